Background: an optimization exercise with open tools, aiming at small area. Do not read the settings as production practice. Where RTL was checked, it was by simulation tests only, not by an equivalence proof against the original. The runs stand in the order in which they began. Some may have run side by side, so a run need not build on the results above it, and the first need not be the original design. Some runs may be left out. An edit can pass the tests and still lose a function that they never use. Only the layout flow was run in runs 1 to 5 and 7; the RTL was not checked for function there. Power is estimated from default activity; no workload was simulated.

===== flow/config.mk =====
export PLATFORM = sky130hd
export DESIGN_NAME = md_exec_unit
export DESIGN_NICKNAME = md_exec_unit
export VERILOG_FILES = /design/flow/design.v
export SDC_FILE = /design/flow/constraint.sdc
export NUM_CORES = 4
export LEC_CHECK = 0
export CAP_MARGIN = 20
export CORE_MARGIN = 2
export CORE_UTILIZATION = 40
export SLEW_MARGIN = 20

===== flow/constraint.sdc =====
create_clock -name core_clock -period 5.5 [get_ports {clk}]
set_input_delay 1.1000 -clock core_clock [delete_from_list [all_inputs] [get_ports {clk}]]
set_output_delay 1.1000 -clock core_clock [all_outputs]
set_load 0.01 [all_outputs]

===== flow/design.v =====
    localparam int unsigned XLEN  = 64;
    localparam int unsigned HALF  = XLEN / 2;
    localparam int unsigned ACC_W = 2 * XLEN;
    localparam int unsigned CNT_W = 7;
    localparam logic [3:0] MD_MUL    = 4'd0;
    localparam logic [3:0] MD_MULH   = 4'd1;
    localparam logic [3:0] MD_MULHSU = 4'd2;
    localparam logic [3:0] MD_MULHU  = 4'd3;
    localparam logic [3:0] MD_DIV    = 4'd4;
    localparam logic [3:0] MD_DIVU   = 4'd5;
    localparam logic [3:0] MD_REM    = 4'd6;
    localparam logic [3:0] MD_REMU   = 4'd7;
    localparam logic [3:0] MD_MULW   = 4'd8;
    localparam logic [3:0] MD_DIVW   = 4'd9;
    localparam logic [3:0] MD_DIVUW  = 4'd10;
    localparam logic [3:0] MD_REMW   = 4'd11;
    localparam logic [3:0] MD_REMUW  = 4'd12;
    localparam logic [1:0] MD_IDLE = 2'd0;
    localparam logic [1:0] MD_BUSY = 2'd1;
    localparam logic [1:0] MD_FIX  = 2'd2;
    localparam logic [1:0] MD_DONE = 2'd3;
    function automatic logic is_md_op(input logic [3:0] f_op);
        is_md_op = (f_op <= 4'd12);
    endfunction
    function automatic logic is_div(input logic [3:0] f_op);
        case (f_op)
            MD_DIV, MD_DIVU, MD_REM, MD_REMU,
            MD_DIVW, MD_DIVUW, MD_REMW, MD_REMUW: is_div = 1'b1;
            default:                              is_div = 1'b0;
        endcase
    endfunction
    function automatic logic is_rem(input logic [3:0] f_op);
        case (f_op)
            MD_REM, MD_REMU, MD_REMW, MD_REMUW: is_rem = 1'b1;
            default:                            is_rem = 1'b0;
        endcase
    endfunction
    function automatic logic is_signed_a(input logic [3:0] f_op);
        case (f_op)
            MD_MULH, MD_MULHSU, MD_DIV, MD_REM, MD_DIVW, MD_REMW: is_signed_a = 1'b1;
            default:                                              is_signed_a = 1'b0;
        endcase
    endfunction
    function automatic logic is_signed_b(input logic [3:0] f_op);
        case (f_op)
            MD_MULH, MD_DIV, MD_REM, MD_DIVW, MD_REMW: is_signed_b = 1'b1;
            default:                                   is_signed_b = 1'b0;
        endcase
    endfunction
    function automatic logic is_word(input logic [3:0] f_op);
        case (f_op)
            MD_MULW, MD_DIVW, MD_DIVUW, MD_REMW, MD_REMUW: is_word = 1'b1;
            default:                                       is_word = 1'b0;
        endcase
    endfunction
    function automatic logic is_high(input logic [3:0] f_op);
        case (f_op)
            MD_MULH, MD_MULHSU, MD_MULHU: is_high = 1'b1;
            default:                      is_high = 1'b0;
        endcase
    endfunction
module md_add66
(
    input  logic [65:0] x,
    input  logic [65:0] y,
    input  logic        cin,
    output logic [65:0] sum
);
    assign sum = x + y + {65'd0, cin};
endmodule
module md_exec_unit
(
    input  logic               clk,
    input  logic               reset,
    input  logic               req_valid,
    input  logic [3:0]         op,
    input  logic [63:0]        srca,
    input  logic [63:0]        srcb,
    input  logic               hold,
    input  logic               flush,
    output logic               exe_is_waiting,
    output logic               result_valid,
    output logic [63:0]        result
);
    localparam int unsigned XLEN  = 64;
    localparam int unsigned HALF  = XLEN / 2;
    localparam int unsigned ACC_W = 2 * XLEN;
    localparam int unsigned CNT_W = 7;
    localparam logic [3:0] MD_MUL    = 4'd0;
    localparam logic [3:0] MD_MULH   = 4'd1;
    localparam logic [3:0] MD_MULHSU = 4'd2;
    localparam logic [3:0] MD_MULHU  = 4'd3;
    localparam logic [3:0] MD_DIV    = 4'd4;
    localparam logic [3:0] MD_DIVU   = 4'd5;
    localparam logic [3:0] MD_REM    = 4'd6;
    localparam logic [3:0] MD_REMU   = 4'd7;
    localparam logic [3:0] MD_MULW   = 4'd8;
    localparam logic [3:0] MD_DIVW   = 4'd9;
    localparam logic [3:0] MD_DIVUW  = 4'd10;
    localparam logic [3:0] MD_REMW   = 4'd11;
    localparam logic [3:0] MD_REMUW  = 4'd12;
    localparam logic [1:0] MD_IDLE = 2'd0;
    localparam logic [1:0] MD_BUSY = 2'd1;
    localparam logic [1:0] MD_FIX  = 2'd2;
    localparam logic [1:0] MD_DONE = 2'd3;
    function automatic logic is_md_op(input logic [3:0] f_op);
        is_md_op = (f_op <= 4'd12);
    endfunction
    function automatic logic is_div(input logic [3:0] f_op);
        case (f_op)
            MD_DIV, MD_DIVU, MD_REM, MD_REMU,
            MD_DIVW, MD_DIVUW, MD_REMW, MD_REMUW: is_div = 1'b1;
            default:                              is_div = 1'b0;
        endcase
    endfunction
    function automatic logic is_rem(input logic [3:0] f_op);
        case (f_op)
            MD_REM, MD_REMU, MD_REMW, MD_REMUW: is_rem = 1'b1;
            default:                            is_rem = 1'b0;
        endcase
    endfunction
    function automatic logic is_signed_a(input logic [3:0] f_op);
        case (f_op)
            MD_MULH, MD_MULHSU, MD_DIV, MD_REM, MD_DIVW, MD_REMW: is_signed_a = 1'b1;
            default:                                              is_signed_a = 1'b0;
        endcase
    endfunction
    function automatic logic is_signed_b(input logic [3:0] f_op);
        case (f_op)
            MD_MULH, MD_DIV, MD_REM, MD_DIVW, MD_REMW: is_signed_b = 1'b1;
            default:                                   is_signed_b = 1'b0;
        endcase
    endfunction
    function automatic logic is_word(input logic [3:0] f_op);
        case (f_op)
            MD_MULW, MD_DIVW, MD_DIVUW, MD_REMW, MD_REMUW: is_word = 1'b1;
            default:                                       is_word = 1'b0;
        endcase
    endfunction
    function automatic logic is_high(input logic [3:0] f_op);
        case (f_op)
            MD_MULH, MD_MULHSU, MD_MULHU: is_high = 1'b1;
            default:                      is_high = 1'b0;
        endcase
    endfunction
    localparam logic [2:0] P_IDLE  = 3'd0;
    localparam logic [2:0] P_PRE   = 3'd1;   
    localparam logic [2:0] P_INIT  = 3'd2;   
    localparam logic [2:0] P_STEP  = 3'd3;   
    localparam logic [2:0] P_POST0 = 3'd4;   
    localparam logic [2:0] P_POST  = 3'd5;   
    localparam logic [2:0] P_REPL  = 3'd6;   
    localparam logic [2:0] P_DONE  = 3'd7;
    logic [2:0]  ph;
    logic [5:0]  cnt;
    logic [3:0]  op_q;
    logic [65:0] H;
    logic [63:0] L;
    logic [63:0] M;
    logic        na_q;
    logic        seen;
    logic        allone;
    logic        idle, accept, f_div, f_rem, f_w, f_sa, f_sb, f_high;
    logic        term, dneg, hsign, divmode, en, s, q, raw, negact, lin, cnt_inc;
    logic [65:0] mext, y, S;
    always_comb begin
        idle   = (ph == P_IDLE);
        accept = idle & req_valid & ~flush & is_md_op(op);
        f_div  = is_div(op_q);
        f_rem  = is_rem(op_q);
        f_w    = is_word(op_q);
        f_sa   = is_signed_a(op_q);
        f_sb   = is_signed_b(op_q);
        f_high = is_high(op_q);
        term   = (&cnt[4:0]) & (cnt[5] | f_w);
        dneg   = f_sb & (f_w ? M[31] : M[63]);
        hsign  = f_w ? ((ph == P_POST) ? H[32] : H[33]) : H[65];
        divmode = (ph == P_INIT) | ((ph == P_STEP) & f_div);
        en = 1'b0;
        s  = 1'b0;
        case (ph)
            P_STEP: begin
                if (f_div) begin
                    en = 1'b1;
                    s  = ~hsign ^ dneg;
                end else begin
                    en = L[0];
                    s  = f_sa & term;
                end
            end
            P_POST: begin
                en = f_rem & hsign & (cnt == 6'd0);
                s  = dneg;
            end
            default: ;
        endcase
        mext        = {{2{f_sb & M[63]}}, M};
        mext[32]    = f_w ? (f_sb & M[31]) : M[32];
        y           = ({66{en}} & mext) ^ {66{s}};
        q           = ~(f_w ? S[32] : S[65]);
        raw = S[0];
        if ((ph == P_PRE) | ((ph == P_POST) & f_div & ~f_rem)) raw = L[0];
        else if (ph == P_REPL)                                  raw = L[63];
        negact = 1'b0;
        if (ph == P_PRE)       negact = na_q;
        else if (ph == P_POST) negact = f_div & (f_rem ? na_q : ((na_q ^ dneg) & ~allone));
        lin = raw ^ (negact & seen);
        cnt_inc = (ph == P_PRE) | (ph == P_STEP) | (ph == P_POST) | (ph == P_REPL);
    end
    md_add66 u_add (
        .x   (H),
        .y   (y),
        .cin (s),
        .sum (S)
    );
    always_ff @(posedge clk) begin
        if (idle) begin
            M    <= srcb;
            op_q <= op;
            na_q <= is_signed_a(op) & (is_word(op) ? srca[31] : srca[63]);
        end
        if (idle | (ph == P_PRE))  H <= '0;
        else if (divmode)          H <= {S[64:0], L[63]};
        else                       H <= {S[65], S[65:1]};
        if (idle)                  L <= srca;
        else if (divmode)          L <= {L[62:0], q};
        else if (ph != P_DONE)     L <= {lin, L[63:1]};
        if ((ph == P_PRE) | (ph == P_POST)) seen <= seen | raw;
        else                                seen <= 1'b0;
        if (ph == P_INIT)                   allone <= 1'b1;
        else if ((ph == P_STEP) & f_div)    allone <= allone & q;
    end
    always_ff @(posedge clk or negedge reset) begin
        if (!reset) begin
            ph  <= P_IDLE;
            cnt <= '0;
        end else if (flush) begin
            ph  <= P_IDLE;
            cnt <= '0;
        end else begin
            cnt <= cnt_inc ? cnt + 6'd1 : (idle ? 6'd0 : cnt);
            case (ph)
                P_IDLE:  if (accept) ph <= is_div(op) ? P_PRE : P_STEP;
                P_PRE:   if (term) ph <= P_INIT;
                P_INIT:  ph <= P_STEP;
                P_STEP:  if (term) ph <= f_div ? (f_rem ? P_POST0 : P_POST)
                                          : (f_high ? P_POST : (f_w ? P_REPL : P_DONE));
                P_POST0: ph <= P_POST;
                P_POST:  if (term) ph <= f_w ? P_REPL : P_DONE;
                P_REPL:  if (term) ph <= P_DONE;
                default: if (!hold) ph <= P_IDLE;    
            endcase
        end
    end
    assign exe_is_waiting = reset & (accept | ((ph != P_IDLE) & (ph != P_DONE)));
    assign result_valid   = (ph == P_DONE);
    assign result         = L;
endmodule

===== flow/run.sh =====
#!/bin/bash
# synth_recipe.tcl (not shown) runs the flow's synth.tcl, then flattens the netlist and writes it again
# the make line also repeats each setting of config.mk as NAME=value (left out here)
make -C /OpenROAD-flow-scripts/flow DESIGN_CONFIG=/design/flow/config.mk WORK_HOME=/design/flow/orfs CLKGATE_MAP_FILE= SYNTH_SCRIPT=/design/flow/synth_recipe.tcl finish

==> implementation parameters, run 1 <==
Parameter                              Value

Status
  Status ... complete, no violations

Clock network
  Cell chosen for the clock root ... clkbuf_16
  Clock tree from TritonCTS ... done
  Clock H-tree levels ... 1
  Number of buffers inserted during clock tree synthesis ... 26
  Clock insertion delay at the later pin of the skew report ... approximately 540 ps
  Clock transition at the registers of the reported paths ... roughly 60 ps
  Maximum buffer depth of the clock tree ... 3
  TritonCTS sink count ... 211
  Hold_buf cts ... 0

Synthesis
  Netlist cell types ... 76
  Yosys warning total ... 1
  Most used DFF post-synth ... edfxtp_1
  Number of enable-type register cells in the synthesized netlist ... 133
  Area share of xor/xnor cells in the synthesized design ... 0.08633
  Dominant combinational cell family by area after synthesis ... compound AO/OA/AOI/OAI gates
  Cell area after technology mapping ... 13900 um^2
  Fraction of the mapped netlist area in compound gates ... 0.2037
  Post-synthesis register bit count ... 211
  Post-Syn Instances ... 1657
  Post-synth ARST share ... 0.04265
  Nets in the synthesized netlist ... 1862
  Mux cell area share after synthesis ... 0.003601
  Avg Cell Area, Syn ... around 8.4 um^2
  Area fraction in and, or, nand and nor cells after synthesis ... 0.2009
  Sequential area share after synthesis ... 0.4029
  Synthesized-area fraction occupied by adder cells ... 0.06175

Floorplanning
  X dimension of the die ... ~190 um
  Height of the die ... 190.4 um
  Core Region ... about 34000 um^2
  Top-level I/O count ... around 200
  Std-Cell Rows ... 68
  Total Die Area ... 36260 um^2
  Initial Utilization ... 0.4044

Setup path
  Worst setup startpoint ... cnt[0]$_DFFE_PN0P_
  Slowest cell delay on critical path ... 470 ps
  Critical path type ... reg -> reg
  Critical path buffers and inverters ... 2
  Critical path cell sequence ... ha_1 > and3_1 > ha_1 > nand3_1 > a21oi_1 > a211o_1 > or2_4 > buf_4 > xnor2_1 > ha_1 > a21o_1 > a31o_2 > and4_1 > a2111oi_2 > o41a_1 > a31oi_1 > o21bai_2 > o211ai_1 > buf_4 > xor2_1 > nand2_1 > a21oi_1
  Dominant delay contributor by cell family on the critical path ... compound AO/OA/AOI/OAI gates
  Register-to-Register Path Depth ... 22
  Arrival time of data at the critical path endpoint ... between 5000 and 6000 ps
  Largest fanout of any net on the critical path ... 13
  Critical register-to-register path endpoint ... H[42]$_SDFF_PP0_
  Sort of element at the end of the critical path ... register
  Required time worst endpoint ... between 5000 and 6000 ps
  Cell with the largest stage delay on the worst path ... dfrtp_1
  Slack of the worst reg-to-reg path ... 250 ps
  Startpoint kind of the worst setup timing path ... register
  Most prevalent standard cell on the critical path ... ha_1
  FF-to-FF Start ... cnt[0]$_DFFE_PN0P_

Job
  Max-cap violations ... 0

Global routing
  Global routing usage on met1 ... 0.2992
  Wire length of the first global-routing pass ... between 60000 and 70000 um
  Met2 layer usage reported by global route ... 0.3613
  Number of antenna violations at the first check in global routing ... 1
  Via count of the first global-routing pass ... about 13k
  Met3 track demand over resource in global routing ... 0.05926
  Busiest layer in global routing ... met2
  Maximum number of pins on one net before global-route repair ... around 90
  Gr usage total ... 0.2244
  Overflow left after global routing ... 0

Route
  Overall via count from detail_route ... 12.84k
  Number of DRC markers in iteration 0 ... roughly 850
  Post-DR wirelength/cell ... 17.87 um
  Antenna viol nets, final ... 0
  Number of DRC violations after detailed routing ... 0
  TritonRoute pass-1 iters ... 4
  Total routed wirelength ... between 40000 and 50000 um
  DR vias/cell ... about 5.5

STA
  Fin Setup TNS ... 0 ps
  Minimum period implied by the final worst setup slack ... 5251 ps
  Final clock period utilization by the worst path ... 0.9548
  Worst Tran Pin Value ... around 800 ps
  Worst setup skew after layout ... about 9.5 ps
  Achievable clock frequency ... 190.4 MHz
  Final setup violation count ... 0
  Final count of hold timing violations ... 0
  Max-slew violation count ... 0
  Relative slew slack ... 0.4543

Power
  Peak ir drop on the vdd network ... around 0.28 mV
  Total power density per cell area ... 365.9 nW/um^2
  Leakage power total ... slightly below 7 nW

Final layout
  Design area ... around 18000 um^2
  Leading cell type in the layout, fill and taps excluded ... nand2_1
  Highest-count cells in the layout ignoring fill and taps ... nand2_1, clkdlybuf4s50_1, nor2_1, a21oi_1, edfxtp_1
  Final #Nets ... between 2k and 2.5k
  Number of standard cells in the layout, taps in and fillers out ... ~2.3k
  Share of layout cells above drive strength 1 ... 0.08675
  Number of inserted diodes ... 0
  Area growth syn-to-layout ... 27.46%

Placed design
  GPL Wtd Cong ... ~0.9
  Post-detailed-placement cell area ... around 17000 um^2
  # placed instances ... ~2.3k
  I/O Buffers ... between 200 and 250
  Post-detailed-placement half-perimeter wirelength ... approximately 30000 um

Hold path
  Hold endpoint ... seen$_SDFF_PN0_
  Hold Crit Depth ... 2
  Launch point of the worst hold path ... seen$_SDFF_PN0_
  Class of the tightest hold or removal check ... reg -> reg
## where the power goes
| group | switching (mW) | internal, mW |
|---|---|---|
| combinational | 1.28 | 0.992 |
| clock | 0.690 | 1.04 |
| sequential | 0.305 | 2.18 |
## cells in the mapped netlist (6+ instances only)
library cell | instances | area share
nand2_1 | 339 | 0.092
a21oi_1 | 152 | 0.055
nor2_1 | 150 | 0.041
edfxtp_1 | 133 | 0.29
xnor2_1 | 107 | 0.067
clkbuf_1 | 103 | 0.028
a31oi_1 | 70 | 0.032
o21ai_0 | 70 | 0.025
dfxtp_1 | 69 | 0.099
ha_1 | 67 | 0.060
nand4_1 | 36 | 0.016
inv_1 | 34 | 0.0092
a21o_1 | 32 | 0.017
xor2_1 | 30 | 0.019
nand3_1 | 27 | 0.0097
nor3_1 | 17 | 0.0061
o21a_1 | 16 | 0.0086
o21bai_1 | 16 | 0.0086
a211oi_1 | 13 | 0.0070
buf_1 | 11 | 0.0030
and3_1 | 10 | 0.0045
nor2b_1 | 10 | 0.0045
o211ai_1 | 10 | 0.0054
dfrtp_1 | 9 | 0.016
o22ai_1 | 9 | 0.0041
o31ai_1 | 7 | 0.0038
and2_1 | 6 | 0.0027
nor4_1 | 6 | 0.0027
## through the flow
stage	setup slack (ps)	hold WS, ps	total power, mW	utilization
final	248.6	451.9	6.483	0.5154
after detailed placement	9.770	447.5	4.738	0.4850
after floorplan	229.0	425.8	3.676	-
after global placement	32.45	436.5	4.720	0.4850
after global routing	-5.918	512.2	6.854	0.5154
after CTS	8.509	455.6	6.516	0.5109
## worst max path at each step
| stage | to | slack (ps) | cells after the start |
|---|---|---|---|
| final | H[42]$_SDFF_PP0_ | 250 | 22 |
| after global routing | H[42]$_SDFF_PP0_ | -6 | 20 |
| after CTS | H[60]$_SDFF_PP0_ | 9 | 19 |
| after detailed placement | H[60]$_SDFF_PP0_ | 10 | 19 |
| after global placement | H[60]$_SDFF_PP0_ | 30 | 19 |
| after floorplan | H[60]$_SDFF_PP0_ | 230 | 22 |
## per-layer routing
metal | up-vias | part of all wire
met5 | - | 0
met4 | 0 | 0.025
met3 | 69 | 0.074
met2 | 371 | 0.45
met1 | 6087 | 0.45
li1 | 6317 | -
## worst min-delay path, stage by stage, from the launching register on
cell and delay [ps]:
dfxtp_1 310, inv_1 50, a21oi_1 50
## kinds of logic (layout without fill, tap and decap cells)
kind of cell / count (synthesis) / count (layout)
buffers and inverters: 150 / 372
flip-flops: 211 / 211
adder cells (fa/ha/maj): 68 / 68
AND/OR/NAND/NOR: 637 / 637
AO/OA/AOI/OAI: 449 / 449
XOR/XNOR: 137 / 137
multiplexers: 5 / 5
## area by class of cell
cell class                      instances  area, um^2
Clock buffer                           38       715.7
Clock inverter                         10       136.4
Fill cell                            3319       16660
Inverter                               35       132.6
Multi-Input combinational cell       1296        7850
Sequential cell                       211        5600
Tap cell                              455       569.3
Timing Repair Buffer                  289        2713
## state kept, by name, indices dropped and copies added (netlist names)
signal	flops
ph	3
allone	1
na_q	1
H	66
cnt	6
L	64
seen	1
M	64
f_div	1
op_q	4
## timing repair
action / in CTS / in global routing
setup buffers: 5 / 11
setup endpoints to repair: 1 / 28
cloned: 0 / 0
resized for setup: 0 / 17
pin swaps: 0 / 4
==> run 2: changes to the inputs <==
--- a/flow/design.v
+++ b/flow/design.v
@@ -68,3 +68,22 @@
 );
-    assign sum = x + y + {65'd0, cin};
+    localparam int K  = 11;
+    localparam int NB = (66 + K - 1) / K;
+    localparam int NP = NB * K;
+    logic [NP-1:0] p, g, sfull;
+    logic [NB:0]   bc;
+    assign p  = {{(NP-66){1'b0}}, x ^ y};
+    assign g  = {{(NP-66){1'b0}}, x & y};
+    assign bc[0] = cin;
+    for (genvar i = 0; i < NB; i++) begin : blk
+        logic [K:0] gg, pp;
+        assign gg[0] = 1'b0;
+        assign pp[0] = 1'b1;
+        for (genvar j = 0; j < K; j++) begin : b
+            assign gg[j+1] = g[i*K+j] | (p[i*K+j] & gg[j]);
+            assign pp[j+1] = p[i*K+j] & pp[j];
+            assign sfull[i*K+j] = p[i*K+j] ^ (gg[j] | (pp[j] & bc[i]));
+        end
+        assign bc[i+1] = gg[K] | (pp[K] & bc[i]);
+    end
+    assign sum = sfull[65:0];
 endmodule
@@ -153,4 +172,4 @@
     localparam logic [2:0] P_DONE  = 3'd7;
-    logic [2:0]  ph;
-    logic [5:0]  cnt;
+    logic [2:0]  ph, ph_n;
+    logic [5:0]  cnt, cnt_n;
     logic [3:0]  op_q;
@@ -159,7 +178,9 @@
     logic [63:0] M;
-    logic        na_q;
+    logic        na_q, dneg_q;
     logic        seen;
     logic        allone;
-    logic        idle, accept, f_div, f_rem, f_w, f_sa, f_sb, f_high;
-    logic        term, dneg, hsign, divmode, en, s, q, raw, negact, lin, cnt_inc;
+    logic        k_idle, k_clrh, k_divm, k_done, k_sdyn, k_enl, k_sbase, k_enhs;
+    logic        idle, accept, f_div, f_rem, f_w, f_sa, f_high;
+    logic        n_div, n_rem, n_w, n_sa, n_dneg;
+    logic        term, term_n, hs_step, hs_post, en, s, q, raw, negact, lin, cnt_inc;
     logic [65:0] mext, y, S;
@@ -170,30 +191,33 @@
         f_rem  = is_rem(op_q);
-        f_w    = is_word(op_q);
+        f_w    = op_q[3];
         f_sa   = is_signed_a(op_q);
-        f_sb   = is_signed_b(op_q);
         f_high = is_high(op_q);
         term   = (&cnt[4:0]) & (cnt[5] | f_w);
-        dneg   = f_sb & (f_w ? M[31] : M[63]);
-        hsign  = f_w ? ((ph == P_POST) ? H[32] : H[33]) : H[65];
-        divmode = (ph == P_INIT) | ((ph == P_STEP) & f_div);
-        en = 1'b0;
-        s  = 1'b0;
+        cnt_inc = (ph == P_PRE) | (ph == P_STEP) | (ph == P_POST) | (ph == P_REPL);
+        ph_n = ph;
         case (ph)
-            P_STEP: begin
-                if (f_div) begin
-                    en = 1'b1;
-                    s  = ~hsign ^ dneg;
-                end else begin
-                    en = L[0];
-                    s  = f_sa & term;
-                end
-            end
-            P_POST: begin
-                en = f_rem & hsign & (cnt == 6'd0);
-                s  = dneg;
-            end
-            default: ;
-        endcase
-        mext        = {{2{f_sb & M[63]}}, M};
-        mext[32]    = f_w ? (f_sb & M[31]) : M[32];
+            P_IDLE:  if (accept) ph_n = is_div(op) ? P_PRE : P_STEP;
+            P_PRE:   if (term) ph_n = P_INIT;
+            P_INIT:  ph_n = P_STEP;
+            P_STEP:  if (term) ph_n = f_div ? (f_rem ? P_POST0 : P_POST)
+                                     : (f_high ? P_POST : (f_w ? P_REPL : P_DONE));
+            P_POST0: ph_n = P_POST;
+            P_POST:  if (term) ph_n = f_w ? P_REPL : P_DONE;
+            P_REPL:  if (term) ph_n = P_DONE;
+            default: if (!hold) ph_n = P_IDLE;    
+        endcase
+        if (flush) ph_n = P_IDLE;
+        cnt_n = (flush | idle) ? 6'd0 : (cnt_inc ? cnt + 6'd1 : cnt);
+        n_div  = idle ? is_div(op)      : f_div;
+        n_rem  = idle ? is_rem(op)      : f_rem;
+        n_w    = idle ? op[3]           : f_w;
+        n_sa   = idle ? is_signed_a(op) : f_sa;
+        n_dneg = dneg_q;
+        term_n = (&cnt_n[4:0]) & (cnt_n[5] | n_w);
+        hs_step = f_w ? H[33] : H[65];
+        hs_post = f_w ? H[32] : H[65];
+        en = (k_enl & L[0]) | k_sdyn | (k_enhs & hs_post);
+        s  = k_sdyn ? (hs_step ^ ~dneg_q) : k_sbase;
+        mext        = {{2{is_signed_b(op_q) & M[63]}}, M};
+        mext[32]    = f_w ? dneg_q : M[32];
         y           = ({66{en}} & mext) ^ {66{s}};
@@ -205,5 +229,4 @@
         if (ph == P_PRE)       negact = na_q;
-        else if (ph == P_POST) negact = f_div & (f_rem ? na_q : ((na_q ^ dneg) & ~allone));
+        else if (ph == P_POST) negact = f_div & (f_rem ? na_q : ((na_q ^ dneg_q) & ~allone));
         lin = raw ^ (negact & seen);
-        cnt_inc = (ph == P_PRE) | (ph == P_STEP) | (ph == P_POST) | (ph == P_REPL);
     end
@@ -216,13 +239,14 @@
     always_ff @(posedge clk) begin
-        if (idle) begin
-            M    <= srcb;
-            op_q <= op;
-            na_q <= is_signed_a(op) & (is_word(op) ? srca[31] : srca[63]);
+        if (k_idle) begin
+            M      <= srcb;
+            op_q   <= op;
+            na_q   <= is_signed_a(op) & (op[3] ? srca[31] : srca[63]);
+            dneg_q <= is_signed_b(op) & (op[3] ? srcb[31] : srcb[63]);
         end
-        if (idle | (ph == P_PRE))  H <= '0;
-        else if (divmode)          H <= {S[64:0], L[63]};
+        if (k_clrh)                H <= '0;
+        else if (k_divm)           H <= {S[64:0], L[63]};
         else                       H <= {S[65], S[65:1]};
-        if (idle)                  L <= srca;
-        else if (divmode)          L <= {L[62:0], q};
-        else if (ph != P_DONE)     L <= {lin, L[63:1]};
+        if (k_idle)                L <= srca;
+        else if (k_divm)           L <= {L[62:0], q};
+        else if (!k_done)          L <= {lin, L[63:1]};
         if ((ph == P_PRE) | (ph == P_POST)) seen <= seen | raw;
@@ -230,3 +254,3 @@
         if (ph == P_INIT)                   allone <= 1'b1;
-        else if ((ph == P_STEP) & f_div)    allone <= allone & q;
+        else if (k_sdyn)                    allone <= allone & q;
     end
@@ -234,20 +258,23 @@
         if (!reset) begin
-            ph  <= P_IDLE;
-            cnt <= '0;
-        end else if (flush) begin
-            ph  <= P_IDLE;
-            cnt <= '0;
+            ph      <= P_IDLE;
+            cnt     <= '0;
+            k_idle  <= 1'b1;
+            k_clrh  <= 1'b1;
+            k_divm  <= 1'b0;
+            k_done  <= 1'b0;
+            k_sdyn  <= 1'b0;
+            k_enl   <= 1'b0;
+            k_sbase <= 1'b0;
+            k_enhs  <= 1'b0;
         end else begin
-            cnt <= cnt_inc ? cnt + 6'd1 : (idle ? 6'd0 : cnt);
-            case (ph)
-                P_IDLE:  if (accept) ph <= is_div(op) ? P_PRE : P_STEP;
-                P_PRE:   if (term) ph <= P_INIT;
-                P_INIT:  ph <= P_STEP;
-                P_STEP:  if (term) ph <= f_div ? (f_rem ? P_POST0 : P_POST)
-                                          : (f_high ? P_POST : (f_w ? P_REPL : P_DONE));
-                P_POST0: ph <= P_POST;
-                P_POST:  if (term) ph <= f_w ? P_REPL : P_DONE;
-                P_REPL:  if (term) ph <= P_DONE;
-                default: if (!hold) ph <= P_IDLE;    
-            endcase
+            ph      <= ph_n;
+            cnt     <= cnt_n;
+            k_idle  <= (ph_n == P_IDLE);
+            k_clrh  <= (ph_n == P_IDLE) | (ph_n == P_PRE);
+            k_divm  <= (ph_n == P_INIT) | ((ph_n == P_STEP) & n_div);
+            k_done  <= (ph_n == P_DONE);
+            k_sdyn  <= (ph_n == P_STEP) & n_div;
+            k_enl   <= (ph_n == P_STEP) & ~n_div;
+            k_sbase <= ((ph_n == P_STEP) & ~n_div & n_sa & term_n) | ((ph_n == P_POST) & n_dneg);
+            k_enhs  <= (ph_n == P_POST) & n_rem & (cnt_n == 6'd0);
         end
--- a/flow/config.mk
+++ b/flow/config.mk
@@ -7,5 +7,7 @@
 export LEC_CHECK = 0
-export CAP_MARGIN = 20
+export ABC_AREA = 1
+export CAP_MARGIN = 0
 export CORE_MARGIN = 2
-export CORE_UTILIZATION = 40
-export SLEW_MARGIN = 20
+export CORE_UTILIZATION = 65
+export CTS_BUF_LIST = sky130_fd_sc_hd__clkbuf_4
+export SLEW_MARGIN = 0
==> run 2 against run 1 <==
Area after synthesis shrank 10%. First-iteration DRC count is 7.3% higher. Highest routed layer unchanged. Via count fell by 15%. Setup slack better by 220 ps. Clock power fell by 16%. Largest cell class unchanged. Sequential power fell by 17%. Cell count is 18% lower. Die area decreased by 44%. Critical path depth is 19 higher. Fmax up 4.4%. Clock skew is 43 ps higher. Non-clock buffer count fell by 75.
==> implementation parameters, run 2 <==
Parameter                              Value

Placed design
  Post-detailed-placement half-perimeter wirelength ... 22570 um (-25%)
  I/O Buffers ... 202 (unchanged)
  GPL Wtd Cong ... 0.9179 (+1.8%)
  Post-detailed-placement cell area ... 14670 um^2 (-12%)

Power
  Leakage power total ... 6.674 nW (-3.7%)
  Comb pwr share ... 0.152 (-0.198)
  Internal power ... 3.025 mW (-28%)
  Total power density per cell area ... 269.6 nW/um^2 (-26%)
  Total net switching power ... 1.137 mW (-50%)
  Post-route total power ... 4.162 mW (-36%)
  Net switching share of the total power ... 0.2731 (-0.07758)
  Register share of total power ... 0.498 (+0.115)
  Peak ir drop on the vdd network ... 0.1995 mV (-29%)
  Clock share of power ... 0.351 (+0.084)

Route
  Total routed wirelength ... 32680 um (-22%)
  Overall via count from detail_route ... 10.89k (-15%)
  Post-DR wirelength/cell ... 17.06 um (-4.5%)
  Number of DRC violations after detailed routing ... 0 (unchanged)
  TritonRoute pass-1 iters ... 8 (+4)
  Number of DRC markers in iteration 0 ... 907 (+7.3%)
  Antenna viol nets, final ... 0 (unchanged)
  DR vias/cell ... 5.682 (+3.3%)

Final layout
  Final #Nets ... 1844 (-11%)
  Area growth syn-to-layout ... 23.54%
  Regs by FF count ... H x66, L x64, M x64
  Fillcell total ... 1215 (-63%)
  Leading cell type in the layout, fill and taps excluded ... nand2_1
  Flip-flop count of the largest register, all copies and words added ... 66 (unchanged)
  Total area of multi-input combinational cells ... 5854 um^2 (-25%)
  Design area ... 15440 um^2 (-13%)
  Register with the highest flop count ... H
  End-of-flow core utilization ... 0.8227 (+0.3072)
  Highest-count cells in the layout ignoring fill and taps ... nand2_1, clkdlybuf4s50_1, nor2_1, inv_1, edfxtp_1
  Share of layout cells above drive strength 1 ... 0.08566 (-0.001085)
  Area of all sequential standard cells ... 5838 um^2 (+4.2%)

Floorplanning
  Top-level I/O count ... 203 (unchanged)
  Core Region ... 18770 um^2 (-45%)
  Std-Cell Rows ... 50 (-26%)
  X dimension of the die ... 142.7 um (-25%)
  Height of the die ... 142.7 um (-25%)
  Total Die Area ... 20350 um^2 (-44%)
  Initial Utilization ... 0.6659 (+0.2616)

STA
  Achievable clock frequency ... 198.7 MHz (+4.4%)
  Final clock period utilization by the worst path ... 0.9149 (-0.03992)
  Max-slew violation count ... 0 (unchanged)
  Final count of hold timing violations ... 0 (unchanged)
  Final setup violation count ... 0 (unchanged)
  Minimum period implied by the final worst setup slack ... 5032 ps (-219.6 ps)
  Fin Setup TNS ... 0 ps (unchanged)
  Relative slew slack ... 0.2062 (-0.2481)
  Worst Tran Pin Value ... 1189 ps (+370.4 ps)
  RSZ-0062 raised after global routing ... false
  Worst setup skew after layout ... 52.04 ps (+42.54 ps)

Setup path
  Sort of element at the end of the critical path ... register
  Largest fanout of any net on the critical path ... 29 (+16)
  Critical path type ... reg -> reg
  Required time worst endpoint ... 6090 ps (+130 ps)
  Slack of the worst reg-to-reg path ... 470 ps (+220 ps)
  FF-to-FF Start ... op_q[3]$_DFFE_PP_
  Cell with the largest stage delay on the worst path ... edfxtp_1
  Most prevalent standard cell on the critical path ... nand2_1
  Worst setup startpoint ... op_q[3]$_DFFE_PP_
  Startpoint kind of the worst setup timing path ... register
  Slowest cell delay on critical path ... 530 ps (+60 ps)
  Arrival time of data at the critical path endpoint ... 5620 ps (-90 ps)

Global routing
  Wire length of the first global-routing pass ... 52200 um (-21%)
  Gr usage total ... 0.3215 (+0.09712)
  Maximum number of pins on one net before global-route repair ... 84 (-5.6%)
  Number of antenna violations at the first check in global routing ... 1 (unchanged)
  Overflow left after global routing ... 0 (unchanged)
  Via count of the first global-routing pass ... 10.88k (-14%)

Synthesis
  Cell area after technology mapping ... 12500 um^2 (-10%)
  Number of enable-type register cells in the synthesized netlist ... 134 (+0.75%)
  Most repeated cell in the gate-level netlist after synthesis ... nand2_1
  Post-Syn Instances ... 1427 (-14%)
  Most numerous cell types in the synthesized netlist ... nand2_1, nor2_1, inv_1
  Area contributors post-synth ... edfxtp_1, dfxtp_1, xor2_1
  Nets in the synthesized netlist ... 1636 (-12%)
  Most used DFF post-synth ... edfxtp_1
  Fraction of post-synthesis cell area in the top cell type by area ... 0.3220 (+0.03462)
  Avg Cell Area, Syn ... 8.758 um^2 (+4.4%)
  Yosys warning total ... 1 (unchanged)
  Netlist cell types ... 47 (-38%)
  Library cell occupying the most area in the post-synthesis netlist ... edfxtp_1
  Post-synth ARST share ... 0.07727 (+0.03462)
  Sequential area share after synthesis ... 0.4667 (+0.06380)
  Post-synthesis register bit count ... 220 (+4.3%)

Clock network
  Clock H-tree levels ... 2 (+1)
  Resize count post-CTS ... 0 (unchanged)
  Cell chosen for the clock root ... clkbuf_4
  Number of buffers inserted during clock tree synthesis ... 56 (+120%)
  Clock transition at the registers of the reported paths ... 80 ps (+20 ps)
  Maximum buffer depth of the clock tree ... 3 (unchanged)
  Clock tree from TritonCTS ... done
  Post-CTS repair timing setup buffer count ... 0 (-5)
  Clock insertion delay at the later pin of the skew report ... 690 ps (+150 ps)
  TritonCTS sink count ... 220 (+4.3%)
  Hold_buf cts ... 0 (unchanged)

Job
  Max-cap violations ... 0 (unchanged)

Status
  Status ... complete, no violations

Hold path
  Class of the tightest hold or removal check ... reg -> reg
  Launch point of the worst hold path ... allone$_SDFFE_PP1P_
run 2: logic make-up (layout without fill, tap and decap cells):
logic type      after synthesis  count (layout)  share of synthesized area
xor+xnor                    116             116                    0.08189
fa+ha+maj                    72              72                    0.07508
flops                       220             220                     0.4667
compound gates              265             265                     0.1250
buf+inv                     214             468                    0.06597
other cells                   0               1                          0
simple gates                540             540                     0.1853
run 2: metrics by stage:
step / setup WS (ps) / hold slack (ps) / cells
floorplan: 732.1 / 419.1 / 1427
global placement: 603.3 / 445.7 / 1811
detailed placement: 336.2 / 449.4 / 1811
CTS: 321.6 / 461.5 / 1915
global route: 19.37 / 500.1 / 1916
finish: 468.1 / 459.4 / 1916
run 2: power groups by stage:
stage / clock (mW) / combinational (mW) / sequential [mW]
final: 1.46 / 0.632 / 2.07
after global routing: 1.56 / 0.680 / 2.09
after CTS: 1.48 / 0.628 / 2.07
after detailed placement: 0 / 0.623 / 2.10
after global placement: 0 / 0.611 / 2.10
after floorplan: 0 / 0.253 / 2.09
run 2: path summary, 6_finish.rpt:
kind | to | cells past startpoint
max | H[57]$_SDFF_PP0_ | 41
min | allone$_SDFFE_PP1P_ | 2
min in group asynchronous | cnt[3]$_DFF_PN0_ | 2
min reg2reg | allone$_SDFFE_PP1P_ | 2
max in group asynchronous | k_idle$_DFF_PN1_ | 2
max reg2reg | H[57]$_SDFF_PP0_ | 41
run 2: layout make-up:
cell class              count  area share
inverters                 150     0.03720
multi-input cells         993      0.3792
well taps                 234     0.01896
diodes                      1   0.0001621
clock inverters            15    0.005511
repair buffers            214      0.1376
clock buffers              89     0.04327
flip-flops and latches    220      0.3781
run 2: worst max-delay path: cells and delay by family (launching register included):
kind            cells  cell delay [ps]
buf+inv             3              210
simple gates       33             2710
fa+ha+maj           2              750
flops               1              530
xor+xnor            2              210
compound gates      1              510
run 2: layer usage:
layer / up-vias / wire [um] / GRT usage
met1: 5030 / 12810 / 0.3828
met3: 84 / 3053 / 0.09121
met5: - / 0 / 0
li1: 5288 / - / -
met2: 485 / 15830 / 0.5579
met4: 0 / 992 / 0.1152
==> run 3: changes to the inputs <==
--- a/flow/config.mk
+++ b/flow/config.mk
@@ -12,2 +12,3 @@
 export CTS_BUF_LIST = sky130_fd_sc_hd__clkbuf_4
+export GPL_TIMING_DRIVEN = 0
 export SLEW_MARGIN = 0
==> run 3 against run 2 <==
Still clean. Fmax down 3.5%. Final area grew 1.4%. Wire length increased by 6.8%. Register-to-register slack lost 180 ps. Critical path depth up 3. Largest power group unchanged.
==> implementation parameters, run 3 <==
Parameter                              Value

Status
  Status ... complete, no violations

Job
  Max-cap violations ... 0 (unchanged)

Route
  Total routed wirelength ... 34910 um (+6.8%)
  Number of DRC markers in iteration 0 ... 1065 (+17%)
  DR vias/cell ... 5.768 (+1.5%)
  Antenna viol nets, final ... 0 (unchanged)
  Post-DR wirelength/cell ... 17.62 um (+3.3%)
  TritonRoute pass-1 iters ... 7 (-1)
  Overall via count from detail_route ... 11.43k (+5.0%)
  Number of DRC violations after detailed routing ... 0 (unchanged)

Floorplanning
  Top-level I/O count ... 203 (unchanged)
  X dimension of the die ... 142.7 um (unchanged)
  Height of the die ... 142.7 um (unchanged)
  Initial Utilization ... 0.6659 (unchanged)
  Std-Cell Rows ... 50 (unchanged)
  Total Die Area ... 20350 um^2 (unchanged)
  Core Region ... 18770 um^2 (unchanged)

Final layout
  Highest-count cells in the layout ignoring fill and taps ... nand2_1, clkdlybuf4s50_1, nor2_1, inv_1, edfxtp_1
  Fillcell total ... 1203 (-0.99%)
  Number of standard cells in the layout, taps in and fillers out ... 1981 (+3.4%)
  Regs by FF count ... H x66, L x64, M x64
  Flip-flop count of the largest register, all copies and words added ... 66 (unchanged)
  Register with the highest flop count ... H
  Area growth syn-to-layout ... 25.26%
  Leading cell type in the layout, fill and taps excluded ... nand2_1
  Share of layout cells above drive strength 1 ... 0.08481 (-0.0008495)
  Final #Nets ... 1904 (+3.3%)

Clock network
  Maximum buffer depth of the clock tree ... 3 (unchanged)
  Clock insertion delay at the later pin of the skew report ... 720 ps (+30 ps)
  Clock tree from TritonCTS ... done
  TritonCTS sink count ... 220 (unchanged)
  Number of buffers inserted during clock tree synthesis ... 58 (+3.6%)
  Clock H-tree levels ... 2 (unchanged)
  Clock transition at the registers of the reported paths ... 70 ps (about the same)
  Cell chosen for the clock root ... clkbuf_4

Setup path
  Most prevalent standard cell on the critical path ... nand2_1
  Largest fanout of any net on the critical path ... 10 (-66%)
  Arrival time of data at the critical path endpoint ... 5830 ps (+210 ps)
  Startpoint kind of the worst setup timing path ... register
  Required time worst endpoint ... 6110 ps (+20 ps)
  Slowest cell delay on critical path ... 410 ps (-120 ps)
  Cell with the largest stage delay on the worst path ... fa_1
  Sort of element at the end of the critical path ... register
  Critical path type ... reg -> reg

Placed design
  GPL Wtd Cong ... 0.9432 (+2.8%)
  I/O Buffers ... 202 (unchanged)
  Dpl ws ... -447.5 ps (-783.7 ps)
  Post-detailed-placement half-perimeter wirelength ... 24860 um (+10%)
  # placed instances ... 1863 (+2.9%)

Synthesis
  Area contributors post-synth ... edfxtp_1, dfxtp_1, xor2_1
  Post-synth ARST share ... 0.07727 (unchanged)
  Most repeated cell in the gate-level netlist after synthesis ... nand2_1
  Avg Cell Area, Syn ... 8.758 um^2 (unchanged)
  Most numerous cell types in the synthesized netlist ... nand2_1, nor2_1, inv_1
  Number of enable-type register cells in the synthesized netlist ... 134 (unchanged)
  Post-synthesis register bit count ... 220 (unchanged)
  Library cell occupying the most area in the post-synthesis netlist ... edfxtp_1
  Cell area after technology mapping ... 12500 um^2 (unchanged)
  Most used DFF post-synth ... edfxtp_1
  Fraction of post-synthesis cell area in the top cell type by area ... 0.3220 (unchanged)
  Post-Syn Instances ... 1427 (unchanged)
  Nets in the synthesized netlist ... 1636 (unchanged)
  Sequential area share after synthesis ... 0.4667 (unchanged)
  Yosys warning total ... 1 (unchanged)
  Netlist cell types ... 47 (unchanged)

STA
  Max-slew violation count ... 0 (unchanged)
  Relative slew slack ... 0.3694 (+0.1632)
  Worst Tran Pin Value ... 938.6 ps (-250.3 ps)
  Worst setup skew after layout ... 41.72 ps (-10.33 ps)
  Final count of hold timing violations ... 0 (unchanged)
  Final clock period utilization by the worst path ... 0.9479 (+0.03302)
  Minimum period implied by the final worst setup slack ... 5213 ps (+181.6 ps)
  Final setup violation count ... 0 (unchanged)
  Worst setup slack after layout ... 286.5 ps (-181.6 ps)
  Achievable clock frequency ... 191.8 MHz (-3.5%)

Global routing
  Maximum number of pins on one net before global-route repair ... 73 (-13%)
  Via count of the first global-routing pass ... 11.34k (+4.3%)
  Met3 track demand over resource in global routing ... 0.09859 (+0.007378)
  Busiest layer in global routing ... met2
  Gr usage total ... 0.3394 (+0.01789)
  Met2 layer usage reported by global route ... 0.5752 (+0.01721)
  Overflow left after global routing ... 0 (unchanged)
  Number of antenna violations at the first check in global routing ... 2 (+1)
  Wire length of the first global-routing pass ... 54120 um (+3.7%)
  Global routing usage on met1 ... 0.3928 (+0.009977)

Power
  Post-route total power ... 4.146 mW (-0.39%)
  Peak ir drop on the vdd network ... 0.2004 mV (+0.43%)
  Leakage power total ... 6.772 nW (+1.5%)
  Total power density per cell area ... 264.8 nW/um^2 (-1.8%)

Hold path
  Class of the tightest hold or removal check ... reg -> reg
-- run 3: per-stage QoR --
stage                     cell area, um^2  hold slack (ps)  TNS [ps]  utilization
after floorplan                     12500            419.1         0            -
after global placement              14810            438.7    -720.9       0.7893
after detailed placement            14820            451.1     -1626       0.7899
after CTS                           15570            463.1         0       0.8295
after global routing                15650            471.8    -137.7       0.8340
final                               15660            457.4         0       0.8341
-- run 3: area by class of cell --
cell class / instances / area, um^2 / area share
multi-input combinational: 993 / 5858 / 0.3742
timing repair buffer: 209 / 2074 / 0.1325
antenna: 2 / 5.005 / 0.0003197
clock buffer: 84 / 630.6 / 0.04028
sequential: 220 / 5837 / 0.3728
tap: 234 / 292.8 / 0.01870
clock inverter: 26 / 106.4 / 0.006793
inverter: 150 / 573.1 / 0.03660
buffer: 63 / 277.8 / 0.01774
-- run 3: kinds of logic after synthesis --
logic type	Yosys count	synth area share
XOR/XNOR	116	0.08189
adder cells (fa/ha/maj)	72	0.07508
buffers and inverters	214	0.06597
AND/OR/NAND/NOR	540	0.1853
AO/OA/AOI/OAI	265	0.1250
flip-flops	220	0.4667
-- run 3: timing repair --
action / CTS / global route
hold endpoints to repair: 0 / 0
pin swaps: 0 / 4
setup endpoints to repair: 10 / 12
hold buffers: 0 / 0
resized for setup: 5 / 22
setup buffers: 0 / 7
-- run 3: layer usage --
metal,routed length (um),vias up
met5,0,-
met4,1473,0
met3,3646,117
met2,16730,622
met1,13070,5276
li1,-,5411
-- run 3: worst max-delay path: cells and delay by family, from the launching register on --
family	cells	cell delay (ps)
simple gates	33	2690
buf+inv	6	660
fa+ha+maj	2	630
xor+xnor	2	380
compound gates	1	370
flops	1	340
-- run 3: power by group --
part | switching [mW] | internal, mW | total [mW]
Clock | 0.715 | 0.707 | 1.42
Combinational | 0.331 | 0.319 | 0.650
Sequential | 0.139 | 1.93 | 2.07
Total | 1.18 | 2.96 | 4.15
-- run 3: worst paths after layout --
check / cells past startpoint / start / endpoint / slack [ps]
max reg2reg: 44 / op_q[3]$_DFFE_PP_ / H[57]$_SDFF_PP0_ / 290
min: 2 / allone$_SDFFE_PP1P_ / allone$_SDFFE_PP1P_ / 460
min in group asynchronous: 1 / reset / cnt[0]$_DFF_PN0_ / 860
min reg2reg: 2 / allone$_SDFFE_PP1P_ / allone$_SDFFE_PP1P_ / 460
max in group asynchronous: 1 / reset / ph[2]$_DFF_PN0_ / 4110
max: 44 / op_q[3]$_DFFE_PP_ / H[57]$_SDFF_PP0_ / 290
==> run 4: changes to the inputs <==
==> flow/flow/run.sh (new file) <==
#!/bin/bash
# Standard layout, except that the port buffers are the smallest buffer cell.
set -euo pipefail
export BUFFER_PORTS_ARGS="-buffer_cell sky130_fd_sc_hd__buf_1"
bash standard.sh > standard_sh.log 2>&1
==> flow/standard.sh (new file) <==
#!/bin/bash
# synth_recipe.tcl (not shown) runs the flow's synth.tcl, then flattens the netlist and writes it again
# the make line also repeats each setting of config.mk as NAME=value (left out here)
make -C /OpenROAD-flow-scripts/flow DESIGN_CONFIG=/design/flow/config.mk WORK_HOME=/design/flow/orfs CLKGATE_MAP_FILE= SYNTH_SCRIPT=/design/flow/synth_recipe.tcl "${@:-finish}"
--- a/flow/config.mk
+++ b/flow/config.mk
@@ -12,3 +12,2 @@
 export CTS_BUF_LIST = sky130_fd_sc_hd__clkbuf_4
-export GPL_TIMING_DRIVEN = 0
 export SLEW_MARGIN = 0
removed: flow/run.sh
==> run 4 against run 3 <==
Critical path depth down 3. Still clean. Clock power up 8%. Sequential share of layout area up 3.8 points. Worst hold slack worse by 94 ps. Sequential cell count unchanged. Area after synthesis unchanged. Non-clock buffer count down 60. Wire length down 14%.
==> implementation parameters, run 4 <==
Parameter                              Value

Clock network
  Clock H-tree levels ... 2 (unchanged)
  Maximum buffer depth of the clock tree ... 3 (unchanged)
  Clock tree from TritonCTS ... done
  Clock insertion delay at the later pin of the skew report ... 680 ps (-40 ps)
  Number of buffers inserted during clock tree synthesis ... 58 (unchanged)
  Hold_buf cts ... 0 (unchanged)
  Cell chosen for the clock root ... clkbuf_4
  Post-CTS repair timing setup buffer count ... 0 (unchanged)
  TritonCTS sink count ... 220 (unchanged)
  Resize count post-CTS ... 0 (-5)
  Clock transition at the registers of the reported paths ... 70 ps (about the same)

Floorplanning
  X dimension of the die ... 142.7 um (unchanged)
  Core Region ... 18770 um^2 (unchanged)
  Std-Cell Rows ... 50 (unchanged)
  Top-level I/O count ... 203 (unchanged)
  Height of the die ... 142.7 um (unchanged)
  Initial Utilization ... 0.6659 (unchanged)
  Total Die Area ... 20350 um^2 (unchanged)

Synthesis
  Area share of xor/xnor cells in the synthesized design ... 0.08189 (unchanged)
  Number of enable-type register cells in the synthesized netlist ... 134 (unchanged)
  Cell area after technology mapping ... 12500 um^2 (unchanged)
  Nets in the synthesized netlist ... 1636 (unchanged)
  Yosys warning total ... 1 (unchanged)
  Synthesized-area fraction occupied by adder cells ... 0.07508 (unchanged)
  Mux cell area share after synthesis ... 0 (unchanged)
  Sequential area share after synthesis ... 0.4667 (unchanged)
  Netlist cell types ... 47 (unchanged)
  Most repeated cell in the gate-level netlist after synthesis ... nand2_1
  Fraction of post-synthesis cell area in the top cell type by area ... 0.3220 (unchanged)
  Post-synthesis register bit count ... 220 (unchanged)
  Area contributors post-synth ... edfxtp_1, dfxtp_1, xor2_1
  Area fraction in and, or, nand and nor cells after synthesis ... 0.1853 (unchanged)
  Post-synth ARST share ... 0.07727 (unchanged)
  Post-Syn Instances ... 1427 (unchanged)
  Dominant combinational cell family by area after synthesis ... simple AND/OR/NAND/NOR gates
  Most numerous cell types in the synthesized netlist ... nand2_1, nor2_1, inv_1
  Avg Cell Area, Syn ... 8.758 um^2 (unchanged)
  Most used DFF post-synth ... edfxtp_1
  Library cell occupying the most area in the post-synthesis netlist ... edfxtp_1
  Fraction of the mapped netlist area in compound gates ... 0.1250 (unchanged)

Route
  Total routed wirelength ... 29980 um (-14%)
  Number of DRC markers in iteration 0 ... 844 (-21%)
  Post-DR wirelength/cell ... 15.62 um (-11%)
  DR vias/cell ... 5.594 (-3.0%)
  Number of DRC violations after detailed routing ... 0 (unchanged)
  TritonRoute pass-1 iters ... 5 (-2)
  Overall via count from detail_route ... 10.74k (-6.0%)
  Antenna viol nets, final ... 0 (unchanged)

Setup path
  Critical path buffers and inverters ... 3 (-3)
  Cell with the largest stage delay on the worst path ... edfxtp_1
  Sort of element at the end of the critical path ... register
  Most prevalent standard cell on the critical path ... nand2_1
  Startpoint kind of the worst setup timing path ... register
  Slowest cell delay on critical path ... 540 ps (+130 ps)
  Dominant delay contributor by cell family on the critical path ... simple AND/OR/NAND/NOR gates
  Critical path type ... reg -> reg
  Required time worst endpoint ... 6080 ps (-30 ps)
  Arrival time of data at the critical path endpoint ... 5610 ps (-220 ps)
  Largest fanout of any net on the critical path ... 30 (+20)

Hold path
  Class of the tightest hold or removal check ... in -> async

Placed design
  Post-detailed-placement half-perimeter wirelength ... 20590 um (-17%)
  Dpl ws ... 341.7 ps (+789.2 ps)
  GPL Wtd Cong ... 0.9077 (-3.8%)
  # placed instances ... 1809 (-2.9%)
  I/O Buffers ... 202 (unchanged)

STA
  Achievable clock frequency ... 198.8 MHz (+3.6%)
  Max-slew violation count ... 0 (unchanged)
  Final count of hold timing violations ... 0 (unchanged)
  Fin Setup TNS ... 0 ps (unchanged)
  Worst Tran Pin Value ... 1194 ps (+255.9 ps)
  Worst setup slack after layout ... 469.3 ps (+182.7 ps)
  Relative slew slack ... 0.2037 (-0.1658)
  Final setup violation count ... 0 (unchanged)
  Worst setup skew after layout ... 28.27 ps (-13.45 ps)
  Final clock period utilization by the worst path ... 0.9147 (-0.03322)
  Minimum period implied by the final worst setup slack ... 5031 ps (-182.7 ps)

Final layout
  Register with the highest flop count ... H
  Regs by FF count ... H x66, L x64, M x64
  Flip-flop count of the largest register, all copies and words added ... 66 (unchanged)
  Share of layout cells above drive strength 1 ... 0.08605 (+0.001240)
  Area growth syn-to-layout ... 13.80%
  Final #Nets ... 1844 (-3.2%)
  Leading cell type in the layout, fill and taps excluded ... nand2_1
  Number of standard cells in the layout, taps in and fillers out ... 1920 (-3.1%)
  Highest-count cells in the layout ignoring fill and taps ... nand2_1, buf_1, nor2_1, inv_1, edfxtp_1
  End-of-flow core utilization ... 0.7578 (-0.07633)

Global routing
  Gr usage total ... 0.2986 (-0.04081)
  Via count of the first global-routing pass ... 10.47k (-7.7%)
  Maximum number of pins on one net before global-route repair ... 90 (+23%)
  Overflow left after global routing ... 0 (unchanged)
  Wire length of the first global-routing pass ... 49190 um (-9.1%)
  Number of antenna violations at the first check in global routing ... 1 (-1)

Power
  Peak ir drop on the vdd network ... 0.2089 mV (+4.2%)
  Leakage power total ... 6.144 nW (-9.3%)
  Total power density per cell area ... 285.9 nW/um^2 (+8.0%)

Status
  Status ... complete, no violations

Job
  Max-cap violations ... 0 (unchanged)
[run 4: worst paths after layout]
check | start | slack, ps | endpoint | cells past startpoint
min | reset | 360 | ph[0]$_DFF_PN0_ | 2
max in group asynchronous | reset | 4880 | k_idle$_DFF_PN1_ | 2
min reg2reg | allone$_SDFFE_PP1P_ | 450 | allone$_SDFFE_PP1P_ | 2
max reg2reg | op_q[3]$_DFFE_PP_ | 470 | H[57]$_SDFF_PP0_ | 41
min in group core_clock | allone$_SDFFE_PP1P_ | 450 | allone$_SDFFE_PP1P_ | 2
max | op_q[3]$_DFFE_PP_ | 470 | H[57]$_SDFF_PP0_ | 41
[run 4: through the flow]
stage                     total power [mW]  cell area [um^2]  hold slack (ps)
after floorplan                      2.348             12500            419.1
after global placement               2.550             13400            440.5
after detailed placement             2.556             13400            441.2
after CTS                            4.097             14210            317.6
after global routing                 4.243             14220            354.7
final                                4.066             14220            363.3
[run 4: final cells by class]
type                    count  area (um^2)
well taps                 234        292.8
clock inverters            19        127.6
clock buffers              91        683.2
inverters                 150        574.3
multi-input cells         993         5854
repair buffers            212        849.6
flip-flops and latches    220         5838
diodes                      1        2.502
fillers                  1413         4546
[run 4: where the power goes]
part / total, mW / switching [mW] / internal (mW) / leakage (nW)
sequential: 2.07 / 0.133 / 1.94 / 2.17
clock: 1.53 / 0.688 / 0.846 / 0.481
combinational: 0.463 / 0.309 / 0.155 / 3.50
total: 4.07 / 1.13 / 2.94 / 6.14
[run 4: metal layers]
layer | track usage | vias to the layer above | part of all wire
met5 | 0 | - | 0
met4 | 0.1021 | 0 | 0.024
met3 | 0.07411 | 61 | 0.085
met2 | 0.4906 | 460 | 0.47
met1 | 0.3888 | 4905 | 0.42
li1 | - | 5314 | -
[run 4: worst reg2reg max path, delay by kind of cell, from the launching register on]
kind                     cells  cell delay [ps]
AND/OR/NAND/NOR             33             2680
adder cells (fa/ha/maj)      2              760
flip-flops                   1              540
XOR/XNOR                     2              240
buffers and inverters        3              210
AO/OA/AOI/OAI                1              500
[run 4: kinds of logic after synthesis]
group | Yosys count
flops | 220
buf+inv | 214
simple gates | 540
fa+ha+maj | 72
xor+xnor | 116
compound gates | 265
==> run 5: changes to the inputs <==
==> flow/run.sh (new file) <==
#!/bin/bash
# synth_recipe.tcl (not shown) runs the flow's synth.tcl, then flattens the netlist and writes it again
# the make line also repeats each setting of config.mk as NAME=value (left out here)
make -C /OpenROAD-flow-scripts/flow DESIGN_CONFIG=/design/flow/config.mk WORK_HOME=/design/flow/orfs CLKGATE_MAP_FILE= SYNTH_SCRIPT=/design/flow/synth_recipe.tcl finish
--- a/flow/config.mk
+++ b/flow/config.mk
@@ -11,3 +11,4 @@
 export CORE_UTILIZATION = 65
-export CTS_BUF_LIST = sky130_fd_sc_hd__clkbuf_4
+export CTS_BUF_LIST = sky130_fd_sc_hd__clkbuf_8
+export CTS_CLUSTER_SIZE = 40
 export SLEW_MARGIN = 0
removed: flow/flow/run.sh
removed: flow/standard.sh
==> run 5 against run 4 <==
Global-route usage rose by 2.6 points. Critical path type unchanged. Highest routed layer unchanged. Utilization rose by 6.6 points. Register-to-register slack got worse by 40 ps.
==> implementation parameters, run 5 <==
Parameter                              Value

Setup path
  Most prevalent standard cell on the critical path ... a21oi_1
  Arrival time of data at the critical path endpoint ... 5540 ps (-70 ps)
  Critical path type ... reg -> reg
  Slowest cell delay on critical path ... 540 ps (about the same)
  Required time worst endpoint ... 5970 ps (-110 ps)
  Startpoint kind of the worst setup timing path ... register
  Largest fanout of any net on the critical path ... 38 (+27%)
  Sort of element at the end of the critical path ... register
  Cell with the largest stage delay on the worst path ... edfxtp_1

Clock network
  Cell chosen for the clock root ... clkbuf_8
  Clock tree from TritonCTS ... done
  Clock insertion delay at the later pin of the skew report ... 550 ps (-130 ps)
  Post-CTS repair timing setup buffer count ... 0 (unchanged)
  Clock H-tree levels ... 2 (unchanged)
  TritonCTS sink count ... 220 (unchanged)
  Maximum buffer depth of the clock tree ... 3 (unchanged)
  Number of buffers inserted during clock tree synthesis ... 39 (-33%)
  Clock transition at the registers of the reported paths ... 60 ps (about the same)

Placed design
  GPL Wtd Cong ... 0.9179 (+1.1%)
  I/O Buffers ... 202 (unchanged)
  Post-detailed-placement half-perimeter wirelength ... 22570 um (+9.6%)

STA
  RSZ-0062 raised after global routing ... false
  Final clock period utilization by the worst path ... 0.9223 (+0.007604)
  Final count of hold timing violations ... 0 (unchanged)
  Worst setup skew after layout ... 26.14 ps (-2.130 ps)
  Worst Tran Pin Value ... 1159 ps (-35.23 ps)
  Fin Setup TNS ... 0 ps (unchanged)
  Final setup violation count ... 0 (unchanged)
  Minimum period implied by the final worst setup slack ... 5073 ps (+41.82 ps)
  Relative slew slack ... 0.2260 (+0.02236)
  Achievable clock frequency ... 197.1 MHz (-0.82%)
  Max-slew violation count ... 0 (unchanged)

Route
  Number of DRC markers in iteration 0 ... 882 (+4.5%)
  Overall via count from detail_route ... 10.82k (+0.74%)
  DR vias/cell ... 5.746 (+2.7%)
  Post-DR wirelength/cell ... 17.45 um (+12%)
  Antenna viol nets, final ... 0 (unchanged)
  Total routed wirelength ... 32860 um (+9.6%)
  Number of DRC violations after detailed routing ... 0 (unchanged)
  TritonRoute pass-1 iters ... 8 (+3)

Synthesis
  Most used DFF post-synth ... edfxtp_1
  Library cell occupying the most area in the post-synthesis netlist ... edfxtp_1
  Area contributors post-synth ... edfxtp_1, dfxtp_1, xor2_1
  Post-synth ARST share ... 0.07727 (unchanged)
  Most numerous cell types in the synthesized netlist ... nand2_1, nor2_1, inv_1
  Avg Cell Area, Syn ... 8.758 um^2 (unchanged)
  Netlist cell types ... 47 (unchanged)
  Post-synthesis register bit count ... 220 (unchanged)
  Most repeated cell in the gate-level netlist after synthesis ... nand2_1
  Cell area after technology mapping ... 12500 um^2 (unchanged)
  Yosys warning total ... 1 (unchanged)
  Fraction of post-synthesis cell area in the top cell type by area ... 0.3220 (unchanged)
  Number of enable-type register cells in the synthesized netlist ... 134 (unchanged)
  Post-Syn Instances ... 1427 (unchanged)
  Sequential area share after synthesis ... 0.4667 (unchanged)
  Nets in the synthesized netlist ... 1636 (unchanged)

Final layout
  Register with the highest flop count ... H
  Leading cell type in the layout, fill and taps excluded ... nand2_1
  Highest-count cells in the layout ignoring fill and taps ... nand2_1, clkdlybuf4s50_1, nor2_1, inv_1, edfxtp_1
  Number of inserted diodes ... 0 (-1)
  Flip-flop count of the largest register, all copies and words added ... 66 (unchanged)
  Fillcell total ... 1230 (-13%)
  Share of layout cells above drive strength 1 ... 0.06367 (-0.02238)
  Final #Nets ... 1827 (-0.92%)
  Area growth syn-to-layout ... 23.68%
  Regs by FF count ... H x66, L x64, M x64

Status
  Status ... complete, no violations

Floorplanning
  Std-Cell Rows ... 50 (unchanged)
  Height of the die ... 142.7 um (unchanged)
  Top-level I/O count ... 203 (unchanged)
  Initial Utilization ... 0.6659 (unchanged)
  X dimension of the die ... 142.7 um (unchanged)
  Total Die Area ... 20350 um^2 (unchanged)
  Core Region ... 18770 um^2 (unchanged)

Global routing
  Maximum number of pins on one net before global-route repair ... 84 (-6.7%)
  Wire length of the first global-routing pass ... 52470 um (+6.7%)
  Overflow left after global routing ... 0 (unchanged)
  Number of antenna violations at the first check in global routing ... 0 (-1)
  Via count of the first global-routing pass ... 10.76k (+2.8%)
  Gr usage total ... 0.3248 (+0.02619)

Power
  Post-route total power ... 4.200 mW (+3.3%)
  Total power density per cell area ... 271.7 nW/um^2 (-5.0%)
  Leakage power total ... 6.661 nW (+8.4%)
  Peak ir drop on the vdd network ... 0.2733 mV (+31%)

Job
  Max-cap violations ... 0 (unchanged)

Hold path
  Class of the tightest hold or removal check ... reg -> reg
run 5: cell types whose count changed in the layout (fill, tap and decap cells not counted), moves of 10 or more:
cell             before  now
inv_1               144  158
buf_1               202    0
clkinv_1             14    4
clkdlybuf4s50_1       0  202
clkbuf_8              0   45
clkbuf_4             91    0
run 5: kinds of logic after synthesis:
| logic type | synth area share |
|---|---|
| AND/OR/NAND/NOR | 0.1853 |
| AO/OA/AOI/OAI | 0.1250 |
| buffers and inverters | 0.06597 |
| XOR/XNOR | 0.08189 |
| flip-flops | 0.4667 |
| adder cells (fa/ha/maj) | 0.07508 |
run 5: final cells by class:
class,instances,area (um^2),share of cell area
clock buffers,45,619.3,0.04007
inverters,150,574.3,0.03715
clock inverters,27,145.1,0.009390
well taps,234,292.8,0.01894
flip-flops and latches,220,5838,0.3777
multi-input cells,993,5863,0.3793
repair buffers,214,2125,0.1374
run 5: path summary, 6_finish.rpt:
kind	from	endpoint	slack, ps	cells past startpoint
setup / recovery	op_q[3]$_DFFE_PP_	H[54]$_SDFF_PP0_	430	26
setup reg to reg	op_q[3]$_DFFE_PP_	H[54]$_SDFF_PP0_	430	26
min in group asynchronous	reset	k_enhs$_DFF_PN0_	900	2
hold reg to reg	allone$_SDFFE_PP1P_	allone$_SDFFE_PP1P_	460	2
hold / removal	allone$_SDFFE_PP1P_	allone$_SDFFE_PP1P_	460	2
max in group asynchronous	reset	k_clrh$_DFF_PN1_	4330	2
run 5: through the flow:
| step | setup WS (ps) | hold slack [ps] | util | instance area (um^2) | cells |
|---|---|---|---|---|---|
| 6_report | 427.4 | 456.8 | 0.8236 | 15460 | 1883 |
| 5_1_grt | 7.272 | 497.7 | 0.8236 | 15460 | 1883 |
| 4_1_cts | 314.8 | 459.7 | 0.8226 | 15440 | 1883 |
| 3_5_place_dp | 336.2 | 449.4 | 0.7819 | 14670 | 1811 |
| 3_3_place_gp | 603.3 | 445.7 | 0.7819 | 14670 | 1811 |
| 2_1_floorplan | 732.1 | 419.1 | - | 12500 | 1427 |
run 5: critical path: cells and delay by family (launching register included):
kind                     cells  cell delay, ps
adder cells (fa/ha/maj)      2             630
flip-flops                   1             540
AO/OA/AOI/OAI               12            2280
buffers and inverters        5             620
XOR/XNOR                     1             280
AND/OR/NAND/NOR              6             650
run 5: timing repair:
| item | 4_1_cts | 5_1_grt |
|---|---|---|
| gates resized for setup | 0 | 2 |
| setup endpoints to repair | 0 | 6 |
| hold buffers | 0 | 0 |
run 5: layer usage:
metal  track usage  routed length [um]  vias up
li1              -                   -     5219
met3       0.09021                2954      100
met4        0.1214                1157        0
met5             0                   0        -
met2        0.5547               15930      492
met1        0.3937               12810     5008
run 5: power breakdown:
group	internal (mW)	switching [mW]	leakage, nW
clock network	0.797	0.697	0.439
registers	1.94	0.138	2.17
logic	0.311	0.321	4.06
==> run 6: changes to the inputs <==
--- a/flow/design.v
+++ b/flow/design.v
@@ -68,3 +68,3 @@
 );
-    localparam int K  = 11;
+    localparam int K  = 5;
     localparam int NB = (66 + K - 1) / K;
@@ -181,3 +181,3 @@
     logic        allone;
-    logic        k_idle, k_clrh, k_divm, k_done, k_sdyn, k_enl, k_sbase, k_enhs;
+    logic        k_idle, k_clrh, k_divm, k_done, k_shr, k_sdyn, k_enl, k_sbase, k_enhs;
     logic        idle, accept, f_div, f_rem, f_w, f_sa, f_high;
@@ -248,5 +248,6 @@
         else                       H <= {S[65], S[65:1]};
-        if (k_idle)                L <= srca;
-        else if (k_divm)           L <= {L[62:0], q};
-        else if (!k_done)          L <= {lin, L[63:1]};
+        L <= ({64{k_idle}} & srca)
+           | ({64{k_divm}} & {L[62:0], q})
+           | ({64{k_shr}}  & {lin, L[63:1]})
+           | ({64{k_done}} & L);
         if ((ph == P_PRE) | (ph == P_POST)) seen <= seen | raw;
@@ -264,2 +265,3 @@
             k_done  <= 1'b0;
+            k_shr   <= 1'b0;
             k_sdyn  <= 1'b0;
@@ -275,2 +277,3 @@
             k_done  <= (ph_n == P_DONE);
+            k_shr   <= (ph_n != P_IDLE) & (ph_n != P_DONE) & ~((ph_n == P_INIT) | ((ph_n == P_STEP) & n_div));
             k_sdyn  <= (ph_n == P_STEP) & n_div;
==> flow/flow/run.sh (new file) <==
#!/bin/bash
# Standard layout, except that the port buffers are the smallest buffer cell.
set -euo pipefail
export BUFFER_PORTS_ARGS="-buffer_cell sky130_fd_sc_hd__buf_1"
bash standard.sh > standard_sh.log 2>&1
==> flow/standard.sh (new file) <==
#!/bin/bash
# synth_recipe.tcl (not shown) runs the flow's synth.tcl, then flattens the netlist and writes it again
# the make line also repeats each setting of config.mk as NAME=value (left out here)
make -C /OpenROAD-flow-scripts/flow DESIGN_CONFIG=/design/flow/config.mk WORK_HOME=/design/flow/orfs CLKGATE_MAP_FILE= SYNTH_SCRIPT=/design/flow/synth_recipe.tcl "${@:-finish}"
--- a/flow/config.mk
+++ b/flow/config.mk
@@ -11,4 +11,3 @@
 export CORE_UTILIZATION = 65
-export CTS_BUF_LIST = sky130_fd_sc_hd__clkbuf_8
-export CTS_CLUSTER_SIZE = 40
+export CTS_BUF_LIST = sky130_fd_sc_hd__clkbuf_4
 export SLEW_MARGIN = 0
removed: flow/run.sh
==> run 6 against run 5 <==
Still clean. Count of clock-buffer cells in the layout grew 40. Worst hold slack lost 53 ps. Clock skew grew 29 ps. Cell count grew 2.4%. Sequential cell count grew 1. Critical path depth grew 14. Via count shrank 3.7%. Sequential share of layout area grew 0.094 points. Setup slack gained 190 ps. Critical path type unchanged.
==> implementation parameters, run 6 <==
Parameter                              Value

Status
  Status ... complete, no violations

STA
  Minimum period implied by the final worst setup slack ... 4878 ps (-194.4 ps)
  Worst setup skew after layout ... 55.60 ps (+29.46 ps)
  RSZ-0062 raised after global routing ... false
  Max-slew violation count ... 0 (unchanged)
  Final setup violation count ... 0 (unchanged)
  Relative slew slack ... 0.2109 (-0.01519)
  Final clock period utilization by the worst path ... 0.8869 (-0.03535)
  Fin Setup TNS ... 0 ps (unchanged)
  Worst Tran Pin Value ... 1182 ps (+23.18 ps)
  Achievable clock frequency ... 205.0 MHz (+4.0%)
  Final count of hold timing violations ... 0 (unchanged)

Floorplanning
  Top-level I/O count ... 203 (unchanged)
  X dimension of the die ... 140.6 um (-1.4%)
  Std-Cell Rows ... 49 (-2.0%)
  Total Die Area ... 19780 um^2 (-2.8%)
  Height of the die ... 140.6 um (-1.4%)
  Initial Utilization ... 0.6686 (+0.002641)
  Core Region ... 18150 um^2 (-3.3%)

Clock network
  TritonCTS sink count ... 221 (+0.45%)
  Clock insertion delay at the later pin of the skew report ... 680 ps (+130 ps)
  Cell chosen for the clock root ... clkbuf_4
  Number of buffers inserted during clock tree synthesis ... 57 (+46%)
  Clock transition at the registers of the reported paths ... 70 ps (about the same)
  Clock tree from TritonCTS ... done
  Maximum buffer depth of the clock tree ... 3 (unchanged)
  Clock H-tree levels ... 2 (unchanged)

Global routing
  Global routing usage on met1 ... 0.3630 (-0.03069)
  Maximum number of pins on one net before global-route repair ... 97 (+15%)
  Busiest layer in global routing ... met2
  Number of antenna violations at the first check in global routing ... 0 (unchanged)
  Met3 track demand over resource in global routing ... 0.07269 (-0.01752)
  Via count of the first global-routing pass ... 10.24k (-4.8%)
  Wire length of the first global-routing pass ... 47400 um (-9.7%)
  Met2 layer usage reported by global route ... 0.4881 (-0.06659)
  Overflow left after global routing ... 0 (unchanged)
  Gr usage total ... 0.2888 (-0.03597)

Synthesis
  Avg Cell Area, Syn ... 8.402 um^2 (-4.1%)
  Area contributors post-synth ... dfxtp_1, edfxtp_1, inv_1
  Sequential area share after synthesis ... 0.4300 (-0.03668)
  Yosys warning total ... 1 (unchanged)
  Netlist cell types ... 45 (-4.3%)
  Post-Syn Instances ... 1444 (+1.2%)
  Post-synth ARST share ... 0.08145 (+0.004175)
  Post-synthesis register bit count ... 221 (+0.45%)
  Most repeated cell in the gate-level netlist after synthesis ... inv_1
  Most numerous cell types in the synthesized netlist ... inv_1, nand2_1, a21oi_1, dfxtp_1, o21ai_0
  Number of enable-type register cells in the synthesized netlist ... 70 (-48%)
  Most used DFF post-synth ... dfxtp_1
  Fraction of post-synthesis cell area in the top cell type by area ... 0.2194 (-0.1025)
  Cell area after technology mapping ... 12130 um^2 (-2.9%)
  Library cell occupying the most area in the post-synthesis netlist ... dfxtp_1
  Nets in the synthesized netlist ... 1660 (+1.5%)

Setup path
  Critical path type ... reg -> reg
  Slowest cell delay on critical path ... 490 ps (-50 ps)
  Startpoint kind of the worst setup timing path ... register
  Required time worst endpoint ... 6080 ps (+110 ps)
  Critical path buffers and inverters ... 4 (-1)
  Arrival time of data at the critical path endpoint ... 5460 ps (-80 ps)
  Dominant delay contributor by cell family on the critical path ... simple AND/OR/NAND/NOR gates
  Most prevalent standard cell on the critical path ... nand2_1
  Sort of element at the end of the critical path ... register
  Largest fanout of any net on the critical path ... 21 (-45%)
  Cell with the largest stage delay on the worst path ... edfxtp_1

Route
  Number of DRC violations after detailed routing ... 0 (unchanged)
  Number of DRC markers in iteration 0 ... 581 (-34%)
  Post-DR wirelength/cell ... 14.77 um (-15%)
  Overall via count from detail_route ... 10.42k (-3.7%)
  Antenna viol nets, final ... 0 (unchanged)
  DR vias/cell ... 5.404 (-5.9%)
  TritonRoute pass-1 iters ... 5 (-3)
  Total routed wirelength ... 28480 um (-13%)

Placed design
  I/O Buffers ... 202 (unchanged)
  Post-detailed-placement half-perimeter wirelength ... 20070 um (-11%)
  GPL Wtd Cong ... 0.8714 (-5.1%)

Final layout
  Highest-count cells in the layout ignoring fill and taps ... inv_1, nand2_1, buf_1, dfxtp_1, a21oi_1
  Final #Nets ... 1867 (+2.2%)
  Area growth syn-to-layout ... 13.68%
  Fillcell total ... 1413 (+15%)
  Register with the highest flop count ... H
  Share of layout cells above drive strength 1 ... 0.07357 (+0.009898)
  Regs by FF count ... H x66, L x64, M x64
  Leading cell type in the layout, fill and taps excluded ... inv_1
  Number of inserted diodes ... 0 (unchanged)
  Flip-flop count of the largest register, all copies and words added ... 66 (unchanged)

Power
  Peak ir drop on the vdd network ... 0.2682 mV (-1.8%)
  Leakage power total ... 6.570 nW (-1.4%)
  Total power density per cell area ... 291.3 nW/um^2 (+7.2%)
  Post-route total power ... 4.018 mW (-4.3%)

Hold path
  Class of the tightest hold or removal check ... in -> async

Job
  Max-cap violations ... 0 (unchanged)
## run 6: cell families (layout without fill, tap and decap cells)
group / count (synthesis) / count (layout) / share of synthesized area
AOI/OAI and AO/OA: 390 / 390 / 0.1869
xor gates and xnor gates: 115 / 115 / 0.08302
adders and majority gates: 79 / 79 / 0.08889
buffers and inverters: 303 / 558 / 0.09487
DFF: 221 / 221 / 0.4300
and+or+nand+nor: 336 / 336 / 0.1163
## run 6: final timing paths
check	from	endpoint	slack, ps	cells past startpoint
setup / recovery	op_q[3]$_DFFE_PP_	H[60]$_SDFF_PP0_	620	40
hold / removal	reset	ph[2]$_DFF_PN0_	400	2
setup reg to reg	op_q[3]$_DFFE_PP_	H[60]$_SDFF_PP0_	620	40
hold reg to reg	allone$_SDFFE_PP1P_	allone$_SDFFE_PP1P_	460	2
max in group asynchronous	reset	k_clrh$_DFF_PN1_	4830	2
min in group core_clock	allone$_SDFFE_PP1P_	allone$_SDFFE_PP1P_	460	2
## run 6: cell type report
class | instances | area, um^2 | area share
Timing Repair Buffer | 212 | 833.3 | 0.06041
Clock inverter | 22 | 118.9 | 0.008618
Multi-Input combinational cell | 920 | 5792 | 0.4199
Sequential cell | 221 | 5223 | 0.3786
Clock buffer | 85 | 638.1 | 0.04626
Inverter | 239 | 902.1 | 0.06540
Tap cell | 229 | 286.5 | 0.02077
## run 6: routing by layer
layer,routed length (um),up-vias
li1,-,5271
met1,12210,4783
met2,13580,294
met3,1876,71
met4,809,0
met5,0,-
## run 6: metrics by stage
| step | worst slack (ps) | util | instance area, um^2 | hold slack, ps | std cells |
|---|---|---|---|---|---|
| finish | 621.9 | 0.7601 | 13790 | 404.0 | 1928 |
| global route | 42.12 | 0.7601 | 13790 | 392.8 | 1928 |
| global placement | 643.3 | 0.7169 | 13010 | 441.1 | 1820 |
| CTS | 479.2 | 0.7586 | 13770 | 366.1 | 1927 |
| floorplan | 568.1 | - | 12130 | 419.1 | 1444 |
| detailed placement | 507.3 | 0.7169 | 13010 | 440.8 | 1820 |
## run 6: timing repair
action                     CTS  global route
setup endpoints to repair    0             1
setup buffers                0             1
resized for setup            0             2
hold buffers                 0             0
## run 6: where the power goes
part	switching, mW	internal (mW)
sequential	0.143	1.88
clock	0.672	0.757
combinational	0.367	0.204
total	1.18	2.84
==> run 7: changes to the inputs <==
--- a/flow/design.v
+++ b/flow/design.v
@@ -181,3 +181,4 @@
     logic        allone;
-    logic        k_idle, k_clrh, k_divm, k_done, k_shr, k_sdyn, k_enl, k_sbase, k_enhs;
+    logic        k_sdyn, k_enl, k_sbase, k_enhs;
+    logic        k_idle, k_clrh, k_divm, k_done, k_shr;
     logic        idle, accept, f_div, f_rem, f_w, f_sa, f_high;
@@ -188,2 +189,7 @@
         idle   = (ph == P_IDLE);
+        k_idle = idle;
+        k_clrh = (ph == P_IDLE) | (ph == P_PRE);
+        k_divm = (ph == P_INIT) | ((ph == P_STEP) & is_div(op_q));
+        k_done = (ph == P_DONE);
+        k_shr  = ~k_clrh & ~k_divm & ~k_done | (ph == P_PRE);
         accept = idle & req_valid & ~flush & is_md_op(op);
@@ -261,7 +267,2 @@
             cnt     <= '0;
-            k_idle  <= 1'b1;
-            k_clrh  <= 1'b1;
-            k_divm  <= 1'b0;
-            k_done  <= 1'b0;
-            k_shr   <= 1'b0;
             k_sdyn  <= 1'b0;
@@ -273,7 +274,2 @@
             cnt     <= cnt_n;
-            k_idle  <= (ph_n == P_IDLE);
-            k_clrh  <= (ph_n == P_IDLE) | (ph_n == P_PRE);
-            k_divm  <= (ph_n == P_INIT) | ((ph_n == P_STEP) & n_div);
-            k_done  <= (ph_n == P_DONE);
-            k_shr   <= (ph_n != P_IDLE) & (ph_n != P_DONE) & ~((ph_n == P_INIT) | ((ph_n == P_STEP) & n_div));
             k_sdyn  <= (ph_n == P_STEP) & n_div;
==> flow/flow/run.sh (replaced) <==
#!/bin/bash
# Standard layout, except: the port buffers are the smallest buffer cell, and
# clock tree synthesis inserts no dummy loads.
set -euo pipefail
export BUFFER_PORTS_ARGS="-buffer_cell sky130_fd_sc_hd__buf_1"
export CTS_ARGS="-sink_clustering_enable -repair_clock_nets -buf_list sky130_fd_sc_hd__clkbuf_4 -dont_use_dummy_load"
bash standard.sh > standard_sh.log 2>&1
==> run 7 against run 6 <==
Register-to-register slack better by 40 ps. Sequential cell count is 5 lower. Total power is 16% lower. Combinational power is 28% lower. Highest routed layer unchanged. Via count is 2.1% higher. Sequential power is 5% lower.
==> implementation parameters, run 7 <==
Parameter                              Value

Route
  Total routed wirelength ... 29280 um (+2.8%)
  DR vias/cell ... 5.538 (+2.5%)
  Number of DRC markers in iteration 0 ... 586 (+0.86%)
  Overall via count from detail_route ... 10.64k (+2.1%)
  Post-DR wirelength/cell ... 15.24 um (+3.2%)
  Number of DRC violations after detailed routing ... 0 (unchanged)
  Antenna viol nets, final ... 0 (unchanged)
  TritonRoute pass-1 iters ... 5 (unchanged)

Final layout
  Design area ... 13410 um^2 (-2.8%)
  Leading cell type in the layout, fill and taps excluded ... nand2_1
  Share of layout cells above drive strength 1 ... 0.05792 (-0.01565)
  Number of inserted diodes ... 0 (unchanged)
  Flip-flop count of the largest register, all copies and words added ... 66 (unchanged)
  Final #Nets ... 1910 (+2.3%)
  Regs by FF count ... H x66, L x64, M x64
  Area growth syn-to-layout ... 11.77%
  Number of standard cells in the layout, taps in and fillers out ... 1921 (-0.36%)
  Fillcell total ... 1451 (+2.7%)
  Total area of multi-input combinational cells ... 6123 um^2 (+5.7%)
  Register with the highest flop count ... H
  Highest-count cells in the layout ignoring fill and taps ... nand2_1, buf_1, inv_1, dfxtp_1, nor2_1
  Area of all sequential standard cells ... 5090 um^2 (-2.5%)

Synthesis
  Most repeated cell in the gate-level netlist after synthesis ... nand2_1
  Post-Syn Instances ... 1480 (+2.5%)
  Most used DFF post-synth ... dfxtp_1
  Nets in the synthesized netlist ... 1696 (+2.2%)
  Fraction of post-synthesis cell area in the top cell type by area ... 0.2219 (+0.002495)
  Post-synthesis register bit count ... 216 (-2.3%)
  Sequential area share after synthesis ... 0.4243 (-0.005750)
  Cell area after technology mapping ... 12000 um^2 (-1.1%)
  Number of enable-type register cells in the synthesized netlist ... 70 (unchanged)
  Avg Cell Area, Syn ... 8.106 um^2 (-3.5%)
  Netlist cell types ... 45 (unchanged)
  Yosys warning total ... 1 (unchanged)
  Area contributors post-synth ... dfxtp_1, edfxtp_1, nand2_1
  Most numerous cell types in the synthesized netlist ... nand2_1, inv_1, dfxtp_1
  Library cell occupying the most area in the post-synthesis netlist ... dfxtp_1
  Post-synth ARST share ... 0.06019 (-0.02126)

Job
  Max-cap violations ... 0 (unchanged)

Setup path
  Largest fanout of any net on the critical path ... 22 (+4.8%)
  Required time worst endpoint ... 6050 ps (-30 ps)
  Slowest cell delay on critical path ... 470 ps (-20 ps)
  Most prevalent standard cell on the critical path ... nand2_1
  Startpoint kind of the worst setup timing path ... register
  Arrival time of data at the critical path endpoint ... 5390 ps (-70 ps)
  Sort of element at the end of the critical path ... register
  Cell with the largest stage delay on the worst path ... a221o_4
  Critical path type ... reg -> reg
  Register-to-Register Path Depth ... 41 (+2.5%)

Floorplanning
  Std-Cell Rows ... 49 (unchanged)
  Core Region ... 18020 um^2 (-0.68%)
  Top-level I/O count ... 203 (unchanged)
  X dimension of the die ... 139.9 um (-0.55%)
  Initial Utilization ... 0.6656 (-0.003018)
  Height of the die ... 139.9 um (-0.55%)
  Total Die Area ... 19560 um^2 (-1.1%)

Clock network
  Maximum buffer depth of the clock tree ... 3 (unchanged)
  Number of buffers inserted during clock tree synthesis ... 56 (-1.8%)
  Clock transition at the registers of the reported paths ... 60 ps (about the same)
  TritonCTS sink count ... 216 (-2.3%)
  Cell chosen for the clock root ... clkbuf_4
  Clock tree from TritonCTS ... done
  Clock H-tree levels ... 2 (unchanged)
  Clock insertion delay at the later pin of the skew report ... 660 ps (-20 ps)

Global routing
  Via count of the first global-routing pass ... 10.35k (+1.0%)
  Overflow left after global routing ... 0 (unchanged)
  Number of antenna violations at the first check in global routing ... 0 (unchanged)
  Wire length of the first global-routing pass ... 47980 um (+1.2%)
  Maximum number of pins on one net before global-route repair ... 87 (-10%)
  Gr usage total ... 0.2948 (+0.006014)

STA
  RSZ-0062 raised after global routing ... false
  Worst setup skew after layout ... 71.73 ps (+16.13 ps)
  Max-slew violation count ... 0 (unchanged)
  Relative slew slack ... 0.2593 (+0.04842)
  Final count of hold timing violations ... 0 (unchanged)
  Worst Tran Pin Value ... 1109 ps (-72.95 ps)
  Final setup violation count ... 0 (unchanged)
  Fin Setup TNS ... 0 ps (unchanged)
  Achievable clock frequency ... 206.5 MHz (+0.74%)
  Min Hold Slack ... 467.1 ps (+63.04 ps)
  Final clock period utilization by the worst path ... 0.8804 (-0.006498)
  Minimum period implied by the final worst setup slack ... 4842 ps (-35.74 ps)

Power
  Total power density per cell area ... 250.3 nW/um^2 (-14%)
  Leakage power total ... 6.288 nW (-4.3%)
  Peak ir drop on the vdd network ... 0.2152 mV (-20%)

Hold path
  Hold Crit Depth ... 2
  Class of the tightest hold or removal check ... reg -> reg

Placed design
  # placed instances ... 1863 (+2.4%)
  Post-detailed-placement cell area ... 12960 um^2 (-0.40%)
  I/O Buffers ... 202 (unchanged)
  Post-detailed-placement half-perimeter wirelength ... 20720 um (+3.2%)
  GPL Wtd Cong ... 0.8897 (+2.1%)

Status
  Status ... complete, no violations
-- run 7: final timing paths --
check                      slack (ps)             endpoint                start
min in group asynchronous         510     k_enhs$_DFF_PN0_                reset
min                               470  allone$_SDFFE_PP1P_  allone$_SDFFE_PP1P_
max                               660     H[60]$_SDFF_PP0_    op_q[3]$_DFFE_PN_
min reg2reg                       470  allone$_SDFFE_PP1P_  allone$_SDFFE_PP1P_
max reg2reg                       660     H[60]$_SDFF_PP0_    op_q[3]$_DFFE_PN_
max in group asynchronous        4420     cnt[1]$_DFF_PN0_                reset
-- run 7: cell type report --
type | instances | share of cell area
clock buffer | 56 | 0.03135
inverter | 159 | 0.04451
multi-input combinational | 1043 | 0.4567
sequential | 216 | 0.3796
tap | 229 | 0.02137
timing repair buffer | 218 | 0.06644
-- run 7: power breakdown --
| part | leakage [nW] | total (mW) | internal (mW) | switching, mW |
|---|---|---|---|---|
| clock network | 0.258 | 1.04 | 0.459 | 0.578 |
| logic | 4.03 | 0.413 | 0.141 | 0.272 |
| registers | 2.00 | 1.91 | 1.80 | 0.110 |
-- run 7: kinds of logic after synthesis --
logic type | share of synthesized area
DFF | 0.4243
adders and majority gates | 0.08990
AOI/OAI and AO/OA | 0.1189
xor gates and xnor gates | 0.08615
buffers and inverters | 0.06936
and+or+nand+nor | 0.2114
-- run 7: what timing repair did --
item | CTS | global route
gates resized for setup | 0 | 2
hold buffers | 0 | 0
setup buffers | 0 | 2
setup endpoints to repair | 0 | 3
-- run 7: per-stage QoR --
stage	setup slack, ps	utilization	total power, mW
6_report	657.6	0.7439	3.356
5_1_grt	97.65	0.7439	3.515
4_1_cts	382.5	0.7422	3.377
3_5_place_dp	418.9	0.7189	2.343
3_3_place_gp	594.1	0.7189	2.334
2_1_floorplan	810.3	-	2.159
-- run 7: worst max-delay path: cells and delay by family (launching register included) --
kind / cells / cell delay (ps)
XOR/XNOR: 1 / 190
flip-flops: 1 / 450
AND/OR/NAND/NOR: 31 / 2370
adder cells (fa/ha/maj): 2 / 710
buffers and inverters: 4 / 270
AO/OA/AOI/OAI: 3 / 780
-- run 7: metal layers --
| layer | vias to the layer above | GRT usage | wire [um] |
|---|---|---|---|
| met5 | - | 0 | 0 |
| met4 | 0 | 0.1153 | 981 |
| met3 | 85 | 0.06710 | 2000 |
| met2 | 378 | 0.4922 | 13820 |
| met1 | 4901 | 0.3732 | 12470 |
| li1 | 5275 | - | - |
==> run 8: changes to the inputs <==
--- a/flow/design.v
+++ b/flow/design.v
@@ -182,3 +182,3 @@
     logic        k_sdyn, k_enl, k_sbase, k_enhs;
-    logic        k_idle, k_clrh, k_divm, k_done, k_shr;
+    logic        k_idle, k_clrh, k_divm, k_done, k_shr, k_hmul;
     logic        idle, accept, f_div, f_rem, f_w, f_sa, f_high;
@@ -193,2 +193,3 @@
         k_done = (ph == P_DONE);
+        k_hmul = ~k_clrh & ~k_divm;
         k_shr  = ~k_clrh & ~k_divm & ~k_done | (ph == P_PRE);
@@ -226,3 +227,3 @@
         s  = k_sdyn ? (hs_step ^ ~dneg_q) : k_sbase;
-        mext        = {{2{is_signed_b(op_q) & M[63]}}, M};
+        mext        = {{2{dneg_q}}, M};
         mext[32]    = f_w ? dneg_q : M[32];
@@ -251,5 +252,3 @@
         end
-        if (k_clrh)                H <= '0;
-        else if (k_divm)           H <= {S[64:0], L[63]};
-        else                       H <= {S[65], S[65:1]};
+        H <= ({66{k_divm}} & {S[64:0], L[63]}) | ({66{k_hmul}} & {S[65], S[65:1]});
         L <= ({64{k_idle}} & srca)
@@ -264,17 +263,11 @@
     always_ff @(posedge clk or negedge reset) begin
-        if (!reset) begin
-            ph      <= P_IDLE;
-            cnt     <= '0;
-            k_sdyn  <= 1'b0;
-            k_enl   <= 1'b0;
-            k_sbase <= 1'b0;
-            k_enhs  <= 1'b0;
-        end else begin
-            ph      <= ph_n;
-            cnt     <= cnt_n;
-            k_sdyn  <= (ph_n == P_STEP) & n_div;
-            k_enl   <= (ph_n == P_STEP) & ~n_div;
-            k_sbase <= ((ph_n == P_STEP) & ~n_div & n_sa & term_n) | ((ph_n == P_POST) & n_dneg);
-            k_enhs  <= (ph_n == P_POST) & n_rem & (cnt_n == 6'd0);
-        end
+        if (!reset) ph <= P_IDLE;
+        else        ph <= ph_n;
+    end
+    always_ff @(posedge clk) begin
+        cnt     <= cnt_n;
+        k_sdyn  <= (ph_n == P_STEP) & n_div;
+        k_enl   <= (ph_n == P_STEP) & ~n_div;
+        k_sbase <= ((ph_n == P_STEP) & ~n_div & n_sa & term_n) | ((ph_n == P_POST) & n_dneg);
+        k_enhs  <= (ph_n == P_POST) & n_rem & (cnt_n == 6'd0);
     end
==> run 8 against run 7 <==
Critical endpoint is now H[62]$_DFF_P_. Register-to-register slack got worse by 40 ps. Highest routed layer unchanged. Clock skew decreased by 22 ps. Synthesized cell count decreased by 12%. Sequential cell count unchanged.
==> implementation parameters, run 8 <==
Parameter                              Value

Status
  Status ... complete, no violations

Route
  Overall via count from detail_route ... 9919 (-6.8%)
  Number of DRC markers in iteration 0 ... 552 (-5.8%)
  DR vias/cell ... 5.691 (+2.8%)
  Antenna viol nets, final ... 0 (unchanged)
  Post-DR wirelength/cell ... 16.08 um (+5.5%)
  Total routed wirelength ... 28020 um (-4.3%)
  TritonRoute pass-1 iters ... 6 (+1)
  Number of DRC violations after detailed routing ... 0 (unchanged)

Setup path
  Arrival time of data at the critical path endpoint ... 5380 ps (about the same)
  Critical path type ... reg -> reg
  Startpoint kind of the worst setup timing path ... register
  Cell with the largest stage delay on the worst path ... a221o_2
  Required time worst endpoint ... 6000 ps (-50 ps)
  Largest fanout of any net on the critical path ... 26 (+18%)
  Most prevalent standard cell on the critical path ... nand2_1
  Slowest cell delay on critical path ... 480 ps (about the same)
  Sort of element at the end of the critical path ... register

Synthesis
  Fraction of post-synthesis cell area in the top cell type by area ... 0.2519 (+0.02993)
  Synthesized-area fraction occupied by adder cells ... 0.09489 (+0.004988)
  Post-synth ARST share ... 0.01389 (-0.04630)
  Yosys warning total ... 1 (unchanged)
  Post-synthesis register bit count ... 216 (unchanged)
  Dominant combinational cell family by area after synthesis ... compound AO/OA/AOI/OAI gates
  Area share of xor/xnor cells in the synthesized design ... 0.08785 (+0.001697)
  Cell area after technology mapping ... 11370 um^2 (-5.3%)
  Most numerous cell types in the synthesized netlist ... nand2_1, dfxtp_1, inv_1
  Sequential area share after synthesis ... 0.4434 (+0.01914)
  Netlist cell types ... 44 (-2.2%)
  Area contributors post-synth ... dfxtp_1, edfxtp_1, nand2_1
  Avg Cell Area, Syn ... 8.743 um^2 (+7.9%)
  Area fraction in and, or, nand and nor cells after synthesis ... 0.1485 (-0.06291)
  Library cell occupying the most area in the post-synthesis netlist ... dfxtp_1
  Mux cell area share after synthesis ... 0 (unchanged)
  Fraction of the mapped netlist area in compound gates ... 0.1608 (+0.04193)
  Number of enable-type register cells in the synthesized netlist ... 70 (unchanged)
  Most used DFF post-synth ... dfxtp_1
  Most repeated cell in the gate-level netlist after synthesis ... nand2_1
  Nets in the synthesized netlist ... 1516 (-11%)
  Post-Syn Instances ... 1300 (-12%)

Placed design
  Dpl ws ... 509.4 ps (+90.47 ps)
  Post-detailed-placement half-perimeter wirelength ... 19810 um (-4.4%)
  # placed instances ... 1686 (-9.5%)
  I/O Buffers ... 202 (unchanged)
  GPL Wtd Cong ... 0.8935 (+0.43%)

STA
  Relative slew slack ... 0.2629 (+0.003663)
  RSZ-0062 raised after global routing ... false
  Fin Setup TNS ... 0 ps (unchanged)
  Final count of hold timing violations ... 0 (unchanged)
  Minimum period implied by the final worst setup slack ... 4880 ps (+37.23 ps)
  Final setup violation count ... 0 (unchanged)
  Max-slew violation count ... 0 (unchanged)
  Min Hold Slack ... 276.9 ps (-190.1 ps)
  Worst setup slack after layout ... 620.4 ps (-37.23 ps)
  Worst setup skew after layout ... 49.54 ps (-22.20 ps)
  Worst Tran Pin Value ... 1104 ps (-5.093 ps)
  Final clock period utilization by the worst path ... 0.8872 (+0.006769)
  Achievable clock frequency ... 204.9 MHz (-0.76%)

Global routing
  Maximum number of pins on one net before global-route repair ... 80 (-8.0%)
  Met2 layer usage reported by global route ... 0.5075 (+0.01537)
  Busiest layer in global routing ... met2
  Met3 track demand over resource in global routing ... 0.07308 (+0.005977)
  Overflow left after global routing ... 0 (unchanged)
  Via count of the first global-routing pass ... 9629 (-6.9%)
  Global routing usage on met1 ... 0.3682 (-0.004985)
  Gr usage total ... 0.3012 (+0.006372)
  Wire length of the first global-routing pass ... 44710 um (-6.8%)
  Number of antenna violations at the first check in global routing ... 1 (+1)

Final layout
  Highest-count cells in the layout ignoring fill and taps ... nand2_1, buf_1, dfxtp_1, inv_1, xor2_1
  Regs by FF count ... H x66, L x64, M x64
  Final #Nets ... 1735 (-9.2%)
  Flip-flop count of the largest register, all copies and words added ... 66 (unchanged)
  Number of standard cells in the layout, taps in and fillers out ... 1743 (-9.3%)
  Register with the highest flop count ... H
  Area growth syn-to-layout ... 12.31%
  Share of layout cells above drive strength 1 ... 0.06658 (+0.008659)
  Leading cell type in the layout, fill and taps excluded ... nand2_1

Power
  Total power density per cell area ... 267.3 nW/um^2 (+6.8%)
  Peak ir drop on the vdd network ... 0.2472 mV (+15%)
  Leakage power total ... 5.278 nW (-16%)

Job
  Max-cap violations ... 0 (unchanged)

Clock network
  Clock tree from TritonCTS ... done
  Clock transition at the registers of the reported paths ... 60 ps (about the same)
  Cell chosen for the clock root ... clkbuf_4
  Resize count post-CTS ... 0 (unchanged)
  TritonCTS sink count ... 216 (unchanged)
  Number of buffers inserted during clock tree synthesis ... 55 (-1.8%)
  Clock H-tree levels ... 2 (unchanged)
  Clock insertion delay at the later pin of the skew report ... 670 ps (about the same)
  Maximum buffer depth of the clock tree ... 3 (unchanged)

Floorplanning
  Initial Utilization ... 0.6617 (-0.003843)
  X dimension of the die ... 136.2 um (-2.6%)
  Std-Cell Rows ... 48 (-2.0%)
  Height of the die ... 136.2 um (-2.6%)
  Top-level I/O count ... 203 (unchanged)
  Core Region ... 17180 um^2 (-4.7%)
  Total Die Area ... 18560 um^2 (-5.1%)

Hold path
  Class of the tightest hold or removal check ... in -> async
run 8: cell types whose count changed in the layout (fill, tap and decap cells not counted), sizes merged, moves of 26 or more:
| cell | change |
|---|---|
| nand2 | -85 |
| nand3 | -32 |
| nand4 | -26 |
| nor2 | -53 |
| o22ai | +61 |
run 8: cells by family after synthesis:
group | count (synthesis)
flip-flops | 216
AO/OA/AOI/OAI | 289
XOR/XNOR | 114
adder cells (fa/ha/maj) | 79
buffers and inverters | 195
AND/OR/NAND/NOR | 407
run 8: where the power goes:
| part | leakage, nW | internal (mW) | switching (mW) |
|---|---|---|---|
| Clock | 0.253 | 0.451 | 0.562 |
| Combinational | 3.08 | 0.156 | 0.326 |
| Sequential | 1.94 | 1.81 | 0.106 |
| Total | 5.28 | 2.42 | 0.994 |
run 8: area by class of cell:
class / instances / area [um^2]
multi-input cells: 889 / 5632
flip-flops and latches: 216 / 5040
fillers: 1386 / 4412
repair buffers: 217 / 870.8
inverters: 140 / 525.5
clock buffers: 55 / 412.9
well taps: 225 / 281.5
diodes: 1 / 2.502
run 8: metal layers:
| metal | share of wire | vias up |
|---|---|---|
| met3 | 0.072 | 68 |
| met1 | 0.42 | 4589 |
| met5 | 0 | - |
| li1 | - | 4897 |
| met4 | 0.032 | 0 |
| met2 | 0.48 | 365 |
run 8: worst max-delay path, delay by kind of cell, from the launching register on:
family          cells  cell delay [ps]
compound gates      2              570
xor+xnor            2              400
fa+ha+maj           2              790
buf+inv             2              200
flops               1              460
simple gates       29             2260
run 8: worst paths after layout:
kind / endpoint / slack [ps] / from / cells past startpoint
worst max register to register: H[62]$_DFF_P_ / 620 / op_q[3]$_DFFE_PN_ / 37
worst min-delay path: ph[1]$_DFF_PN0_ / 280 / reset / 1
worst min register to register: allone$_SDFFE_PP1P_ / 460 / allone$_SDFFE_PP1P_ / 2
max in group asynchronous: ph[0]$_DFF_PN0_ / 5000 / reset / 1
min in group core_clock: allone$_SDFFE_PP1P_ / 460 / allone$_SDFFE_PP1P_ / 2
worst max-delay path: H[62]$_DFF_P_ / 620 / op_q[3]$_DFFE_PN_ / 37
run 8: per-stage QoR:
| step | cell area [um^2] | power, mW | utilization |
|---|---|---|---|
| CTS | 12750 | 3.441 | 0.7426 |
| global placement | 12340 | 2.414 | 0.7185 |
| finish | 12760 | 3.412 | 0.7432 |
| detailed placement | 12340 | 2.422 | 0.7185 |
| global route | 12760 | 3.579 | 0.7432 |
| floorplan | 11370 | 2.215 | - |
run 8: what timing repair did:
item,CTS,global route
hold buffers,0,0
setup buffers,0,1
endpoints found under the setup margin,0,2
==> run 9: changes to the inputs <==
==> flow/flow/run.sh (replaced) <==
#!/bin/bash
set -euo pipefail
export BUFFER_PORTS_ARGS="-buffer_cell sky130_fd_sc_hd__buf_1"
export CTS_ARGS="-sink_clustering_enable -repair_clock_nets -buf_list sky130_fd_sc_hd__clkbuf_8 -dont_use_dummy_load -sink_clustering_size 20 -sink_clustering_max_diameter 80"
bash standard.sh > standard_sh.log 2>&1
==> run 9 against run 8 <==
Sequential cell count is the same. Fmax fell by 0.16%. Critical path depth up 4. Setup slack worse by 7.7 ps. Largest cell class unchanged. Worst hold slack gained 130 ps. Via count is 2.5% lower. Total power shrank 8.7%. Combinational power barely moved. Non-clock buffer count unchanged. Global-route usage shrank 0.60 points. Utilization is 1.3 points lower. Die area unchanged.
==> implementation parameters, run 9 <==
Parameter                              Value

Route
  Number of DRC violations after detailed routing ... 0 (unchanged)
  TritonRoute pass-1 iters ... 6 (unchanged)
  Overall via count from detail_route ... 9667 (-2.5%)
  Total routed wirelength ... 27710 um (-1.1%)
  DR vias/cell ... 5.683 (-0.13%)
  Post-DR wirelength/cell ... 16.29 um (+1.3%)
  Antenna viol nets, final ... 0 (unchanged)
  Number of DRC markers in iteration 0 ... 534 (-3.3%)

Synthesis
  Sequential area share after synthesis ... 0.4434 (unchanged)
  Yosys warning total ... 1 (unchanged)
  Post-synthesis register bit count ... 216 (unchanged)
  Post-Syn Instances ... 1300 (unchanged)
  Area contributors post-synth ... dfxtp_1, edfxtp_1, nand2_1
  Avg Cell Area, Syn ... 8.743 um^2 (unchanged)
  Fraction of post-synthesis cell area in the top cell type by area ... 0.2519 (unchanged)
  Library cell occupying the most area in the post-synthesis netlist ... dfxtp_1
  Post-synth ARST share ... 0.01389 (unchanged)
  Cell area after technology mapping ... 11370 um^2 (unchanged)
  Most numerous cell types in the synthesized netlist ... nand2_1, dfxtp_1, inv_1
  Netlist cell types ... 44 (unchanged)
  Most used DFF post-synth ... dfxtp_1
  Most repeated cell in the gate-level netlist after synthesis ... nand2_1
  Nets in the synthesized netlist ... 1516 (unchanged)
  Number of enable-type register cells in the synthesized netlist ... 70 (unchanged)

Clock network
  Resize count post-CTS ... 0 (unchanged)
  Clock tree from TritonCTS ... done
  Clock H-tree levels ... 1 (-1)
  Clock transition at the registers of the reported paths ... 130 ps (+70 ps)
  Clock insertion delay at the later pin of the skew report ... 520 ps (-150 ps)
  TritonCTS sink count ... 216 (unchanged)
  Maximum buffer depth of the clock tree ... 3 (unchanged)
  Number of buffers inserted during clock tree synthesis ... 14 (-75%)
  Cell chosen for the clock root ... clkbuf_8

Setup path
  Slowest cell delay on critical path ... 490 ps (about the same)
  Sort of element at the end of the critical path ... register
  Worst setup startpoint ... op_q[3]$_DFFE_PN_
  Cell with the largest stage delay on the worst path ... edfxtp_1
  Slack of the worst reg-to-reg path ... 610 ps (about the same)
  Critical register-to-register path endpoint ... H[62]$_DFF_P_
  FF-to-FF Start ... op_q[3]$_DFFE_PN_
  Critical path type ... reg -> reg
  Startpoint kind of the worst setup timing path ... register
  Required time worst endpoint ... 5890 ps (-110 ps)
  Register-to-Register Path Depth ... 41 (+11%)
  Most prevalent standard cell on the critical path ... nand2_1
  Arrival time of data at the critical path endpoint ... 5270 ps (-110 ps)
  Critical path buffers and inverters ... 2 (unchanged)
  Largest fanout of any net on the critical path ... 26 (unchanged)
  Path length in cells of the critical path ... 41 (+11%)
  Dominant delay contributor by cell family on the critical path ... simple AND/OR/NAND/NOR gates
  CP endpoint ... H[62]$_DFF_P_

Placed design
  # placed instances ... 1686 (unchanged)
  Post-detailed-placement half-perimeter wirelength ... 19810 um (unchanged)
  GPL Wtd Cong ... 0.8935 (unchanged)
  I/O Buffers ... 202 (unchanged)

Power
  Comb pwr share ... 0.155 (+0.014)
  Internal power ... 2.197 mW (-9.1%)
  Total power density per cell area ... 248.5 nW/um^2 (-7.0%)
  Total net switching power ... 0.9196 mW (-7.5%)
  Peak ir drop on the vdd network ... 0.3331 mV (+35%)
  Post-route total power ... 3.116 mW (-8.7%)
  Clock share of power ... 0.231 (-0.066)
  Net switching share of the total power ... 0.2951 (+0.003716)
  Leakage power total ... 5.125 nW (-2.9%)
  Register share of total power ... 0.614 (+0.052)

Final layout
  Flip-flop count of the largest register, all copies and words added ... 66 (unchanged)
  Leading cell type in the layout, fill and taps excluded ... nand2_1
  End-of-flow core utilization ... 0.7302 (-0.01297)
  Share of layout cells above drive strength 1 ... 0.04065 (-0.02593)
  Area growth syn-to-layout ... 10.35%
  Number of inserted diodes ... 0 (-1)
  Regs by FF count ... H x66, L x64, M x64
  Final #Nets ... 1694 (-2.4%)
  Number of standard cells in the layout, taps in and fillers out ... 1701 (-2.4%)
  Highest-count cells in the layout ignoring fill and taps ... nand2_1, buf_1, dfxtp_1, inv_1, xor2_1
  Register with the highest flop count ... H

STA
  RSZ-0062 raised after global routing ... false
  Minimum period implied by the final worst setup slack ... 4887 ps (+7.718 ps)
  Relative slew slack ... 0.2455 (-0.01749)
  Worst Tran Pin Value ... 1131 ps (+26.20 ps)
  Final count of hold timing violations ... 0 (unchanged)
  Achievable clock frequency ... 204.6 MHz (-0.16%)
  Fin Setup TNS ... 0 ps (unchanged)
  Final setup violation count ... 0 (unchanged)
  Max-slew violation count ... 0 (unchanged)
  Worst setup skew after layout ... 38.09 ps (-11.45 ps)
  Final clock period utilization by the worst path ... 0.8886 (+0.001403)

Global routing
  Number of antenna violations at the first check in global routing ... 0 (-1)
  Wire length of the first global-routing pass ... 44170 um (-1.2%)
  Overflow left after global routing ... 0 (unchanged)
  Gr usage total ... 0.2952 (-0.005972)
  Maximum number of pins on one net before global-route repair ... 80 (unchanged)
  Via count of the first global-routing pass ... 9332 (-3.1%)

Floorplanning
  Height of the die ... 136.2 um (unchanged)
  X dimension of the die ... 136.2 um (unchanged)
  Std-Cell Rows ... 48 (unchanged)
  Total Die Area ... 18560 um^2 (unchanged)
  Core Region ... 17180 um^2 (unchanged)
  Initial Utilization ... 0.6617 (unchanged)
  Top-level I/O count ... 203 (unchanged)

Status
  Status ... complete, no violations

Hold path
  Class of the tightest hold or removal check ... in -> async

Job
  Max-cap violations ... 0 (unchanged)
-- run 9: changes by cell type in the layout (fill, tap and decap cells not counted) --
cell	previous run	this run
clkbuf_4	55	0
clkbuf_8	0	14
diode_2	1	0
-- run 9: kinds of logic after synthesis --
logic type	count (synthesis)	synth area share
AO/OA/AOI/OAI	289	0.1608
XOR/XNOR	114	0.08785
adder cells (fa/ha/maj)	79	0.09489
buffers and inverters	195	0.06451
flip-flops	216	0.4434
AND/OR/NAND/NOR	407	0.1485
-- run 9: how the worst min path moves through the flow --
stage,depth (start not counted),start,slack (ps),to
final,1,reset,410,ph[1]$_DFF_PN0_
after global routing,1,reset,390,ph[2]$_DFF_PN0_
after CTS,1,reset,390,ph[1]$_DFF_PN0_
after detailed placement,2,allone$_SDFFE_PP1P_,440,allone$_SDFFE_PP1P_
after global placement,2,allone$_SDFFE_PP1P_,430,allone$_SDFFE_PP1P_
after floorplan,2,allone$_SDFFE_PP1P_,410,allone$_SDFFE_PP1P_
-- run 9: power groups by stage --
stage	combinational (mW)	clock [mW]	sequential, mW
floorplan	0.253	0	1.96
global placement	0.467	0	1.95
detailed placement	0.477	0	1.95
CTS	0.480	0.733	1.91
global route	0.537	0.784	1.93
finish	0.482	0.720	1.91
-- run 9: metrics by stage --
stage               hold WS [ps]  instance area [um^2]  setup slack (ps)
detailed placement         442.5                 12340             509.4
global route               390.9                 12540             75.52
global placement           434.9                 12340             709.2
CTS                        392.0                 12530             449.8
finish                     407.5                 12540             612.7
floorplan                  413.6                 11370             840.6
-- run 9: repair_timing --
| item | in CTS | in global routing |
|---|---|---|
| setup buffers | 0 | 1 |
| endpoints found under the setup margin | 0 | 2 |
| hold buffers | 0 | 0 |
| hold endpoints to repair | 0 | 0 |
-- run 9: metal layers --
layer,up-vias,track usage,wire length [um],part of all wire
li1,4780,-,-,-
met1,4500,0.3772,11630,0.42
met2,331,0.5050,13380,0.48
met3,56,0.05518,1853,0.067
met4,0,0.09722,843,0.030
met5,-,0,0,0
-- run 9: cell type report --
type	count	area, um^2
fillers	1400	4634
repair buffers	217	870.8
inverters	140	525.5
well taps	225	281.5
multi-input cells	889	5632
clock buffers	14	192.7
flip-flops and latches	216	5040
==> run 10: changes to the inputs <==
--- a/flow/design.v
+++ b/flow/design.v
@@ -253,6 +253,3 @@
         H <= ({66{k_divm}} & {S[64:0], L[63]}) | ({66{k_hmul}} & {S[65], S[65:1]});
-        L <= ({64{k_idle}} & srca)
-           | ({64{k_divm}} & {L[62:0], q})
-           | ({64{k_shr}}  & {lin, L[63:1]})
-           | ({64{k_done}} & L);
+        L <= ~(~(({64{k_idle}} & srca) | ({64{k_done}} & L)) & ~(({64{k_divm}} & {L[62:0], q}) | ({64{k_shr}} & {lin, L[63:1]})));
         if ((ph == P_PRE) | (ph == P_POST)) seen <= seen | raw;
==> flow/flow/run.sh (replaced) <==
#!/bin/bash
set -euo pipefail
export BUFFER_PORTS_ARGS="-buffer_cell sky130_fd_sc_hd__buf_1"
export CTS_ARGS="-sink_clustering_enable -repair_clock_nets -dont_use_dummy_load -buf_list sky130_fd_sc_hd__clkbuf_4 -sink_clustering_size 9 -sink_clustering_max_diameter 50"
bash standard.sh > standard_sh.log 2>&1
==> run 10 against run 9 <==
Still clean on timing, DRC and antenna. Die area decreased by 0.53%. Worst hold slack got worse by 170 ps. Non-clock buffer count unchanged. Utilization decreased by 0.15 points. Clock skew increased by 19 ps. Setup slack improved by 0.74 ps. Count of clock-buffer cells in the layout increased by 15. Synthesized cell count decreased by 2.2%. Total power increased by 1.6%. Sequential share of layout area increased by 0.084 points. Critical endpoint is now H[60]$_DFF_P_.
==> implementation parameters, run 10 <==
Parameter                              Value

Status
  Status ... complete, no violations

Final layout
  Number of standard cells in the layout, taps in and fillers out ... 1689 (-0.71%)
  Leading cell type in the layout, fill and taps excluded ... nand2_1
  Fillcell total ... 1381 (-1.4%)
  End-of-flow core utilization ... 0.7287 (-0.001529)
  Regs by FF count ... H x66, L x64, M x64
  Register with the highest flop count ... H
  Area growth syn-to-layout ... 10.71%
  Highest-count cells in the layout ignoring fill and taps ... nand2_1, buf_1, dfxtp_1, inv_1, xor2_1
  Share of layout cells above drive strength 1 ... 0.04853 (+0.007880)
  Design area ... 12520 um^2 (-0.21%)
  Final #Nets ... 1681 (-0.77%)
  Flip-flop count of the largest register, all copies and words added ... 66 (unchanged)

Global routing
  Maximum number of pins on one net before global-route repair ... 89 (+11%)
  Gr usage total ... 0.3080 (+0.01277)
  Via count of the first global-routing pass ... 9667 (+3.6%)
  Overflow left after global routing ... 0 (unchanged)
  Wire length of the first global-routing pass ... 46030 um (+4.2%)
  Number of antenna violations at the first check in global routing ... 1 (+1)

STA
  Final clock period utilization by the worst path ... 0.8885 (about the same)
  Worst setup slack after layout ... 613.4 ps (+0.7370 ps)
  Fin Setup TNS ... 0 ps (unchanged)
  RSZ-0062 raised after global routing ... false
  Final count of hold timing violations ... 0 (unchanged)
  Achievable clock frequency ... 204.6 MHz (about the same)
  Min Hold Slack ... 238.0 ps (-169.6 ps)
  Worst setup skew after layout ... 56.97 ps (+18.88 ps)
  Max-slew violation count ... 0 (unchanged)
  Relative slew slack ... 0.3002 (+0.05475)
  Minimum period implied by the final worst setup slack ... 4887 ps (-0.7370 ps)
  Worst Tran Pin Value ... 1050 ps (-80.88 ps)
  Final setup violation count ... 0 (unchanged)

Clock network
  TritonCTS sink count ... 216 (unchanged)
  Clock insertion delay at the later pin of the skew report ... 690 ps (+170 ps)
  Clock H-tree levels ... 1 (unchanged)
  Cell chosen for the clock root ... clkbuf_4
  Maximum buffer depth of the clock tree ... 3 (unchanged)
  Clock transition at the registers of the reported paths ... 110 ps (-20 ps)
  Clock tree from TritonCTS ... done
  Number of buffers inserted during clock tree synthesis ... 29 (+15)

Synthesis
  Number of enable-type register cells in the synthesized netlist ... 70 (unchanged)
  Library cell occupying the most area in the post-synthesis netlist ... dfxtp_1
  Most repeated cell in the gate-level netlist after synthesis ... nand2_1
  Fraction of post-synthesis cell area in the top cell type by area ... 0.2532 (+0.001366)
  Most numerous cell types in the synthesized netlist ... nand2_1, dfxtp_1, inv_1
  Area contributors post-synth ... dfxtp_1, edfxtp_1, xor2_1
  Most used DFF post-synth ... dfxtp_1
  Netlist cell types ... 40 (-9.1%)
  Sequential area share after synthesis ... 0.4458 (+0.002405)
  Post-synth ARST share ... 0.01389 (unchanged)
  Yosys warning total ... 1 (unchanged)
  Nets in the synthesized netlist ... 1488 (-1.8%)
  Cell area after technology mapping ... 11300 um^2 (-0.54%)
  Post-synthesis register bit count ... 216 (unchanged)
  Post-Syn Instances ... 1272 (-2.2%)
  Avg Cell Area, Syn ... 8.887 um^2 (+1.6%)

Floorplanning
  Total Die Area ... 18460 um^2 (-0.53%)
  Top-level I/O count ... 203 (unchanged)
  Std-Cell Rows ... 48 (unchanged)
  X dimension of the die ... 135.9 um (-0.26%)
  Core Region ... 17180 um^2 (unchanged)
  Height of the die ... 135.9 um (-0.26%)
  Initial Utilization ... 0.6581 (-0.003569)

Job
  Max-cap violations ... 0 (unchanged)

Setup path
  Largest fanout of any net on the critical path ... 27 (+3.8%)
  Required time worst endpoint ... 6030 ps (+140 ps)
  Arrival time of data at the critical path endpoint ... 5410 ps (+140 ps)
  Sort of element at the end of the critical path ... register
  Startpoint kind of the worst setup timing path ... register
  Most prevalent standard cell on the critical path ... nand2_1
  Cell with the largest stage delay on the worst path ... a221o_4
  Critical path type ... reg -> reg
  Slowest cell delay on critical path ... 500 ps (about the same)

Placed design
  Post-detailed-placement cell area ... 12280 um^2 (-0.52%)
  I/O Buffers ... 202 (unchanged)
  # placed instances ... 1658 (-1.7%)
  GPL Wtd Cong ... 0.9200 (+3.0%)
  Post-detailed-placement half-perimeter wirelength ... 20180 um (+1.9%)
  Dpl ws ... 329.5 ps (-179.8 ps)

Route
  DR vias/cell ... 5.700 (+0.30%)
  Number of DRC markers in iteration 0 ... 609 (+14%)
  Post-DR wirelength/cell ... 16.89 um (+3.7%)
  Antenna viol nets, final ... 0 (unchanged)
  Overall via count from detail_route ... 9628 (-0.40%)
  TritonRoute pass-1 iters ... 5 (-1)
  Number of DRC violations after detailed routing ... 0 (unchanged)
  Total routed wirelength ... 28530 um (+3.0%)

Power
  Peak ir drop on the vdd network ... 0.1890 mV (-43%)
  Clock share of power ... 0.241 (+0.010)
  Post-route total power ... 3.166 mW (+1.6%)
  Leakage power total ... 5.164 nW (+0.75%)
  Total net switching power ... 0.9553 mW (+3.9%)
  Net switching share of the total power ... 0.3018 (+0.006672)
  Internal power ... 2.211 mW (+0.63%)
  Comb pwr share ... 0.153 (-0.002)
  Register share of total power ... 0.606 (-0.008)
  Total power density per cell area ... 252.9 nW/um^2 (+1.8%)

Hold path
  Class of the tightest hold or removal check ... in -> async
==> run 10: final timing paths <==
path,from,to,slack (ps),depth (start not counted)
worst min register to register,allone$_SDFFE_PP1P_,allone$_SDFFE_PP1P_,460,2
worst max register to register,op_q[3]$_DFFE_PN_,H[60]$_DFF_P_,610,41
max in group asynchronous,reset,ph[1]$_DFF_PN0_,5050,1
min in group core_clock,allone$_SDFFE_PP1P_,allone$_SDFFE_PP1P_,460,2
worst min-delay path,reset,ph[0]$_DFF_PN0_,240,1
worst max-delay path,op_q[3]$_DFFE_PN_,H[60]$_DFF_P_,610,41
==> run 10: critical path: cells and delay by family, from the launching register on <==
| kind | cells | cell delay, ps |
|---|---|---|
| AOI/OAI and AO/OA | 2 | 600 |
| DFF | 1 | 410 |
| adders and majority gates | 2 | 760 |
| buffers and inverters | 2 | 240 |
| and+or+nand+nor | 33 | 2480 |
| xor gates and xnor gates | 2 | 260 |
==> run 10: kinds of logic after synthesis <==
logic type                 synth area share
AOI/OAI and AO/OA                    0.1666
buffers and inverters               0.06442
adders and majority gates           0.09541
xor gates and xnor gates            0.08910
and+or+nand+nor                      0.1387
DFF                                  0.4458
==> run 10: final cells by class <==
| type | instances | area, um^2 | area share |
|---|---|---|---|
| antenna | 1 | 2.502 | 0.0001999 |
| clock buffer | 29 | 217.7 | 0.01739 |
| sequential | 216 | 5040 | 0.4027 |
| tap | 225 | 281.5 | 0.02249 |
| inverter | 138 | 518.0 | 0.04139 |
| multi-input combinational | 863 | 5585 | 0.4463 |
| timing repair buffer | 217 | 870.8 | 0.06958 |
==> run 10: power groups by stage <==
stage	combinational, mW	clock (mW)	sequential (mW)
3_5_place_dp	0.478	0	1.95
3_3_place_gp	0.472	0	1.95
5_1_grt	0.537	0.840	1.93
6_report	0.484	0.762	1.92
4_1_cts	0.481	0.777	1.92
2_1_floorplan	0.262	0	1.96
==> run 10: repair_timing <==
item | 4_1_cts | 5_1_grt
gates resized for setup | 0 | 1
endpoints found under the setup margin | 0 | 12
hold endpoints to repair | 0 | 0
hold buffers | 0 | 0
setup buffers | 0 | 1
==> run 10: routing by layer <==
layer | vias to the layer above | part of all wire | routed length [um] | GRT usage
met2 | 335 | 0.49 | 13970 | 0.5449
met4 | 0 | 0.032 | 907 | 0.1105
met3 | 67 | 0.069 | 1963 | 0.06189
li1 | 4762 | - | - | -
met5 | - | 0 | 0 | 0
met1 | 4464 | 0.41 | 11700 | 0.3727
==> run 11: changes to the inputs <==
==> flow/flow/run.sh (replaced) <==
#!/bin/bash
set -euo pipefail
export BUFFER_PORTS_ARGS="-buffer_cell sky130_fd_sc_hd__buf_1"
export CTS_ARGS="-sink_clustering_enable -repair_clock_nets -dont_use_dummy_load -buf_list sky130_fd_sc_hd__clkbuf_8 -sink_clustering_size 16 -sink_clustering_max_diameter 60"
bash standard.sh > standard_sh.log 2>&1
==> run 11 against run 10 <==
Largest power group unchanged. Critical path type unchanged. Still clean on timing, DRC and antenna. Area after synthesis unchanged. Combinational power hardly changed. Register-to-register slack got worse by 20 ps. Sequential power about the same. Via count down 0.34%. Count of clock-buffer cells in the layout decreased by 10. Clock skew decreased by 25 ps. Worst hold slack better by 160 ps. Total power rose by 1.9%. Clock power increased by 7.6%. Sequential cell count is the same.
==> implementation parameters, run 11 <==
Parameter                              Value

Clock network
  Cell chosen for the clock root ... clkbuf_8
  TritonCTS sink count ... 216 (unchanged)
  Number of buffers inserted during clock tree synthesis ... 19 (-34%)
  Hold_buf cts ... 0 (unchanged)
  Clock transition at the registers of the reported paths ... 100 ps (about the same)
  Maximum buffer depth of the clock tree ... 3 (unchanged)
  Clock H-tree levels ... 1 (unchanged)
  Clock tree from TritonCTS ... done
  Clock insertion delay at the later pin of the skew report ... 530 ps (-160 ps)

Setup path
  Critical path type ... reg -> reg
  Required time worst endpoint ... 5870 ps (-160 ps)
  Startpoint kind of the worst setup timing path ... register
  Arrival time of data at the critical path endpoint ... 5270 ps (-140 ps)
  Cell with the largest stage delay on the worst path ... a221o_4
  Slowest cell delay on critical path ... 500 ps (about the same)
  Sort of element at the end of the critical path ... register
  Most prevalent standard cell on the critical path ... nand2_1
  Largest fanout of any net on the critical path ... 27 (unchanged)

Final layout
  Number of standard cells in the layout, taps in and fillers out ... 1678 (-0.65%)
  Share of layout cells above drive strength 1 ... 0.04198 (-0.006548)
  Design area ... 12560 um^2 (+0.33%)
  Highest-count cells in the layout ignoring fill and taps ... nand2_1, buf_1, dfxtp_1, inv_1, xor2_1
  Final #Nets ... 1671 (-0.59%)
  Flip-flop count of the largest register, all copies and words added ... 66 (unchanged)
  Regs by FF count ... H x66, L x64, M x64
  Area growth syn-to-layout ... 11.08%
  End-of-flow core utilization ... 0.7311 (+0.002404)
  Register with the highest flop count ... H
  Leading cell type in the layout, fill and taps excluded ... nand2_1
  Number of inserted diodes ... 0 (-1)

Synthesis
  Cell area after technology mapping ... 11300 um^2 (unchanged)
  Post-synth ARST share ... 0.01389 (unchanged)
  Most numerous cell types in the synthesized netlist ... nand2_1, dfxtp_1, inv_1
  Number of enable-type register cells in the synthesized netlist ... 70 (unchanged)
  Nets in the synthesized netlist ... 1488 (unchanged)
  Netlist cell types ... 40 (unchanged)
  Fraction of post-synthesis cell area in the top cell type by area ... 0.2532 (unchanged)
  Most used DFF post-synth ... dfxtp_1
  Most repeated cell in the gate-level netlist after synthesis ... nand2_1
  Post-synthesis register bit count ... 216 (unchanged)
  Post-Syn Instances ... 1272 (unchanged)
  Sequential area share after synthesis ... 0.4458 (unchanged)
  Area contributors post-synth ... dfxtp_1, edfxtp_1, xor2_1
  Library cell occupying the most area in the post-synthesis netlist ... dfxtp_1
  Yosys warning total ... 1 (unchanged)
  Avg Cell Area, Syn ... 8.887 um^2 (unchanged)

Floorplanning
  X dimension of the die ... 135.9 um (unchanged)
  Total Die Area ... 18460 um^2 (unchanged)
  Height of the die ... 135.9 um (unchanged)
  Core Region ... 17180 um^2 (unchanged)
  Top-level I/O count ... 203 (unchanged)
  Std-Cell Rows ... 48 (unchanged)
  Initial Utilization ... 0.6581 (unchanged)

Power
  Internal power ... 2.280 mW (+3.2%)
  Total net switching power ... 0.9449 mW (-1.1%)
  Comb pwr share ... 0.150 (-0.003)
  Leakage power total ... 5.167 nW (about the same)
  Clock share of power ... 0.254 (+0.013)
  Post-route total power ... 3.225 mW (+1.9%)
  Register share of total power ... 0.595 (-0.011)
  Peak ir drop on the vdd network ... 0.2384 mV (+26%)
  Net switching share of the total power ... 0.2930 (-0.008777)
  Total power density per cell area ... 256.8 nW/um^2 (+1.5%)

Route
  Total routed wirelength ... 28380 um (-0.54%)
  Overall via count from detail_route ... 9595 (-0.34%)
  Antenna viol nets, final ... 0 (unchanged)
  Number of DRC markers in iteration 0 ... 635 (+4.3%)
  TritonRoute pass-1 iters ... 7 (+2)
  Post-DR wirelength/cell ... 16.91 um (+0.11%)
  Number of DRC violations after detailed routing ... 0 (unchanged)
  DR vias/cell ... 5.718 (+0.31%)

Placed design
  # placed instances ... 1658 (unchanged)
  I/O Buffers ... 202 (unchanged)
  Post-detailed-placement cell area ... 12280 um^2 (unchanged)
  Post-detailed-placement half-perimeter wirelength ... 20180 um (unchanged)
  GPL Wtd Cong ... 0.9200 (unchanged)
  Dpl ws ... 329.5 ps (unchanged)

Status
  Status ... complete, no violations

STA
  Minimum period implied by the final worst setup slack ... 4902 ps (+15.83 ps)
  Worst Tran Pin Value ... 1027 ps (-22.32 ps)
  Achievable clock frequency ... 204.0 MHz (-0.32%)
  RSZ-0062 raised after global routing ... false
  Worst setup skew after layout ... 31.66 ps (-25.31 ps)
  Final count of hold timing violations ... 0 (unchanged)
  Worst setup slack after layout ... 597.6 ps (-15.83 ps)
  Final clock period utilization by the worst path ... 0.8914 (+0.002878)
  Relative slew slack ... 0.3151 (+0.01488)
  Max-slew violation count ... 0 (unchanged)
  Fin Setup TNS ... 0 ps (unchanged)
  Final setup violation count ... 0 (unchanged)
  Min Hold Slack ... 398.6 ps (+160.6 ps)

Hold path
  Class of the tightest hold or removal check ... in -> async

Global routing
  Number of antenna violations at the first check in global routing ... 0 (-1)
  Wire length of the first global-routing pass ... 45530 um (-1.1%)
  Maximum number of pins on one net before global-route repair ... 89 (unchanged)
  Gr usage total ... 0.3054 (-0.002614)
  Via count of the first global-routing pass ... 9556 (-1.1%)
  Overflow left after global routing ... 0 (unchanged)

Job
  Max-cap violations ... 0 (unchanged)
[run 11: cell count changes in the layout (fill, tap and decap cells not counted)]
cell / change
clkbuf_8: +19
diode_2: -1
clkbuf_4: -29
[run 11: layout make-up]
type,count,area [um^2]
Clock buffer,19,261.5
Fill cell,1376,4619
Inverter,138,518.0
Multi-Input combinational cell,863,5585
Sequential cell,216,5040
Tap cell,225,281.5
Timing Repair Buffer,217,870.8
[run 11: worst max-delay path, delay by kind of cell, from the launching register on]
| kind | cells | cell delay (ps) |
|---|---|---|
| XOR/XNOR | 2 | 260 |
| buffers and inverters | 2 | 230 |
| flip-flops | 1 | 400 |
| adder cells (fa/ha/maj) | 2 | 760 |
| AND/OR/NAND/NOR | 33 | 2460 |
| AO/OA/AOI/OAI | 2 | 600 |
[run 11: logic make-up after synthesis]
logic type,count (synthesis),synth area share
buffers and inverters,193,0.06442
flip-flops,216,0.4458
AO/OA/AOI/OAI,290,0.1666
adder cells (fa/ha/maj),79,0.09541
XOR/XNOR,115,0.08910
AND/OR/NAND/NOR,379,0.1387
[run 11: timing repair]
action | 4_1_cts | 5_1_grt
endpoints found under the setup margin | 0 | 14
endpoints found under the hold margin | 0 | 0
setup buffers | 0 | 1
gates resized for setup | 0 | 1
[run 11: worst paths after layout]
kind                                startpoint             endpoint  slack, ps  cells past startpoint
setup / recovery             op_q[3]$_DFFE_PN_        H[60]$_DFF_P_        600                     41
hold / removal                           reset      ph[2]$_DFF_PN0_        400                      1
setup reg to reg             op_q[3]$_DFFE_PN_        H[60]$_DFF_P_        600                     41
hold reg to reg            allone$_SDFFE_PP1P_  allone$_SDFFE_PP1P_        450                      2
max in group asynchronous                reset      ph[1]$_DFF_PN0_       4920                      1
min in group core_clock    allone$_SDFFE_PP1P_  allone$_SDFFE_PP1P_        450                      2
[run 11: routing by layer]
layer | global-route usage | vias up | part of all wire
met2 | 0.5418 | 349 | 0.49
met3 | 0.05593 | 70 | 0.067
met1 | 0.3691 | 4451 | 0.41
met5 | 0 | - | 0
met4 | 0.1157 | 0 | 0.037
li1 | - | 4725 | -
[run 11: power by group through the flow]
stage	clock network, mW	registers [mW]	logic (mW)
after floorplan	0	1.96	0.262
after global placement	0	1.95	0.472
after detailed placement	0	1.95	0.478
after CTS	0.836	1.92	0.480
after global routing	0.892	1.93	0.537
final	0.820	1.92	0.485
==> run 12: changes to the inputs <==
==> flow/flow/run.sh (replaced) <==
#!/bin/bash
# The standard layout (standard.sh), with two changes:
# - the port buffers are the smallest buffer cell, sky130_fd_sc_hd__buf_1;
# - clock tree synthesis inserts no dummy loads and clusters up to 9 sinks
#   per clkbuf_4 leaf buffer.
# All of the make output goes to standard_sh.log; ORFS keeps its per-step
# logs under orfs/logs.
set -euo pipefail
export BUFFER_PORTS_ARGS="-buffer_cell sky130_fd_sc_hd__buf_1"
export CTS_ARGS="-sink_clustering_enable -repair_clock_nets -dont_use_dummy_load -buf_list sky130_fd_sc_hd__clkbuf_4 -sink_clustering_size 9 -sink_clustering_max_diameter 50"
bash standard.sh > standard_sh.log 2>&1
==> run 12 against run 11 <==
Still clean on timing, DRC and antenna. Non-clock buffer count unchanged. Sequential power barely moved. First-iteration DRC count fell by 4.1%. Sequential cell count is the same. Final area is 0.33% lower. Clock power down 7.1%.
==> implementation parameters, run 12 <==
Parameter                              Value

Status
  Status ... complete, no violations

Clock network
  Cell chosen for the clock root ... clkbuf_4
  Hold_buf cts ... 0 (unchanged)
  Clock tree from TritonCTS ... done
  Clock insertion delay at the later pin of the skew report ... 690 ps (+160 ps)
  Maximum buffer depth of the clock tree ... 3 (unchanged)
  Clock transition at the registers of the reported paths ... 110 ps (about the same)
  TritonCTS sink count ... 216 (unchanged)
  Number of buffers inserted during clock tree synthesis ... 29 (+10)
  Clock H-tree levels ... 1 (unchanged)

Final layout
  Fillcell total ... 1381 (+0.36%)
  Final #Nets ... 1681 (+0.60%)
  Regs by FF count ... H x66, L x64, M x64
  Flip-flop count of the largest register, all copies and words added ... 66 (unchanged)
  Highest-count cells in the layout ignoring fill and taps ... nand2_1, buf_1, dfxtp_1, inv_1, xor2_1
  Share of layout cells above drive strength 1 ... 0.04853 (+0.006548)
  Leading cell type in the layout, fill and taps excluded ... nand2_1
  Area growth syn-to-layout ... 10.71%
  End-of-flow core utilization ... 0.7287 (-0.002404)
  Register with the highest flop count ... H

Power
  Comb pwr share ... 0.153 (+0.003)
  Post-route total power ... 3.166 mW (-1.8%)
  Leakage power total ... 5.164 nW (about the same)
  Internal power ... 2.211 mW (-3.1%)
  Peak ir drop on the vdd network ... 0.1890 mV (-21%)
  Register share of total power ... 0.606 (+0.011)
  Clock share of power ... 0.241 (-0.013)
  Total power density per cell area ... 252.9 nW/um^2 (-1.5%)
  Total net switching power ... 0.9553 mW (+1.1%)
  Net switching share of the total power ... 0.3018 (+0.008777)

Synthesis
  Nets in the synthesized netlist ... 1488 (unchanged)
  Cell area after technology mapping ... 11300 um^2 (unchanged)
  Area contributors post-synth ... dfxtp_1, edfxtp_1, xor2_1
  Sequential area share after synthesis ... 0.4458 (unchanged)
  Post-synth ARST share ... 0.01389 (unchanged)
  Library cell occupying the most area in the post-synthesis netlist ... dfxtp_1
  Fraction of post-synthesis cell area in the top cell type by area ... 0.2532 (unchanged)
  Post-synthesis register bit count ... 216 (unchanged)
  Most used DFF post-synth ... dfxtp_1
  Yosys warning total ... 1 (unchanged)
  Post-Syn Instances ... 1272 (unchanged)
  Avg Cell Area, Syn ... 8.887 um^2 (unchanged)
  Most repeated cell in the gate-level netlist after synthesis ... nand2_1
  Number of enable-type register cells in the synthesized netlist ... 70 (unchanged)
  Most numerous cell types in the synthesized netlist ... nand2_1, dfxtp_1, inv_1
  Netlist cell types ... 40 (unchanged)

Route
  DR vias/cell ... 5.700 (-0.31%)
  Overall via count from detail_route ... 9628 (+0.34%)
  TritonRoute pass-1 iters ... 5 (-2)
  Post-DR wirelength/cell ... 16.89 um (-0.11%)
  Antenna viol nets, final ... 0 (unchanged)
  Number of DRC markers in iteration 0 ... 609 (-4.1%)
  Number of DRC violations after detailed routing ... 0 (unchanged)
  Total routed wirelength ... 28530 um (+0.54%)

STA
  Worst Tran Pin Value ... 1050 ps (+22.32 ps)
  Fin Setup TNS ... 0 ps (unchanged)
  Final setup violation count ... 0 (unchanged)
  RSZ-0062 raised after global routing ... false
  Min Hold Slack ... 238.0 ps (-160.6 ps)
  Relative slew slack ... 0.3002 (-0.01488)
  Achievable clock frequency ... 204.6 MHz (+0.32%)
  Max-slew violation count ... 0 (unchanged)
  Final count of hold timing violations ... 0 (unchanged)
  Worst setup skew after layout ... 56.97 ps (+25.31 ps)
  Final clock period utilization by the worst path ... 0.8885 (-0.002878)
  Minimum period implied by the final worst setup slack ... 4887 ps (-15.83 ps)

Hold path
  Class of the tightest hold or removal check ... in -> async

Setup path
  Critical path type ... reg -> reg
  Most prevalent standard cell on the critical path ... nand2_1
  Register-to-Register Path Depth ... 41 (unchanged)
  Slack of the worst reg-to-reg path ... 610 ps (+20 ps)
  Sort of element at the end of the critical path ... register
  Required time worst endpoint ... 6030 ps (+160 ps)
  Cell with the largest stage delay on the worst path ... a221o_4
  Slowest cell delay on critical path ... 500 ps (about the same)
  Startpoint kind of the worst setup timing path ... register
  Largest fanout of any net on the critical path ... 27 (unchanged)
  Critical register-to-register path endpoint ... H[60]$_DFF_P_
  FF-to-FF Start ... op_q[3]$_DFFE_PN_
  Arrival time of data at the critical path endpoint ... 5410 ps (+140 ps)

Floorplanning
  Core Region ... 17180 um^2 (unchanged)
  Initial Utilization ... 0.6581 (unchanged)
  Std-Cell Rows ... 48 (unchanged)
  Total Die Area ... 18460 um^2 (unchanged)
  Height of the die ... 135.9 um (unchanged)
  X dimension of the die ... 135.9 um (unchanged)
  Top-level I/O count ... 203 (unchanged)

Global routing
  Maximum number of pins on one net before global-route repair ... 89 (unchanged)
  Met2 layer usage reported by global route ... 0.5449 (+0.003086)
  Number of antenna violations at the first check in global routing ... 1 (+1)
  Gr usage total ... 0.3080 (+0.002614)
  Wire length of the first global-routing pass ... 46030 um (+1.1%)
  Met3 track demand over resource in global routing ... 0.06189 (+0.005966)
  Global routing usage on met1 ... 0.3727 (+0.003560)
  Busiest layer in global routing ... met2
  Via count of the first global-routing pass ... 9667 (+1.2%)
  Overflow left after global routing ... 0 (unchanged)

Placed design
  GPL Wtd Cong ... 0.9200 (unchanged)
  Post-detailed-placement half-perimeter wirelength ... 20180 um (unchanged)
  I/O Buffers ... 202 (unchanged)

Job
  Max-cap violations ... 0 (unchanged)
run 12: worst max path at each step:
stage	slack (ps)	to	start	cells after the start
after global routing	20	H[60]$_DFF_P_	op_q[3]$_DFFE_PN_	41
after floorplan	820	H[60]$_DFF_P_	op_q[3]$_DFFE_PN_	44
after CTS	310	H[60]$_DFF_P_	op_q[3]$_DFFE_PN_	41
after detailed placement	330	H[60]$_DFF_P_	op_q[3]$_DFFE_PN_	41
after global placement	500	H[60]$_DFF_P_	op_q[3]$_DFFE_PN_	41
final	610	H[60]$_DFF_P_	op_q[3]$_DFFE_PN_	41
run 12: per-stage QoR:
stage                     instance area, um^2  std cells  setup WS (ps)
after floorplan                         11300       1272          819.5
after global placement                  12280       1658          500.0
after detailed placement                12280       1658          329.5
after CTS                               12500       1687          312.3
after global routing                    12520       1689          23.24
final                                   12520       1689          613.4
run 12: cell families (layout without fill, tap and decap cells):
| logic type | after synthesis | after routing | synth area share |
|---|---|---|---|
| and+or+nand+nor | 379 | 379 | 0.1387 |
| AOI/OAI and AO/OA | 290 | 290 | 0.1666 |
| DFF | 216 | 216 | 0.4458 |
| buffers and inverters | 193 | 384 | 0.06442 |
| xor gates and xnor gates | 115 | 115 | 0.08910 |
| adders and majority gates | 79 | 79 | 0.09541 |
| other | 0 | 1 | 0 |
run 12: area by class of cell:
| type | count | area, um^2 | share of cell area |
|---|---|---|---|
| multi-input cells | 863 | 5585 | 0.4463 |
| well taps | 225 | 281.5 | 0.02249 |
| diodes | 1 | 2.502 | 0.0001999 |
| flip-flops and latches | 216 | 5040 | 0.4027 |
| repair buffers | 217 | 870.8 | 0.06958 |
| clock buffers | 29 | 217.7 | 0.01739 |
| inverters | 138 | 518.0 | 0.04139 |
run 12: critical path, delay by kind of cell (launching register included):
family	cells	cell delay, ps
simple gates	33	2480
buf+inv	2	240
xor+xnor	2	260
fa+ha+maj	2	760
flops	1	410
compound gates	2	600
run 12: routing by layer:
metal | vias up | wire length (um)
li1 | 4762 | -
met3 | 67 | 1963
met4 | 0 | 907
met1 | 4464 | 11700
met2 | 335 | 13970
met5 | - | 0
run 12: power by group through the flow:
stage                     logic (mW)  clock network [mW]  registers, mW
after global placement         0.472                   0           1.95
after floorplan                0.262                   0           1.96
after CTS                      0.481               0.777           1.92
final                          0.484               0.762           1.92
after global routing           0.537               0.840           1.93
after detailed placement       0.478                   0           1.95
run 12: repair_timing:
item,in CTS,in global routing
endpoints found under the setup margin,0,12
gates resized for setup,0,1
setup buffers,0,1
==> run 13: changes to the inputs <==
--- a/flow/config.mk
+++ b/flow/config.mk
@@ -10,4 +10,3 @@
 export CORE_MARGIN = 2
-export CORE_UTILIZATION = 65
-export CTS_BUF_LIST = sky130_fd_sc_hd__clkbuf_4
+export CORE_UTILIZATION = 78
 export SLEW_MARGIN = 0
==> run 13 against run 12 <==
Still clean on timing, DRC and antenna. Sequential power hardly changed. Critical path depth is the same. Count of clock-buffer cells in the layout fell by 2. Die area down 16%. Wire length up 5.4%. Clock skew increased by 6.8 ps. Register-to-register slack lost 70 ps. Via count rose by 7.0%. Sequential cell count unchanged. Utilization rose by 16 points. Final area shrank 0.51%. Critical endpoint unchanged. Highest routed layer unchanged.
==> implementation parameters, run 13 <==
Parameter                              Value

STA
  Relative slew slack ... 0.3141 (+0.01393)
  Max-slew violation count ... 0 (unchanged)
  Minimum period implied by the final worst setup slack ... 4961 ps (+74.69 ps)
  Final setup violation count ... 0 (unchanged)
  Final clock period utilization by the worst path ... 0.9021 (+0.01358)
  Final count of hold timing violations ... 0 (unchanged)
  RSZ-0062 raised after global routing ... false
  Worst setup skew after layout ... 63.80 ps (+6.826 ps)
  Min Hold Slack ... 275.8 ps (+37.89 ps)
  Worst Tran Pin Value ... 1028 ps (-22.03 ps)
  Fin Setup TNS ... 0 ps (unchanged)
  Achievable clock frequency ... 201.6 MHz (-1.5%)

Setup path
  Largest fanout of any net on the critical path ... 28 (+3.7%)
  Arrival time of data at the critical path endpoint ... 5500 ps (+90 ps)
  Cell with the largest stage delay on the worst path ... edfxtp_1
  Startpoint kind of the worst setup timing path ... register
  Required time worst endpoint ... 6040 ps (about the same)
  Most prevalent standard cell on the critical path ... nand2_1
  Sort of element at the end of the critical path ... register
  Critical path type ... reg -> reg
  Slowest cell delay on critical path ... 460 ps (-40 ps)

Final layout
  Design area ... 12450 um^2 (-0.51%)
  Share of layout cells above drive strength 1 ... 0.04788 (-0.0006508)
  Final #Nets ... 1680 (-0.059%)
  Fillcell total ... 754 (-45%)
  Register with the highest flop count ... H
  Highest-count cells in the layout ignoring fill and taps ... nand2_1, buf_1, dfxtp_1, inv_1, xor2_1
  Flip-flop count of the largest register, all copies and words added ... 66 (unchanged)
  Total area of multi-input combinational cells ... 5585 um^2 (unchanged)
  Area growth syn-to-layout ... 10.15%
  Leading cell type in the layout, fill and taps excluded ... nand2_1
  Regs by FF count ... H x66, L x64, M x64
  Area of all sequential standard cells ... 5040 um^2 (unchanged)

Route
  Antenna viol nets, final ... 0 (unchanged)
  TritonRoute pass-1 iters ... 5 (unchanged)
  DR vias/cell ... 6.271 (+10%)
  Total routed wirelength ... 30070 um (+5.4%)
  Number of DRC markers in iteration 0 ... 1144 (+88%)
  Number of DRC violations after detailed routing ... 0 (unchanged)
  Overall via count from detail_route ... 10.30k (+7.0%)
  Post-DR wirelength/cell ... 18.30 um (+8.3%)

Synthesis
  Fraction of the mapped netlist area in compound gates ... 0.1666 (unchanged)
  Nets in the synthesized netlist ... 1488 (unchanged)
  Avg Cell Area, Syn ... 8.887 um^2 (unchanged)
  Area fraction in and, or, nand and nor cells after synthesis ... 0.1387 (unchanged)
  Post-Syn Instances ... 1272 (unchanged)
  Post-synth ARST share ... 0.01389 (unchanged)
  Most used DFF post-synth ... dfxtp_1
  Cell area after technology mapping ... 11300 um^2 (unchanged)
  Mux cell area share after synthesis ... 0 (unchanged)
  Dominant combinational cell family by area after synthesis ... compound AO/OA/AOI/OAI gates
  Most repeated cell in the gate-level netlist after synthesis ... nand2_1
  Number of enable-type register cells in the synthesized netlist ... 70 (unchanged)
  Most numerous cell types in the synthesized netlist ... nand2_1, dfxtp_1, inv_1
  Yosys warning total ... 1 (unchanged)
  Synthesized-area fraction occupied by adder cells ... 0.09541 (unchanged)
  Sequential area share after synthesis ... 0.4458 (unchanged)
  Library cell occupying the most area in the post-synthesis netlist ... dfxtp_1
  Fraction of post-synthesis cell area in the top cell type by area ... 0.2532 (unchanged)
  Area contributors post-synth ... dfxtp_1, edfxtp_1, xor2_1
  Area share of xor/xnor cells in the synthesized design ... 0.08910 (unchanged)
  Netlist cell types ... 40 (unchanged)
  Post-synthesis register bit count ... 216 (unchanged)

Global routing
  Wire length of the first global-routing pass ... 47530 um (+3.3%)
  Gr usage total ... 0.3699 (+0.06193)
  Number of antenna violations at the first check in global routing ... 0 (-1)
  Via count of the first global-routing pass ... 9939 (+2.8%)
  Maximum number of pins on one net before global-route repair ... 85 (-4.5%)
  Overflow left after global routing ... 0 (unchanged)

Power
  Leakage power total ... 5.160 nW (about the same)
  Total power density per cell area ... 252.4 nW/um^2 (-0.20%)
  Peak ir drop on the vdd network ... 0.2322 mV (+23%)

Placed design
  I/O Buffers ... 202 (unchanged)
  GPL Wtd Cong ... 0.9152 (-0.52%)
  Post-detailed-placement half-perimeter wirelength ... 21580 um (+7.0%)
  Post-detailed-placement cell area ... 12210 um^2 (-0.56%)

Clock network
  Cell chosen for the clock root ... clkbuf_4
  Number of buffers inserted during clock tree synthesis ... 27 (-6.9%)
  Clock tree from TritonCTS ... done
  Maximum buffer depth of the clock tree ... 3 (unchanged)
  Clock transition at the registers of the reported paths ... 100 ps (about the same)
  Clock H-tree levels ... 1 (unchanged)
  Hold_buf cts ... 0 (unchanged)
  Clock insertion delay at the later pin of the skew report ... 680 ps (about the same)
  TritonCTS sink count ... 216 (unchanged)

Floorplanning
  Std-Cell Rows ... 43 (-10%)
  Initial Utilization ... 0.8050 (+0.1469)
  Top-level I/O count ... 203 (unchanged)
  Core Region ... 14040 um^2 (-18%)
  X dimension of the die ... 124.4 um (-8.5%)
  Height of the die ... 124.4 um (-8.5%)
  Total Die Area ... 15470 um^2 (-16%)

Status
  Status ... complete, no violations

Hold path
  Class of the tightest hold or removal check ... in -> async

Job
  Max-cap violations ... 0 (unchanged)
run 13: routing by layer:
metal,track usage,up-vias,wire length (um)
li1,-,4756,-
met1,0.4657,4759,11340
met2,0.6474,677,14830
met3,0.06314,111,2911
met4,0.1243,0,981
met5,0,-,0
run 13: stage by stage:
| step | worst slack [ps] | cells | utilization | power (mW) |
|---|---|---|---|---|
| finish | 538.7 | 1643 | 0.8868 | 3.143 |
| global route | 17.50 | 1642 | 0.8866 | 3.267 |
| CTS | 368.4 | 1639 | 0.8839 | 3.126 |
| detailed placement | 345.6 | 1612 | 0.8695 | 2.433 |
| global placement | 669.6 | 1612 | 0.8695 | 2.410 |
| floorplan | 819.5 | 1272 | - | 2.223 |
run 13: cell families (layout without fill, tap and decap cells):
group                      after synthesis  count (layout)
AOI/OAI and AO/OA                      290             290
xor gates and xnor gates               115             115
adders and majority gates               79              79
buffers and inverters                  193             383
DFF                                    216             216
other                                    0               1
and+or+nand+nor                        379             379
run 13: critical path: cells and delay by family (launching register included):
kind                     cells  cell delay [ps]
AO/OA/AOI/OAI                2              480
XOR/XNOR                     2              410
adder cells (fa/ha/maj)      2              770
buffers and inverters        2              270
flip-flops                   1              460
AND/OR/NAND/NOR             33             2490
run 13: path summary, 6_finish.rpt:
check / startpoint / endpoint / slack [ps] / cells after the start
worst max-delay path: op_q[3]$_DFFE_PN_ / H[60]$_DFF_P_ / 540 / 41
worst min-delay path: reset / ph[1]$_DFF_PN0_ / 280 / 1
worst max register to register: op_q[3]$_DFFE_PN_ / H[60]$_DFF_P_ / 540 / 41
worst min register to register: allone$_SDFFE_PP1P_ / allone$_SDFFE_PP1P_ / 480 / 2
max in group asynchronous: reset / ph[2]$_DFF_PN0_ / 5050 / 1
min in group core_clock: allone$_SDFFE_PP1P_ / allone$_SDFFE_PP1P_ / 480 / 2
run 13: timing repair:
| item | in CTS | in global routing |
|---|---|---|
| resized for setup | 0 | 2 |
| setup endpoints to repair | 0 | 7 |
| setup buffers | 0 | 3 |
run 13: layout make-up:
class	instances	area share
diodes	1	0.0002010
clock buffers	27	0.01628
inverters	138	0.04160
multi-input cells	863	0.4486
flip-flops and latches	216	0.4047
well taps	180	0.01809
repair buffers	218	0.07054
run 13: where the power goes:
group	switching (mW)	internal (mW)	leakage, nW	total [mW]
clock network	0.501	0.225	0.124	0.726
logic	0.330	0.165	3.10	0.495
registers	0.116	1.81	1.94	1.92
==> run 14: changes to the inputs <==
==> flow/flow/run.sh (replaced) <==
#!/bin/bash
set -euo pipefail
export BUFFER_PORTS_ARGS="-buffer_cell sky130_fd_sc_hd__buf_1"
export CTS_ARGS="-sink_clustering_enable -repair_clock_nets -dont_use_dummy_load -buf_list sky130_fd_sc_hd__clkbuf_16 -sink_clustering_size 27 -sink_clustering_max_diameter 80"
bash standard.sh > standard_sh.log 2>&1
--- a/flow/config.mk
+++ b/flow/config.mk
@@ -10,3 +10,4 @@
 export CORE_MARGIN = 2
-export CORE_UTILIZATION = 78
+export CORE_UTILIZATION = 65
+export CTS_BUF_LIST = sky130_fd_sc_hd__clkbuf_4
 export SLEW_MARGIN = 0
==> run 14 against run 13 <==
Area after synthesis unchanged. Highest routed layer unchanged. Register-to-register slack improved by 20 ps. Critical path type unchanged. Fmax up 0.48%. Wire length fell by 6.0%.
==> implementation parameters, run 14 <==
Parameter                              Value

Synthesis
  Avg Cell Area, Syn ... 8.887 um^2 (unchanged)
  Post-Syn Instances ... 1272 (unchanged)
  Most used DFF post-synth ... dfxtp_1
  Post-synthesis register bit count ... 216 (unchanged)
  Most repeated cell in the gate-level netlist after synthesis ... nand2_1
  Sequential area share after synthesis ... 0.4458 (unchanged)
  Netlist cell types ... 40 (unchanged)
  Library cell occupying the most area in the post-synthesis netlist ... dfxtp_1
  Yosys warning total ... 1 (unchanged)
  Post-synth ARST share ... 0.01389 (unchanged)
  Number of enable-type register cells in the synthesized netlist ... 70 (unchanged)
  Most numerous cell types in the synthesized netlist ... nand2_1, dfxtp_1, inv_1
  Fraction of post-synthesis cell area in the top cell type by area ... 0.2532 (unchanged)
  Cell area after technology mapping ... 11300 um^2 (unchanged)
  Area contributors post-synth ... dfxtp_1, edfxtp_1, xor2_1
  Nets in the synthesized netlist ... 1488 (unchanged)

Route
  Overall via count from detail_route ... 9561 (-7.2%)
  Number of DRC markers in iteration 0 ... 582 (-49%)
  DR vias/cell ... 5.722 (-8.8%)
  Post-DR wirelength/cell ... 16.92 um (-7.5%)
  Total routed wirelength ... 28270 um (-6.0%)
  TritonRoute pass-1 iters ... 6 (+1)
  Antenna viol nets, final ... 0 (unchanged)
  Number of DRC violations after detailed routing ... 0 (unchanged)

Setup path
  Required time worst endpoint ... 5840 ps (-200 ps)
  Slack of the worst reg-to-reg path ... 560 ps (+20 ps)
  Slowest cell delay on critical path ... 500 ps (+40 ps)
  Register-to-Register Path Depth ... 41 (unchanged)
  Most prevalent standard cell on the critical path ... nand2_1
  Arrival time of data at the critical path endpoint ... 5280 ps (-220 ps)
  Dominant delay contributor by cell family on the critical path ... simple AND/OR/NAND/NOR gates
  Sort of element at the end of the critical path ... register
  Critical path type ... reg -> reg
  Startpoint kind of the worst setup timing path ... register
  Critical path buffers and inverters ... 2 (unchanged)
  Cell with the largest stage delay on the worst path ... a221o_4
  Critical register-to-register path endpoint ... H[60]$_DFF_P_
  FF-to-FF Start ... op_q[3]$_DFFE_PN_
  Largest fanout of any net on the critical path ... 27 (-3.6%)

Floorplanning
  Core Region ... 17180 um^2 (+22%)
  Total Die Area ... 18460 um^2 (+19%)
  X dimension of the die ... 135.9 um (+9.2%)
  Initial Utilization ... 0.6581 (-0.1469)
  Top-level I/O count ... 203 (unchanged)
  Height of the die ... 135.9 um (+9.2%)
  Std-Cell Rows ... 48 (+12%)

Final layout
  Area of all sequential standard cells ... 5040 um^2 (unchanged)
  Final #Nets ... 1664 (-0.95%)
  Regs by FF count ... H x66, L x64, M x64
  Highest-count cells in the layout ignoring fill and taps ... nand2_1, buf_1, dfxtp_1, inv_1, xor2_1
  Register with the highest flop count ... H
  Fillcell total ... 1364 (+81%)
  Number of inserted diodes ... 0 (-1)
  Share of layout cells above drive strength 1 ... 0.03734 (-0.01054)
  Leading cell type in the layout, fill and taps excluded ... nand2_1
  Flip-flop count of the largest register, all copies and words added ... 66 (unchanged)
  Area growth syn-to-layout ... 11.42%
  Total area of multi-input combinational cells ... 5585 um^2 (unchanged)

Global routing
  Number of antenna violations at the first check in global routing ... 0 (unchanged)
  Overflow left after global routing ... 0 (unchanged)
  Maximum number of pins on one net before global-route repair ... 89 (+4.7%)
  Wire length of the first global-routing pass ... 45430 um (-4.4%)
  Gr usage total ... 0.3043 (-0.06566)
  Via count of the first global-routing pass ... 9513 (-4.3%)

Hold path
  Class of the tightest hold or removal check ... in -> async

STA
  Max-slew violation count ... 0 (unchanged)
  Achievable clock frequency ... 202.5 MHz (+0.48%)
  Fin Setup TNS ... 0 ps (unchanged)
  Minimum period implied by the final worst setup slack ... 4938 ps (-23.67 ps)
  Final clock period utilization by the worst path ... 0.8977 (-0.004305)
  Worst setup slack after layout ... 562.4 ps (+23.68 ps)
  Worst Tran Pin Value ... 1027 ps (-0.2155 ps)
  RSZ-0062 raised after global routing ... false
  Final count of hold timing violations ... 0 (unchanged)
  Relative slew slack ... 0.3150 (+0.0008980)
  Final setup violation count ... 0 (unchanged)
  Worst setup skew after layout ... 38.19 ps (-25.60 ps)

Placed design
  Post-detailed-placement half-perimeter wirelength ... 20180 um (-6.5%)
  I/O Buffers ... 202 (unchanged)
  GPL Wtd Cong ... 0.9200 (+0.52%)
  Dpl ws ... 329.5 ps (-16.08 ps)

Clock network
  Number of buffers inserted during clock tree synthesis ... 12 (-56%)
  Clock insertion delay at the later pin of the skew report ... 480 ps (-200 ps)
  Maximum buffer depth of the clock tree ... 3 (unchanged)
  Clock tree from TritonCTS ... done
  Cell chosen for the clock root ... clkbuf_16
  Clock transition at the registers of the reported paths ... 100 ps (about the same)
  TritonCTS sink count ... 216 (unchanged)
  Clock H-tree levels ... 1 (unchanged)

Power
  Peak ir drop on the vdd network ... 0.2584 mV (+11%)
  Total power density per cell area ... 261.6 nW/um^2 (+3.6%)
  Leakage power total ... 5.178 nW (+0.35%)

Status
  Status ... complete, no violations

Job
  Max-cap violations ... 0 (unchanged)
==> run 14: cell counts after synthesis <==
Identical to the previous run, type by type.
==> run 14: report_power, final <==
part | switching, mW | internal [mW] | total [mW]
clock network | 0.496 | 0.394 | 0.890
logic | 0.322 | 0.163 | 0.485
registers | 0.113 | 1.81 | 1.92
total | 0.932 | 2.36 | 3.29
==> run 14: repair_timing <==
action	CTS	global route
setup buffers	0	1
endpoints found under the setup margin	0	15
resized for setup	0	1
hold endpoints to repair	0	0
hold buffers	0	0
==> run 14: per-layer routing <==
metal	part of all wire	routed length, um	vias up	track usage
met5	0	0	-	0
li1	-	-	4709	-
met2	0.50	14100	309	0.5457
met3	0.056	1583	62	0.05369
met1	0.41	11680	4481	0.3691
met4	0.032	903	0	0.1030
==> run 14: cell families after synthesis <==
kind of cell,Yosys count,share of synthesized area
and+or+nand+nor,379,0.1387
AOI/OAI and AO/OA,290,0.1666
xor gates and xnor gates,115,0.08910
buffers and inverters,193,0.06442
DFF,216,0.4458
adders and majority gates,79,0.09541
==> run 14: metrics by stage <==
| step | area (um^2) | hold slack [ps] | power (mW) | utilization | cells |
|---|---|---|---|---|---|
| 2_1_floorplan | 11300 | 419.1 | 2.223 | - | 1272 |
| 3_3_place_gp | 12280 | 436.7 | 2.427 | 0.7148 | 1658 |
| 3_5_place_dp | 12280 | 438.9 | 2.431 | 0.7148 | 1658 |
| 4_1_cts | 12580 | 431.0 | 3.305 | 0.7323 | 1670 |
| 5_1_grt | 12600 | 443.3 | 3.431 | 0.7333 | 1671 |
| 6_report | 12600 | 428.8 | 3.295 | 0.7333 | 1671 |
==> run 14: layout make-up <==
cell class | instances | area share
clock buffers | 12 | 0.02384
inverters | 138 | 0.04112
multi-input cells | 863 | 0.4434
flip-flops and latches | 216 | 0.4001
well taps | 225 | 0.02235
repair buffers | 217 | 0.06914
==> run 14: worst register-to-register path, delay by kind of cell, from the launching register on <==
family	cells	cell delay, ps
and+or+nand+nor	33	2500
xor gates and xnor gates	2	270
AOI/OAI and AO/OA	2	600
buffers and inverters	2	230
adders and majority gates	2	770
DFF	1	410
==> run 14: worst max-delay path by stage <==
| stage | startpoint | endpoint | slack (ps) | cells past startpoint |
|---|---|---|---|---|
| after floorplan | op_q[3]$_DFFE_PN_ | H[60]$_DFF_P_ | 820 | 44 |
| after global placement | op_q[3]$_DFFE_PN_ | H[60]$_DFF_P_ | 500 | 41 |
| after detailed placement | op_q[3]$_DFFE_PN_ | H[60]$_DFF_P_ | 330 | 41 |
| after CTS | op_q[3]$_DFFE_PN_ | H[60]$_DFF_P_ | 260 | 41 |
| after global routing | op_q[3]$_DFFE_PN_ | H[60]$_DFF_P_ | 1 | 41 |
| final | op_q[3]$_DFFE_PN_ | H[60]$_DFF_P_ | 560 | 41 |
==> run 15: changes to the inputs <==
==> flow/run.sh (new file) <==
#!/bin/bash
# synth_recipe.tcl (not shown) runs the flow's synth.tcl, then flattens the netlist and writes it again
# the make line also repeats each setting of config.mk as NAME=value (left out here)
make -C /OpenROAD-flow-scripts/flow DESIGN_CONFIG=/design/flow/config.mk WORK_HOME=/design/flow/orfs CLKGATE_MAP_FILE= SYNTH_SCRIPT=/design/flow/synth_recipe.tcl finish
--- a/flow/config.mk
+++ b/flow/config.mk
@@ -12,2 +12,4 @@
 export CTS_BUF_LIST = sky130_fd_sc_hd__clkbuf_4
+export CTS_CLUSTER_DIAMETER = 50
+export CTS_CLUSTER_SIZE = 9
 export SLEW_MARGIN = 0
removed: flow/flow/run.sh
removed: flow/standard.sh
==> run 15 against run 14 <==
Combinational power increased by 36%. Cell count is 2.6% higher. Synthesized cell count stayed put. Global-route usage rose by 1.2 points. Worst hold slack better by 29 ps. Clock skew about the same. Total power increased by 7.3%. Via count is 3.5% higher. Critical path depth is 2 lower. Still clean on timing, DRC and antenna. Area after synthesis is the same.
==> implementation parameters, run 15 <==
Parameter                              Value

Power
  Register share of total power ... 0.544 (-0.039)
  Total power density per cell area ... 253.4 nW/um^2 (-3.1%)
  Peak ir drop on the vdd network ... 0.2501 mV (-3.2%)
  Post-route total power ... 3.535 mW (+7.3%)
  Total net switching power ... 1.004 mW (+7.7%)
  Comb pwr share ... 0.186 (+0.039)
  Internal power ... 2.532 mW (+7.2%)
  Leakage power total ... 5.814 nW (+12%)
  Net switching share of the total power ... 0.2838 (+0.001053)
  Clock share of power ... 0.270 (about the same)

Synthesis
  Synthesized-area fraction occupied by adder cells ... 0.09541 (unchanged)
  Dominant combinational cell family by area after synthesis ... compound AO/OA/AOI/OAI gates
  Most used DFF post-synth ... dfxtp_1
  Most numerous cell types in the synthesized netlist ... nand2_1, dfxtp_1, inv_1
  Nets in the synthesized netlist ... 1488 (unchanged)
  Area contributors post-synth ... dfxtp_1, edfxtp_1, xor2_1
  Fraction of post-synthesis cell area in the top cell type by area ... 0.2532 (unchanged)
  Fraction of the mapped netlist area in compound gates ... 0.1666 (unchanged)
  Cell area after technology mapping ... 11300 um^2 (unchanged)
  Area fraction in and, or, nand and nor cells after synthesis ... 0.1387 (unchanged)
  Avg Cell Area, Syn ... 8.887 um^2 (unchanged)
  Number of enable-type register cells in the synthesized netlist ... 70 (unchanged)
  Library cell occupying the most area in the post-synthesis netlist ... dfxtp_1
  Post-Syn Instances ... 1272 (unchanged)
  Post-synthesis register bit count ... 216 (unchanged)
  Yosys warning total ... 1 (unchanged)
  Area share of xor/xnor cells in the synthesized design ... 0.08910 (unchanged)
  Post-synth ARST share ... 0.01389 (unchanged)
  Sequential area share after synthesis ... 0.4458 (unchanged)
  Most repeated cell in the gate-level netlist after synthesis ... nand2_1
  Mux cell area share after synthesis ... 0 (unchanged)
  Netlist cell types ... 40 (unchanged)

Final layout
  Design area ... 13950 um^2 (+11%)
  Share of layout cells above drive strength 1 ... 0.06389 (+0.02654)
  Area growth syn-to-layout ... 23.42%
  Flip-flop count of the largest register, all copies and words added ... 66 (unchanged)
  Regs by FF count ... H x66, L x64, M x64
  Leading cell type in the layout, fill and taps excluded ... nand2_1
  Register with the highest flop count ... H
  Highest-count cells in the layout ignoring fill and taps ... nand2_1, clkdlybuf4s50_1, dfxtp_1, inv_1, xor2_1
  Final #Nets ... 1682 (+1.1%)
  Number of standard cells in the layout, taps in and fillers out ... 1714 (+2.6%)

STA
  Final clock period utilization by the worst path ... 0.8952 (-0.002517)
  Worst setup slack after layout ... 576.2 ps (+13.84 ps)
  Minimum period implied by the final worst setup slack ... 4924 ps (-13.84 ps)
  Final setup violation count ... 0 (unchanged)
  RSZ-0062 raised after global routing ... false
  Fin Setup TNS ... 0 ps (unchanged)
  Worst Tran Pin Value ... 1233 ps (+205.6 ps)
  Max-slew violation count ... 0 (unchanged)
  Worst setup skew after layout ... 38.11 ps (-0.08340 ps)
  Achievable clock frequency ... 203.1 MHz (+0.28%)
  Relative slew slack ... 0.1762 (-0.1389)
  Final count of hold timing violations ... 0 (unchanged)

Global routing
  Number of antenna violations at the first check in global routing ... 2 (+2)
  Wire length of the first global-routing pass ... 46950 um (+3.3%)
  Overflow left after global routing ... 0 (unchanged)
  Gr usage total ... 0.3165 (+0.01221)
  Via count of the first global-routing pass ... 9830 (+3.3%)
  Maximum number of pins on one net before global-route repair ... 76 (-15%)

Clock network
  Hold_buf cts ... 0 (unchanged)
  TritonCTS sink count ... 216 (unchanged)
  Number of buffers inserted during clock tree synthesis ... 29 (+17)
  Clock insertion delay at the later pin of the skew report ... 690 ps (+210 ps)
  Maximum buffer depth of the clock tree ... 3 (unchanged)
  Clock transition at the registers of the reported paths ... 90 ps (about the same)
  Cell chosen for the clock root ... clkbuf_4
  Clock H-tree levels ... 1 (unchanged)
  Clock tree from TritonCTS ... done

Route
  DR vias/cell ... 5.774 (+0.91%)
  Number of DRC violations after detailed routing ... 0 (unchanged)
  Total routed wirelength ... 29390 um (+4.0%)
  Overall via count from detail_route ... 9896 (+3.5%)
  Post-DR wirelength/cell ... 17.15 um (+1.4%)
  TritonRoute pass-1 iters ... 7 (+1)
  Antenna viol nets, final ... 0 (unchanged)
  Number of DRC markers in iteration 0 ... 651 (+12%)

Setup path
  Slowest cell delay on critical path ... 490 ps (about the same)
  Cell with the largest stage delay on the worst path ... edfxtp_1
  Arrival time of data at the critical path endpoint ... 5460 ps (+180 ps)
  Sort of element at the end of the critical path ... register
  Critical path buffers and inverters ... 3 (+1)
  Largest fanout of any net on the critical path ... 13 (-52%)
  Most prevalent standard cell on the critical path ... nand2_1
  Critical path type ... reg -> reg
  Required time worst endpoint ... 6030 ps (+190 ps)
  Startpoint kind of the worst setup timing path ... register
  Dominant delay contributor by cell family on the critical path ... simple AND/OR/NAND/NOR gates

Placed design
  Dpl ws ... 442.4 ps (+112.9 ps)
  GPL Wtd Cong ... 0.9029 (-1.9%)
  I/O Buffers ... 202 (unchanged)
  # placed instances ... 1658 (unchanged)
  Post-detailed-placement half-perimeter wirelength ... 21020 um (+4.2%)
  Post-detailed-placement cell area ... 13540 um^2 (+10%)

Floorplanning
  Std-Cell Rows ... 48 (unchanged)
  Total Die Area ... 18460 um^2 (unchanged)
  Core Region ... 17180 um^2 (unchanged)
  Initial Utilization ... 0.6581 (unchanged)
  Top-level I/O count ... 203 (unchanged)
  Height of the die ... 135.9 um (unchanged)
  X dimension of the die ... 135.9 um (unchanged)

Status
  Status ... complete, no violations

Job
  Max-cap violations ... 0 (unchanged)

Hold path
  Class of the tightest hold or removal check ... reg -> reg
run 15: cell count changes in the layout (fill, tap and decap cells not counted), sizes merged:
cell	delta
diode	+2
buf	-201
clkdlybuf4s50	+202
clkinvlp	+2
clkbuf	+36
inv	+2
run 15: cells by family after synthesis:
logic type | after synthesis
simple gates | 379
compound gates | 290
flops | 216
buf+inv | 193
xor+xnor | 115
fa+ha+maj | 79
run 15: final timing paths:
path                                       end                start  slack [ps]  cells past startpoint
max                              H[60]$_DFF_P_    op_q[3]$_DFFE_PN_         580                     39
min                        allone$_SDFFE_PP1P_  allone$_SDFFE_PP1P_         460                      2
max reg2reg                      H[60]$_DFF_P_    op_q[3]$_DFFE_PN_         580                     39
min reg2reg                allone$_SDFFE_PP1P_  allone$_SDFFE_PP1P_         460                      2
max in group asynchronous      ph[1]$_DFF_PN0_                reset        4740                      1
min in group asynchronous      ph[2]$_DFF_PN0_                reset         600                      1
run 15: final cells by class:
cell class / instances / area, um^2
multi-input combinational: 863 / 5580
sequential: 216 / 5040
fill: 1164 / 3224
timing repair buffer: 218 / 2142
inverter: 138 / 518.0
clock buffer: 48 / 360.3
tap: 225 / 281.5
clock inverter: 4 / 25.02
antenna: 2 / 5.005
run 15: worst register-to-register path: cells and delay by family (launching register included):
| family | cells | cell delay [ps] |
|---|---|---|
| simple gates | 28 | 2290 |
| compound gates | 4 | 390 |
| fa+ha+maj | 2 | 750 |
| buf+inv | 3 | 580 |
| xor+xnor | 2 | 320 |
| flops | 1 | 490 |
run 15: metrics by stage:
| stage | hold slack [ps] | util |
|---|---|---|
| CTS | 462.0 | 0.8105 |
| global placement | 438.4 | 0.7881 |
| global route | 487.6 | 0.8123 |
| detailed placement | 445.3 | 0.7881 |
| finish | 457.5 | 0.8123 |
| floorplan | 419.1 | - |
run 15: timing repair:
action / 4_1_cts / 5_1_grt
setup buffers: 0 / 2
endpoints found under the setup margin: 0 / 4
resized for setup: 0 / 1
run 15: metal layers:
| metal | global-route usage | vias up | wire length [um] |
|---|---|---|---|
| li1 | - | 4797 | - |
| met1 | 0.3726 | 4650 | 11580 |
| met2 | 0.5572 | 373 | 14500 |
| met3 | 0.07233 | 76 | 2193 |
| met4 | 0.1302 | 0 | 1119 |
| met5 | 0 | - | 0 |
run 15: power groups by stage:
stage	Clock (mW)	Combinational (mW)	Sequential (mW)
final	0.956	0.658	1.92
after global routing	1.03	0.709	1.94
after CTS	0.975	0.655	1.92
after detailed placement	0	0.650	1.95
after global placement	0	0.643	1.96
after floorplan	0	0.262	1.96

==> port drivers added, routing unchanged <==
How much do the figures lean on ideal ports? The routed layouts below were timed once more, with nothing changed but the port constraints.
Step 1 sets driving cells, clkbuf_16 on the clock port and buf_2 on the other inputs (assumed; they add their load-dependent delay and slew).
Step 2 times the ports against the registers' clock, not the clock port: input delays grow and output delays shrink by t, the midpoint of the rising clock arrivals with the driver on.
Slacks: ideal ports / drivers / drivers and shift; pairs: ideal ports / drivers.
| run | shift t [ns] | setup WS [ns] | worst setup path at the end | clock arrival spread, ns | worst register clock-pin slew, ns |
|---|---|---|---|---|---|
| run 1 | 0.591 | 0.249 / 0.249 / 0.249 | register to register | 0.010 / 0.009 | 0.06 / 0.06 |
| run 2 | 0.707 | 0.468 / 0.468 / 0.468 | register to register | 0.053 / 0.053 | 0.08 / 0.08 |
| run 3 | 0.737 | 0.287 / 0.287 / 0.287 | register to register | 0.042 / 0.042 | 0.08 / 0.08 |
| run 4 | 0.701 | 0.469 / 0.469 / 0.469 | register to register | 0.028 / 0.028 | 0.07 / 0.07 |
| run 5 | 0.579 | 0.427 / 0.427 / 0.427 | register to register | 0.026 / 0.027 | 0.07 / 0.07 |
| run 6 | 0.694 | 0.622 / 0.622 / 0.622 | register to register | 0.056 / 0.056 | 0.07 / 0.07 |
| run 7 | 0.665 | 0.658 / 0.658 / 0.658 | register to register | 0.079 / 0.079 | 0.07 / 0.07 |
| run 8 | 0.682 | 0.620 / 0.620 / 0.620 | register to register | 0.050 / 0.050 | 0.07 / 0.07 |
| run 9 | 0.544 | 0.613 / 0.613 / 0.613 | register to register | 0.038 / 0.038 | 0.13 / 0.13 |
| run 10 | 0.703 | 0.613 / 0.613 / 0.613 | register to register | 0.057 / 0.057 | 0.11 / 0.11 |
| run 11 | 0.557 | 0.598 / 0.598 / 0.598 | register to register | 0.031 / 0.032 | 0.10 / 0.10 |
| run 12 | 0.703 | 0.613 / 0.613 / 0.613 | register to register | 0.057 / 0.057 | 0.11 / 0.11 |
| run 13 | 0.683 | 0.539 / 0.539 / 0.539 | register to register | 0.064 / 0.064 | 0.11 / 0.11 |
| run 14 | 0.500 | 0.562 / 0.562 / 0.562 | register to register | 0.038 / 0.038 | 0.10 / 0.10 |
| run 15 | 0.716 | 0.576 / 0.576 / 0.576 | register to register | 0.038 / 0.038 | 0.11 / 0.11 |
After both steps setup and hold are still met in every run listed.
